What follows belongs to an exercise in optimizing a design on an open flow for small area; a production flow would make more cautious choices.
At most, simulation tests tie the RTL to the original design; equivalence was not proved.
Runs are listed by start time; runs that overlapped did not see each other's results, and the first one shown may already differ from the original design.
Some runs may be left out. An edit can pass the tests and still lose a function that they never use.
Function not checked in runs 20 and 21: the RTL went through the layout flow alone.

--- run.sh ---
#!/bin/bash
# synth_recipe.tcl (not shown) runs the flow's synth.tcl, then flattens the netlist and writes it again
# the make line also repeats each setting of config.mk as NAME=value (left out here)
make -C /OpenROAD-flow-scripts/flow DESIGN_CONFIG=/design/flow/config.mk WORK_HOME=/design/flow/orfs CLKGATE_MAP_FILE= SYNTH_SCRIPT=/design/flow/synth_recipe.tcl finish
--- config.mk ---
export PLATFORM = sky130hd
export DESIGN_NAME = lidar_scan_top
export DESIGN_NICKNAME = lidar_scan_top
export VERILOG_FILES = /design/flow/design.v
export SDC_FILE = /design/flow/constraint.sdc
export NUM_CORES = 4
export LEC_CHECK = 0
export CAP_MARGIN = 20
export CORE_MARGIN = 2
export CORE_UTILIZATION = 40
export SLEW_MARGIN = 20
--- constraint.sdc ---
create_clock -name core_clock -period 8.0 [get_ports {clk}]
set_input_delay 1.6000 -clock core_clock [delete_from_list [all_inputs] [get_ports {clk}]]
set_output_delay 1.6000 -clock core_clock [all_outputs]
set_load 0.01 [all_outputs]
--- design.v ---
package lidar_pkg;
    localparam int BYTE_W     = 8;
    localparam int DIST_W     = 16;
    localparam int ANGLE_W    = 16;
    localparam int COUNT_W    = 8;
    localparam int DIVIDEND_W = COUNT_W + ANGLE_W;
    typedef logic [BYTE_W-1:0]     byte_t;
    typedef logic [DIST_W-1:0]     dist_t;
    typedef logic [ANGLE_W-1:0]    angle_t;
    typedef logic [COUNT_W-1:0]    count_t;
    typedef logic [DIVIDEND_W-1:0] dividend_t;
    localparam int DIV_STEPS = DIVIDEND_W;
    localparam byte_t HEADER_FIRST  = 8'h55;
    localparam byte_t HEADER_SECOND = 8'hAA;
    localparam dist_t OBS_DISTANCE  = 16'h0080;
    localparam int    ALERT_SAMPLES = 16;
    localparam int    MIN_SAMPLES   = 2;
    typedef enum logic [3:0] {
        hunt_first,
        hunt_second,
        read_count,
        read_start_lo,
        read_start_hi,
        read_end_lo,
        read_end_hi,
        read_sample_lo,
        read_sample_hi
    } decode_state_t;
    typedef enum logic [1:0] {
        idle,
        divide_min,
        divide_max,
        finish
    } calc_state_t;
endpackage
`timescale 1ns/1ns
module packet_decoder (
    input  logic              clk,
    input  logic              TxD_reset,
    input  lidar_pkg::byte_t  data,
    input  logic              take_data,
    output logic              scan_start,
    output logic              sample_valid,
    output lidar_pkg::dist_t  sample_dist,
    output lidar_pkg::count_t sample_idx,
    output logic              scan_done,
    output lidar_pkg::angle_t start_angle,
    output lidar_pkg::angle_t end_angle,
    output lidar_pkg::count_t sample_count
);
    lidar_pkg::decode_state_t state;
    lidar_pkg::byte_t         low_byte;
    lidar_pkg::count_t        sample_cnt;
    logic          last_sample;
    always_ff @(posedge clk) begin
        if (TxD_reset) begin
            state        <= lidar_pkg::hunt_first;
            sample_cnt   <= '0;
            last_sample  <= 1'b0;
            scan_start   <= 1'b0;
            sample_valid <= 1'b0;
            scan_done    <= 1'b0;
        end else begin
            scan_start   <= 1'b0;
            sample_valid <= 1'b0;
            scan_done    <= last_sample;
            last_sample  <= 1'b0;
            if (take_data) begin
                case (state)
                    lidar_pkg::hunt_first: begin
                        if (data == lidar_pkg::HEADER_FIRST) begin
                            state <= lidar_pkg::hunt_second;
                        end
                    end
                    lidar_pkg::hunt_second: begin
                        if (data == lidar_pkg::HEADER_SECOND) begin
                            state <= lidar_pkg::read_count;
                        end else if (data != lidar_pkg::HEADER_FIRST) begin
                            state <= lidar_pkg::hunt_first;
                        end
                    end
                    lidar_pkg::read_count: begin
                        if (data < lidar_pkg::byte_t'(lidar_pkg::MIN_SAMPLES)) begin
                            state <= lidar_pkg::hunt_first;
                        end else begin
                            scan_start <= 1'b1;
                            sample_cnt <= '0;
                            state      <= lidar_pkg::read_start_lo;
                        end
                    end
                    lidar_pkg::read_start_lo:  state <= lidar_pkg::read_start_hi;
                    lidar_pkg::read_start_hi:  state <= lidar_pkg::read_end_lo;
                    lidar_pkg::read_end_lo:    state <= lidar_pkg::read_end_hi;
                    lidar_pkg::read_end_hi:    state <= lidar_pkg::read_sample_lo;
                    lidar_pkg::read_sample_lo: state <= lidar_pkg::read_sample_hi;
                    lidar_pkg::read_sample_hi: begin
                        sample_valid <= 1'b1;
                        sample_cnt   <= sample_cnt + 1'b1;
                        if (sample_cnt == lidar_pkg::count_t'(sample_count - 1'b1)) begin
                            last_sample <= 1'b1;
                            state       <= lidar_pkg::hunt_first;
                        end else begin
                            state <= lidar_pkg::read_sample_lo;
                        end
                    end
                    default: state <= lidar_pkg::hunt_first;
                endcase
            end
        end
    end
    always_ff @(posedge clk) begin
        if (take_data) begin
            case (state)
                lidar_pkg::read_count: begin
                    if (data >= lidar_pkg::byte_t'(lidar_pkg::MIN_SAMPLES)) begin
                        sample_count <= data;
                    end
                end
                lidar_pkg::read_start_lo, lidar_pkg::read_end_lo, lidar_pkg::read_sample_lo: low_byte <= data;
                lidar_pkg::read_start_hi: start_angle <= {data, low_byte};
                lidar_pkg::read_end_hi:   end_angle   <= {data, low_byte};
                lidar_pkg::read_sample_hi: begin
                    sample_dist <= {data, low_byte};
                    sample_idx  <= sample_cnt;
                end
                default: low_byte <= low_byte;
            endcase
        end
    end
endmodule
`timescale 1ns/1ns
module distance_tracker (
    input  logic              clk,
    input  logic              TxD_reset,
    input  logic              scan_start,
    input  logic              sample_valid,
    input  lidar_pkg::dist_t  sample_dist,
    input  lidar_pkg::count_t sample_idx,
    output lidar_pkg::count_t min_idx,
    output lidar_pkg::count_t max_idx,
    output logic [15:0]       obs_alert
);
    lidar_pkg::dist_t min_dist;
    lidar_pkg::dist_t max_dist;
    logic  sample_nonzero;
    logic  closer;
    logic  farther;
    logic  in_alert_window;
    logic  obstacle;
    assign sample_nonzero  = (sample_dist != '0);
    assign closer          = (sample_dist < min_dist);
    assign farther         = (sample_dist > max_dist);
    assign in_alert_window = (sample_idx < lidar_pkg::count_t'(lidar_pkg::ALERT_SAMPLES));
    assign obstacle        = (sample_dist < lidar_pkg::OBS_DISTANCE);
    always_ff @(posedge clk) begin
        if (TxD_reset || scan_start) begin
            min_dist  <= '1;
            max_dist  <= '0;
            min_idx   <= '0;
            max_idx   <= '0;
            obs_alert <= '0;
        end else if (sample_valid && sample_nonzero) begin
            if (closer) begin
                min_dist <= sample_dist;
                min_idx  <= sample_idx;
            end
            if (farther) begin
                max_dist <= sample_dist;
                max_idx  <= sample_idx;
            end
            if (in_alert_window) begin
                obs_alert <= {obstacle, obs_alert[15:1]};
            end
        end
    end
endmodule
`timescale 1ns/1ns
module restoring_divider (
    input  logic                 clk,
    input  logic                 TxD_reset,
    input  logic                 div_start,
    input  lidar_pkg::dividend_t dividend,
    input  lidar_pkg::count_t    divisor,
    output lidar_pkg::dividend_t quotient,
    output logic                 div_done
);
    localparam int STEP_W = $clog2(lidar_pkg::DIV_STEPS + 1);
    localparam int REM_W  = lidar_pkg::COUNT_W + 1;
    logic [REM_W-1:0]  remainder;
    lidar_pkg::dividend_t         work;
    logic [STEP_W-1:0] steps_left;
    logic              busy;
    logic [REM_W-1:0]  shifted;
    logic [REM_W:0]    diff;
    logic              fits;
    assign shifted  = {remainder[REM_W-2:0], work[lidar_pkg::DIVIDEND_W-1]};
    assign diff     = {1'b0, shifted} - {2'b00, divisor};
    assign fits     = ~diff[REM_W];
    assign quotient = work;
    always_ff @(posedge clk) begin
        if (TxD_reset) begin
            busy       <= 1'b0;
            div_done   <= 1'b0;
            steps_left <= '0;
        end else begin
            div_done <= 1'b0;
            if (div_start) begin
                busy       <= 1'b1;
                steps_left <= STEP_W'(lidar_pkg::DIV_STEPS);
            end else if (busy) begin
                steps_left <= steps_left - 1'b1;
                if (steps_left == STEP_W'(1)) begin
                    busy     <= 1'b0;
                    div_done <= 1'b1;
                end
            end
        end
    end
    always_ff @(posedge clk) begin
        if (div_start) begin
            remainder <= '0;
            work      <= dividend;
        end else if (busy) begin
            remainder <= fits ? diff[REM_W-1:0] : shifted;
            work      <= {work[lidar_pkg::DIVIDEND_W-2:0], fits};
        end
    end
endmodule
`timescale 1ns/1ns
module angle_calculator (
    input  logic              clk,
    input  logic              TxD_reset,
    input  logic              scan_done,
    input  lidar_pkg::angle_t start_angle,
    input  lidar_pkg::angle_t end_angle,
    input  lidar_pkg::count_t sample_count,
    input  lidar_pkg::count_t min_idx,
    input  lidar_pkg::count_t max_idx,
    output lidar_pkg::angle_t min_angle,
    output lidar_pkg::angle_t max_angle,
    output logic              result_valid
);
    lidar_pkg::calc_state_t state;
    lidar_pkg::angle_t      base_angle;
    lidar_pkg::angle_t      span;
    lidar_pkg::count_t      max_idx_r;
    lidar_pkg::count_t      divisor;
    lidar_pkg::dividend_t   dividend;
    lidar_pkg::angle_t      min_sum;
    lidar_pkg::angle_t      max_sum;
    logic        div_start;
    lidar_pkg::dividend_t   quotient;
    logic        div_done;
    lidar_pkg::angle_t      span_now;
    assign span_now = end_angle - start_angle;
    restoring_divider u_divider (
        .clk       (clk),
        .TxD_reset (TxD_reset),
        .div_start (div_start),
        .dividend  (dividend),
        .divisor   (divisor),
        .quotient  (quotient),
        .div_done  (div_done)
    );
    always_ff @(posedge clk) begin
        if (TxD_reset) begin
            state        <= lidar_pkg::idle;
            div_start    <= 1'b0;
            result_valid <= 1'b0;
            min_angle    <= '0;
            max_angle    <= '0;
        end else begin
            div_start    <= 1'b0;
            result_valid <= 1'b0;
            case (state)
                lidar_pkg::idle: begin
                    if (scan_done) begin
                        div_start <= 1'b1;
                        state     <= lidar_pkg::divide_min;
                    end
                end
                lidar_pkg::divide_min: begin
                    if (div_done) begin
                        div_start <= 1'b1;
                        state     <= lidar_pkg::divide_max;
                    end
                end
                lidar_pkg::divide_max: begin
                    if (div_done) begin
                        state <= lidar_pkg::finish;
                    end
                end
                lidar_pkg::finish: begin
                    min_angle    <= min_sum;
                    max_angle    <= max_sum;
                    result_valid <= 1'b1;
                    state        <= lidar_pkg::idle;
                end
                default: state <= lidar_pkg::idle;
            endcase
        end
    end
    always_ff @(posedge clk) begin
        if (state == lidar_pkg::idle && scan_done) begin
            base_angle <= start_angle;
            span       <= span_now;
            max_idx_r  <= max_idx;
            divisor    <= lidar_pkg::count_t'(sample_count - 1'b1);
            dividend   <= lidar_pkg::dividend_t'(min_idx) * lidar_pkg::dividend_t'(span_now);
        end else if (state == lidar_pkg::divide_min && div_done) begin
            min_sum  <= base_angle + quotient[lidar_pkg::ANGLE_W-1:0];
            dividend <= lidar_pkg::dividend_t'(max_idx_r) * lidar_pkg::dividend_t'(span);
        end else if (state == lidar_pkg::divide_max && div_done) begin
            max_sum <= base_angle + quotient[lidar_pkg::ANGLE_W-1:0];
        end
    end
endmodule
`timescale 1ns/1ns
module lidar_scan_top (
    input  logic              clk,
    input  logic              TxD_reset,
    input  lidar_pkg::byte_t  data,
    input  logic              take_data,
    output lidar_pkg::angle_t min_angle,
    output lidar_pkg::angle_t max_angle,
    output logic [15:0]       obs_alert,
    output logic              result_valid
);
    logic   scan_start;
    logic   sample_valid;
    lidar_pkg::dist_t  sample_dist;
    lidar_pkg::count_t sample_idx;
    logic   scan_done;
    lidar_pkg::angle_t start_angle;
    lidar_pkg::angle_t end_angle;
    lidar_pkg::count_t sample_count;
    lidar_pkg::count_t min_idx;
    lidar_pkg::count_t max_idx;
    packet_decoder u_decoder (
        .clk          (clk),
        .TxD_reset    (TxD_reset),
        .data         (data),
        .take_data    (take_data),
        .scan_start   (scan_start),
        .sample_valid (sample_valid),
        .sample_dist  (sample_dist),
        .sample_idx   (sample_idx),
        .scan_done    (scan_done),
        .start_angle  (start_angle),
        .end_angle    (end_angle),
        .sample_count (sample_count)
    );
    distance_tracker u_tracker (
        .clk          (clk),
        .TxD_reset    (TxD_reset),
        .scan_start   (scan_start),
        .sample_valid (sample_valid),
        .sample_dist  (sample_dist),
        .sample_idx   (sample_idx),
        .min_idx      (min_idx),
        .max_idx      (max_idx),
        .obs_alert    (obs_alert)
    );
    angle_calculator u_angle (
        .clk          (clk),
        .TxD_reset    (TxD_reset),
        .scan_done    (scan_done),
        .start_angle  (start_angle),
        .end_angle    (end_angle),
        .sample_count (sample_count),
        .min_idx      (min_idx),
        .max_idx      (max_idx),
        .min_angle    (min_angle),
        .max_angle    (max_angle),
        .result_valid (result_valid)
    );
endmodule
==> results of run 1 <==
==> cells in the final DEF, fill, tap and decap left out, types with 9 or more instances in the layout <==
cell type / synthesis / routed
fa_1: 171 / 171
nand3_1: 45 / 45
nor2b_1: 22 / 22
a21o_1: 23 / 23
nor2_1: 155 / 154
and3_1: 10 / 10
ha_1: 165 / 164
nor3_1: 30 / 30
clkbuf_1: 44 / 9
a21oi_1: 61 / 61
o21ai_0: 61 / 61
edfxtp_1: 200 / 200
xnor2_1: 46 / 46
and2_1: 154 / 154
inv_1: 269 / 267
clkdlybuf4s50_1: 0 / 58
dfxtp_1: 131 / 131
buf_4: 1 / 9
mux2_2: 27 / 27
clkbuf_16: 0 / 36
xor2_1: 35 / 35
mux2i_1: 82 / 82
a211oi_1: 14 / 14
o21a_1: 20 / 20
nand2_1: 197 / 197
nand2b_1: 13 / 13
==> how the worst min path moves through the flow <==
stage / to / from / cells past startpoint / slack (ns)
after detailed placement: u_angle.max_idx_r[4] / u_tracker.max_idx[4] / 0 / 0.42
final: u_angle.max_idx_r[4] / u_tracker.max_idx[4] / 0 / 0.43
after floorplan: u_angle.max_idx_r[0] / u_tracker.max_idx[0] / 0 / 0.41
after global placement: u_angle.max_idx_r[4] / u_tracker.max_idx[4] / 0 / 0.42
after global routing: u_angle.max_idx_r[6] / u_tracker.max_idx[6] / 0 / 0.45
after CTS: u_angle.max_idx_r[4] / u_tracker.max_idx[4] / 0 / 0.44
==> stage by stage <==
stage	hold slack [ns]	setup slack, ns	cells	utilization (%)
after detailed placement	0.421	1.08	2864	42.9
final	0.434	0.997	2930	44.9
after global placement	0.418	1.29	2863	42.8
after global routing	0.446	0.622	2930	44.9
after floorplan	0.408	1.80	2107	-
after CTS	0.437	1.06	2929	44.9
==> final cells by class <==
class / count / area, µm²
Fill cell: 5223 / 30300
Clock inverter: 17 / 146
Tap cell: 748 / 936
Clock buffer: 48 / 976
Sequential cell: 331 / 8630
Timing Repair Buffer: 70 / 688
Inverter: 269 / 1010
Multi-Input combinational cell: 1447 / 12300
==> cell families (layout without fill, tap and decap cells) <==
kind of cell,after synthesis,count (layout)
AND/OR/NAND/NOR,665,665
adder cells (fa/ha/maj),336,336
flip-flops,331,331
buffers and inverters,329,404
AO/OA/AOI/OAI,255,255
multiplexers,109,109
XOR/XNOR,82,82
==> layer usage <==
layer | vias to the layer above | track usage, % | share of wire (%)
met2 | 230 | 30.4 | 49
met1 | 7367 | 22.2 | 44
met4 | 0 | 6.97 | 3.7
met3 | 77 | 2.14 | 3.0
met5 | - | 0 | 0
li1 | 7149 | - | -
==> impl_metrics.ini, run 1 <==
[logic_synthesis]
synthMuxAreaShare_pct = 5.07
synth_xor_area_share_pct = 3.27
synth.yosys.seq_area_share_pct = 38.9
ys_warn_count = 4
avgSynthCellArea_um2 = 10.5
synth-compound-area-share_pct = 7.87
yosys.cell_types.count = 77
synth_comb_area_leader = adder cells
synthTopCellsByCount = 269 x inv_1, 200 x edfxtp_1, 197 x nand2_1
synthAdderAreaFrac_pct = 24.7
ys_ff_latch = 331
async_reset_ff_share_pct = 0
yosysTopAreaCell = edfxtp_1
syn_nets = 2454
synthesis.instances = 2107
yosys.area_share.simple_pct = 14.5
synth_area_leaders = edfxtp_1 27%, fa_1 15%, dfxtp_1 12%
yosysTopAreaCellShare_pct = 27.1
syn_area_mm2 = 0.0222
synth.most_common_cell = inv_1
synth_edf_count = 200
synth_flop_cell = edfxtp_1

[placed_design]
numPortBuffers = 59
placed_cell_area_mm2 = 0.0236
gp_congestion = 0.837
post-dp-hpwl_um = 36100

[timing]
fin_worst_skew_ns = 0.0143
relSlewSlack_pct = 32.1
worst_slew_pin_slew_ns = 1.02
setup_violations = 0
min_period_ns = 7.00
fmax_mhz = 143
fin_crit_sh_pct = 87.5
hold_viol = 0
slew_violations = 0
tns_ns = 0
rsz0062_at_grt = false

[global_routing]
grt_pass1_vias = 15600
grt_first_pass_wirelength_um = 79900
antenna_found_initial = 0
overflow = 0
grt_max_degree = 64
grtUsageTotal_pct = 17.5

[die]
top_level_ports = 60
dieArea_mm2 = 0.0574
fp.dieH_um = 239
core_mm2 = 0.0550
row_count = 86
die_w_um = 239
initial_core_util_pct = 40.3

[finish]
area_growth_syn_to_layout_pct = 11.4
antennaDiodeCount = 0
layout-drive-gt1-share_pct = 5.82
postLayoutCellArea_mm2 = 0.0247
top_regs = u_angle.dividend: 24 flops, u_angle.u_divider.work: 24 flops
nets = 2502

[clock_tree]
cts_buffers = 36
clk_pin_slew_ns = 0.07
post_cts_buffers = 0
cts_resized = 0
cts_max_path_buffers = 3
cts_tree = built
htree_levels = 2
hold_buffers = 0
cts-root-buf = clkbuf_16
clk_latency_ns = 0.55
cts.sinks = 331

[routing]
drtIter0Drc = 766
vias = 14800
wl_per_cell_um = 16.4
final_antenna_net_count = 0
remaining_drc_errors = 0
firstDrtPassIters = 5
vias_per_cell = 5.06
wl_um = 48200

[critical_path]
rr_endpoint = u_angle.dividend[23]
crit_path_frequent_cell = fa_1
crit_type = reg -> reg
arrival_ns = 7.30
crit_fanout = 9
crit_start = u_decoder.end_angle[0]
path_depth = 26
critPathRequiredTime_ns = 8.29
slowest_delay_ns = 0.54
crit_buf_inv = 4
start_kind = register
crit_path_end_kind = register
slowest_stage = fa_1
cp-endpoint = u_angle.dividend[23]
reg2reg_from = u_decoder.end_angle[0]
rr_worst_depth = 26
ff2ff_setup_slack_ns = 1.0
path_delay_family = adder cells

[worst_hold_path]
min_path_type = reg -> reg

[run_status]
outcome = no timing/DRC/antenna violations

[run]
max_cap_viol_count = 0
Power of run 1 is not shown: the default activity estimate is doubtful for this run.
==> run 2: changes to the inputs <==
==> design.v (replaced) <==
package lidar_pkg;
    localparam logic [7:0] HEADER_FIRST  = 8'h55;
    localparam logic [7:0] HEADER_SECOND = 8'hAA;
    localparam logic [3:0] ST_HUNT1 = 4'd0;
    localparam logic [3:0] ST_HUNT2 = 4'd1;
    localparam logic [3:0] ST_COUNT = 4'd2;
    localparam logic [3:0] ST_S_LO  = 4'd3;
    localparam logic [3:0] ST_S_HI  = 4'd4;
    localparam logic [3:0] ST_E_LO  = 4'd5;
    localparam logic [3:0] ST_E_HI  = 4'd6;
    localparam logic [3:0] ST_D_LO  = 4'd7;
    localparam logic [3:0] ST_D_HI  = 4'd8;
endpackage
`timescale 1ns/1ns
module lidar_scan_top (
    input  logic        clk,
    input  logic        TxD_reset,
    input  logic [7:0]  data,
    input  logic        take_data,
    output logic [15:0] min_angle,
    output logic [15:0] max_angle,
    output logic [15:0] obs_alert,
    output logic        result_valid
);
    logic [3:0]  state;
    logic [7:0]  low_byte;
    logic [7:0]  count;        
    logic [7:0]  idx;          
    logic [15:0] start_angle;
    logic [15:0] span;
    logic        take;
    logic [15:0] word;
    logic [15:0] span_nx;
    logic [7:0]  idx_inc;
    logic        last;
    logic        at_count, at_s_hi, at_e_hi, at_d_hi;
    logic        count_ok;
    assign take     = take_data & ~TxD_reset;
    assign word     = {data, low_byte};
    rc_inc #(8) u_idx_inc (.a(idx), .ci(1'b1), .s(idx_inc), .co());
    assign last     = (idx_inc == count);
    assign at_count = (state == lidar_pkg::ST_COUNT);
    assign at_s_hi  = (state == lidar_pkg::ST_S_HI);
    assign at_e_hi  = (state == lidar_pkg::ST_E_HI);
    assign at_d_hi  = (state == lidar_pkg::ST_D_HI);
    assign count_ok = (data[7:1] != 7'd0);
    rc_add #(16) u_span (.a(word), .b(~start_angle), .ci(1'b1), .s(span_nx), .co());
    always_ff @(posedge clk) begin
        if (TxD_reset) begin
            state <= lidar_pkg::ST_HUNT1;
        end else if (take_data) begin
            case (state)
                lidar_pkg::ST_HUNT1:
                    if (data == lidar_pkg::HEADER_FIRST) state <= lidar_pkg::ST_HUNT2;
                lidar_pkg::ST_HUNT2:
                    if (data == lidar_pkg::HEADER_SECOND) state <= lidar_pkg::ST_COUNT;
                    else if (data != lidar_pkg::HEADER_FIRST) state <= lidar_pkg::ST_HUNT1;
                lidar_pkg::ST_COUNT:
                    state <= count_ok ? lidar_pkg::ST_S_LO : lidar_pkg::ST_HUNT1;
                lidar_pkg::ST_D_HI:
                    state <= last ? lidar_pkg::ST_HUNT1 : lidar_pkg::ST_D_LO;
                default:
                    state <= state + 4'd1;
            endcase
        end
    end
    always_ff @(posedge clk) begin
        if (take_data) begin
            low_byte <= data;
            if (at_count) count <= data;
            if (at_s_hi) start_angle <= word;
            if (at_e_hi) span <= span_nx;
            if (at_d_hi) idx <= idx_inc;
            else if (state != lidar_pkg::ST_D_LO) idx <= 8'd0;
        end
    end
    logic [15:0] min_dist, max_dist;
    logic [7:0]  min_idx, max_idx;
    logic [7:0]  min_idx_nx, max_idx_nx;
    logic        nonzero, first, upd_min, upd_max, sample;
    assign sample     = take & at_d_hi;
    assign nonzero    = (word != 16'd0);
    assign first      = (idx == 8'd0);
    logic        ge_min, le_max;
    rc_carry #(16) u_cmp_min (.a(word), .b(~min_dist), .ci(1'b1), .co(ge_min));
    rc_carry #(16) u_cmp_max (.a(max_dist), .b(~word), .ci(1'b1), .co(le_max));
    assign upd_min    = first | (nonzero & ~ge_min);
    assign upd_max    = first | (nonzero & ~le_max);
    assign min_idx_nx = upd_min ? idx : min_idx;
    assign max_idx_nx = upd_max ? idx : max_idx;
    always_ff @(posedge clk) begin
        if (sample) begin
            if (upd_min) begin
                min_dist <= word | {16{~nonzero}};
                min_idx  <= idx;
            end
            if (upd_max) begin
                max_dist <= word;
                max_idx  <= idx;
            end
        end
    end
    logic [1:0] pend;
    always_ff @(posedge clk) begin
        if (TxD_reset) begin
            pend      <= 2'b00;
            obs_alert <= 16'd0;
        end else begin
            if (pend == 2'b01) obs_alert <= 16'd0;
            else if (pend[1]) obs_alert <= {pend[0], obs_alert[15:1]};
            pend <= 2'b00;
            if (take & at_count & count_ok) pend <= 2'b01;
            else if (sample & nonzero & (idx[7:4] == 4'd0))
                pend <= {1'b1, (word[15:7] == 9'd0)};
        end
    end
    logic [47:0] w;
    logic [7:0]  divisor;
    logic [15:0] base;
    logic        busy;
    logic [5:0]  step;
    logic        done_pkt;
    logic [5:0]  step_inc;
    rc_inc #(6) u_step_inc (.a(step), .ci(1'b1), .s(step_inc), .co());
    logic        m_mul, m_div, m_add;
    logic [16:0] lo_a;          
    logic [17:0] lo_b;          
    logic [6:0]  hi_b;
    logic [8:0]  top;           
    logic        fits;
    logic        xa, xb;
    logic [16:0] add_b;
    assign done_pkt = sample & last;
    assign m_mul = (step[5:3] == 3'd0);
    assign m_div = (step[5:3] == 3'd1) | (step[5:3] == 3'd2) |
                   (step[5:3] == 3'd4) | (step[5:3] == 3'd5);
    assign m_add = (step == 6'd24) | (step == 6'd48);
    assign xa    = m_mul ? 1'b0 : w[23];
    rc_add #(16) u_lo_a (.a({w[38:24], xa}), .b((m_mul & w[47]) ? span : 16'd0), .ci(1'b0),
                         .s(lo_a[15:0]), .co(lo_a[16]));
    rc_add #(8) u_top (.a(w[46:39]), .b(m_div ? ~divisor : 8'd0), .ci(m_div | lo_a[16]),
                       .s(top[7:0]), .co(top[8]));
    assign fits  = m_div & (w[47] | top[8]);
    assign xb    = fits;
    assign add_b = m_mul ? {1'b0, w[23] ? span : 16'd0} :
                   m_add ? {base, 1'b0} : 17'd0;
    rc_add #(17) u_lo_b (.a({w[15:0], xb}), .b(add_b), .ci(1'b0), .s(lo_b[16:0]), .co(lo_b[17]));
    rc_inc #(7) u_hi_b (.a(w[22:16]), .ci(m_mul & lo_b[17]), .s(hi_b), .co());
    always_ff @(posedge clk) begin
        if (done_pkt) begin
            w[47:24] <= {max_idx_nx[6:0], 1'b0, max_idx_nx[7] ? span : 16'd0};
            w[23:0]  <= {min_idx_nx[6:0], 1'b0, min_idx_nx[7] ? span : 16'd0};
            divisor  <= idx;
            base     <= start_angle;
            step     <= 6'd1;
        end else begin
            w[47:40] <= (m_div & ~fits) ? w[46:39] : top[7:0];
            w[39:24] <= lo_a[15:0];
            w[23:17] <= hi_b;
            w[16:0]  <= lo_b[16:0];
            step     <= step_inc;
        end
    end
    always_ff @(posedge clk) begin
        if (TxD_reset) begin
            busy         <= 1'b0;
            result_valid <= 1'b0;
        end else begin
            result_valid <= busy & (step == 6'd48);
            if (done_pkt) busy <= 1'b1;
            else if (step == 6'd48) busy <= 1'b0;
        end
    end
    assign max_angle = w[40:25];
    assign min_angle = w[16:1];
endmodule
module rc_add #(parameter int W = 8) (
    input  logic [W-1:0] a,
    input  logic [W-1:0] b,
    input  logic         ci,
    output logic [W-1:0] s,
    output logic         co
);
    logic [W:0] c;
    assign c[0] = ci;
    for (genvar i = 0; i < W; i++) begin : g_bit
        assign s[i]   = a[i] ^ b[i] ^ c[i];
        assign c[i+1] = (a[i] & b[i]) | (c[i] & (a[i] ^ b[i]));
    end
    assign co = c[W];
endmodule
module rc_carry #(parameter int W = 8) (
    input  logic [W-1:0] a,
    input  logic [W-1:0] b,
    input  logic         ci,
    output logic         co
);
    logic [W:0] c;
    assign c[0] = ci;
    for (genvar i = 0; i < W; i++) begin : g_bit
        assign c[i+1] = (a[i] & b[i]) | (c[i] & (a[i] | b[i]));
    end
    assign co = c[W];
endmodule
module rc_inc #(parameter int W = 8) (
    input  logic [W-1:0] a,
    input  logic         ci,
    output logic [W-1:0] s,
    output logic         co
);
    logic [W:0] c;
    assign c[0] = ci;
    for (genvar i = 0; i < W; i++) begin : g_bit
        assign s[i]   = a[i] ^ c[i];
        assign c[i+1] = a[i] & c[i];
    end
    assign co = c[W];
endmodule
==> impl_metrics.ini, run 2 <==
[run_status]
outcome = finished with violations
failed_layout_checks = negative setup slack

[clock_tree]
cts.sinks = 206
clk_pin_slew_ns = 0.06
cts-root-buf = clkbuf_16
cts_buffers = 24
cts_tree = built
cts_max_path_buffers = 3
clk_latency_ns = 0.52
htree_levels = 1

[finish]
largest_reg_flops = 48
layout-drive-gt1-share_pct = 20.5
multiInputGateArea_mm2 = 0.00420
fillCellCount = 2181
nets = 992
regArea_mm2 = 0.00541
final_cell_mix = 128 x edfxtp_1, 77 x dfxtp_1, 74 x nand2_1
area_growth_syn_to_layout_pct = 22.2
final_common_cell = edfxtp_1
antennaDiodeCount = 0
postLayoutCellArea_mm2 = 0.0122
regMostFlops = w

[die]
fp.dieH_um = 162
core_mm2 = 0.0244
die_w_um = 162
dieArea_mm2 = 0.0262
row_count = 57
top_level_ports = 60
initial_core_util_pct = 40.9

[logic_synthesis]
synth_area_leaders = edfxtp_1 39%, dfxtp_1 16%, fa_1 11%
synthesis.instances = 823
synth_edf_count = 128
yosysTopAreaCellShare_pct = 38.6
synth.yosys.seq_area_share_pct = 54.2
synth_flop_cell = edfxtp_1
syn_area_mm2 = 0.00996
ys_ff_latch = 206
yosysTopAreaCell = edfxtp_1
synth.most_common_cell = edfxtp_1
ys_warn_count = 1
synthTopCellsByCount = 128 x edfxtp_1, 78 x dfxtp_1, 74 x inv_1, 74 x nand2_1
async_reset_ff_share_pct = 0
yosys.cell_types.count = 54
avgSynthCellArea_um2 = 12.1
syn_nets = 912

[timing]
slew_violations = 0
setup_violations = 32
min_period_ns = 14.38
fmax_mhz = 69.6
hold_viol = 0
fin_crit_sh_pct = 180
relSlewSlack_pct = 36.3
fin_worst_skew_ns = 0.0111
fin_ws_ns = -6.38
worst_slew_pin_slew_ns = 0.953
rsz0062_at_grt = true

[critical_path]
crit_fanout = 4
path_depth = 61
path_delay_family = adder cells
rr_worst_depth = 61
crit_path_end_kind = register
crit_buf_inv = 5
critPathRequiredTime_ns = 8.40
start_kind = register
crit_type = reg -> reg
crit_path_frequent_cell = fa_2
slowest_delay_ns = 0.36
slowest_stage = fa_2
arrival_ns = 14.78

[placed_design]
placed_cell_area_mm2 = 0.0112
post-dp-hpwl_um = 15100
gp_congestion = 0.779
numPortBuffers = 59

[worst_hold_path]
min_path_type = reg -> reg
min_path_cells = 0

[global_routing]
grtUsageTotal_pct = 16.3
grt_pass1_vias = 6290
grt_max_degree = 40
antenna_found_initial = 0
overflow = 0
grt_first_pass_wirelength_um = 33900

[routing]
final_antenna_net_count = 0
drtIter0Drc = 415
wl_per_cell_um = 16.7
vias = 6160
firstDrtPassIters = 7
vias_per_cell = 4.95
wl_um = 20800
remaining_drc_errors = 0

[run]
max_cap_viol_count = 0
[run 2: cell count changes after synthesis, moves of 53 or more]
cell | before | now
and2_1 | 154 | 13
dfxtp_1 | 131 | 78
edfxtp_1 | 200 | 128
fa_1 | 171 | 53
ha_1 | 165 | 25
inv_1 | 269 | 74
mux2i_1 | 82 | 20
nand2_1 | 197 | 74
nor2_1 | 155 | 53
[run 2: cell families after synthesis]
group                    synth area share (%)
AO/OA/AOI/OAI                            7.92
XOR/XNOR                                 1.23
adder cells (fa/ha/maj)                  15.3
buffers and inverters                    6.22
flip-flops                               54.2
multiplexers                             3.93
AND/OR/NAND/NOR                          11.1
[run 2: worst paths after layout]
kind | start | to | slack (ns)
setup / recovery | step[3] | w[23] | -6.38
hold / removal | start_angle[0] | base[0] | 0.46
setup reg to reg | step[3] | w[23] | -6.38
hold reg to reg | start_angle[0] | base[0] | 0.46
[run 2: area by class of cell]
class / instances / share of cell area (%)
Clock buffer: 38 / 6.12
Clock inverter: 6 / 1.12
Inverter: 76 / 2.34
Multi-Input combinational cell: 484 / 34.5
Sequential cell: 206 / 44.4
Tap cell: 324 / 3.33
Timing Repair Buffer: 111 / 8.16
[run 2: what timing repair did]
| action | 4_1_cts | 5_1_grt |
|---|---|---|
| hold buffers | 0 | 0 |
| pin swaps | 7 | 0 |
| cloned | 0 | 0 |
| endpoints found under the setup margin | 32 | 32 |
| gates resized for setup | 3 | 5 |
| setup buffers | 0 | 1 |
[run 2: stage by stage]
step | hold slack [ns] | worst slack, ns | util, % | instances | setup TNS, ns
2_1_floorplan | 0.375 | -6.17 | - | 823 | -85.61
4_1_cts | 0.471 | -6.46 | 49.8 | 1244 | -93.94
6_report | 0.464 | -6.38 | 49.9 | 1245 | -93.29
3_5_place_dp | 0.460 | -6.62 | 46.1 | 1200 | -94.85
5_1_grt | 0.482 | -6.85 | 49.9 | 1245 | -105.57
3_3_place_gp | 0.455 | -6.46 | 46.1 | 1200 | -91.10
[run 2: metal layers]
metal | up-vias | wire [µm] | track usage, %
li1 | 3002 | - | -
met1 | 2989 | 10400 | 24.4
met2 | 143 | 9080 | 24.9
met3 | 26 | 1010 | 2.68
met4 | 0 | 369 | 4.34
met5 | - | 0 | 0
Power of run 2 is not shown: the default activity estimate is doubtful for this run.
==> run 3: changes to the inputs <==
--- a/design.v
+++ b/design.v
@@ -119,45 +119,55 @@
     logic [15:0] base;
     logic        busy;
     logic [5:0]  step;
+    logic [5:0]  step_inc;
     logic        done_pkt;
-    logic [5:0]  step_inc;
+    logic        m_mul, m_div, m_add;      
+    logic        bit_a, bit_b;             
+    logic        nxt_a, nxt_b;
+    logic [16:0] lo_a;                     
+    logic [7:0]  inc_a;                    
+    logic [8:0]  dif_a;                    
+    logic        fits;
+    logic [16:0] lo_b;                     
+    logic [6:0]  inc_b;
+    logic        b16, cy16;
+    assign done_pkt = sample & last;
     rc_inc #(6) u_step_inc (.a(step), .ci(1'b1), .s(step_inc), .co());
-    logic        m_mul, m_div, m_add;
-    logic [16:0] lo_a;          
-    logic [17:0] lo_b;          
-    logic [6:0]  hi_b;
-    logic [8:0]  top;           
-    logic        fits;
-    logic        xa, xb;
-    logic [16:0] add_b;
-    assign done_pkt = sample & last;
-    assign m_mul = (step[5:3] == 3'd0);
-    assign m_div = (step[5:3] == 3'd1) | (step[5:3] == 3'd2) |
-                   (step[5:3] == 3'd4) | (step[5:3] == 3'd5);
-    assign m_add = (step == 6'd24) | (step == 6'd48);
-    assign xa    = m_mul ? 1'b0 : w[23];
-    rc_add #(16) u_lo_a (.a({w[38:24], xa}), .b((m_mul & w[47]) ? span : 16'd0), .ci(1'b0),
+    assign nxt_a = done_pkt ? max_idx_nx[6] : (step_inc[5:3] == 3'd0) & max_idx[~step_inc[2:0]];
+    assign nxt_b = done_pkt ? min_idx_nx[6] : (step_inc[5:3] == 3'd0) & min_idx[~step_inc[2:0]];
+    rc_add #(16) u_lo_a (.a({w[38:24], 1'b0}), .b(bit_a ? span : 16'd0), .ci(1'b0),
                          .s(lo_a[15:0]), .co(lo_a[16]));
-    rc_add #(8) u_top (.a(w[46:39]), .b(m_div ? ~divisor : 8'd0), .ci(m_div | lo_a[16]),
-                       .s(top[7:0]), .co(top[8]));
-    assign fits  = m_div & (w[47] | top[8]);
-    assign xb    = fits;
-    assign add_b = m_mul ? {1'b0, w[23] ? span : 16'd0} :
-                   m_add ? {base, 1'b0} : 17'd0;
-    rc_add #(17) u_lo_b (.a({w[15:0], xb}), .b(add_b), .ci(1'b0), .s(lo_b[16:0]), .co(lo_b[17]));
-    rc_inc #(7) u_hi_b (.a(w[22:16]), .ci(m_mul & lo_b[17]), .s(hi_b), .co());
-    always_ff @(posedge clk) begin
+    rc_inc #(8) u_inc_a (.a(w[46:39]), .ci(1'b1), .s(inc_a), .co());
+    rc_add #(8) u_dif_a (.a(w[46:39]), .b(~divisor), .ci(1'b1), .s(dif_a[7:0]), .co(dif_a[8]));
+    assign fits  = m_div & (w[47] | dif_a[8]);
+    rc_add #(16) u_lo_b (.a({w[14:0], 1'b0}),
+                         .b((bit_b ? span : 16'd0) | (m_add ? {base[14:0], 1'b0} : 16'd0)),
+                         .ci(1'b0), .s(lo_b[15:0]), .co(lo_b[16]));
+    rc_inc #(7) u_inc_b (.a(w[22:16]), .ci(1'b1), .s(inc_b), .co());
+    assign b16  = w[15] ^ (m_add & base[15]) ^ lo_b[16];
+    assign cy16 = ~m_add & w[15] & lo_b[16];
+    always_ff @(posedge clk) begin
+        w[47:41] <= fits ? dif_a[7:1] : lo_a[16] ? inc_a[7:1] : w[46:40];
+        w[23:17] <= cy16 ? inc_b : w[22:16];
+        bit_a    <= nxt_a;
+        bit_b    <= nxt_b;
+        m_mul    <= done_pkt | (step_inc[5:3] == 3'd0);
+        m_div    <= ~done_pkt & ((step_inc[5:3] == 3'd1) | (step_inc[5:3] == 3'd2) |
+                                 (step_inc[5:3] == 3'd4) | (step_inc[5:3] == 3'd5));
+        m_add    <= ~done_pkt & ((step_inc == 6'd24) | (step_inc == 6'd48));
         if (done_pkt) begin
-            w[47:24] <= {max_idx_nx[6:0], 1'b0, max_idx_nx[7] ? span : 16'd0};
-            w[23:0]  <= {min_idx_nx[6:0], 1'b0, min_idx_nx[7] ? span : 16'd0};
+            w[40]    <= 1'b0;
+            w[39:24] <= max_idx_nx[7] ? span : 16'd0;
+            w[16]    <= 1'b0;
+            w[15:0]  <= min_idx_nx[7] ? span : 16'd0;
             divisor  <= idx;
             base     <= start_angle;
             step     <= 6'd1;
         end else begin
-            w[47:40] <= (m_div & ~fits) ? w[46:39] : top[7:0];
-            w[39:24] <= lo_a[15:0];
-            w[23:17] <= hi_b;
-            w[16:0]  <= lo_b[16:0];
+            w[40]    <= fits ? dif_a[0] : lo_a[16] ? inc_a[0] : w[39];
+            w[39:24] <= {lo_a[15:1], lo_a[0] | (~m_mul & w[23])};
+            w[16]    <= b16;
+            w[15:0]  <= {lo_b[15:1], lo_b[0] | fits};
             step     <= step_inc;
         end
     end
==> impl_metrics.ini, run 3 <==
[logic_synthesis]
synth.most_common_cell = edfxtp_1
yosysTopAreaCell = edfxtp_1
yosys.cell_types.count = 63
synth_flop_cell = edfxtp_1
synth_edf_count = 128
synthTopCellsByCount = 128 x edfxtp_1, 83 x dfxtp_1, 78 x inv_1
async_reset_ff_share_pct = 0
synthesis.instances = 775
ys_ff_latch = 211
synth.yosys.seq_area_share_pct = 55.3
syn_nets = 866
synth_area_leaders = edfxtp_1 39%, dfxtp_1 17%, fa_1 9.9%
syn_area_mm2 = 0.00996
avgSynthCellArea_um2 = 12.8
ys_warn_count = 1
yosysTopAreaCellShare_pct = 38.6

[run]
max_cap_viol_count = 0

[die]
top_level_ports = 60
initial_core_util_pct = 40.8
dieArea_mm2 = 0.0262
core_mm2 = 0.0244
row_count = 57
die_w_um = 162
fp.dieH_um = 162

[timing]
relSlewSlack_pct = 32.6
fin_worst_skew_ns = 0.00592
fmax_mhz = 131
worst_slew_pin_slew_ns = 1.00
slew_violations = 0
tns_ns = 0
min_period_ns = 7.61
setup_violations = 0
hold_viol = 0
fin_crit_sh_pct = 95.1
rsz0062_at_grt = false

[critical_path]
crit_type = reg -> reg
crit_path_frequent_cell = fa_1
crit_fanout = 4
critPathRequiredTime_ns = 8.25
ff2ff_setup_slack_ns = 0.39
crit_path_end_kind = register
crit_buf_inv = 1
start_kind = register
slowest_delay_ns = 0.48
path_depth = 18
slowest_stage = fa_1
path_delay_family = adder cells
critical_path.cell_chain = inv_1, ha_1, fa_1, fa_1, fa_1, fa_1, fa_1, fa_1, fa_1, fa_1, fa_1, fa_1, fa_1, fa_1, fa_1, fa_1, xnor2_1, xnor2_1
arrival_ns = 7.85
rr_worst_depth = 18

[finish]
area_growth_syn_to_layout_pct = 15.1
regMostFlops = w
largest_reg_flops = 48
antennaDiodeCount = 0
final_cell_mix = 128 x edfxtp_1, 83 x dfxtp_1, 78 x inv_1
final_common_cell = edfxtp_1
layout-drive-gt1-share_pct = 11.9
finalNonFillerCells = 1155
nets = 904

[routing]
vias = 5669
wl_um = 18900
drtIter0Drc = 375
final_antenna_net_count = 0
remaining_drc_errors = 0
firstDrtPassIters = 5
wl_per_cell_um = 16.4
vias_per_cell = 4.91

[clock_tree]
hold_buffers = 0
clk_pin_slew_ns = 0.06
htree_levels = 1
cts_tree = built
clk_latency_ns = 0.50
post_cts_buffers = 0
cts.sinks = 211
cts_buffers = 24
cts-root-buf = clkbuf_16
cts_resized = 0
cts_max_path_buffers = 3

[global_routing]
grt_first_pass_wirelength_um = 31100
overflow = 0
grt_max_degree = 65
antenna_found_initial = 0
grt_pass1_vias = 5774
grtUsageTotal_pct = 14.8

[placed_design]
placed_cells = 1110
gp_congestion = 0.794
numPortBuffers = 59
post-dp-hpwl_um = 13600

[worst_hold_path]
min_path_type = reg -> reg
min_path_cells = 1

[run_status]
outcome = no timing/DRC/antenna violations
## run 3: cell count changes after synthesis, moves of 10 or more
cell | before | now
o22ai_1 | 19 | 4
and2_1 | 13 | 25
o21ai_0 | 28 | 11
and3_1 | 17 | 4
or3_1 | 10 | 0
nand2_1 | 74 | 28
or2_2 | 1 | 16
## run 3: layer usage
| layer | up-vias | global-route usage (%) | routed length (µm) |
|---|---|---|---|
| li1 | 2760 | - | - |
| met1 | 2782 | 21.9 | 9530 |
| met2 | 98 | 23.1 | 8380 |
| met3 | 29 | 2.27 | 597 |
| met4 | 0 | 3.66 | 430 |
| met5 | - | 0 | 0 |
## run 3: cell families (layout without fill, tap and decap cells)
group / after synthesis / after routing / share of synthesized area [%]
mux: 35 / 35 / 4.17
flops: 211 / 211 / 55.3
xor+xnor: 20 / 20 / 1.76
fa+ha+maj: 88 / 88 / 14.6
compound gates: 106 / 106 / 8.33
simple gates: 180 / 180 / 9.46
buf+inv: 135 / 191 / 6.43
## run 3: cell type report
type	instances	area, µm²
Timing Repair Buffer	68	658
Tap cell	324	405
Clock inverter	16	129
Clock buffer	28	637
Fill cell	2222	12900
Multi-Input combinational cell	429	3830
Inverter	79	297
Sequential cell	211	5510
## run 3: through the flow
step / utilization (%) / setup slack, ns / hold WS, ns / instance area, µm²
6_report: 47.0 / 0.394 / 0.447 / 11500
2_1_floorplan: - / 0.521 / 0.409 / 9960
3_3_place_gp: 43.8 / 0.322 / 0.424 / 10700
5_1_grt: 47.0 / 0.0608 / 0.456 / 11500
4_1_cts: 46.9 / 0.250 / 0.449 / 11400
3_5_place_dp: 43.8 / 0.267 / 0.434 / 10700
## run 3: worst paths after layout
check             end        start
max          span[15]  low_byte[0]
min             w[23]        w[22]
max reg2reg  span[15]  low_byte[0]
min reg2reg     w[23]        w[22]
## run 3: worst register-to-register path: cells and delay by family, from the launching register on
kind / cells / cell delay (ns)
flip-flops: 1 / 0.38
buffers and inverters: 1 / 0.06
XOR/XNOR: 2 / 0.27
adder cells (fa/ha/maj): 15 / 6.66
Power of run 3 is not shown: the default activity estimate is doubtful for this run.
==> run 4: changes to the inputs <==
--- a/config.mk
+++ b/config.mk
@@ -8,4 +8,6 @@
 export CAP_MARGIN = 20
 export CORE_MARGIN = 2
 export CORE_UTILIZATION = 40
+export CTS_BUF_LIST = sky130_fd_sc_hd__clkbuf_8
+export CTS_CLUSTER_SIZE = 20
 export SLEW_MARGIN = 20
==> impl_metrics.ini, run 4 <==
[global_routing]
overflow = 0
grt_max_degree = 65
grt_pass1_vias = 5941
grt_first_pass_wirelength_um = 31500
grtUsageTotal_pct = 15.2
antenna_found_initial = 0

[clock_tree]
clk_latency_ns = 0.52
cts-root-buf = clkbuf_8
cts_resized = 0
cts.sinks = 211
cts_buffers = 38
htree_levels = 2
cts_max_path_buffers = 3
cts_tree = built
clk_pin_slew_ns = 0.06

[routing]
final_antenna_net_count = 0
vias = 5767
vias_per_cell = 4.89
remaining_drc_errors = 0
firstDrtPassIters = 5
wl_um = 19400
wl_per_cell_um = 16.4
drtIter0Drc = 344

[die]
fp.dieH_um = 162
row_count = 57
top_level_ports = 60
die_w_um = 162
core_mm2 = 0.0244
initial_core_util_pct = 40.8
dieArea_mm2 = 0.0262

[timing]
worst_slew_pin_slew_ns = 1.02
tns_ns = 0
slew_violations = 0
fmax_mhz = 132
setup_violations = 0
fin_crit_sh_pct = 95.0
min_period_ns = 7.60
fin_ws_ns = 0.397
relSlewSlack_pct = 31.8
rsz0062_at_grt = false
fin_worst_skew_ns = 0.0165
hold_viol = 0

[finish]
final_cell_mix = 128 x edfxtp_1, 97 x inv_1, 83 x dfxtp_1
area_growth_syn_to_layout_pct = 14.3
finalNonFillerCells = 1179
nets = 918
layout-drive-gt1-share_pct = 12.5
utilization_pct = 46.7
regMostFlops = w
antennaDiodeCount = 0
largest_reg_flops = 48
fillCellCount = 2237
final_common_cell = edfxtp_1

[placed_design]
post-dp-hpwl_um = 13600
numPortBuffers = 59
place_ws_ns = 0.267
gp_congestion = 0.794
placed_cells = 1110

[critical_path]
ff2ff_setup_slack_ns = 0.40
slowest_delay_ns = 0.48
critPathRequiredTime_ns = 8.25
path_depth = 18
path_delay_family = adder cells
critical_path.cell_chain = inv_1, ha_1, fa_1, fa_1, fa_1, fa_1, fa_1, fa_1, fa_1, fa_1, fa_1, fa_1, fa_1, fa_1, fa_1, fa_1, xnor2_1, xnor2_1
start_kind = register
cp-endpoint = span[15]
reg2reg_from = low_byte[0]
rr_worst_depth = 18
crit_fanout = 4
rr_endpoint = span[15]
crit_start = low_byte[0]
crit_path_end_kind = register
crit_path_frequent_cell = fa_1
arrival_ns = 7.86
slowest_stage = fa_1
crit_buf_inv = 1
crit_type = reg -> reg

[logic_synthesis]
synth_edf_count = 128
yosysTopAreaCellShare_pct = 38.6
avgSynthCellArea_um2 = 12.8
yosys.cell_types.count = 63
async_reset_ff_share_pct = 0
synth_area_leaders = edfxtp_1 39%, dfxtp_1 17%, fa_1 9.9%
syn_area_mm2 = 0.00996
synthTopCellsByCount = 128 x edfxtp_1, 83 x dfxtp_1, 78 x inv_1
ys_ff_latch = 211
synth.yosys.seq_area_share_pct = 55.3
yosysTopAreaCell = edfxtp_1
synth.most_common_cell = edfxtp_1
ys_warn_count = 1
synth_flop_cell = edfxtp_1
synthesis.instances = 775
syn_nets = 866

[worst_hold_path]
min_path_type = reg -> reg

[run]
max_cap_viol_count = 0

[run_status]
outcome = no timing/DRC/antenna violations
==> run 4: cell types whose count changed in the layout (fill, tap and decap cells not counted), sizes merged <==
cell and change:
clkbuf +12, bufinv -1, clkinv -5, inv +19
clkinvlp -1
==> run 4: worst min path at each step <==
stage,startpoint,end,slack [ns],depth (start not counted)
after detailed placement,w[22],w[23],0.43,1
after floorplan,w[22],w[23],0.41,1
after global placement,w[22],w[23],0.42,1
after CTS,w[22],w[23],0.44,1
after global routing,start_angle[0],base[0],0.45,0
final,w[22],w[23],0.44,1
==> run 4: per-layer routing <==
layer / track usage [%] / share of wire (%)
met3: 2.89 / 3.8
met2: 23.2 / 44
met4: 5.27 / 1.9
met1: 21.9 / 50
met5: 0 / 0
==> run 4: timing repair <==
item / 4_1_cts / 5_1_grt
setup buffers: 0 / 1
hold buffers: 0 / 0
endpoints found under the setup margin: 0 / 1
==> run 4: per-stage QoR <==
step                cell area, µm²  hold WS (ns)
floorplan                     9960         0.409
global placement             10700         0.424
detailed placement           10700         0.434
CTS                          11400         0.444
global route                 11400         0.448
finish                       11400         0.437
==> run 4: final cells by class <==
class,instances,area [µm²],area share (%)
flip-flops and latches,211,5510,48.4
multi-input cells,429,3830,33.6
repair buffers,68,658,5.78
clock buffers,40,551,4.84
well taps,324,405,3.56
inverters,79,297,2.61
clock inverters,28,138,1.21
==> run 4: logic make-up after synthesis <==
| family | Yosys count | share of synthesized area, % |
|---|---|---|
| AO/OA/AOI/OAI | 106 | 8.33 |
| XOR/XNOR | 20 | 1.76 |
| adder cells (fa/ha/maj) | 88 | 14.6 |
| buffers and inverters | 135 | 6.43 |
| flip-flops | 211 | 55.3 |
| multiplexers | 35 | 4.17 |
| AND/OR/NAND/NOR | 180 | 9.46 |
Power of run 4 is not shown: the default activity estimate is doubtful for this run.
==> run 5: changes to the inputs <==
--- a/config.mk
+++ b/config.mk
@@ -8,6 +8,6 @@
 export CAP_MARGIN = 20
 export CORE_MARGIN = 2
 export CORE_UTILIZATION = 40
-export CTS_BUF_LIST = sky130_fd_sc_hd__clkbuf_8
-export CTS_CLUSTER_SIZE = 20
+export CTS_BUF_LIST = sky130_fd_sc_hd__clkbuf_4
+export CTS_CLUSTER_SIZE = 10
 export SLEW_MARGIN = 20
==> impl_metrics.ini, run 5 <==
[logic_synthesis]
synth_area_leaders = edfxtp_1 39%, dfxtp_1 17%, fa_1 9.9%
synthesis.instances = 775
ys_warn_count = 1
yosysTopAreaCellShare_pct = 38.6
synth_flop_cell = edfxtp_1
async_reset_ff_share_pct = 0
avgSynthCellArea_um2 = 12.8
synth.yosys.seq_area_share_pct = 55.3
syn_area_mm2 = 0.00996
ys_ff_latch = 211
syn_nets = 866
synthTopCellsByCount = 128 x edfxtp_1, 83 x dfxtp_1, 78 x inv_1
synth.most_common_cell = edfxtp_1
synth_edf_count = 128
yosysTopAreaCell = edfxtp_1
yosys.cell_types.count = 63

[critical_path]
crit_type = reg -> reg
crit_path_end_kind = register
crit_fanout = 4
rr_endpoint = span[15]
arrival_ns = 8.04
ff2ff_setup_slack_ns = 0.35
rr_worst_depth = 18
reg2reg_from = low_byte[0]
start_kind = register
critPathRequiredTime_ns = 8.39

[placed_design]
gp_congestion = 0.794
post-dp-hpwl_um = 13600
numPortBuffers = 59

[routing]
vias = 5913
firstDrtPassIters = 5
vias_per_cell = 4.87
wl_per_cell_um = 15.9
drtIter0Drc = 360
final_antenna_net_count = 0
wl_um = 19300
remaining_drc_errors = 0

[finish]
final_common_cell = edfxtp_1
area_growth_syn_to_layout_pct = 14.9
layout-drive-gt1-share_pct = 17.4
final_cell_mix = 128 x edfxtp_1, 90 x clkbuf_4, 83 x dfxtp_1
fillCellCount = 2249
multiInputGateArea_mm2 = 0.00383
nets = 937
utilization_pct = 46.9
regArea_mm2 = 0.00551
regMostFlops = w
largest_reg_flops = 48

[die]
dieArea_mm2 = 0.0262
top_level_ports = 60
fp.dieH_um = 162
initial_core_util_pct = 40.8
die_w_um = 162
core_mm2 = 0.0244
row_count = 57

[worst_hold_path]
min-delay-start = w[22]
min_path_cells = 1
min_path_type = reg -> reg
hold_path_end = w[23]

[timing]
fin_crit_sh_pct = 95.6
hold_viol = 0
rsz0062_at_grt = false
fmax_mhz = 131
setup_violations = 0
worst_slew_pin_slew_ns = 1.01
fin_worst_skew_ns = 0.0494
relSlewSlack_pct = 32.1
slew_violations = 0
tns_ns = 0
min_period_ns = 7.65

[clock_tree]
cts_buffers = 57
cts-root-buf = clkbuf_4
cts_tree = built
clk_pin_slew_ns = 0.07
htree_levels = 2
cts_resized = 0
clk_latency_ns = 0.68
cts_max_path_buffers = 3
cts.sinks = 211

[run]
max_cap_viol_count = 0

[global_routing]
grt_max_degree = 65
grt_first_pass_wirelength_um = 31700
grt_pass1_vias = 6085
grtUsageTotal_pct = 15.3
antenna_found_initial = 1
overflow = 0

[run_status]
outcome = no timing/DRC/antenna violations
-- run 5: cell count changes in the layout (fill, tap and decap cells not counted) --
cell / change
clkbuf_4: +90
clkinv_2: -1
clkinv_1: +5
diode_2: +1
inv_1: -19
clkinvlp_4: -1
clkbuf_8: -40
-- run 5: worst max path at each step --
stage | depth (start not counted) | from | to
floorplan | 18 | low_byte[0] | span[15]
global placement | 18 | low_byte[0] | span[15]
detailed placement | 18 | low_byte[0] | span[15]
CTS | 18 | low_byte[0] | span[15]
global route | 18 | low_byte[0] | span[15]
finish | 18 | low_byte[0] | span[15]
-- run 5: timing repair --
action | in CTS | in global routing
setup endpoints to repair | 0 | 1
hold buffers | 0 | 0
setup buffers | 0 | 1
-- run 5: cell families after synthesis --
logic type      synth area share, %
simple gates                   9.46
flops                          55.3
mux                            4.17
xor+xnor                       1.76
buf+inv                        6.43
fa+ha+maj                      14.6
compound gates                 8.33
-- run 5: worst max-delay path, cell delays in order, from the launching register on --
cell	delay, ns
edfxtp_1	0.39
inv_1	0.06
ha_1	0.21
fa_1	0.46
fa_1	0.46
fa_1	0.46
fa_1	0.46
fa_1	0.48
fa_1	0.47
fa_1	0.46
fa_1	0.47
fa_1	0.46
fa_1	0.46
fa_1	0.46
fa_1	0.46
fa_1	0.46
fa_1	0.44
xnor2_1	0.15
xnor2_1	0.13
-- run 5: final cells by class --
type,count,share of cell area (%)
Antenna cell,1,0.0219
Inverter,79,2.59
Clock inverter,12,0.634
Multi-Input combinational cell,429,33.5
Tap cell,324,3.54
Timing Repair Buffer,68,5.75
Clock buffer,90,5.90
Sequential cell,211,48.1
-- run 5: per-layer routing --
| layer | track usage, % | part of all wire, % | vias up |
|---|---|---|---|
| li1 | - | - | 2862 |
| met1 | 21.5 | 49 | 2861 |
| met2 | 23.2 | 44 | 145 |
| met3 | 3.52 | 4.8 | 45 |
| met4 | 5.67 | 2.1 | 0 |
| met5 | 0 | 0 | - |
-- run 5: metrics by stage --
step           area, µm²  hold slack [ns]  cells  setup WS, ns
3_3_place_gp       10700            0.424   1110         0.322
2_1_floorplan       9960            0.409    775         0.521
4_1_cts            11400            0.447   1212         0.227
6_report           11400            0.443   1214         0.350
3_5_place_dp       10700            0.434   1110         0.267
5_1_grt            11400            0.446   1214        0.0437
Power of run 5 is not shown: the default activity estimate is doubtful for this run.
==> run 6: changes to the inputs <==
--- a/config.mk
+++ b/config.mk
@@ -8,6 +8,6 @@
 export CAP_MARGIN = 20
 export CORE_MARGIN = 2
 export CORE_UTILIZATION = 40
-export CTS_BUF_LIST = sky130_fd_sc_hd__clkbuf_4
-export CTS_CLUSTER_SIZE = 10
+export CTS_BUF_LIST = sky130_fd_sc_hd__clkbuf_4 sky130_fd_sc_hd__clkbuf_8
+export CTS_CLUSTER_SIZE = 16
 export SLEW_MARGIN = 20
==> impl_metrics.ini, run 6 <==
[routing]
wl_um = 19300
remaining_drc_errors = 0
wl_per_cell_um = 16.4
firstDrtPassIters = 4
vias_per_cell = 4.86
vias = 5727
drtIter0Drc = 345
final_antenna_net_count = 0

[logic_synthesis]
yosysTopAreaCellShare_pct = 38.6
synth_flop_cell = edfxtp_1
syn_nets = 866
synthesis.instances = 775
yosys.cell_types.count = 63
ys_ff_latch = 211
async_reset_ff_share_pct = 0
avgSynthCellArea_um2 = 12.8
ys_warn_count = 1
synth.yosys.seq_area_share_pct = 55.3
syn_area_mm2 = 0.00996
synth.most_common_cell = edfxtp_1
yosysTopAreaCell = edfxtp_1
synth_edf_count = 128
synthTopCellsByCount = 128 x edfxtp_1, 83 x dfxtp_1, 78 x inv_1
synth_area_leaders = edfxtp_1 39%, dfxtp_1 17%, fa_1 9.9%

[clock_tree]
clk_latency_ns = 0.52
clk_pin_slew_ns = 0.06
htree_levels = 2
cts_buffers = 38
cts_max_path_buffers = 3
cts.sinks = 211
cts-root-buf = clkbuf_8
cts_tree = built

[die]
row_count = 57
die_w_um = 162
fp.dieH_um = 162
core_mm2 = 0.0244
top_level_ports = 60
dieArea_mm2 = 0.0262
initial_core_util_pct = 40.8

[finish]
nets = 918
final_cell_mix = 128 x edfxtp_1, 83 x dfxtp_1, 78 x inv_1
largest_reg_flops = 48
area_growth_syn_to_layout_pct = 15.0
final_common_cell = edfxtp_1
antennaDiodeCount = 0
regMostFlops = w
layout-drive-gt1-share_pct = 14.9
fillCellCount = 2230

[worst_hold_path]
min_path_cells = 1
hold_path_end = w[23]
min-delay-start = w[22]
min_path_type = reg -> reg

[critical_path]
start_kind = register
arrival_ns = 7.87
reg2reg_from = low_byte[0]
ff2ff_setup_slack_ns = 0.39
crit_path_end_kind = register
crit_type = reg -> reg
rr_endpoint = span[15]
critPathRequiredTime_ns = 8.26
rr_worst_depth = 18
crit_fanout = 4

[run_status]
outcome = no timing/DRC/antenna violations

[timing]
relSlewSlack_pct = 32.5
fmax_mhz = 131
fin_worst_skew_ns = 0.0217
tns_ns = 0
fin_crit_sh_pct = 95.1
rsz0062_at_grt = false
min_period_ns = 7.61
worst_slew_pin_slew_ns = 1.01
hold_viol = 0
setup_violations = 0
slew_violations = 0

[global_routing]
grt_first_pass_wirelength_um = 31500
antenna_found_initial = 0
grtUsageTotal_pct = 15.2
grt_max_degree = 65
overflow = 0
grt_pass1_vias = 5901

[placed_design]
numPortBuffers = 59
gp_congestion = 0.794
post-dp-hpwl_um = 13600

[run]
max_cap_viol_count = 0
==> run 6: cell types whose count changed in the layout (fill, tap and decap cells not counted), sizes merged <==
cell      previous run  this run
clkbuf              90        63
clkinv              11         3
clkinvlp             0         1
bufinv               1         0
diode                1         0
==> run 6: worst max path at each step <==
stage | depth (start not counted) | slack (ns) | from | to
after floorplan | 18 | 0.52 | low_byte[0] | span[15]
after global placement | 18 | 0.32 | low_byte[0] | span[15]
after detailed placement | 18 | 0.27 | low_byte[0] | span[15]
after CTS | 18 | 0.24 | low_byte[0] | span[15]
after global routing | 18 | 0.06 | low_byte[0] | span[15]
final | 18 | 0.39 | low_byte[0] | span[15]
==> run 6: logic make-up (layout without fill, tap and decap cells) <==
kind of cell               count (synthesis)  after routing  share of synthesized area [%]
and+or+nand+nor                          180            180                           9.46
DFF                                      211            211                           55.3
buffers and inverters                    135            214                           6.43
adders and majority gates                 88             88                           14.6
xor gates and xnor gates                  20             20                           1.76
AOI/OAI and AO/OA                        106            106                           8.33
muxes                                     35             35                           4.17
==> run 6: timing repair <==
item,in CTS,in global routing
endpoints found under the setup margin,0,1
setup buffers,0,1
hold buffers,0,0
resized for setup,0,0
==> run 6: cell type report <==
type	instances	area, µm²	area share [%]
Sequential cell	211	5510	48.1
Multi-Input combinational cell	429	3830	33.4
Clock buffer	63	742	6.48
Timing Repair Buffer	68	658	5.75
Tap cell	324	405	3.54
Inverter	79	297	2.59
Clock inverter	4	18.8	0.164
==> run 6: metrics by stage <==
| step | area (µm²) | cells | utilization [%] | setup slack, ns | hold WS, ns |
|---|---|---|---|---|---|
| after global routing | 11500 | 1178 | 47.0 | 0.0580 | 0.450 |
| after floorplan | 9960 | 775 | - | 0.521 | 0.409 |
| final | 11500 | 1178 | 47.0 | 0.389 | 0.433 |
| after CTS | 11400 | 1177 | 46.9 | 0.239 | 0.445 |
| after global placement | 10700 | 1110 | 43.8 | 0.322 | 0.424 |
| after detailed placement | 10700 | 1110 | 43.8 | 0.267 | 0.434 |
==> run 6: worst max-delay path, cell delays in order (launching register included) <==
cell and delay [ns]:
edfxtp_1 0.38, inv_1 0.06, ha_1 0.21, fa_1 0.46, fa_1 0.46, fa_1 0.46, fa_1 0.46, fa_1 0.48
fa_1 0.47, fa_1 0.46, fa_1 0.47, fa_1 0.46, fa_1 0.46, fa_1 0.46, fa_1 0.46, fa_1 0.45
fa_1 0.44, xnor2_1 0.15, xnor2_1 0.12
==> run 6: per-layer routing <==
metal / routed length (µm) / up-vias / global-route usage [%]
met5: 0 / - / 0
met4: 392 / 0 / 4.99
met3: 787 / 31 / 3.06
met2: 8450 / 126 / 23.1
met1: 9660 / 2778 / 21.8
li1: - / 2792 / -
Power of run 6 is not shown: the default activity estimate is doubtful for this run.
==> run 7: changes to the inputs <==
==> flow/run.sh (new file) <==
#!/bin/bash
# Standard ORFS layout with smaller port buffers and a clock tree without dummy loads.
set -euo pipefail
cd "$(dirname "$0")/.."
export BUFFER_PORTS_ARGS="-buffer_cell sky130_fd_sc_hd__buf_1"
export CTS_ARGS="-sink_clustering_enable -repair_clock_nets -dont_use_dummy_load -buf_list sky130_fd_sc_hd__clkbuf_8 -sink_clustering_size 20 -sink_clustering_max_diameter 100"
bash standard.sh > standard_flow.log 2>&1
==> standard.sh (new file) <==
#!/bin/bash
# synth_recipe.tcl (not shown) runs the flow's synth.tcl, then flattens the netlist and writes it again
# the make line also repeats each setting of config.mk as NAME=value (left out here)
make -C /OpenROAD-flow-scripts/flow DESIGN_CONFIG=/design/flow/config.mk WORK_HOME=/design/flow/orfs CLKGATE_MAP_FILE= SYNTH_SCRIPT=/design/flow/synth_recipe.tcl "${@:-finish}"
--- a/config.mk
+++ b/config.mk
@@ -8,6 +8,4 @@
 export CAP_MARGIN = 20
 export CORE_MARGIN = 2
 export CORE_UTILIZATION = 40
-export CTS_BUF_LIST = sky130_fd_sc_hd__clkbuf_4 sky130_fd_sc_hd__clkbuf_8
-export CTS_CLUSTER_SIZE = 16
 export SLEW_MARGIN = 20
removed: run.sh
==> impl_metrics.ini, run 7 <==
[die]
fp.dieH_um = 162
top_level_ports = 60
core_mm2 = 0.0244
dieArea_mm2 = 0.0262
die_w_um = 162
initial_core_util_pct = 40.8
row_count = 57

[finish]
multiInputGateArea_mm2 = 0.00383
antennaDiodeCount = 0
final_cell_mix = 128 x edfxtp_1, 83 x dfxtp_1, 78 x inv_1
regMostFlops = w
largest_reg_flops = 48
final_common_cell = edfxtp_1
finalNonFillerCells = 1125
area_growth_syn_to_layout_pct = 5.63
fillCellCount = 2304
regArea_mm2 = 0.00551
layout-drive-gt1-share_pct = 9.61
nets = 894

[clock_tree]
clk_latency_ns = 0.51
cts_max_path_buffers = 3
cts_tree = built
cts_resized = 0
htree_levels = 1
post_cts_buffers = 0
hold_buffers = 0
cts_buffers = 14
clk_pin_slew_ns = 0.12
cts-root-buf = clkbuf_8
cts.sinks = 211

[timing]
hold_viol = 0
fin_worst_skew_ns = 0.0647
worst_slew_pin_slew_ns = 0.985
rsz0062_at_grt = false
slew_violations = 0
fmax_mhz = 131
tns_ns = 0
min_period_ns = 7.65
fin_crit_sh_pct = 95.6
setup_violations = 0
relSlewSlack_pct = 33.9

[global_routing]
grt_max_degree = 65
overflow = 0
grt_pass1_vias = 5687
antenna_found_initial = 0
grtUsageTotal_pct = 14.5
grt_first_pass_wirelength_um = 30500

[logic_synthesis]
yosysTopAreaCellShare_pct = 38.6
yosys.cell_types.count = 63
async_reset_ff_share_pct = 0
ys_ff_latch = 211
synthMuxAreaShare_pct = 4.17
synth_xor_area_share_pct = 1.76
synth_comb_area_leader = adder cells
synth_flop_cell = edfxtp_1
syn_nets = 866
synth.yosys.seq_area_share_pct = 55.3
synth_area_leaders = edfxtp_1 39%, dfxtp_1 17%, fa_1 9.9%
synth.most_common_cell = edfxtp_1
syn_area_mm2 = 0.00996
synth_edf_count = 128
avgSynthCellArea_um2 = 12.8
synth-compound-area-share_pct = 8.33
synthesis.instances = 775
synthTopCellsByCount = 128 x edfxtp_1, 83 x dfxtp_1, 78 x inv_1
yosys.area_share.simple_pct = 9.46
synthAdderAreaFrac_pct = 14.6
yosysTopAreaCell = edfxtp_1
ys_warn_count = 1

[placed_design]
placed_cells = 1109
post-dp-hpwl_um = 13600
numPortBuffers = 59
gp_congestion = 0.779

[routing]
firstDrtPassIters = 4
remaining_drc_errors = 0
wl_um = 18500
drtIter0Drc = 321
vias = 5573
wl_per_cell_um = 16.5
final_antenna_net_count = 0
vias_per_cell = 4.95

[critical_path]
critPathRequiredTime_ns = 8.26
arrival_ns = 7.91
crit_fanout = 5
crit_path_end_kind = register
crit_type = reg -> reg
start_kind = register

[run]
max_cap_viol_count = 0

[worst_hold_path]
min_path_type = reg -> reg

[run_status]
outcome = no timing/DRC/antenna violations
==> run 7: layout make-up <==
class                   instances  share of cell area [%]
repair buffers                 68                    2.75
inverters                      79                    2.82
well taps                     324                    3.85
clock buffers                  14                    1.83
flip-flops and latches        211                    52.3
multi-input cells             429                    36.4
==> run 7: worst max-delay path, stage by stage (launching register included) <==
cell and delay [ns]:
edfxtp_1 0.42, inv_1 0.07, ha_1 0.22, fa_1 0.45
fa_1 0.46, fa_1 0.46, fa_1 0.46, fa_1 0.47
fa_1 0.46, fa_1 0.46, fa_1 0.46, fa_1 0.46
fa_1 0.46, fa_1 0.47, fa_1 0.46, fa_1 0.45
fa_1 0.44, xnor2_1 0.14, xnor2_1 0.12
==> run 7: worst paths after layout <==
check | cells past startpoint | slack [ns] | endpoint | startpoint
worst max-delay path | 18 | 0.35 | span[15] | low_byte[0]
worst min-delay path | 1 | 0.44 | w[23] | w[22]
worst max register to register | 18 | 0.35 | span[15] | low_byte[0]
worst min register to register | 1 | 0.44 | w[23] | w[22]
==> run 7: metrics by stage <==
step           hold slack (ns)  util, %  cell area, µm²  setup WS, ns
2_1_floorplan            0.409        -            9960         0.521
3_3_place_gp             0.428     42.2           10300         0.317
3_5_place_dp             0.424     42.2           10300         0.259
4_1_cts                  0.445     43.0           10500         0.240
5_1_grt                  0.473     43.1           10500        0.0268
6_report                 0.439     43.1           10500         0.352
==> run 7: logic make-up (layout without fill, tap and decap cells) <==
family	after synthesis	in the layout
simple gates	180	180
xor+xnor	20	20
buf+inv	135	161
mux	35	35
flops	211	211
compound gates	106	106
fa+ha+maj	88	88
==> run 7: metal layers <==
layer	GRT usage, %	share of wire, %	vias up
li1	-	-	2715
met1	21.7	50	2745
met2	22.8	45	98
met3	1.97	3.7	15
met4	3.22	1.5	0
met5	0	0	-
Power of run 7 is not shown: the default activity estimate is doubtful for this run.
==> run 8: changes to the inputs <==
==> flow/run.sh (replaced) <==
#!/bin/bash
# Standard ORFS layout with smaller port buffers and a clock tree without dummy loads.
set -euo pipefail
cd "$(dirname "$0")/.."
export BUFFER_PORTS_ARGS="-buffer_cell sky130_fd_sc_hd__buf_1"
export CTS_ARGS="-sink_clustering_enable -repair_clock_nets -dont_use_dummy_load -buf_list sky130_fd_sc_hd__clkbuf_8 -sink_clustering_size 20 -sink_clustering_max_diameter 60"
bash standard.sh > standard_flow.log 2>&1
==> impl_metrics.ini, run 8 <==
[run_status]
outcome = no timing/DRC/antenna violations

[critical_path]
crit_path_end_kind = register
start_kind = register
rr_endpoint = span[15]
critical_path.cell_chain = inv_1, ha_1, fa_1, fa_1, fa_1, fa_1, fa_1, fa_1, fa_1, fa_1, fa_1, fa_1, fa_1, fa_1, fa_1, fa_1, xnor2_1, xnor2_1
ff2ff_setup_slack_ns = 0.33
slowest_delay_ns = 0.47
slowest_stage = fa_1
crit_type = reg -> reg
critPathRequiredTime_ns = 8.24
rr_worst_depth = 18
crit_path_frequent_cell = fa_1
reg2reg_from = low_byte[0]
crit_fanout = 4
arrival_ns = 7.91

[global_routing]
grt_use_met1_pct = 21.7
grtUsageMet2_pct = 22.7
grt_first_pass_wirelength_um = 30700
grt_most_used_layer = met2
overflow = 0
grt_max_degree = 65
grt_use_met3_pct = 2.37
grt_pass1_vias = 5721
grtUsageTotal_pct = 14.7
antenna_found_initial = 0

[placed_design]
gp_congestion = 0.779
numPortBuffers = 59
placed_cells = 1109
post-dp-hpwl_um = 13600

[finish]
final_common_cell = edfxtp_1
area_growth_syn_to_layout_pct = 6.32
fillCellCount = 2311
antennaDiodeCount = 0
regMostFlops = w
layout-drive-gt1-share_pct = 10.2
final_cell_mix = 128 x edfxtp_1, 83 x dfxtp_1, 78 x inv_1
nets = 899
finalNonFillerCells = 1130
largest_reg_flops = 48

[logic_synthesis]
yosysTopAreaCell = edfxtp_1
yosys.cell_types.count = 63
synthTopCellsByCount = 128 x edfxtp_1, 83 x dfxtp_1, 78 x inv_1
ys_ff_latch = 211
syn_area_mm2 = 0.00996
synthesis.instances = 775
synth_edf_count = 128
async_reset_ff_share_pct = 0
yosysTopAreaCellShare_pct = 38.6
synth_area_leaders = edfxtp_1 39%, dfxtp_1 17%, fa_1 9.9%
syn_nets = 866
synth_flop_cell = edfxtp_1
synth.most_common_cell = edfxtp_1
synth.yosys.seq_area_share_pct = 55.3
avgSynthCellArea_um2 = 12.8
ys_warn_count = 1

[timing]
fin_worst_skew_ns = 0.0466
relSlewSlack_pct = 32.8
worst_slew_pin_slew_ns = 1.00
hold_viol = 0
fin_crit_sh_pct = 95.9
slew_violations = 0
min_period_ns = 7.67
rsz0062_at_grt = false
fmax_mhz = 130
setup_violations = 0
tns_ns = 0

[clock_tree]
clk_pin_slew_ns = 0.12
htree_levels = 1
cts.sinks = 211
clk_latency_ns = 0.53
cts_max_path_buffers = 3
cts_tree = built
cts_buffers = 19
cts-root-buf = clkbuf_8
hold_buffers = 0

[routing]
vias_per_cell = 4.95
firstDrtPassIters = 5
remaining_drc_errors = 0
final_antenna_net_count = 0
wl_um = 18700
drtIter0Drc = 305
vias = 5598
wl_per_cell_um = 16.5

[worst_hold_path]
min-delay-start = w[22]
min_path_cells = 1
hold_path_end = w[23]
min_path_type = reg -> reg

[die]
dieArea_mm2 = 0.0262
fp.dieH_um = 162
core_mm2 = 0.0244
top_level_ports = 60
initial_core_util_pct = 40.8
row_count = 57
die_w_um = 162

[run]
max_cap_viol_count = 0
-- run 8: kinds of logic after synthesis --
logic type / share of synthesized area [%]
adder cells (fa/ha/maj): 14.6
AO/OA/AOI/OAI: 8.33
buffers and inverters: 6.43
flip-flops: 55.3
XOR/XNOR: 1.76
multiplexers: 4.17
AND/OR/NAND/NOR: 9.46
-- run 8: through the flow --
step	setup WS (ns)	util, %	cell area [µm²]	hold WS, ns
2_1_floorplan	0.521	-	9960	0.409
3_3_place_gp	0.317	42.2	10300	0.428
3_5_place_dp	0.259	42.2	10300	0.424
4_1_cts	0.194	43.3	10600	0.446
5_1_grt	0.0134	43.4	10600	0.473
6_report	0.330	43.4	10600	0.444
-- run 8: worst max-delay path: cells and delay by family, from the launching register on --
family                   cells  cell delay [ns]
XOR/XNOR                     2             0.26
adder cells (fa/ha/maj)     15             6.65
buffers and inverters        1             0.06
flip-flops                   1             0.41
-- run 8: how the worst max path moves through the flow --
stage | start | end | slack (ns) | depth (start not counted)
5_1_grt | low_byte[0] | span[15] | 0.01 | 18
2_1_floorplan | low_byte[0] | span[15] | 0.52 | 18
4_1_cts | low_byte[0] | span[15] | 0.19 | 18
6_report | low_byte[0] | span[15] | 0.33 | 18
3_5_place_dp | low_byte[0] | span[15] | 0.26 | 18
3_3_place_gp | low_byte[0] | span[15] | 0.32 | 18
-- run 8: layer usage --
layer / part of all wire, % / wire (µm)
met4: 1.4 / 257
met3: 4.1 / 773
met1: 50 / 9330
met2: 45 / 8310
met5: 0 / 0
-- run 8: timing repair --
| action | in CTS | in global routing |
|---|---|---|
| setup buffers | 0 | 2 |
| gates resized for setup | 0 | 0 |
| setup endpoints to repair | 0 | 1 |
-- run 8: final cells by class --
class                   instances  area (µm²)  area share [%]
inverters                      79         297            2.80
repair buffers                 68         289            2.73
multi-input cells             429        3830            36.2
flip-flops and latches        211        5510            52.0
clock buffers                  19         262            2.47
well taps                     324         405            3.83
Power of run 8 is not shown: the default activity estimate is doubtful for this run.
==> run 9: changes to the inputs <==
==> flow/run.sh (replaced) <==
#!/bin/bash
# Standard ORFS layout with smaller port buffers and a clock tree without dummy loads.
set -euo pipefail
cd "$(dirname "$0")/.."
export BUFFER_PORTS_ARGS="-buffer_cell sky130_fd_sc_hd__buf_1"
export CTS_ARGS="-sink_clustering_enable -repair_clock_nets -dont_use_dummy_load -buf_list sky130_fd_sc_hd__clkbuf_8 -sink_clustering_size 16 -sink_clustering_max_diameter 80"
bash standard.sh > standard_flow.log 2>&1
==> impl_metrics.ini, run 9 <==
[global_routing]
grtUsageTotal_pct = 14.6
grt_max_degree = 65
overflow = 0
antenna_found_initial = 0
grt_first_pass_wirelength_um = 30700
grt_pass1_vias = 5719

[finish]
area_growth_syn_to_layout_pct = 6.04
final_cell_mix = 128 x edfxtp_1, 83 x dfxtp_1, 78 x inv_1
fillCellCount = 2309
largest_reg_flops = 48
final_common_cell = edfxtp_1
regArea_mm2 = 0.00551
antennaDiodeCount = 0
regMostFlops = w
layout-drive-gt1-share_pct = 9.95
multiInputGateArea_mm2 = 0.00383
nets = 897

[routing]
final_antenna_net_count = 0
wl_um = 18700
vias_per_cell = 4.97
wl_per_cell_um = 16.5
vias = 5603
firstDrtPassIters = 5
drtIter0Drc = 322
remaining_drc_errors = 0

[timing]
fin_worst_skew_ns = 0.0708
tns_ns = 0
rsz0062_at_grt = false
setup_violations = 0
relSlewSlack_pct = 34.0
slew_violations = 0
hold_viol = 0
min_period_ns = 7.64
worst_slew_pin_slew_ns = 0.984
fmax_mhz = 131
fin_crit_sh_pct = 95.5

[die]
fp.dieH_um = 162
initial_core_util_pct = 40.8
core_mm2 = 0.0244
row_count = 57
die_w_um = 162
dieArea_mm2 = 0.0262
top_level_ports = 60

[clock_tree]
hold_buffers = 0
cts.sinks = 211
cts_resized = 0
cts_max_path_buffers = 3
cts_tree = built
post_cts_buffers = 0
cts_buffers = 17
htree_levels = 1
cts-root-buf = clkbuf_8
clk_latency_ns = 0.51
clk_pin_slew_ns = 0.09

[critical_path]
slowest_stage = fa_1
rr_worst_depth = 18
crit_path_end_kind = register
crit_start = low_byte[0]
arrival_ns = 7.89
crit_fanout = 5
start_kind = register
crit_path_frequent_cell = fa_1
critPathRequiredTime_ns = 8.25
crit_type = reg -> reg
slowest_delay_ns = 0.47
reg2reg_from = low_byte[0]
critical_path.cell_chain = inv_1, ha_1, fa_1, fa_1, fa_1, fa_1, fa_1, fa_1, fa_1, fa_1, fa_1, fa_1, fa_1, fa_1, fa_1, fa_1, xnor2_1, xnor2_1

[placed_design]
post-dp-hpwl_um = 13600
numPortBuffers = 59
gp_congestion = 0.779

[logic_synthesis]
yosysTopAreaCellShare_pct = 38.6
yosys.area_share.simple_pct = 9.46
synthesis.instances = 775
yosys.cell_types.count = 63
ys_ff_latch = 211
synthAdderAreaFrac_pct = 14.6
synth.yosys.seq_area_share_pct = 55.3
avgSynthCellArea_um2 = 12.8
synth_comb_area_leader = adder cells
synth-compound-area-share_pct = 8.33
synthTopCellsByCount = 128 x edfxtp_1, 83 x dfxtp_1, 78 x inv_1
synth.most_common_cell = edfxtp_1
synth_flop_cell = edfxtp_1
async_reset_ff_share_pct = 0
syn_nets = 866
synth_xor_area_share_pct = 1.76
synth_area_leaders = edfxtp_1 39%, dfxtp_1 17%, fa_1 9.9%
synth_edf_count = 128
yosysTopAreaCell = edfxtp_1
syn_area_mm2 = 0.00996
synthMuxAreaShare_pct = 4.17
ys_warn_count = 1

[worst_hold_path]
min_path_type = reg -> reg
min_path_cells = 1
min-delay-start = w[22]

[run_status]
outcome = no timing/DRC/antenna violations

[run]
max_cap_viol_count = 0
==> run 9: metrics by stage <==
stage / cells / area, µm² / util [%] / setup slack, ns / hold slack, ns
6_report: 1128 / 10600 / 43.3 / 0.359 / 0.437
5_1_grt: 1128 / 10600 / 43.3 / 0.0303 / 0.471
4_1_cts: 1126 / 10500 / 43.2 / 0.254 / 0.442
3_5_place_dp: 1109 / 10300 / 42.2 / 0.259 / 0.424
3_3_place_gp: 1109 / 10300 / 42.2 / 0.317 / 0.428
2_1_floorplan: 775 / 9960 / - / 0.521 / 0.409
==> run 9: final cells by class <==
type	instances	area share [%]
Multi-Input combinational cell	429	36.3
Inverter	79	2.81
Tap cell	324	3.84
Timing Repair Buffer	68	2.74
Clock buffer	17	2.22
Sequential cell	211	52.1
==> run 9: final timing paths <==
| path | endpoint | slack, ns |
|---|---|---|
| worst min-delay path | w[23] | 0.44 |
| worst min register to register | w[23] | 0.44 |
| worst max register to register | span[15] | 0.36 |
| worst max-delay path | span[15] | 0.36 |
==> run 9: worst max-delay path, delay by kind of cell, from the launching register on <==
family	cells	cell delay, ns
xor+xnor	2	0.26
fa+ha+maj	15	6.64
flops	1	0.42
buf+inv	1	0.07
==> run 9: layer usage <==
| metal | part of all wire (%) | global-route usage, % |
|---|---|---|
| met5 | 0 | 0 |
| met2 | 45 | 22.9 |
| met3 | 3.9 | 2.22 |
| met4 | 1.6 | 3.10 |
| met1 | 49 | 21.8 |
==> run 9: cells by family (layout without fill, tap and decap cells) <==
| group | Yosys count | after routing |
|---|---|---|
| adder cells (fa/ha/maj) | 88 | 88 |
| flip-flops | 211 | 211 |
| AO/OA/AOI/OAI | 106 | 106 |
| multiplexers | 35 | 35 |
| XOR/XNOR | 20 | 20 |
| AND/OR/NAND/NOR | 180 | 180 |
| buffers and inverters | 135 | 164 |
Power of run 9 is not shown: the default activity estimate is doubtful for this run.
==> run 10: changes to the inputs <==
==> flow/run.sh (replaced) <==
#!/bin/bash
set -euo pipefail
cd "$(dirname "$0")/.."
WORK=$PWD
export AREA_ABC_SCRIPT=$WORK/flow/area.abc
export BUFFER_PORTS_ARGS="-buffer_cell sky130_fd_sc_hd__buf_1"
export CTS_ARGS="-sink_clustering_enable -repair_clock_nets -dont_use_dummy_load -buf_list sky130_fd_sc_hd__clkbuf_8 -sink_clustering_size 16 -sink_clustering_max_diameter 80"
sed "s#$WORK/synth_recipe.tcl#$WORK/flow/synth_area.tcl#g" standard.sh > area_standard.sh
grep -q "flow/synth_area.tcl" area_standard.sh
bash area_standard.sh > standard_flow.log 2>&1
==> flow/area.abc (new file) <==
strash
&get -n
&deepsyn -T 20
&put
dch -f
map -a
topo
==> flow/synth_area.tcl (new file) <==
proc synth {args} { yosys synth -nofsm -noshare {*}$args }
proc abc {args} {
  set i [lsearch -exact $args -script]
  if {$i >= 0} { set args [lreplace $args [expr {$i + 1}] [expr {$i + 1}] $::env(AREA_ABC_SCRIPT)] }
  yosys abc {*}$args
}
source $::env(SCRIPTS_DIR)/synth.tcl
# left out here: clear keep_hierarchy, flatten, clean up, hide names made inside functions, write 1_2_yosys.v
==> impl_metrics.ini, run 10 <==
[timing]
slew_violations = 0
min_period_ns = 7.61
relSlewSlack_pct = 35.4
tns_ns = 0
fin_crit_sh_pct = 95.2
rsz0062_at_grt = false
worst_slew_pin_slew_ns = 0.962
fmax_mhz = 131
hold_viol = 0
setup_violations = 0
fin_worst_skew_ns = 0.0385

[die]
fp.dieH_um = 158
row_count = 56
initial_core_util_pct = 40.5
top_level_ports = 60
core_mm2 = 0.0234
die_w_um = 158
dieArea_mm2 = 0.0250

[critical_path]
reg2reg_from = low_byte[0]
crit_path_end_kind = register
arrival_ns = 7.88
critical_path.cell_chain = inv_2, ha_1, fa_1, fa_1, fa_1, fa_1, fa_1, fa_1, fa_1, fa_1, fa_1, fa_1, fa_1, fa_1, fa_1, fa_1, xnor2_1, xor2_1
slowest_stage = fa_1
slowest_delay_ns = 0.47
crit_path_frequent_cell = fa_1
crit_fanout = 5
path_delay_family = adder cells
rr_worst_depth = 18
critPathRequiredTime_ns = 8.27
crit_buf_inv = 1
start_kind = register
rr_endpoint = span[15]
crit_type = reg -> reg
ff2ff_setup_slack_ns = 0.39

[logic_synthesis]
synthTopCellsByCount = 136 x clkinv_1, 128 x edfxtp_1, 83 x dfxtp_1
avgSynthCellArea_um2 = 11.8
yosys.area_share.simple_pct = 7.89
async_reset_ff_share_pct = 0
yosys.cell_types.count = 32
synth_comb_area_leader = adder cells
synth.yosys.seq_area_share_pct = 58.0
synth_area_leaders = edfxtp_1 41%, dfxtp_1 18%, fa_1 10%
synth_flop_cell = edfxtp_1
yosysTopAreaCell = edfxtp_1
synth_xor_area_share_pct = 1.20
syn_nets = 896
synth_edf_count = 128
synth.most_common_cell = clkinv_1
ys_warn_count = 1
yosysTopAreaCellShare_pct = 40.5
synthMuxAreaShare_pct = 0.594
ys_ff_latch = 211
synth-compound-area-share_pct = 9.92
synthesis.instances = 805
synthAdderAreaFrac_pct = 14.4
syn_area_mm2 = 0.00948

[finish]
largest_reg_flops = 48
nets = 952
regMostFlops = w
fillCellCount = 2237
area_growth_syn_to_layout_pct = 7.39
antennaDiodeCount = 0
layout-drive-gt1-share_pct = 4.77
final_common_cell = clkinv_1
finalNonFillerCells = 1178
final_cell_mix = 135 x clkinv_1, 128 x edfxtp_1, 83 x dfxtp_1

[routing]
final_antenna_net_count = 0
drtIter0Drc = 333
wl_um = 17800
vias_per_cell = 4.83
firstDrtPassIters = 4
wl_per_cell_um = 15.1
vias = 5690
remaining_drc_errors = 0

[clock_tree]
hold_buffers = 0
post_cts_buffers = 0
cts_max_path_buffers = 3
cts_tree = built
clk_pin_slew_ns = 0.10
cts_buffers = 17
htree_levels = 1
cts_resized = 0
clk_latency_ns = 0.51
cts.sinks = 211
cts-root-buf = clkbuf_8

[global_routing]
overflow = 0
grtUsageTotal_pct = 14.8
grt_max_degree = 29
grt_first_pass_wirelength_um = 28900
grt_pass1_vias = 5603
antenna_found_initial = 0

[worst_hold_path]
min-delay-start = w[22]
min_path_type = reg -> reg
hold_path_end = w[23]
min_path_cells = 1

[placed_design]
numPortBuffers = 59
gp_congestion = 0.790
post-dp-hpwl_um = 13400
placed_cells = 1161

[run_status]
outcome = no timing/DRC/antenna violations

[run]
max_cap_viol_count = 0
-- run 10: cell count changes after synthesis, sizes merged, moves of 17 or more --
cell,delta
clkinv,+136
inv,-79
nand2,+50
o22ai,+44
and2,-27
o21ai,+25
clkbuf,-21
mux2i,-19
a31o,-17
-- run 10: per-layer routing --
metal / wire length (µm) / part of all wire [%] / track usage [%] / vias up
met3: 827 / 4.6 / 2.27 / 28
li1: - / - / - / 2857
met1: 8730 / 49 / 21.5 / 2705
met2: 7850 / 44 / 23.3 / 100
met5: 0 / 0 / 0 / -
met4: 374 / 2.1 / 4.12 / 0
-- run 10: cells by family (layout without fill, tap and decap cells) --
family | count (synthesis) | count (layout)
XOR/XNOR | 13 | 13
buffers and inverters | 168 | 222
AO/OA/AOI/OAI | 148 | 148
AND/OR/NAND/NOR | 180 | 180
adder cells (fa/ha/maj) | 80 | 80
flip-flops | 211 | 211
multiplexers | 5 | 5
-- run 10: worst register-to-register path, cell delays in order (launching register included) --
cell      delay, ns
edfxtp_1       0.38
inv_2          0.08
ha_1           0.22
fa_1           0.45
fa_1           0.46
fa_1           0.46
fa_1           0.46
fa_1           0.47
fa_1           0.46
fa_1           0.46
fa_1           0.47
fa_1           0.46
fa_1           0.46
fa_1           0.46
fa_1           0.46
fa_1           0.46
fa_1           0.44
xnor2_1        0.14
xor2_1         0.14
-- run 10: worst max path at each step --
stage	startpoint	end	slack [ns]	depth (start not counted)
finish	low_byte[0]	span[15]	0.39	18
global route	span[1]	w[22]	0.11	23
CTS	low_byte[0]	span[15]	0.19	18
detailed placement	low_byte[0]	span[15]	0.20	18
global placement	low_byte[0]	span[15]	0.25	18
floorplan	bit_b	w[18]	0.42	22
-- run 10: metrics by stage --
stage	setup slack [ns]	area, µm²	hold WS (ns)	utilization [%]
4_1_cts	0.190	10200	0.438	43.5
2_1_floorplan	0.423	9480	0.406	-
3_5_place_dp	0.204	9950	0.430	42.5
3_3_place_gp	0.252	9950	0.416	42.5
6_report	0.388	10200	0.434	43.5
5_1_grt	0.106	10200	0.464	43.5
-- run 10: final cells by class --
cell class              count  area (µm²)  area share, %
inverters                 136         510           5.01
well taps                 319         399           3.92
flip-flops and latches    211        5510           54.1
clock buffers              17         234           2.30
repair buffers             69         297           2.91
multi-input cells         426        3240           31.8
Power of run 10 is not shown: the default activity estimate is doubtful for this run.
==> run 11: changes to the inputs <==
--- a/design.v
+++ b/design.v
@@ -137,18 +137,18 @@
     assign nxt_b = done_pkt ? min_idx_nx[6] : (step_inc[5:3] == 3'd0) & min_idx[~step_inc[2:0]];
     rc_add #(16) u_lo_a (.a({w[38:24], 1'b0}), .b(bit_a ? span : 16'd0), .ci(1'b0),
                          .s(lo_a[15:0]), .co(lo_a[16]));
-    rc_inc #(8) u_inc_a (.a(w[46:39]), .ci(1'b1), .s(inc_a), .co());
+    rc_inc #(8) u_inc_a (.a(w[46:39]), .ci(lo_a[16]), .s(inc_a), .co());
     rc_add #(8) u_dif_a (.a(w[46:39]), .b(~divisor), .ci(1'b1), .s(dif_a[7:0]), .co(dif_a[8]));
     assign fits  = m_div & (w[47] | dif_a[8]);
     rc_add #(16) u_lo_b (.a({w[14:0], 1'b0}),
                          .b((bit_b ? span : 16'd0) | (m_add ? {base[14:0], 1'b0} : 16'd0)),
                          .ci(1'b0), .s(lo_b[15:0]), .co(lo_b[16]));
-    rc_inc #(7) u_inc_b (.a(w[22:16]), .ci(1'b1), .s(inc_b), .co());
+    rc_inc #(7) u_inc_b (.a(w[22:16]), .ci(cy16), .s(inc_b), .co());
     assign b16  = w[15] ^ (m_add & base[15]) ^ lo_b[16];
     assign cy16 = ~m_add & w[15] & lo_b[16];
     always_ff @(posedge clk) begin
-        w[47:41] <= fits ? dif_a[7:1] : lo_a[16] ? inc_a[7:1] : w[46:40];
-        w[23:17] <= cy16 ? inc_b : w[22:16];
+        w[47:41] <= fits ? dif_a[7:1] : inc_a[7:1];
+        w[23:17] <= inc_b;
         bit_a    <= nxt_a;
         bit_b    <= nxt_b;
         m_mul    <= done_pkt | (step_inc[5:3] == 3'd0);
@@ -164,7 +164,7 @@
             base     <= start_angle;
             step     <= 6'd1;
         end else begin
-            w[40]    <= fits ? dif_a[0] : lo_a[16] ? inc_a[0] : w[39];
+            w[40]    <= fits ? dif_a[0] : inc_a[0];
             w[39:24] <= {lo_a[15:1], lo_a[0] | (~m_mul & w[23])};
             w[16]    <= b16;
             w[15:0]  <= {lo_b[15:1], lo_b[0] | fits};
@@ -174,13 +174,12 @@
     always_ff @(posedge clk) begin
         if (TxD_reset) begin
             busy         <= 1'b0;
-            result_valid <= 1'b0;
         end else begin
-            result_valid <= busy & (step == 6'd48);
             if (done_pkt) busy <= 1'b1;
-            else if (step == 6'd48) busy <= 1'b0;
-        end
-    end
+            else if (step == 6'd49) busy <= 1'b0;
+        end
+    end
+    assign result_valid = busy & (step == 6'd49);
     assign max_angle = w[40:25];
     assign min_angle = w[16:1];
 endmodule
==> impl_metrics.ini, run 11 <==
[clock_tree]
clk_pin_slew_ns = 0.10
cts-root-buf = clkbuf_8
cts_buffers = 17
hold_buffers = 0
cts_tree = built
cts_resized = 0
clk_latency_ns = 0.49
cts.sinks = 210
cts_max_path_buffers = 3
htree_levels = 1
post_cts_buffers = 0

[critical_path]
rr_worst_depth = 18
crit_path_end_kind = register
slowest_stage = fa_1
crit_type = reg -> reg
path_depth = 18
slowest_delay_ns = 0.47
crit_buf_inv = 1
arrival_ns = 7.89
path_delay_family = adder cells
rr_endpoint = span[15]
start_kind = register
ff2ff_setup_slack_ns = 0.37
reg2reg_from = low_byte[0]
crit_fanout = 5
critical_path.cell_chain = inv_2, ha_1, fa_1, fa_1, fa_1, fa_1, fa_1, fa_1, fa_1, fa_1, fa_1, fa_1, fa_1, fa_1, fa_1, fa_1, xnor2_1, xor2_1
crit_path_frequent_cell = fa_1
critPathRequiredTime_ns = 8.26

[die]
initial_core_util_pct = 41.0
core_mm2 = 0.0228
dieArea_mm2 = 0.0246
fp.dieH_um = 157
die_w_um = 157
row_count = 55
top_level_ports = 60

[finish]
layout-drive-gt1-share_pct = 3.93
area_growth_syn_to_layout_pct = 7.45
largest_reg_flops = 48
regMostFlops = w
final_common_cell = clkinv_1
antennaDiodeCount = 0
final_cell_mix = 131 x clkinv_1, 128 x edfxtp_1, 82 x dfxtp_1
nets = 934
finalNonFillerCells = 1152
fillCellCount = 2115

[logic_synthesis]
avgSynthCellArea_um2 = 11.9
syn_nets = 879
synth.yosys.seq_area_share_pct = 58.8
synthTopCellsByCount = 132 x clkinv_1, 128 x edfxtp_1, 82 x dfxtp_1
yosysTopAreaCellShare_pct = 41.2
synth_edf_count = 128
synthesis.instances = 786
synth.most_common_cell = clkinv_1
async_reset_ff_share_pct = 0
synth_flop_cell = edfxtp_1
synth_area_leaders = edfxtp_1 41%, dfxtp_1 18%, fa_1 11%
ys_warn_count = 1
yosys.cell_types.count = 32
yosysTopAreaCell = edfxtp_1
ys_ff_latch = 210
syn_area_mm2 = 0.00933

[timing]
fin_worst_skew_ns = 0.0563
relSlewSlack_pct = 35.5
setup_violations = 0
slew_violations = 0
tns_ns = 0
fin_crit_sh_pct = 95.4
fmax_mhz = 131
rsz0062_at_grt = false
fin_ws_ns = 0.367
min_period_ns = 7.63
worst_slew_pin_slew_ns = 0.963
hold_viol = 0

[routing]
vias = 5595
remaining_drc_errors = 0
final_antenna_net_count = 0
wl_per_cell_um = 14.9
drtIter0Drc = 389
wl_um = 17100
vias_per_cell = 4.86
firstDrtPassIters = 5

[global_routing]
grt_first_pass_wirelength_um = 28400
grt_max_degree = 53
antenna_found_initial = 0
grtUsageTotal_pct = 14.5
overflow = 0
grt_pass1_vias = 5495

[worst_hold_path]
min-delay-start = obs_alert[1]
min_path_cells = 2
min_path_type = reg -> reg
hold_path_end = obs_alert[0]

[placed_design]
gp_congestion = 0.809
post-dp-hpwl_um = 13000
numPortBuffers = 59
placed_cells = 1135
place_ws_ns = 0.168

[run_status]
outcome = no timing/DRC/antenna violations

[run]
max_cap_viol_count = 0
run 11: area by class of cell:
type                            count  area, µm²  share of cell area, %
Clock buffer                       17        234                   2.33
Inverter                          132        495                   4.94
Multi-Input combinational cell    412       3130                   31.2
Sequential cell                   210       5490                   54.7
Tap cell                          313        392                   3.91
Timing Repair Buffer               68        289                   2.88
run 11: routing by layer:
layer / GRT usage, % / wire, µm
met5: 0 / 0
met2: 22.5 / 7460
met1: 21.4 / 8420
met3: 2.46 / 920
met4: 3.41 / 311
run 11: kinds of logic (layout without fill, tap and decap cells):
family | Yosys count | in the layout | share of synthesized area, %
xor+xnor | 10 | 10 | 0.939
compound gates | 144 | 144 | 9.67
flops | 210 | 210 | 58.8
simple gates | 175 | 175 | 7.70
mux | 1 | 1 | 0.107
fa+ha+maj | 82 | 82 | 14.9
buf+inv | 164 | 217 | 7.88
run 11: tightest hold or removal path, cell delays in order (launching register included):
cell      delay (ns)
dfxtp_1         0.30
clkinv_1        0.05
o21ai_0         0.07
run 11: how the worst max path moves through the flow:
| stage | slack, ns | end | start |
|---|---|---|---|
| floorplan | 0.46 | span[15] | low_byte[0] |
| global placement | 0.26 | span[15] | low_byte[0] |
| detailed placement | 0.17 | span[15] | low_byte[0] |
| CTS | 0.17 | span[15] | low_byte[0] |
| global route | 0.06 | w[47] | span[1] |
| finish | 0.37 | span[15] | low_byte[0] |
run 11: through the flow:
| stage | instance area [µm²] | hold WS (ns) | util (%) |
|---|---|---|---|
| 2_1_floorplan | 9330 | 0.406 | - |
| 3_3_place_gp | 9790 | 0.424 | 43.0 |
| 3_5_place_dp | 9790 | 0.426 | 43.0 |
| 4_1_cts | 10000 | 0.409 | 44.0 |
| 5_1_grt | 10000 | 0.469 | 44.0 |
| 6_report | 10000 | 0.410 | 44.0 |
Power of run 11 is not shown: the default activity estimate is doubtful for this run.
==> run 12: changes to the inputs <==
==> flow/run.sh (replaced) <==
#!/bin/bash
set -euo pipefail
cd "$(dirname "$0")/.."
WORK=$PWD
export AREA_ABC_SCRIPT=$WORK/flow/area.abc
export BUFFER_PORTS_ARGS="-buffer_cell sky130_fd_sc_hd__buf_1"
export CTS_ARGS="-sink_clustering_enable -repair_clock_nets -dont_use_dummy_load -buf_list sky130_fd_sc_hd__clkbuf_4 -sink_clustering_size 10 -sink_clustering_max_diameter 60"
sed "s#$WORK/synth_recipe.tcl#$WORK/flow/synth_area.tcl#g" standard.sh > area_standard.sh
grep -q "flow/synth_area.tcl" area_standard.sh
bash area_standard.sh > standard_flow.log 2>&1
==> impl_metrics.ini, run 12 <==
[logic_synthesis]
async_reset_ff_share_pct = 0
yosysTopAreaCellShare_pct = 41.2
synth.most_common_cell = clkinv_1
synth_xor_area_share_pct = 0.938
synthTopCellsByCount = 132 x clkinv_1, 128 x edfxtp_1, 82 x dfxtp_1
yosys.cell_types.count = 32
avgSynthCellArea_um2 = 11.9
synth_area_leaders = edfxtp_1 41%, dfxtp_1 18%, fa_1 11%
syn_area_mm2 = 0.00933
synthMuxAreaShare_pct = 0.107
synthesis.instances = 786
synth_flop_cell = edfxtp_1
yosys.area_share.simple_pct = 7.70
synth.yosys.seq_area_share_pct = 58.8
synthAdderAreaFrac_pct = 14.9
ys_ff_latch = 210
synth_edf_count = 128
ys_warn_count = 1
syn_nets = 879
yosysTopAreaCell = edfxtp_1
synth-compound-area-share_pct = 9.67
synth_comb_area_leader = adder cells

[critical_path]
crit_type = reg -> reg
arrival_ns = 8.03
crit_fanout = 5
crit_path_end_kind = register
critPathRequiredTime_ns = 8.39
start_kind = register
rr_worst_depth = 18

[die]
core_mm2 = 0.0228
dieArea_mm2 = 0.0246
row_count = 55
fp.dieH_um = 157
top_level_ports = 60
die_w_um = 157
initial_core_util_pct = 41.0

[routing]
drtIter0Drc = 438
dr_wl_met2_um = 7410
dr.max_layer_used = met4
remaining_drc_errors = 0
wl_met3_um = 945
firstDrtPassIters = 5
vias = 5648
vias_per_cell = 4.86
m1WireLength_um = 8450
wl_um = 17200
final_antenna_net_count = 0
wl_per_cell_um = 14.8

[global_routing]
grtUsageTotal_pct = 14.6
grt_max_degree = 53
grt_first_pass_wirelength_um = 28400
overflow = 0
grt_pass1_vias = 5561
antenna_found_initial = 1

[timing]
rsz0062_at_grt = false
relSlewSlack_pct = 34.9
hold_slack_ns = 0.445
fin_worst_skew_ns = 0.0374
setup_violations = 0
tns_ns = 0
min_period_ns = 7.64
slew_violations = 0
fmax_mhz = 131
hold_viol = 0
worst_slew_pin_slew_ns = 0.971
fin_crit_sh_pct = 95.5

[finish]
nets = 942
final_common_cell = clkinv_1
regArea_mm2 = 0.00549
largest_reg_flops = 48
regMostFlops = w
area_growth_syn_to_layout_pct = 6.98
multiInputGateArea_mm2 = 0.00313
fillCellCount = 2120
final_cell_mix = 131 x clkinv_1, 128 x edfxtp_1, 82 x dfxtp_1
layout-drive-gt1-share_pct = 4.84
utilization_pct = 43.8

[placed_design]
gp_congestion = 0.809
numPortBuffers = 59
post-dp-hpwl_um = 13000

[clock_tree]
clk_latency_ns = 0.63
cts.sinks = 210
clk_pin_slew_ns = 0.11
cts_buffers = 25
cts_max_path_buffers = 3
cts-root-buf = clkbuf_4
htree_levels = 1
cts_tree = built

[run_status]
outcome = no timing/DRC/antenna violations

[worst_hold_path]
min_path_cells = 1
min_path_type = reg -> reg

[run]
max_cap_viol_count = 0
[run 12: cell counts after synthesis]
No cell type changed its count.
[run 12: layout make-up]
class / count / share of cell area [%]
diodes: 1 / 0.0251
flip-flops and latches: 210 / 54.9
repair buffers: 68 / 2.89
multi-input cells: 412 / 31.4
inverters: 132 / 4.96
clock buffers: 25 / 1.88
well taps: 313 / 3.92
[run 12: per-layer routing]
metal	global-route usage, %	up-vias
met5	0	-
met4	3.98	0
met3	2.74	30
met2	22.2	143
met1	21.3	2670
li1	-	2805
[run 12: timing repair]
item / in CTS / in global routing
resized for setup: 0 / 2
endpoints found under the setup margin: 0 / 3
setup buffers: 0 / 0
hold buffers: 0 / 0
[run 12: metrics by stage]
step / worst slack [ns] / cell area (µm²) / std cells
after floorplan: 0.458 / 9330 / 786
after global placement: 0.256 / 9790 / 1135
after detailed placement: 0.168 / 9790 / 1135
after CTS: 0.181 / 9970 / 1160
after global routing: 0.0384 / 9980 / 1161
final: 0.359 / 9980 / 1161
[run 12: critical path, cell delays in order (launching register included)]
cell and delay (ns):
edfxtp_1 0.39, inv_2 0.08, ha_1 0.22, fa_1 0.45
fa_1 0.46, fa_1 0.46, fa_1 0.46, fa_1 0.46
fa_1 0.46, fa_1 0.46, fa_1 0.46, fa_1 0.46
fa_1 0.46, fa_1 0.46, fa_1 0.47, fa_1 0.47
fa_1 0.44, xnor2_1 0.15, xor2_1 0.14
[run 12: logic make-up after synthesis]
| family | Yosys count |
|---|---|
| XOR/XNOR | 10 |
| buffers and inverters | 164 |
| adder cells (fa/ha/maj) | 82 |
| flip-flops | 210 |
| AND/OR/NAND/NOR | 175 |
| AO/OA/AOI/OAI | 144 |
| multiplexers | 1 |
[run 12: worst paths after layout]
| check | start | to | slack (ns) |
|---|---|---|---|
| setup / recovery | low_byte[0] | span[15] | 0.36 |
| hold / removal | w[22] | w[23] | 0.44 |
| setup reg to reg | low_byte[0] | span[15] | 0.36 |
| hold reg to reg | w[22] | w[23] | 0.44 |
Power of run 12 is not shown: the default activity estimate is doubtful for this run.
==> run 13: changes to the inputs <==
==> flow/run.sh (replaced) <==
#!/bin/bash
set -euo pipefail
cd "$(dirname "$0")/.."
WORK=$PWD
export AREA_ABC_SCRIPT=$WORK/flow/area.abc
export BUFFER_PORTS_ARGS="-buffer_cell sky130_fd_sc_hd__buf_1"
export CTS_ARGS="-sink_clustering_enable -repair_clock_nets -dont_use_dummy_load -buf_list {sky130_fd_sc_hd__clkbuf_4 sky130_fd_sc_hd__clkbuf_8} -sink_clustering_size 12 -sink_clustering_max_diameter 60"
sed "s#$WORK/synth_recipe.tcl#$WORK/flow/synth_area.tcl#g" standard.sh > area_standard.sh
grep -q "flow/synth_area.tcl" area_standard.sh
bash area_standard.sh > standard_flow.log 2>&1
==> impl_metrics.ini, run 13 <==
[clock_tree]
cts-root-buf = clkbuf_8
cts.sinks = 210
cts_buffers = 22
clk_latency_ns = 0.52
post_cts_buffers = 0
cts_tree = built
cts_resized = 0
clk_pin_slew_ns = 0.07
hold_buffers = 0
cts_max_path_buffers = 3
htree_levels = 1

[die]
core_mm2 = 0.0228
dieArea_mm2 = 0.0246
fp.dieH_um = 157
die_w_um = 157
top_level_ports = 60
initial_core_util_pct = 41.0
row_count = 55

[routing]
firstDrtPassIters = 4
vias = 5579
wl_um = 17200
vias_per_cell = 4.82
drtIter0Drc = 409
final_antenna_net_count = 0
wl_per_cell_um = 14.9
remaining_drc_errors = 0

[timing]
worst_slew_pin_slew_ns = 1.01
hold_viol = 0
relSlewSlack_pct = 32.1
fin_crit_sh_pct = 95.8
tns_ns = 0
rsz0062_at_grt = false
setup_violations = 0
fmax_mhz = 130
fin_worst_skew_ns = 0.0274
slew_violations = 0
min_period_ns = 7.66

[logic_synthesis]
yosysTopAreaCell = edfxtp_1
avgSynthCellArea_um2 = 11.9
yosys.cell_types.count = 32
syn_area_mm2 = 0.00933
syn_nets = 879
synth.most_common_cell = clkinv_1
ys_warn_count = 1
async_reset_ff_share_pct = 0
synthTopCellsByCount = 132 x clkinv_1, 128 x edfxtp_1, 82 x dfxtp_1
synthesis.instances = 786
synth_flop_cell = edfxtp_1
synth_area_leaders = edfxtp_1 41%, dfxtp_1 18%, fa_1 11%
synth.yosys.seq_area_share_pct = 58.8
synth_edf_count = 128
ys_ff_latch = 210
yosysTopAreaCellShare_pct = 41.2

[global_routing]
grtUsageTotal_pct = 14.6
antenna_found_initial = 0
grt_pass1_vias = 5557
grt_first_pass_wirelength_um = 28500
overflow = 0
grt_max_degree = 53

[critical_path]
crit_path_end_kind = register
crit_start = low_byte[0]
start_kind = register
crit_fanout = 5
arrival_ns = 7.90
critPathRequiredTime_ns = 8.24
crit_type = reg -> reg
reg2reg_from = low_byte[0]

[worst_hold_path]
min-delay-start = w[22]
min_path_type = reg -> reg

[finish]
antennaDiodeCount = 0
nets = 939
regMostFlops = w
final_common_cell = clkinv_1
layout-drive-gt1-share_pct = 4.50
area_growth_syn_to_layout_pct = 8.19
largest_reg_flops = 48
final_cell_mix = 131 x clkinv_1, 128 x edfxtp_1, 82 x dfxtp_1

[run_status]
outcome = no timing/DRC/antenna violations

[placed_design]
gp_congestion = 0.809
post-dp-hpwl_um = 13000
numPortBuffers = 59

[run]
max_cap_viol_count = 0
[run 13: changes by cell type in the layout (fill, tap and decap cells not counted)]
cell,before,now
clkbuf_4,25,0
clkbuf_8,0,22
diode_2,1,0
[run 13: final cells by class]
type | instances | area [µm²]
Timing Repair Buffer | 68 | 289
Tap cell | 313 | 392
Multi-Input combinational cell | 412 | 3130
Clock buffer | 22 | 303
Fill cell | 2110 | 12700
Inverter | 132 | 495
Sequential cell | 210 | 5490
[run 13: stage by stage]
step / hold slack, ns / util [%] / cell area (µm²) / std cells / worst slack, ns
6_report: 0.427 / 44.3 / 10100 / 1157 / 0.335
5_1_grt: 0.456 / 44.3 / 10100 / 1157 / 0.0271
4_1_cts: 0.431 / 44.3 / 10100 / 1157 / 0.157
3_5_place_dp: 0.426 / 43.0 / 9790 / 1135 / 0.168
3_3_place_gp: 0.424 / 43.0 / 9790 / 1135 / 0.256
2_1_floorplan: 0.406 / - / 9330 / 786 / 0.458
[run 13: final timing paths]
check / to / slack (ns) / cells past startpoint
setup / recovery: span[15] / 0.34 / 18
hold / removal: w[23] / 0.43 / 1
setup reg to reg: span[15] / 0.34 / 18
hold reg to reg: w[23] / 0.43 / 1
[run 13: worst max-delay path, stage by stage (launching register included)]
cell and delay [ns]:
edfxtp_1 0.38, inv_2 0.08, ha_1 0.22, fa_1 0.45
fa_1 0.46, fa_1 0.46, fa_1 0.46, fa_1 0.46
fa_1 0.46, fa_1 0.46, fa_1 0.46, fa_1 0.46
fa_1 0.46, fa_1 0.46, fa_1 0.47, fa_1 0.47
fa_1 0.44, xnor2_1 0.15, xor2_1 0.14
[run 13: per-layer routing]
| layer | global-route usage (%) | vias up | part of all wire, % |
|---|---|---|---|
| met1 | 21.2 | 2645 | 49 |
| met3 | 2.44 | 23 | 4.8 |
| li1 | - | 2789 | - |
| met2 | 22.7 | 122 | 44 |
| met4 | 3.76 | 0 | 2.0 |
| met5 | 0 | - | 0 |
[run 13: cell families after synthesis]
| family | Yosys count | synth area share, % |
|---|---|---|
| AOI/OAI and AO/OA | 144 | 9.67 |
| xor gates and xnor gates | 10 | 0.939 |
| adders and majority gates | 82 | 14.9 |
| buffers and inverters | 164 | 7.88 |
| DFF | 210 | 58.8 |
| muxes | 1 | 0.107 |
| and+or+nand+nor | 175 | 7.70 |
Power of run 13 is not shown: the default activity estimate is doubtful for this run.
==> run 14: changes to the inputs <==
==> flow/run.sh (replaced) <==
#!/bin/bash
set -euo pipefail
cd "$(dirname "$0")/.."
WORK=$PWD
export AREA_ABC_SCRIPT=$WORK/flow/area.abc
export BUFFER_PORTS_ARGS="-buffer_cell sky130_fd_sc_hd__buf_1"
export CTS_ARGS="-sink_clustering_enable -repair_clock_nets -dont_use_dummy_load -buf_list sky130_fd_sc_hd__clkbuf_8 -sink_clustering_size 16 -sink_clustering_max_diameter 80"
sed "s#$WORK/synth_recipe.tcl#$WORK/flow/synth_area.tcl#g" standard.sh > area_standard.sh
grep -q "flow/synth_area.tcl" area_standard.sh
bash area_standard.sh > standard_flow.log 2>&1
--- a/config.mk
+++ b/config.mk
@@ -8,4 +8,5 @@
 export CAP_MARGIN = 20
 export CORE_MARGIN = 2
 export CORE_UTILIZATION = 40
+export GPL_TIMING_DRIVEN = 0
 export SLEW_MARGIN = 20
==> impl_metrics.ini, run 14 <==
[timing]
min_period_ns = 7.64
hold_viol = 0
fin_crit_sh_pct = 95.6
relSlewSlack_pct = 37.4
slew_violations = 0
rsz0062_at_grt = false
setup_violations = 0
worst_slew_pin_slew_ns = 0.934
fin_worst_skew_ns = 0.0744
fmax_mhz = 131

[clock_tree]
cts.sinks = 210
clk_pin_slew_ns = 0.11
cts_max_path_buffers = 3
cts_buffers = 17
hold_buffers = 0
cts-root-buf = clkbuf_8
clk_latency_ns = 0.52
htree_levels = 1
post_cts_buffers = 0
cts_tree = built

[global_routing]
grt_max_degree = 30
grt_pass1_vias = 5478
grt_first_pass_wirelength_um = 27900
overflow = 0
grtUsageTotal_pct = 14.2
antenna_found_initial = 0

[placed_design]
post-dp-hpwl_um = 12700
numPortBuffers = 59
gp_congestion = 0.809
placed_cells = 1162

[routing]
dr.max_layer_used = met4
wl_per_cell_um = 14.3
vias_per_cell = 4.73
wl_um = 16800
remaining_drc_errors = 0
firstDrtPassIters = 5
wl_met3_um = 802
m1WireLength_um = 8400
drtIter0Drc = 219
vias = 5581
dr_wl_met2_um = 7310
final_antenna_net_count = 0

[logic_synthesis]
ys_warn_count = 1
synthTopCellsByCount = 132 x clkinv_1, 128 x edfxtp_1, 82 x dfxtp_1
synth_flop_cell = edfxtp_1
async_reset_ff_share_pct = 0
synth_area_leaders = edfxtp_1 41%, dfxtp_1 18%, fa_1 11%
ys_ff_latch = 210
synth.yosys.seq_area_share_pct = 58.8
synth.most_common_cell = clkinv_1
yosysTopAreaCell = edfxtp_1
syn_nets = 879
syn_area_mm2 = 0.00933
yosys.cell_types.count = 32
yosysTopAreaCellShare_pct = 41.2
synth_edf_count = 128
avgSynthCellArea_um2 = 11.9
synthesis.instances = 786

[finish]
largest_reg_flops = 48
antennaDiodeCount = 0
final_cell_mix = 129 x clkinv_1, 128 x edfxtp_1, 79 x dfxtp_1
nets = 961
final_common_cell = clkinv_1
fillCellCount = 2130
area_growth_syn_to_layout_pct = 10.2
regMostFlops = w
layout-drive-gt1-share_pct = 8.08
finalNonFillerCells = 1179

[critical_path]
crit_buf_inv = 1
path_delay_family = adder cells
crit_path_end_kind = register
crit_fanout = 5
slowest_delay_ns = 0.48
critical_path.cell_chain = inv_2, ha_1, fa_1, fa_1, fa_1, fa_1, fa_1, fa_1, fa_1, fa_1, fa_1, fa_1, fa_1, fa_1, fa_1, fa_1, xnor2_1, xor2_1
critPathRequiredTime_ns = 8.28
slowest_stage = fa_1
crit_path_frequent_cell = fa_1
start_kind = register
crit_type = reg -> reg
arrival_ns = 7.93

[die]
initial_core_util_pct = 41.0
core_mm2 = 0.0228
dieArea_mm2 = 0.0246
top_level_ports = 60
fp.dieH_um = 157
row_count = 55
die_w_um = 157

[run_status]
outcome = no timing/DRC/antenna violations

[worst_hold_path]
min_path_type = reg -> reg

[run]
max_cap_viol_count = 0
run 14: final cells by class:
cell class | count | area [µm²] | area share [%]
repair buffers | 63 | 279 | 2.71
flip-flops and latches | 210 | 5490 | 53.4
inverters | 132 | 504 | 4.90
plain buffers | 32 | 240 | 2.34
multi-input cells | 412 | 3140 | 30.5
clock buffers | 17 | 234 | 2.27
well taps | 313 | 392 | 3.81
run 14: worst paths after layout:
check / start / end / slack, ns / cells past startpoint
max reg2reg: low_byte[0] / span[15] / 0.36 / 18
max: low_byte[0] / span[15] / 0.36 / 18
min: start_angle[0] / base[0] / 0.43 / 0
min reg2reg: start_angle[0] / base[0] / 0.43 / 0
run 14: timing repair:
item | 4_1_cts | 5_1_grt
resized for setup | 2 | 10
gates cloned | 0 | 0
pin swaps | 0 | 0
endpoints found under the setup margin | 2 | 6
endpoints found under the hold margin | 0 | 0
run 14: cell families (layout without fill, tap and decap cells):
logic type	Yosys count	after routing	share of synthesized area (%)
DFF	210	210	58.8
buffers and inverters	164	244	7.88
adders and majority gates	82	82	14.9
muxes	1	1	0.107
xor gates and xnor gates	10	10	0.939
and+or+nand+nor	175	175	7.70
AOI/OAI and AO/OA	144	144	9.67
run 14: through the flow:
| stage | area [µm²] | utilization (%) | setup WS [ns] | setup TNS (ns) | hold slack [ns] |
|---|---|---|---|---|---|
| after global routing | 10300 | 45.2 | 0.0490 | 0 | 0.469 |
| after global placement | 9950 | 43.7 | -0.871 | -19.04 | 0.422 |
| final | 10300 | 45.2 | 0.356 | 0 | 0.429 |
| after CTS | 10300 | 45.1 | 0.00704 | 0 | 0.426 |
| after detailed placement | 10000 | 44.0 | -0.00658 | -0.0115 | 0.434 |
| after floorplan | 9330 | - | 0.458 | 0 | 0.406 |
run 14: per-layer routing:
metal | track usage, % | vias up
met5 | 0 | -
met4 | 3.71 | 0
met3 | 2.41 | 25
met2 | 22.1 | 123
met1 | 20.7 | 2601
li1 | - | 2832
Power of run 14 is not shown: the default activity estimate is doubtful for this run.
==> run 15: changes to the inputs <==
--- a/config.mk
+++ b/config.mk
@@ -5,8 +5,7 @@
 export SDC_FILE = /design/flow/constraint.sdc
 export NUM_CORES = 4
 export LEC_CHECK = 0
-export CAP_MARGIN = 20
+export CAP_MARGIN = 0
 export CORE_MARGIN = 2
 export CORE_UTILIZATION = 40
-export GPL_TIMING_DRIVEN = 0
-export SLEW_MARGIN = 20
+export SLEW_MARGIN = 0
==> impl_metrics.ini, run 15 <==
[critical_path]
crit_path_frequent_cell = fa_1
crit_path_end_kind = register
arrival_ns = 7.89
critPathRequiredTime_ns = 8.26
slowest_delay_ns = 0.47
crit_type = reg -> reg
crit_start = low_byte[0]
start_kind = register
path_delay_family = adder cells
path_depth = 18
slowest_stage = fa_1
crit_buf_inv = 1
reg2reg_from = low_byte[0]
crit_fanout = 5
rr_worst_depth = 18
critical_path.cell_chain = inv_2, ha_1, fa_1, fa_1, fa_1, fa_1, fa_1, fa_1, fa_1, fa_1, fa_1, fa_1, fa_1, fa_1, fa_1, fa_1, xnor2_1, xor2_1

[routing]
final_antenna_net_count = 0
wl_um = 17100
vias_per_cell = 4.81
vias = 5543
wl_per_cell_um = 14.8
remaining_drc_errors = 0
drtIter0Drc = 375
firstDrtPassIters = 4

[clock_tree]
cts_buffers = 17
htree_levels = 1
hold_buffers = 0
cts_max_path_buffers = 3
cts_tree = built
cts-root-buf = clkbuf_8
cts.sinks = 210
clk_pin_slew_ns = 0.10
clk_latency_ns = 0.49

[finish]
fillCellCount = 2113
utilization_pct = 44.0
nets = 934
antennaDiodeCount = 0
final_common_cell = clkinv_1
area_growth_syn_to_layout_pct = 7.40
regMostFlops = w
layout-drive-gt1-share_pct = 3.93
final_cell_mix = 131 x clkinv_1, 128 x edfxtp_1, 82 x dfxtp_1
largest_reg_flops = 48

[timing]
fin_worst_skew_ns = 0.0542
rsz0062_at_grt = false
tns_ns = 0
fin_crit_sh_pct = 95.4
hold_viol = 0
relSlewSlack_pct = 26.4
slew_violations = 0
min_period_ns = 7.63
worst_slew_pin_slew_ns = 1.10
setup_violations = 0
fmax_mhz = 131

[run_status]
outcome = no timing/DRC/antenna violations

[placed_design]
numPortBuffers = 59
gp_congestion = 0.809
post-dp-hpwl_um = 13000

[die]
top_level_ports = 60
initial_core_util_pct = 41.0
dieArea_mm2 = 0.0246
row_count = 55
fp.dieH_um = 157
die_w_um = 157
core_mm2 = 0.0228

[logic_synthesis]
synth_area_leaders = edfxtp_1 41%, dfxtp_1 18%, fa_1 11%
yosysTopAreaCell = edfxtp_1
yosysTopAreaCellShare_pct = 41.2
synth_edf_count = 128
ys_warn_count = 1
async_reset_ff_share_pct = 0
yosys.cell_types.count = 32
synthesis.instances = 786
avgSynthCellArea_um2 = 11.9
synth_flop_cell = edfxtp_1
synth.yosys.seq_area_share_pct = 58.8
syn_area_mm2 = 0.00933
syn_nets = 879
synthTopCellsByCount = 132 x clkinv_1, 128 x edfxtp_1, 82 x dfxtp_1
ys_ff_latch = 210
synth.most_common_cell = clkinv_1

[worst_hold_path]
min_path_cells = 2
min-delay-start = obs_alert[1]
min_path_type = reg -> reg

[global_routing]
grt_max_degree = 53
grtUsageMet2_pct = 22.5
overflow = 0
grt_use_met3_pct = 2.46
antenna_found_initial = 0
grt_first_pass_wirelength_um = 28400
grt_pass1_vias = 5495
grtUsageTotal_pct = 14.5
grt_use_met1_pct = 21.4
grt_most_used_layer = met2

[run]
max_cap_viol_count = 0
==> run 15: what timing repair did <==
action                     4_1_cts  5_1_grt
setup buffers                    0        0
hold endpoints to repair         0        0
setup endpoints to repair        0        2
resized for setup                0        2
==> run 15: worst min-delay path, cell delays in order (launching register included) <==
cell and delay, ns:
dfxtp_1 0.30, clkinv_1 0.05, o21ai_0 0.07
==> run 15: cell type report <==
cell class / instances / area (µm²) / share of cell area (%)
Inverter: 132 / 495 / 4.94
Multi-Input combinational cell: 412 / 3130 / 31.2
Timing Repair Buffer: 68 / 289 / 2.88
Clock buffer: 17 / 234 / 2.33
Tap cell: 313 / 392 / 3.91
Sequential cell: 210 / 5490 / 54.7
==> run 15: kinds of logic (layout without fill, tap and decap cells) <==
group           after synthesis  in the layout  synth area share [%]
mux                           1              1                 0.107
simple gates                175            175                  7.70
buf+inv                     164            217                  7.88
compound gates              144            144                  9.67
xor+xnor                     10             10                 0.939
flops                       210            210                  58.8
fa+ha+maj                    82             82                  14.9
==> run 15: final timing paths <==
| check | end | slack [ns] |
|---|---|---|
| worst max register to register | span[15] | 0.37 |
| worst min register to register | obs_alert[0] | 0.41 |
| worst max-delay path | span[15] | 0.37 |
| worst min-delay path | obs_alert[0] | 0.41 |
==> run 15: layer usage <==
layer	vias to the layer above	share of wire [%]
met1	2626	49
li1	2779	-
met3	19	5.3
met5	-	0
met2	119	44
met4	0	1.8
==> run 15: per-stage QoR <==
step                      hold WS, ns  instance area, µm²  worst slack [ns]  cells
after global placement          0.424                9790             0.256   1135
final                           0.412               10000             0.370   1152
after CTS                       0.409               10000             0.167   1152
after detailed placement        0.426                9790             0.168   1135
after floorplan                 0.406                9330             0.458    786
after global routing            0.469               10000            0.0567   1152
Power of run 15 is not shown: the default activity estimate is doubtful for this run.
==> run 16: changes to the inputs <==
==> flow/run.sh (replaced) <==
#!/bin/bash
set -euo pipefail
cd "$(dirname "$0")/.."
WORK=$PWD
export AREA_ABC_SCRIPT=$WORK/flow/area.abc
export BUFFER_PORTS_ARGS="-buffer_cell sky130_fd_sc_hd__buf_1"
export CTS_ARGS="-sink_clustering_enable -repair_clock_nets -dont_use_dummy_load -buf_list sky130_fd_sc_hd__clkbuf_4 -sink_clustering_size 10 -sink_clustering_max_diameter 60"
sed "s#$WORK/synth_recipe.tcl#$WORK/flow/synth_area.tcl#g" standard.sh > area_standard.sh
grep -q "flow/synth_area.tcl" area_standard.sh
bash area_standard.sh > standard_flow.log 2>&1
--- a/config.mk
+++ b/config.mk
@@ -5,7 +5,7 @@
 export SDC_FILE = /design/flow/constraint.sdc
 export NUM_CORES = 4
 export LEC_CHECK = 0
-export CAP_MARGIN = 0
+export CAP_MARGIN = 20
 export CORE_MARGIN = 2
-export CORE_UTILIZATION = 40
-export SLEW_MARGIN = 0
+export CORE_UTILIZATION = 60
+export SLEW_MARGIN = 20
==> impl_metrics.ini, run 16 <==
[run]
max_cap_viol_count = 0

[global_routing]
grtUsageTotal_pct = 21.4
grt_pass1_vias = 5540
grt_first_pass_wirelength_um = 27800
overflow = 0
antenna_found_initial = 1
grt_max_degree = 37

[clock_tree]
cts_max_path_buffers = 3
htree_levels = 1
clk_latency_ns = 0.61
cts_buffers = 24
post_cts_buffers = 0
cts_tree = built
cts.sinks = 210
cts-root-buf = clkbuf_4
clk_pin_slew_ns = 0.10

[routing]
final_antenna_net_count = 0
firstDrtPassIters = 6
wl_per_cell_um = 16.2
wl_um = 16800
remaining_drc_errors = 0
vias_per_cell = 5.45
vias = 5652
drtIter0Drc = 339

[logic_synthesis]
syn_nets = 879
synth_area_leaders = edfxtp_1 41%, dfxtp_1 18%, fa_1 11%
yosys.cell_types.count = 32
avgSynthCellArea_um2 = 11.9
synth.most_common_cell = clkinv_1
ys_ff_latch = 210
synth.yosys.seq_area_share_pct = 58.8
synth_edf_count = 128
synthesis.instances = 786
async_reset_ff_share_pct = 0
syn_area_mm2 = 0.00933
yosysTopAreaCell = edfxtp_1
synthTopCellsByCount = 132 x clkinv_1, 128 x edfxtp_1, 82 x dfxtp_1
synth_flop_cell = edfxtp_1
yosysTopAreaCellShare_pct = 41.2
ys_warn_count = 1

[die]
top_level_ports = 60
row_count = 45
initial_core_util_pct = 61.4
die_w_um = 129
fp.dieH_um = 129
core_mm2 = 0.0152
dieArea_mm2 = 0.0166

[placed_design]
numPortBuffers = 59
place_ws_ns = 0.160
post-dp-hpwl_um = 12800
gp_congestion = 0.874

[timing]
fin_worst_skew_ns = 0.0184
fmax_mhz = 130
fin_crit_sh_pct = 96.0
tns_ns = 0
slew_violations = 0
setup_violations = 0
hold_viol = 0
min_period_ns = 7.68
fin_ws_ns = 0.320
relSlewSlack_pct = 37.4
rsz0062_at_grt = false
hold_slack_ns = 0.452
worst_slew_pin_slew_ns = 0.934

[critical_path]
arrival_ns = 8.03
crit_fanout = 5
start_kind = register
critPathRequiredTime_ns = 8.35
crit_type = reg -> reg
rr_worst_depth = 18
crit_path_end_kind = register

[finish]
layout-drive-gt1-share_pct = 4.72
final_common_cell = clkinv_1
multiInputGateArea_mm2 = 0.00313
fillCellCount = 1212
area_growth_syn_to_layout_pct = 5.36
regMostFlops = w
largest_reg_flops = 48
final_cell_mix = 131 x clkinv_1, 128 x edfxtp_1, 82 x dfxtp_1
regArea_mm2 = 0.00549
nets = 943

[worst_hold_path]
min_path_type = reg -> reg
min_path_cells = 1

[run_status]
outcome = no timing/DRC/antenna violations
[run 16: cell types whose count changed in the layout (fill, tap and decap cells not counted), sizes merged]
cell    delta
buf        +2
diode      +1
clkbuf     +7
[run 16: final timing paths]
check	start	to	slack, ns
max reg2reg	low_byte[0]	span[15]	0.32
max	low_byte[0]	span[15]	0.32
min	w[18]	w[19]	0.45
min reg2reg	w[18]	w[19]	0.45
[run 16: area by class of cell]
| type | count | area share, % |
|---|---|---|
| Clock buffer | 24 | 1.83 |
| Inverter | 132 | 5.04 |
| Timing Repair Buffer | 70 | 3.09 |
| Multi-Input combinational cell | 412 | 31.8 |
| Antenna cell | 1 | 0.0254 |
| Tap cell | 188 | 2.39 |
| Sequential cell | 210 | 55.8 |
[run 16: logic make-up after synthesis]
| family | share of synthesized area, % |
|---|---|
| AND/OR/NAND/NOR | 7.70 |
| flip-flops | 58.8 |
| multiplexers | 0.107 |
| adder cells (fa/ha/maj) | 14.9 |
| XOR/XNOR | 0.939 |
| buffers and inverters | 7.88 |
| AO/OA/AOI/OAI | 9.67 |
[run 16: per-layer routing]
layer | GRT usage, % | part of all wire (%)
met1 | 31.0 | 48
met3 | 3.45 | 5.1
met4 | 4.73 | 1.0
met5 | 0 | 0
met2 | 34.9 | 46
[run 16: repair_timing]
action / CTS / global route
endpoints found under the setup margin: 0 / 1
gates resized for setup: 0 / 1
hold buffers: 0 / 0
[run 16: worst max-delay path, stage by stage, from the launching register on]
cell and delay [ns]:
edfxtp_1 0.40, inv_2 0.08, ha_1 0.22, fa_1 0.46
fa_1 0.46, fa_1 0.46, fa_1 0.47, fa_1 0.46
fa_1 0.46, fa_1 0.46, fa_1 0.46, fa_1 0.46
fa_1 0.46, fa_1 0.46, fa_1 0.46, fa_1 0.46
fa_1 0.44, xnor2_1 0.14, xor2_1 0.15
[run 16: per-stage QoR]
step / std cells / utilization, % / area (µm²)
global route: 1037 / 64.7 / 9830
CTS: 1036 / 64.6 / 9820
finish: 1037 / 64.7 / 9830
floorplan: 786 / - / 9330
global placement: 1012 / 63.4 / 9640
detailed placement: 1012 / 63.4 / 9640
Power of run 16 is not shown: the default activity estimate is doubtful for this run.
==> run 17: changes to the inputs <==
--- a/config.mk
+++ b/config.mk
@@ -7,5 +7,6 @@
 export LEC_CHECK = 0
 export CAP_MARGIN = 20
 export CORE_MARGIN = 2
-export CORE_UTILIZATION = 60
+export CORE_UTILIZATION = 65
+export PLACE_DENSITY = 0.75
 export SLEW_MARGIN = 20
==> impl_metrics.ini, run 17 <==
[run_status]
outcome = no timing/DRC/antenna violations

[logic_synthesis]
synth_area_leaders = edfxtp_1 41%, dfxtp_1 18%, fa_1 11%
avgSynthCellArea_um2 = 11.9
yosys.cell_types.count = 32
synthTopCellsByCount = 132 x clkinv_1, 128 x edfxtp_1, 82 x dfxtp_1
synthesis.instances = 786
ys_warn_count = 1
synth_flop_cell = edfxtp_1
synthMuxAreaShare_pct = 0.107
ys_ff_latch = 210
synthAdderAreaFrac_pct = 14.9
synth_edf_count = 128
yosysTopAreaCellShare_pct = 41.2
async_reset_ff_share_pct = 0
yosys.area_share.simple_pct = 7.70
synth.most_common_cell = clkinv_1
synth-compound-area-share_pct = 9.67
synth_xor_area_share_pct = 0.938
synth.yosys.seq_area_share_pct = 58.8
syn_area_mm2 = 0.00933
synth_comb_area_leader = adder cells
syn_nets = 879
yosysTopAreaCell = edfxtp_1

[critical_path]
slowest_stage = fa_1
ff2ff_setup_slack_ns = 0.28
crit_type = reg -> reg
start_kind = register
slowest_delay_ns = 0.47
crit_path_frequent_cell = fa_1
path_delay_family = adder cells
critPathRequiredTime_ns = 8.34
crit_path_end_kind = register
reg2reg_from = low_byte[0]
arrival_ns = 8.06
critical_path.cell_chain = inv_2, ha_1, fa_1, fa_1, fa_1, fa_1, fa_1, fa_1, fa_1, fa_1, fa_1, fa_1, fa_1, fa_1, fa_1, fa_1, xnor2_1, xor2_1
crit_start = low_byte[0]
crit_fanout = 5
crit_buf_inv = 1

[timing]
relSlewSlack_pct = 36.7
slew_violations = 0
worst_slew_pin_slew_ns = 0.945
fin_crit_sh_pct = 96.4
rsz0062_at_grt = false
fmax_mhz = 130
setup_violations = 0
tns_ns = 0
fin_worst_skew_ns = 0.0749
hold_viol = 0
min_period_ns = 7.72

[routing]
dr.max_layer_used = met4
m1WireLength_um = 7460
wl_per_cell_um = 16.4
final_antenna_net_count = 0
remaining_drc_errors = 0
wl_um = 16800
firstDrtPassIters = 5
drtIter0Drc = 372
dr_wl_met2_um = 7970
wl_met3_um = 1010
vias_per_cell = 5.57
vias = 5729

[clock_tree]
cts_max_path_buffers = 3
cts_resized = 0
clk_pin_slew_ns = 0.10
cts.sinks = 210
hold_buffers = 0
cts_buffers = 24
cts_tree = built
clk_latency_ns = 0.65
cts-root-buf = clkbuf_4
post_cts_buffers = 0
htree_levels = 1

[finish]
regMostFlops = w
area_growth_syn_to_layout_pct = 5.26
antennaDiodeCount = 0
postLayoutCellArea_mm2 = 0.00982
nets = 943
largest_reg_flops = 48
final_common_cell = clkinv_1
final_cell_mix = 131 x clkinv_1, 128 x edfxtp_1, 82 x dfxtp_1
layout-drive-gt1-share_pct = 4.83

[die]
fp.dieH_um = 124
die_w_um = 124
core_mm2 = 0.0139
top_level_ports = 60
dieArea_mm2 = 0.0153
initial_core_util_pct = 67.0
row_count = 43

[worst_hold_path]
min-delay-start = w[22]
min_path_type = reg -> reg

[global_routing]
overflow = 0
grt_pass1_vias = 5585
grtUsageTotal_pct = 23.0
antenna_found_initial = 0
grt_first_pass_wirelength_um = 27000
grt_max_degree = 31

[placed_design]
gp_congestion = 0.946
post-dp-hpwl_um = 12900
numPortBuffers = 59
placed_cell_area_mm2 = 0.00963

[run]
max_cap_viol_count = 0
-- run 17: changes by cell type in the layout (fill, tap and decap cells not counted), sizes merged --
| cell | previous run | this run |
|---|---|---|
| diode | 1 | 0 |
-- run 17: cell families (layout without fill, tap and decap cells) --
| kind of cell | after synthesis | after routing |
|---|---|---|
| DFF | 210 | 210 |
| xor gates and xnor gates | 10 | 10 |
| muxes | 1 | 1 |
| and+or+nand+nor | 175 | 175 |
| adders and majority gates | 82 | 82 |
| AOI/OAI and AO/OA | 144 | 144 |
| buffers and inverters | 164 | 226 |
-- run 17: area by class of cell --
class / instances / area (µm²)
multi-input cells: 412 / 3130
clock buffers: 24 / 180
fillers: 1000 / 4110
flip-flops and latches: 210 / 5490
repair buffers: 70 / 304
well taps: 180 / 225
inverters: 132 / 495
-- run 17: worst paths after layout --
kind                                  to  cells after the start
worst max-delay path            span[15]                     18
worst min-delay path               w[23]                      1
worst max register to register  span[15]                     18
worst min register to register     w[23]                      1
-- run 17: per-layer routing --
metal | up-vias | track usage [%]
li1 | 2813 | -
met1 | 2696 | 31.1
met2 | 192 | 38.4
met3 | 28 | 4.17
met4 | 0 | 6.75
met5 | - | 0
-- run 17: through the flow --
| step | cells | setup slack (ns) | hold slack, ns | utilization, % |
|---|---|---|---|---|
| after global routing | 1028 | 0.0106 | 0.471 | 70.5 |
| after floorplan | 786 | 0.458 | 0.406 | - |
| after CTS | 1028 | 0.101 | 0.437 | 70.4 |
| after global placement | 1004 | 0.253 | 0.418 | 69.1 |
| final | 1028 | 0.285 | 0.430 | 70.5 |
| after detailed placement | 1004 | 0.167 | 0.417 | 69.1 |
Power of run 17 is not shown: the default activity estimate is doubtful for this run.
==> run 18: changes to the inputs <==
--- a/config.mk
+++ b/config.mk
@@ -7,6 +7,5 @@
 export LEC_CHECK = 0
 export CAP_MARGIN = 20
 export CORE_MARGIN = 2
-export CORE_UTILIZATION = 65
-export PLACE_DENSITY = 0.75
+export CORE_UTILIZATION = 40
 export SLEW_MARGIN = 20
==> impl_metrics.ini, run 18 <==
[critical_path]
rr_worst_depth = 18
crit_buf_inv = 1
critPathRequiredTime_ns = 8.39
start_kind = register
slowest_delay_ns = 0.47
crit_path_end_kind = register
crit_path_frequent_cell = fa_1
rr_endpoint = span[15]
ff2ff_setup_slack_ns = 0.36
slowest_stage = fa_1
crit_fanout = 5
path_delay_family = adder cells
critical_path.cell_chain = inv_2, ha_1, fa_1, fa_1, fa_1, fa_1, fa_1, fa_1, fa_1, fa_1, fa_1, fa_1, fa_1, fa_1, fa_1, fa_1, xnor2_1, xor2_1
reg2reg_from = low_byte[0]
crit_type = reg -> reg
arrival_ns = 8.03

[timing]
fin_worst_skew_ns = 0.0374
slew_violations = 0
rsz0062_at_grt = false
hold_viol = 0
fin_crit_sh_pct = 95.5
setup_violations = 0
tns_ns = 0
min_period_ns = 7.64
fmax_mhz = 131
relSlewSlack_pct = 34.9
worst_slew_pin_slew_ns = 0.971

[logic_synthesis]
synth.most_common_cell = clkinv_1
synth_comb_area_leader = adder cells
syn_area_mm2 = 0.00933
synth-compound-area-share_pct = 9.67
ys_warn_count = 1
synthAdderAreaFrac_pct = 14.9
yosys.area_share.simple_pct = 7.70
yosys.cell_types.count = 32
synthTopCellsByCount = 132 x clkinv_1, 128 x edfxtp_1, 82 x dfxtp_1
synth_flop_cell = edfxtp_1
synthMuxAreaShare_pct = 0.107
yosysTopAreaCell = edfxtp_1
avgSynthCellArea_um2 = 11.9
synth_area_leaders = edfxtp_1 41%, dfxtp_1 18%, fa_1 11%
yosysTopAreaCellShare_pct = 41.2
synth_edf_count = 128
synth_xor_area_share_pct = 0.938
synthesis.instances = 786
synth.yosys.seq_area_share_pct = 58.8
ys_ff_latch = 210
syn_nets = 879
async_reset_ff_share_pct = 0

[finish]
layout-drive-gt1-share_pct = 4.84
nets = 942
area_growth_syn_to_layout_pct = 6.98
final_cell_mix = 131 x clkinv_1, 128 x edfxtp_1, 82 x dfxtp_1
largest_reg_flops = 48
regMostFlops = w
final_common_cell = clkinv_1
postLayoutCellArea_mm2 = 0.00998

[run]
max_cap_viol_count = 0

[global_routing]
overflow = 0
grtUsageTotal_pct = 14.6
grt_max_degree = 53
antenna_found_initial = 1
grt_first_pass_wirelength_um = 28400
grt_pass1_vias = 5561

[routing]
drtIter0Drc = 438
wl_per_cell_um = 14.8
vias_per_cell = 4.86
final_antenna_net_count = 0
wl_um = 17200
firstDrtPassIters = 5
vias = 5648
remaining_drc_errors = 0

[die]
die_w_um = 157
top_level_ports = 60
fp.dieH_um = 157
dieArea_mm2 = 0.0246
initial_core_util_pct = 41.0
row_count = 55
core_mm2 = 0.0228

[clock_tree]
post_cts_buffers = 0
cts_buffers = 25
cts_tree = built
cts_max_path_buffers = 3
cts_resized = 0
clk_pin_slew_ns = 0.11
hold_buffers = 0
cts-root-buf = clkbuf_4
cts.sinks = 210
htree_levels = 1
clk_latency_ns = 0.63

[placed_design]
post-dp-hpwl_um = 13000
placed_cell_area_mm2 = 0.00979
numPortBuffers = 59
gp_congestion = 0.809

[worst_hold_path]
hold_path_end = w[23]
min_path_cells = 1
min-delay-start = w[22]
min_path_type = reg -> reg

[run_status]
outcome = no timing/DRC/antenna violations
[run 18: cell types whose count changed in the layout (fill, tap and decap cells not counted)]
cell / before / now
a21oi_2: 0 / 1
a21oi_4: 1 / 0
buf_4: 11 / 9
clkbuf_4: 24 / 25
diode_2: 0 / 1
nor2_1: 65 / 64
nor2_4: 1 / 2
[run 18: worst max path at each step]
stage | from | end | slack (ns) | cells after the start
2_1_floorplan | low_byte[0] | span[15] | 0.46 | 18
5_1_grt | span[1] | w[47] | 0.04 | 30
4_1_cts | low_byte[0] | span[15] | 0.18 | 18
3_3_place_gp | low_byte[0] | span[15] | 0.26 | 18
6_report | low_byte[0] | span[15] | 0.36 | 18
3_5_place_dp | low_byte[0] | span[15] | 0.17 | 18
[run 18: metrics by stage]
step / hold WS (ns) / utilization (%) / instances / worst slack, ns
2_1_floorplan: 0.406 / - / 786 / 0.458
3_3_place_gp: 0.424 / 43.0 / 1135 / 0.256
3_5_place_dp: 0.426 / 43.0 / 1135 / 0.168
4_1_cts: 0.430 / 43.8 / 1160 / 0.181
5_1_grt: 0.462 / 43.8 / 1161 / 0.0384
6_report: 0.445 / 43.8 / 1161 / 0.359
[run 18: cell type report]
cell class	instances	area [µm²]
antenna	1	2.50
clock buffer	25	188
fill	2120	12800
inverter	132	495
multi-input combinational	412	3130
sequential	210	5490
tap	313	392
timing repair buffer	68	289
[run 18: cell families after synthesis]
group / Yosys count
DFF: 210
xor gates and xnor gates: 10
adders and majority gates: 82
AOI/OAI and AO/OA: 144
muxes: 1
buffers and inverters: 164
and+or+nand+nor: 175
[run 18: routing by layer]
layer	up-vias	global-route usage (%)	share of wire, %
met5	-	0	0
li1	2805	-	-
met4	0	3.98	2.5
met2	143	22.2	43
met3	30	2.74	5.5
met1	2670	21.3	49
[run 18: worst reg2reg max path, stage by stage (launching register included)]
cell and delay, ns:
edfxtp_1 0.39, inv_2 0.08, ha_1 0.22, fa_1 0.45, fa_1 0.46, fa_1 0.46
fa_1 0.46, fa_1 0.46, fa_1 0.46, fa_1 0.46, fa_1 0.46, fa_1 0.46
fa_1 0.46, fa_1 0.46, fa_1 0.47, fa_1 0.47, fa_1 0.44, xnor2_1 0.15
xor2_1 0.14
Power of run 18 is not shown: the default activity estimate is doubtful for this run.
==> run 19: changes to the inputs <==
--- a/design.v
+++ b/design.v
@@ -1,15 +1,15 @@
 package lidar_pkg;
     localparam logic [7:0] HEADER_FIRST  = 8'h55;
     localparam logic [7:0] HEADER_SECOND = 8'hAA;
-    localparam logic [3:0] ST_HUNT1 = 4'd0;
-    localparam logic [3:0] ST_HUNT2 = 4'd1;
-    localparam logic [3:0] ST_COUNT = 4'd2;
-    localparam logic [3:0] ST_S_LO  = 4'd3;
-    localparam logic [3:0] ST_S_HI  = 4'd4;
-    localparam logic [3:0] ST_E_LO  = 4'd5;
-    localparam logic [3:0] ST_E_HI  = 4'd6;
-    localparam logic [3:0] ST_D_LO  = 4'd7;
-    localparam logic [3:0] ST_D_HI  = 4'd8;
+    localparam logic [3:0] ST_HUNT1 = 4'b0000;
+    localparam logic [3:0] ST_HUNT2 = 4'b0001;
+    localparam logic [3:0] ST_COUNT = 4'b0011;
+    localparam logic [3:0] ST_S_LO  = 4'b0010;
+    localparam logic [3:0] ST_S_HI  = 4'b0110;
+    localparam logic [3:0] ST_E_LO  = 4'b0111;
+    localparam logic [3:0] ST_E_HI  = 4'b0101;
+    localparam logic [3:0] ST_D_LO  = 4'b0100;
+    localparam logic [3:0] ST_D_HI  = 4'b1100;
 endpackage
 `timescale 1ns/1ns
 module lidar_scan_top (
@@ -59,8 +59,13 @@
                     state <= count_ok ? lidar_pkg::ST_S_LO : lidar_pkg::ST_HUNT1;
                 lidar_pkg::ST_D_HI:
                     state <= last ? lidar_pkg::ST_HUNT1 : lidar_pkg::ST_D_LO;
+                lidar_pkg::ST_S_LO: state <= lidar_pkg::ST_S_HI;
+                lidar_pkg::ST_S_HI: state <= lidar_pkg::ST_E_LO;
+                lidar_pkg::ST_E_LO: state <= lidar_pkg::ST_E_HI;
+                lidar_pkg::ST_E_HI: state <= lidar_pkg::ST_D_LO;
+                lidar_pkg::ST_D_LO: state <= lidar_pkg::ST_D_HI;
                 default:
-                    state <= state + 4'd1;
+                    state <= lidar_pkg::ST_HUNT1;
             endcase
         end
     end
==> impl_metrics.ini, run 19 <==
[run_status]
outcome = no timing/DRC/antenna violations

[critical_path]
slowest_stage = fa_1
slowest_delay_ns = 0.47
crit_start = low_byte[0]
crit_buf_inv = 1
start_kind = register
reg2reg_from = low_byte[0]
critPathRequiredTime_ns = 8.42
crit_path_frequent_cell = fa_1
critical_path.cell_chain = clkinv_1, ha_1, fa_1, fa_1, fa_1, fa_1, fa_1, fa_1, fa_1, fa_1, fa_1, fa_1, fa_1, fa_1, fa_1, fa_1, xnor2_1, xor2_1
path_delay_family = adder cells
crit_fanout = 3
crit_type = reg -> reg
crit_path_end_kind = register
arrival_ns = 8.04

[logic_synthesis]
ys_ff_latch = 210
syn_nets = 868
synth_area_leaders = edfxtp_1 41%, dfxtp_1 18%, fa_1 11%
yosys.area_share.simple_pct = 7.63
ys_warn_count = 1
synth_comb_area_leader = adder cells
synthTopCellsByCount = 138 x clkinv_1, 128 x edfxtp_1, 82 x dfxtp_1
synth.yosys.seq_area_share_pct = 59.1
synthAdderAreaFrac_pct = 14.5
yosys.cell_types.count = 33
synth_xor_area_share_pct = 1.04
yosysTopAreaCell = edfxtp_1
avgSynthCellArea_um2 = 11.9
async_reset_ff_share_pct = 0
synthesis.instances = 779
synth_flop_cell = edfxtp_1
syn_area_mm2 = 0.00928
synth_edf_count = 128
synth.most_common_cell = clkinv_1
yosysTopAreaCellShare_pct = 41.4
synthMuxAreaShare_pct = 0.229
synth-compound-area-share_pct = 9.36

[finish]
finalNonFillerCells = 1128
layout-drive-gt1-share_pct = 5.70
final_cell_mix = 137 x clkinv_1, 128 x edfxtp_1, 82 x dfxtp_1
final_common_cell = clkinv_1
area_growth_syn_to_layout_pct = 6.83
nets = 933
utilization_pct = 43.7
largest_reg_flops = 48
regMostFlops = w

[global_routing]
overflow = 0
grt_pass1_vias = 5617
grtUsageTotal_pct = 15.0
antenna_found_initial = 1
grt_max_degree = 38
grt_first_pass_wirelength_um = 29000

[routing]
remaining_drc_errors = 0
firstDrtPassIters = 4
wl_um = 17500
wl_per_cell_um = 15.5
vias_per_cell = 4.97
drtIter0Drc = 257
vias = 5610
final_antenna_net_count = 0

[die]
die_w_um = 156
core_mm2 = 0.0227
top_level_ports = 60
fp.dieH_um = 156
dieArea_mm2 = 0.0244
initial_core_util_pct = 40.9
row_count = 55

[timing]
hold_viol = 0
setup_violations = 0
fin_worst_skew_ns = 0.0471
slew_violations = 0
hold_slack_ns = 0.431
fin_crit_sh_pct = 95.3
fmax_mhz = 131
min_period_ns = 7.62
rsz0062_at_grt = false
worst_slew_pin_slew_ns = 0.974
tns_ns = 0
relSlewSlack_pct = 34.9

[clock_tree]
clk_latency_ns = 0.66
cts-root-buf = clkbuf_4
hold_buffers = 0
cts_buffers = 24
clk_pin_slew_ns = 0.11
cts.sinks = 210
htree_levels = 1
cts_tree = built
cts_max_path_buffers = 3

[placed_design]
gp_congestion = 0.840
post-dp-hpwl_um = 13000
placed_cells = 1103
numPortBuffers = 59

[worst_hold_path]
min_path_type = reg -> reg
min-delay-start = w[22]

[run]
max_cap_viol_count = 0
## run 19: per-layer routing
| metal | vias to the layer above | track usage (%) | share of wire (%) |
|---|---|---|---|
| met2 | 124 | 23.5 | 44 |
| met4 | 0 | 4.59 | 2.4 |
| li1 | 2791 | - | - |
| met5 | - | 0 | 0 |
| met1 | 2661 | 21.4 | 48 |
| met3 | 34 | 2.60 | 5.1 |
## run 19: path summary, 6_finish.rpt
path | end | slack [ns] | cells after the start
max | span[15] | 0.38 | 18
max reg2reg | span[15] | 0.38 | 18
min | w[23] | 0.43 | 1
min reg2reg | w[23] | 0.43 | 1
## run 19: per-stage QoR
step	area, µm²	worst slack (ns)
after floorplan	9280	0.460
after global placement	9730	0.322
after detailed placement	9730	0.287
after CTS	9910	0.256
after global routing	9920	0.0285
final	9920	0.379
## run 19: cell families (layout without fill, tap and decap cells)
kind of cell / count (synthesis) / after routing
other: 0 / 1
muxes: 2 / 2
AOI/OAI and AO/OA: 137 / 137
buffers and inverters: 170 / 233
DFF: 210 / 210
adders and majority gates: 78 / 78
and+or+nand+nor: 171 / 171
xor gates and xnor gates: 11 / 11
## run 19: repair_timing
item | CTS | global route
setup buffers | 0 | 0
resized for setup | 0 | 4
hold endpoints to repair | 0 | 0
endpoints found under the setup margin | 0 | 4
## run 19: final cells by class
class | count | area, µm²
Inverter | 138 | 518
Sequential cell | 210 | 5490
Antenna cell | 1 | 2.50
Tap cell | 285 | 357
Timing Repair Buffer | 71 | 312
Multi-Input combinational cell | 399 | 3060
Clock buffer | 24 | 180
Fill cell | 2187 | 12800
Power of run 19 is not shown: the default activity estimate is doubtful for this run.
==> run 20: changes to the inputs <==
--- a/design.v
+++ b/design.v
@@ -140,7 +140,7 @@
     rc_inc #(6) u_step_inc (.a(step), .ci(1'b1), .s(step_inc), .co());
     assign nxt_a = done_pkt ? max_idx_nx[6] : (step_inc[5:3] == 3'd0) & max_idx[~step_inc[2:0]];
     assign nxt_b = done_pkt ? min_idx_nx[6] : (step_inc[5:3] == 3'd0) & min_idx[~step_inc[2:0]];
-    rc_add #(16) u_lo_a (.a({w[38:24], 1'b0}), .b(bit_a ? span : 16'd0), .ci(1'b0),
+    rc_add #(16) u_lo_a (.a({w[38:24], ~m_mul & w[23]}), .b(bit_a ? span : 16'd0), .ci(1'b0),
                          .s(lo_a[15:0]), .co(lo_a[16]));
     rc_inc #(8) u_inc_a (.a(w[46:39]), .ci(lo_a[16]), .s(inc_a), .co());
     rc_add #(8) u_dif_a (.a(w[46:39]), .b(~divisor), .ci(1'b1), .s(dif_a[7:0]), .co(dif_a[8]));
@@ -170,7 +170,7 @@
             step     <= 6'd1;
         end else begin
             w[40]    <= fits ? dif_a[0] : inc_a[0];
-            w[39:24] <= {lo_a[15:1], lo_a[0] | (~m_mul & w[23])};
+            w[39:24] <= lo_a[15:0];
             w[16]    <= b16;
             w[15:0]  <= {lo_b[15:1], lo_b[0] | fits};
             step     <= step_inc;
==> impl_metrics.ini, run 20 <==
[run_status]
outcome = no timing/DRC/antenna violations

[routing]
vias_per_cell = 4.90
drtIter0Drc = 330
vias = 5575
final_antenna_net_count = 0
remaining_drc_errors = 0
firstDrtPassIters = 5
wl_um = 17800
wl_per_cell_um = 15.7

[logic_synthesis]
synth.yosys.seq_area_share_pct = 59.1
synth_comb_area_leader = adder cells
synthTopCellsByCount = 135 x clkinv_1, 128 x edfxtp_1, 82 x dfxtp_1
synth.most_common_cell = clkinv_1
synth_flop_cell = edfxtp_1
yosys.area_share.simple_pct = 7.83
yosys.cell_types.count = 33
syn_nets = 877
synthMuxAreaShare_pct = 0.108
yosysTopAreaCellShare_pct = 41.4
synth_xor_area_share_pct = 1.13
avgSynthCellArea_um2 = 11.8
ys_ff_latch = 210
synth-compound-area-share_pct = 9.15
async_reset_ff_share_pct = 0
synth_edf_count = 128
yosysTopAreaCell = edfxtp_1
syn_area_mm2 = 0.00929
synth_area_leaders = edfxtp_1 41%, dfxtp_1 18%, fa_1 11%
synthAdderAreaFrac_pct = 14.7
synthesis.instances = 787
ys_warn_count = 1

[timing]
worst_slew_pin_slew_ns = 0.991
tns_ns = 0
relSlewSlack_pct = 33.4
slew_violations = 0
fin_crit_sh_pct = 96.0
setup_violations = 0
rsz0062_at_grt = false
min_period_ns = 7.68
fmax_mhz = 130
fin_worst_skew_ns = 0.0626
hold_viol = 0

[finish]
final_cell_mix = 134 x clkinv_1, 128 x edfxtp_1, 82 x dfxtp_1
layout-drive-gt1-share_pct = 5.99
final_common_cell = clkinv_1
nets = 943
fillCellCount = 2201
multiInputGateArea_mm2 = 0.00310
largest_reg_flops = 48
regMostFlops = w
area_growth_syn_to_layout_pct = 7.09
regArea_mm2 = 0.00549

[die]
core_mm2 = 0.0227
row_count = 55
top_level_ports = 60
fp.dieH_um = 156
die_w_um = 156
dieArea_mm2 = 0.0245
initial_core_util_pct = 40.9

[placed_design]
numPortBuffers = 59
post-dp-hpwl_um = 13000
gp_congestion = 0.863

[global_routing]
grt_first_pass_wirelength_um = 29500
grt_max_degree = 34
overflow = 0
grtUsageTotal_pct = 15.2
grt_pass1_vias = 5761
antenna_found_initial = 1

[clock_tree]
cts-root-buf = clkbuf_4
clk_pin_slew_ns = 0.11
cts_buffers = 25
htree_levels = 1
hold_buffers = 0
cts.sinks = 210
clk_latency_ns = 0.64
cts_max_path_buffers = 3
cts_tree = built

[critical_path]
crit_fanout = 5
path_delay_family = adder cells
critPathRequiredTime_ns = 8.39
arrival_ns = 8.07
start_kind = register
slowest_delay_ns = 0.48
crit_path_end_kind = register
crit_buf_inv = 1
crit_path_frequent_cell = fa_1
slowest_stage = fa_1
crit_type = reg -> reg
critical_path.cell_chain = inv_2, ha_1, fa_1, fa_1, fa_1, fa_1, fa_1, fa_1, fa_1, fa_1, fa_1, fa_1, fa_1, fa_1, fa_1, fa_1, xnor2_1, xor2_1

[run]
max_cap_viol_count = 0

[worst_hold_path]
min_path_type = reg -> reg
run 20: cell count changes after synthesis, moves of 5 or more:
cell / previous run / this run
nand2_1: 74 / 80
a21oi_1: 21 / 26
nor3_1: 16 / 11
a221oi_1: 2 / 7
o21ai_0: 30 / 36
nor2_1: 58 / 68
run 20: worst paths after layout:
kind	from	endpoint	slack (ns)	depth (start not counted)
max	low_byte[0]	span[15]	0.32	18
min	w[22]	w[23]	0.43	1
max reg2reg	low_byte[0]	span[15]	0.32	18
min reg2reg	w[22]	w[23]	0.43	1
run 20: logic make-up after synthesis:
group / count (synthesis)
compound gates: 139
xor+xnor: 12
fa+ha+maj: 79
buf+inv: 167
flops: 210
mux: 1
simple gates: 179
run 20: layout make-up:
cell class | count | area share [%]
flip-flops and latches | 210 | 55.2
repair buffers | 71 | 3.13
multi-input cells | 410 | 31.1
inverters | 135 | 5.09
clock buffers | 25 | 1.89
well taps | 285 | 3.59
diodes | 1 | 0.0252
run 20: repair_timing:
item	CTS	global route
endpoints found under the setup margin	0	7
resized for setup	0	11
setup buffers	0	1
run 20: routing by layer:
layer | vias to the layer above | global-route usage (%) | part of all wire [%]
met3 | 25 | 3.16 | 5.7
met2 | 119 | 23.5 | 44
li1 | 2794 | - | -
met1 | 2637 | 22.0 | 49
met4 | 0 | 3.93 | 1.8
met5 | - | 0 | 0
run 20: worst register-to-register path, stage by stage, from the launching register on:
cell	delay [ns]
edfxtp_1	0.40
inv_2	0.08
ha_1	0.22
fa_1	0.45
fa_1	0.46
fa_1	0.46
fa_1	0.47
fa_1	0.46
fa_1	0.46
fa_1	0.47
fa_1	0.48
fa_1	0.46
fa_1	0.46
fa_1	0.47
fa_1	0.46
fa_1	0.46
fa_1	0.44
xnor2_1	0.15
xor2_1	0.14
run 20: through the flow:
stage / cell area [µm²] / setup WS (ns) / utilization, % / cells / hold WS [ns]
2_1_floorplan: 9290 / 0.389 / - / 787 / 0.406
3_3_place_gp: 9730 / 0.190 / 42.8 / 1110 / 0.409
3_5_place_dp: 9730 / 0.0820 / 42.8 / 1110 / 0.413
4_1_cts: 9910 / 0.0420 / 43.7 / 1135 / 0.430
5_1_grt: 9950 / 0.0109 / 43.8 / 1137 / 0.459
6_report: 9950 / 0.319 / 43.8 / 1137 / 0.430
Power of run 20 is not shown: the default activity estimate is doubtful for this run.
==> run 21: changes to the inputs <==
--- a/design.v
+++ b/design.v
@@ -89,14 +89,14 @@
     logic        ge_min, le_max;
     rc_carry #(16) u_cmp_min (.a(word), .b(~min_dist), .ci(1'b1), .co(ge_min));
     rc_carry #(16) u_cmp_max (.a(max_dist), .b(~word), .ci(1'b1), .co(le_max));
-    assign upd_min    = first | (nonzero & ~ge_min);
+    assign upd_min    = first | (nonzero & (~ge_min | ((min_dist == 16'd0) & (word != 16'hFFFF))));
     assign upd_max    = first | (nonzero & ~le_max);
     assign min_idx_nx = upd_min ? idx : min_idx;
     assign max_idx_nx = upd_max ? idx : max_idx;
     always_ff @(posedge clk) begin
         if (sample) begin
             if (upd_min) begin
-                min_dist <= word | {16{~nonzero}};
+                min_dist <= word;
                 min_idx  <= idx;
             end
             if (upd_max) begin
@@ -140,7 +140,7 @@
     rc_inc #(6) u_step_inc (.a(step), .ci(1'b1), .s(step_inc), .co());
     assign nxt_a = done_pkt ? max_idx_nx[6] : (step_inc[5:3] == 3'd0) & max_idx[~step_inc[2:0]];
     assign nxt_b = done_pkt ? min_idx_nx[6] : (step_inc[5:3] == 3'd0) & min_idx[~step_inc[2:0]];
-    rc_add #(16) u_lo_a (.a({w[38:24], ~m_mul & w[23]}), .b(bit_a ? span : 16'd0), .ci(1'b0),
+    rc_add #(16) u_lo_a (.a({w[38:24], 1'b0}), .b(bit_a ? span : 16'd0), .ci(1'b0),
                          .s(lo_a[15:0]), .co(lo_a[16]));
     rc_inc #(8) u_inc_a (.a(w[46:39]), .ci(lo_a[16]), .s(inc_a), .co());
     rc_add #(8) u_dif_a (.a(w[46:39]), .b(~divisor), .ci(1'b1), .s(dif_a[7:0]), .co(dif_a[8]));
@@ -170,7 +170,7 @@
             step     <= 6'd1;
         end else begin
             w[40]    <= fits ? dif_a[0] : inc_a[0];
-            w[39:24] <= lo_a[15:0];
+            w[39:24] <= {lo_a[15:1], lo_a[0] | (~m_mul & w[23])};
             w[16]    <= b16;
             w[15:0]  <= {lo_b[15:1], lo_b[0] | fits};
             step     <= step_inc;
==> impl_metrics.ini, run 21 <==
[die]
die_w_um = 157
fp.dieH_um = 157
dieArea_mm2 = 0.0245
core_mm2 = 0.0227
row_count = 55
initial_core_util_pct = 41.0
top_level_ports = 60

[logic_synthesis]
ys_warn_count = 1
synth_area_leaders = edfxtp_1 41%, dfxtp_1 18%, fa_1 11%
synthTopCellsByCount = 149 x clkinv_1, 128 x edfxtp_1, 82 x dfxtp_1
syn_area_mm2 = 0.00931
avgSynthCellArea_um2 = 11.9
synth.yosys.seq_area_share_pct = 58.9
synth_edf_count = 128
yosysTopAreaCellShare_pct = 41.3
synthesis.instances = 784
async_reset_ff_share_pct = 0
synth.most_common_cell = clkinv_1
synth_flop_cell = edfxtp_1
yosys.cell_types.count = 34
ys_ff_latch = 210
syn_nets = 873
yosysTopAreaCell = edfxtp_1

[clock_tree]
hold_buffers = 0
post_cts_buffers = 0
htree_levels = 1
cts_resized = 0
cts_tree = built
cts_buffers = 26
cts.sinks = 210
cts_max_path_buffers = 3
clk_latency_ns = 0.67
cts-root-buf = clkbuf_4
clk_pin_slew_ns = 0.11

[timing]
fin_worst_skew_ns = 0.0666
fmax_mhz = 130
worst_slew_pin_slew_ns = 0.754
min_period_ns = 7.70
setup_violations = 0
relSlewSlack_pct = 49.7
hold_viol = 0
fin_crit_sh_pct = 96.2
tns_ns = 0
rsz0062_at_grt = false
slew_violations = 0

[critical_path]
crit_path_end_kind = register
crit_type = reg -> reg
crit_path_frequent_cell = fa_1
start_kind = register
critical_path.cell_chain = inv_2, ha_1, fa_1, fa_1, fa_1, fa_1, fa_1, fa_1, fa_1, fa_1, fa_1, fa_1, fa_1, fa_1, fa_1, fa_1, xnor2_1, xor2_1
path_delay_family = adder cells
slowest_stage = fa_1
arrival_ns = 8.12
crit_fanout = 5
slowest_delay_ns = 0.48
crit_buf_inv = 1
critPathRequiredTime_ns = 8.42

[finish]
regMostFlops = w
area_growth_syn_to_layout_pct = 6.76
largest_reg_flops = 48
final_common_cell = clkinv_1
final_cell_mix = 148 x clkinv_1, 128 x edfxtp_1, 82 x dfxtp_1
nets = 936
fillCellCount = 2136
layout-drive-gt1-share_pct = 5.44

[placed_design]
gp_congestion = 0.791
post-dp-hpwl_um = 12700
numPortBuffers = 59

[global_routing]
overflow = 0
grt_pass1_vias = 5606
grt_first_pass_wirelength_um = 28400
grtUsageTotal_pct = 14.6
grt_max_degree = 54
antenna_found_initial = 1

[routing]
vias_per_cell = 4.88
vias = 5519
wl_um = 17100
remaining_drc_errors = 0
wl_per_cell_um = 15.2
final_antenna_net_count = 0
drtIter0Drc = 286
firstDrtPassIters = 4

[worst_hold_path]
min_path_type = reg -> reg

[run]
max_cap_viol_count = 0

[run_status]
outcome = no timing/DRC/antenna violations
run 21: cell count changes after synthesis, moves of 3 or more:
cell and delta:
clkinv_1 +14, nand4_1 +3, o21a_1 +4, o22ai_1 +9, nand2_1 -21, nor4_1 +6
nand3_1 -6, nor2_1 -6, a21oi_1 -10, a22oi_1 -3, o21ai_0 +7
run 21: through the flow:
step                      worst slack, ns  area (µm²)  hold WS (ns)  std cells  util, %
after floorplan                     0.440        9310         0.406        784        -
after global placement              0.194        9730         0.422       1104     42.8
after detailed placement            0.119        9740         0.426       1104     42.9
after CTS                           0.106        9930         0.451       1130     43.7
after global routing               0.0273        9930         0.460       1131     43.7
final                               0.301        9930         0.448       1131     43.7
run 21: cell families (layout without fill, tap and decap cells):
group / after synthesis / in the layout / share of synthesized area (%)
buf+inv: 181 / 242 / 8.59
simple gates: 157 / 157 / 7.13
compound gates: 147 / 147 / 9.82
other cells: 0 / 1 / 0
flops: 210 / 210 / 58.9
xor+xnor: 9 / 9 / 0.847
fa+ha+maj: 78 / 78 / 14.4
mux: 2 / 2 / 0.229
run 21: final cells by class:
| cell class | count | area [µm²] | area share, % |
|---|---|---|---|
| flip-flops and latches | 210 | 5490 | 55.2 |
| multi-input cells | 393 | 3050 | 30.7 |
| inverters | 149 | 559 | 5.63 |
| well taps | 285 | 357 | 3.59 |
| repair buffers | 67 | 282 | 2.83 |
| clock buffers | 26 | 195 | 1.96 |
| diodes | 1 | 2.50 | 0.0252 |
run 21: metal layers:
metal	global-route usage [%]	part of all wire, %	vias up
li1	-	-	2786
met1	20.6	49	2585
met2	23.2	44	120
met3	2.66	5.0	28
met4	4.46	2.0	0
met5	0	0	-
run 21: path summary, 6_finish.rpt:
kind / depth (start not counted) / from / endpoint / slack, ns
worst min-delay path: 1 / w[22] / w[23] / 0.45
worst min register to register: 1 / w[22] / w[23] / 0.45
worst max-delay path: 18 / low_byte[0] / span[15] / 0.30
worst max register to register: 18 / low_byte[0] / span[15] / 0.30
run 21: worst register-to-register path, cell delays in order (launching register included):
cell,delay (ns)
edfxtp_1,0.42
inv_2,0.08
ha_1,0.22
fa_1,0.46
fa_1,0.48
fa_1,0.47
fa_1,0.47
fa_1,0.46
fa_1,0.46
fa_1,0.46
fa_1,0.46
fa_1,0.46
fa_1,0.46
fa_1,0.46
fa_1,0.46
fa_1,0.46
fa_1,0.44
xnor2_1,0.14
xor2_1,0.15
Power of run 21 is not shown: the default activity estimate is doubtful for this run.

==> afterwards: timing with drivers on the ports <==
In the flow no input, the clock included, has a driving cell. The finished layouts below were timed again as built, in two steps.
Step 1, drivers: a clkbuf_16 drives clk and a buf_2 each remaining input, both assumed.
Step 2 moves the port delays by t, midway between the first and last clock arrival at a register: inputs arrive t later, outputs are due t later. That takes back most of the time a late clock gives input paths.
a / b / c = no drivers / after step 1 / after step 2; a / b = the first two.
| run | shift t [ns] | slack for setup (ns) | hold slack, ns | latest minus earliest clock arrival (ns) |
|---|---|---|---|---|
| run 1 | 0.593 | 0.997 / 0.997 / 0.997 | 0.434 / 0.434 / 0.434 | 0.015 / 0.015 |
| run 2 | 0.552 | -6.377 / -6.377 / -6.377 | 0.464 / 0.464 / 0.464 | 0.011 / 0.011 |
| run 3 | 0.545 | 0.394 / 0.394 / 0.394 | 0.447 / 0.447 / 0.447 | 0.006 / 0.006 |
| run 4 | 0.548 | 0.397 / 0.397 / 0.397 | 0.437 / 0.437 / 0.437 | 0.017 / 0.016 |
| run 5 | 0.690 | 0.350 / 0.350 / 0.350 | 0.443 / 0.443 / 0.443 | 0.049 / 0.050 |
| run 6 | 0.550 | 0.389 / 0.389 / 0.389 | 0.433 / 0.433 / 0.433 | 0.022 / 0.022 |
| run 7 | 0.522 | 0.352 / 0.352 / 0.352 | 0.439 / 0.439 / 0.439 | 0.065 / 0.065 |
| run 8 | 0.543 | 0.330 / 0.329 / 0.329 | 0.444 / 0.444 / 0.444 | 0.058 / 0.057 |
| run 9 | 0.514 | 0.359 / 0.359 / 0.359 | 0.437 / 0.437 / 0.437 | 0.071 / 0.071 |
| run 10 | 0.528 | 0.388 / 0.388 / 0.388 | 0.434 / 0.434 / 0.434 | 0.038 / 0.039 |
| run 11 | 0.505 | 0.367 / 0.367 / 0.367 | 0.410 / 0.410 / 0.410 | 0.066 / 0.066 |
| run 12 | 0.651 | 0.359 / 0.359 / 0.359 | 0.445 / 0.445 / 0.445 | 0.038 / 0.038 |
| run 13 | 0.546 | 0.335 / 0.335 / 0.335 | 0.427 / 0.427 / 0.427 | 0.028 / 0.027 |
| run 14 | 0.522 | 0.356 / 0.356 / 0.356 | 0.429 / 0.429 / 0.429 | 0.074 / 0.075 |
| run 15 | 0.506 | 0.370 / 0.370 / 0.370 | 0.412 / 0.412 / 0.412 | 0.069 / 0.069 |
| run 16 | 0.635 | 0.320 / 0.320 / 0.320 | 0.452 / 0.452 / 0.452 | 0.019 / 0.019 |
| run 17 | 0.647 | 0.285 / 0.285 / 0.285 | 0.430 / 0.430 / 0.430 | 0.075 / 0.075 |
| run 18 | 0.651 | 0.359 / 0.359 / 0.359 | 0.445 / 0.445 / 0.445 | 0.038 / 0.038 |
| run 19 | 0.675 | 0.379 / 0.379 / 0.379 | 0.431 / 0.431 / 0.431 | 0.047 / 0.048 |
| run 20 | 0.651 | 0.319 / 0.319 / 0.319 | 0.430 / 0.430 / 0.430 | 0.062 / 0.063 |
| run 21 | 0.672 | 0.301 / 0.301 / 0.301 | 0.448 / 0.448 / 0.448 | 0.071 / 0.072 |
The setup slack of run 8, which loses most, moves by -0.001 ns with the drivers and by -0.001 ns with both steps.
